Background: an optimization exercise with open tools, aiming at a short achievable clock period and few clock cycles. Do not read the settings as production practice.
Where RTL was checked, it was by simulation tests only, not by an equivalence proof against the original.
Order is by start time. A run may have started before the one above it ended, and the first run may already hold edits.
Not every run is shown, and edits may drop behaviour that the tests do not exercise.
Function not checked in run 2: the RTL went through the layout flow alone.
Power is estimated from default activity; no workload was simulated.

==> design/flow/design.v <==
`timescale 1ns/1ps
`default_nettype none
package proc_pkg;
    typedef logic [31:0] word_t;
    typedef logic [4:0]  reg_addr_t;
    typedef enum logic [4:0] {
        op_alu  = 5'b00000,
        op_j    = 5'b00001,
        op_bne  = 5'b00010,
        op_jal  = 5'b00011,
        op_jr   = 5'b00100,
        op_addi = 5'b00101,
        op_blt  = 5'b00110,
        op_sw   = 5'b00111,
        op_lw   = 5'b01000
    } opcode_e;
    typedef enum logic [4:0] {
        alu_add = 5'd0,
        alu_sub = 5'd1,
        alu_and = 5'd2,
        alu_or  = 5'd3,
        alu_sll = 5'd4,
        alu_sra = 5'd5
    } alu_op_e;
    localparam reg_addr_t link_reg = 5'd31;
    localparam word_t     nop_word = 32'd0;
    typedef struct packed {
        word_t pc;
        word_t insn;
    } if_id_t;
    typedef struct packed {
        word_t pc;
        word_t a;
        word_t b;
        word_t insn;
    } id_ex_t;
    typedef struct packed {
        word_t o;
        word_t b;
        word_t insn;
    } ex_mem_t;
    typedef struct packed {
        word_t o;
        word_t d;
        word_t insn;
    } mem_wb_t;
    typedef struct packed {
        logic      enable;
        reg_addr_t addr;
        word_t     data;
    } reg_write_t;
    typedef struct packed {
        word_t address;
        word_t data;
        logic  write;
    } dmem_req_t;
    function automatic logic [4:0] opcode_of(input word_t insn);
        opcode_of = insn[31:27];
    endfunction
    function automatic logic [4:0] rd_of(input word_t insn);
        rd_of = insn[26:22];
    endfunction
    function automatic logic [4:0] rs_of(input word_t insn);
        rs_of = insn[21:17];
    endfunction
    function automatic logic [4:0] src_b_of(input word_t insn);
        case (proc_pkg::opcode_of(insn))
            proc_pkg::op_sw, proc_pkg::op_bne, proc_pkg::op_blt, proc_pkg::op_jr: src_b_of = insn[26:22];
            default: src_b_of = insn[16:12];
        endcase
    endfunction
    function automatic logic [4:0] dest_of(input word_t insn);
        dest_of = (proc_pkg::opcode_of(insn) == proc_pkg::op_jal) ? proc_pkg::link_reg : insn[26:22];
    endfunction
    function automatic logic writes_reg(input word_t insn);
        logic writer;
        case (proc_pkg::opcode_of(insn))
            proc_pkg::op_alu, proc_pkg::op_addi, proc_pkg::op_lw, proc_pkg::op_jal: writer = 1'b1;
            default: writer = 1'b0;
        endcase
        writes_reg = writer && (proc_pkg::dest_of(insn) != '0);
    endfunction
    function automatic logic [31:0] sext_imm(input word_t insn);
        sext_imm = {{15{insn[16]}}, insn[16:0]};
    endfunction
    function automatic logic [31:0] sext_target(input word_t insn);
        sext_target = {{5{insn[26]}}, insn[26:0]};
    endfunction
endpackage
`default_nettype wire
`timescale 1ns/1ps
`default_nettype none
module alu (
    input  proc_pkg::word_t   operand_a,
    input  proc_pkg::word_t   operand_b,
    input  logic [4:0]        op,
    input  logic [4:0]        shamt,
    output proc_pkg::word_t   result,
    output logic              not_equal,
    output logic              less_than
);
    always_comb begin
        case (op)
            proc_pkg::alu_add: begin
                result = operand_a + operand_b;
            end
            proc_pkg::alu_sub: begin
                result = operand_a - operand_b;
            end
            proc_pkg::alu_and: begin
                result = operand_a & operand_b;
            end
            proc_pkg::alu_or: begin
                result = operand_a | operand_b;
            end
            proc_pkg::alu_sll: begin
                result = operand_a << shamt;
            end
            proc_pkg::alu_sra: begin
                result = $signed(operand_a) >>> shamt;
            end
            default: begin
                result = '0;
            end
        endcase
    end
    assign not_equal = (operand_a != operand_b);
    assign less_than = ($signed(operand_a) < $signed(operand_b));
endmodule
`default_nettype wire
`timescale 1ns/1ps
`default_nettype none
module fetch_stage (
    input  logic             clock,
    input  logic             reset,
    input  logic             stall,
    input  logic             redirect_valid,
    input  proc_pkg::word_t  redirect_pc,
    input  proc_pkg::word_t  q_imem,
    output proc_pkg::word_t  address_imem,
    output proc_pkg::if_id_t if_id
);
    proc_pkg::word_t pc;
    proc_pkg::word_t pc_plus_one;
    assign pc_plus_one  = pc + 32'd1;
    assign address_imem = pc;
    always_ff @(posedge clock) begin
        if (reset) begin
            pc <= '0;
        end else if (redirect_valid) begin
            pc <= redirect_pc;
        end else if (!stall) begin
            pc <= pc_plus_one;
        end
    end
    always_ff @(posedge clock) begin
        if (!stall) begin
            if_id.pc <= pc_plus_one;
        end
        if (reset || redirect_valid) begin
            if_id.insn <= proc_pkg::nop_word;
        end else if (!stall) begin
            if_id.insn <= q_imem;
        end
    end
endmodule
`default_nettype wire
`timescale 1ns/1ps
`default_nettype none
module decode_stage (
    input  logic                clock,
    input  logic                reset,
    input  proc_pkg::if_id_t    if_id,
    input  logic                redirect_valid,
    input  proc_pkg::word_t     data_read_a,
    input  proc_pkg::word_t     data_read_b,
    output proc_pkg::reg_addr_t read_reg_a,
    output proc_pkg::reg_addr_t read_reg_b,
    output logic                stall,
    output proc_pkg::id_ex_t    id_ex
);
    logic [4:0] opcode;
    proc_pkg::reg_addr_t load_rd;
    logic      load_in_ex;
    logic      needs_a;
    logic      needs_b;
    assign opcode     = proc_pkg::opcode_of(if_id.insn);
    assign read_reg_a = proc_pkg::rs_of(if_id.insn);
    assign read_reg_b = proc_pkg::src_b_of(if_id.insn);
    always_comb begin
        needs_a = 1'b0;
        needs_b = 1'b0;
        case (opcode)
            proc_pkg::op_alu, proc_pkg::op_bne, proc_pkg::op_blt: begin
                needs_a = 1'b1;
                needs_b = 1'b1;
            end
            proc_pkg::op_addi, proc_pkg::op_lw, proc_pkg::op_sw: needs_a = 1'b1;
            proc_pkg::op_jr: needs_b = 1'b1;
            default: begin
                needs_a = 1'b0;
                needs_b = 1'b0;
            end
        endcase
    end
    assign load_rd    = proc_pkg::rd_of(id_ex.insn);
    assign load_in_ex = (proc_pkg::opcode_of(id_ex.insn) == proc_pkg::op_lw) && (load_rd != '0);
    assign stall = load_in_ex &&
                   ((needs_a && (read_reg_a == load_rd)) ||
                    (needs_b && (read_reg_b == load_rd)));
    always_ff @(posedge clock) begin
        id_ex.pc <= if_id.pc;
        id_ex.a  <= data_read_a;
        id_ex.b  <= data_read_b;
        if (reset) begin
            id_ex.insn <= proc_pkg::nop_word;
        end else if (stall || redirect_valid) begin
            id_ex.insn <= proc_pkg::nop_word;
        end else begin
            id_ex.insn <= if_id.insn;
        end
    end
endmodule
`default_nettype wire
`timescale 1ns/1ps
`default_nettype none
module execute_stage (
    input  logic                 clock,
    input  logic                 reset,
    input  proc_pkg::id_ex_t     id_ex,
    input  proc_pkg::reg_write_t reg_write,
    output logic                 redirect_valid,
    output proc_pkg::word_t      redirect_pc,
    output proc_pkg::ex_mem_t    ex_mem
);
    logic [4:0] opcode;
    logic [4:0] alu_op;
    proc_pkg::word_t   operand_a;
    proc_pkg::word_t   operand_b;
    proc_pkg::word_t   immediate;
    proc_pkg::word_t   alu_b;
    proc_pkg::word_t   alu_result;
    proc_pkg::word_t   result;
    logic    uses_imm;
    logic    not_equal;
    logic    less_than;
    function automatic logic [31:0] bypass(
        input logic [4:0]  src,
        input logic [31:0] reg_value,
        input logic [95:0] mem_stage,
        input logic [37:0] wb_stage
    );
        if (proc_pkg::writes_reg(mem_stage[31:0]) && (proc_pkg::dest_of(mem_stage[31:0]) == src)) begin
            bypass = mem_stage[95:64];
        end else if (wb_stage[37] && (wb_stage[36:32] == src) && (src != '0)) begin
            bypass = wb_stage[31:0];
        end else begin
            bypass = reg_value;
        end
    endfunction
    assign opcode    = proc_pkg::opcode_of(id_ex.insn);
    assign immediate = proc_pkg::sext_imm(id_ex.insn);
    assign operand_a = bypass(proc_pkg::rs_of(id_ex.insn), id_ex.a, ex_mem, reg_write);
    assign operand_b = bypass(proc_pkg::src_b_of(id_ex.insn), id_ex.b, ex_mem, reg_write);
    assign uses_imm = (opcode == proc_pkg::op_addi) || (opcode == proc_pkg::op_lw) || (opcode == proc_pkg::op_sw);
    assign alu_b    = uses_imm ? immediate : operand_b;
    always_comb begin
        case (opcode)
            proc_pkg::op_addi, proc_pkg::op_lw, proc_pkg::op_sw: alu_op = proc_pkg::alu_add;
            proc_pkg::op_bne, proc_pkg::op_blt: alu_op = proc_pkg::alu_sub;
            default: alu_op = id_ex.insn[6:2];
        endcase
    end
    alu u_alu (
        .operand_a (operand_a),
        .operand_b (alu_b),
        .op        (alu_op),
        .shamt     (id_ex.insn[11:7]),
        .result    (alu_result),
        .not_equal (not_equal),
        .less_than (less_than)
    );
    always_comb begin
        redirect_valid = 1'b0;
        redirect_pc    = id_ex.pc + immediate;
        case (opcode)
            proc_pkg::op_bne: redirect_valid = not_equal;
            proc_pkg::op_blt: redirect_valid = not_equal && !less_than;
            proc_pkg::op_j, proc_pkg::op_jal: begin
                redirect_valid = 1'b1;
                redirect_pc    = proc_pkg::sext_target(id_ex.insn);
            end
            proc_pkg::op_jr: begin
                redirect_valid = 1'b1;
                redirect_pc    = operand_b;
            end
            default: redirect_valid = 1'b0;
        endcase
    end
    assign result = (opcode == proc_pkg::op_jal) ? id_ex.pc : alu_result;
    always_ff @(posedge clock) begin
        ex_mem.o <= result;
        ex_mem.b <= operand_b;
        if (reset) begin
            ex_mem.insn <= proc_pkg::nop_word;
        end else begin
            ex_mem.insn <= id_ex.insn;
        end
    end
endmodule
`default_nettype wire
`timescale 1ns/1ps
`default_nettype none
module memory_writeback (
    input  logic                 clock,
    input  logic                 reset,
    input  proc_pkg::ex_mem_t    ex_mem,
    input  proc_pkg::word_t      q_dmem,
    output proc_pkg::dmem_req_t  dmem_req,
    output proc_pkg::reg_write_t reg_write
);
    proc_pkg::mem_wb_t mem_wb;
    logic    store_bypass;
    assign store_bypass = reg_write.enable && (reg_write.addr == proc_pkg::rd_of(ex_mem.insn));
    assign dmem_req.address = ex_mem.o;
    assign dmem_req.data    = store_bypass ? reg_write.data : ex_mem.b;
    assign dmem_req.write   = (proc_pkg::opcode_of(ex_mem.insn) == proc_pkg::op_sw);
    always_ff @(posedge clock) begin
        mem_wb.o <= ex_mem.o;
        mem_wb.d <= q_dmem;
        if (reset) begin
            mem_wb.insn <= proc_pkg::nop_word;
        end else begin
            mem_wb.insn <= ex_mem.insn;
        end
    end
    assign reg_write.enable = proc_pkg::writes_reg(mem_wb.insn);
    assign reg_write.addr   = proc_pkg::dest_of(mem_wb.insn);
    assign reg_write.data   = (proc_pkg::opcode_of(mem_wb.insn) == proc_pkg::op_lw) ? mem_wb.d : mem_wb.o;
endmodule
`default_nettype wire
`timescale 1ns/1ps
`default_nettype none
module processor (
    input  logic                 clock,
    input  logic                 reset,
    output proc_pkg::word_t      address_imem,
    input  proc_pkg::word_t      q_imem,
    output proc_pkg::dmem_req_t  dmem_req,
    input  proc_pkg::word_t      q_dmem,
    output proc_pkg::reg_addr_t  read_reg_a,
    output proc_pkg::reg_addr_t  read_reg_b,
    input  proc_pkg::word_t      data_read_a,
    input  proc_pkg::word_t      data_read_b,
    output proc_pkg::reg_write_t reg_write
);
    proc_pkg::if_id_t  if_id;
    proc_pkg::id_ex_t  id_ex;
    proc_pkg::ex_mem_t ex_mem;
    proc_pkg::word_t   redirect_pc;
    logic    redirect_valid;
    logic    stall;
    fetch_stage u_fetch (
        .clock          (clock),
        .reset          (reset),
        .stall          (stall),
        .redirect_valid (redirect_valid),
        .redirect_pc    (redirect_pc),
        .q_imem         (q_imem),
        .address_imem   (address_imem),
        .if_id          (if_id)
    );
    decode_stage u_decode (
        .clock          (clock),
        .reset          (reset),
        .if_id          (if_id),
        .redirect_valid (redirect_valid),
        .data_read_a    (data_read_a),
        .data_read_b    (data_read_b),
        .read_reg_a     (read_reg_a),
        .read_reg_b     (read_reg_b),
        .stall          (stall),
        .id_ex          (id_ex)
    );
    execute_stage u_execute (
        .clock          (clock),
        .reset          (reset),
        .id_ex          (id_ex),
        .reg_write      (reg_write),
        .redirect_valid (redirect_valid),
        .redirect_pc    (redirect_pc),
        .ex_mem         (ex_mem)
    );
    memory_writeback u_memory_writeback (
        .clock     (clock),
        .reset     (reset),
        .ex_mem    (ex_mem),
        .q_dmem    (q_dmem),
        .dmem_req  (dmem_req),
        .reg_write (reg_write)
    );
endmodule
`default_nettype wire
==> design/flow/run.sh <==
#!/bin/bash
# synth_recipe.tcl (not shown) runs the flow's synth.tcl, then flattens the netlist and writes it again
# the make line also repeats each setting of config.mk as NAME=value (left out here)
make -C /OpenROAD-flow-scripts/flow DESIGN_CONFIG=/design/flow/config.mk WORK_HOME=/design/flow/orfs CLKGATE_MAP_FILE= SYNTH_SCRIPT=/design/flow/synth_recipe.tcl finish
==> design/flow/config.mk <==
export PLATFORM = sky130hd
export DESIGN_NAME = processor
export DESIGN_NICKNAME = processor
export VERILOG_FILES = /design/flow/design.v
export SDC_FILE = /design/flow/constraint.sdc
export NUM_CORES = 4
export LEC_CHECK = 0
export CAP_MARGIN = 20
export CORE_MARGIN = 2
export CORE_UTILIZATION = 40
export SLEW_MARGIN = 20
==> design/flow/constraint.sdc <==
create_clock -name core_clock -period 8.5 [get_ports {clock}]
set_input_delay 1.7000 -clock core_clock [delete_from_list [all_inputs] [get_ports {clock}]]
set_output_delay 1.7000 -clock core_clock [all_outputs]
set_load 0.01 [all_outputs]
==> results of run 1 <==
[final cells by class]
cell class	instances	area (um2)	share of cell area
diodes	3	7.51	0.000245
clock buffers	54	1210	0.0394
clock inverters	23	415	0.0136
inverters	120	450	0.0147
multi-input cells	2189	16100	0.526
flip-flops and latches	372	7770	0.254
well taps	846	1060	0.0345
repair buffers	391	3630	0.118
[layer usage]
layer  GRT usage  vias to the layer above
met3       0.103                      342
met2       0.595                     1571
met4       0.218                        8
met1       0.515                    12518
li1            -                    11010
met5           0                        -
[synth_stat cells (all sizes together), types with 28 or more instances]
library cell,n
mux4,40
o31ai,29
a221oi,32
dfxtp,340
mux2i,166
xor2,45
nor3,92
buf,106
edfxtp,32
xnor2,69
ha,131
mux2,112
nor2,255
nand2,220
o22ai,31
and3,31
clkbuf,130
o31a,29
o21ai,144
nor2b,34
o211ai,28
a211oi,43
a21oi,190
inv,118
a21o,28
a31oi,30
and2,48
nand3,44
[critical path, stage by stage (launching register included)]
cell       delay [ns]
dfxtp_1          0.44
nor2_1           0.30
a21boi_2         0.46
mux2i_1          0.54
xnor2_1          0.12
o21ai_0          0.18
o2111ai_1        0.19
nor2_4           0.53
buf_4            0.25
mux2_2           0.30
nor2_1           0.06
a21oi_1          0.45
inv_1            0.19
fa_1             0.51
nor2b_1          0.19
o21ai_0          0.28
a31o_2           0.22
a31oi_1          0.17
o21ai_0          0.61
a21oi_1          0.24
o21ai_0          0.34
a211oi_4         0.14
or2_2            0.32
nor2_2           0.30
buf_12           0.21
and2_1           0.17
[stage by stage]
| stage | worst slack [ns] | instance area [um2] | util | instances |
|---|---|---|---|---|
| final | 0.659 | 30600 | 0.487 | 3998 |
| after global routing | 0.189 | 30600 | 0.487 | 3996 |
| after CTS | 0.737 | 30600 | 0.486 | 3994 |
| after detailed placement | 0.754 | 29000 | 0.461 | 3917 |
| after global placement | 0.961 | 29000 | 0.461 | 3916 |
| after floorplan | 2.46 | 25400 | - | 2917 |
[cell families (layout without fill, tap and decap cells)]
family                     count (synthesis)  count (layout)  synth area share
AOI/OAI and AO/OA                        781             781             0.214
xor gates and xnor gates                 114             114            0.0393
other                                      0               3                 0
adders and majority gates                134             134            0.0669
buffers and inverters                    356             588            0.0633
and+or+nand+nor                          842             842             0.160
muxes                                    318             318             0.151
DFF                                      372             372             0.306
[where the power goes]
part	internal, mW	switching (mW)	leakage, nW
logic	1.45	2.38	8.48
registers	2.04	0.311	3.21
clock network	1.30	0.824	0.786
total	4.79	3.52	12.5
[final timing paths]
check,to,cells past startpoint
setup / recovery,u_decode.id_ex[29]$_SDFF_PP0_,25
setup reg to reg,u_decode.id_ex[29]$_SDFF_PP0_,25
hold / removal,u_decode.id_ex[110]$_DFF_P_,0
hold reg to reg,u_decode.id_ex[110]$_DFF_P_,0
==> metrics.md, run 1 <==
| Metric | Value |
|---|---|
| Setup bufs post-CTS | 0 |
| Die ar. | 0.0655 mm2 |
| Crit path time final | 7.84 ns |
| Pleak | 12.5 nW |
| Cts repair resizes | 0 |
| Sequential share of the synthesized area | 0.306 |
| YS warnings | 5 |
| Clk buf depth | 3 |
| Setup TNS | 0 ns |
| Drc violations | 0 |
| Area of the mapped netlist | 0.0254 mm2 |
| Most used DFF post-synth | dfxtp_1 |
| Ports | 275 |
| Area grow syn2layout | 20.7% |
| Reg2reg start | u_decode.id_ex[31]$_SDFF_PP0_ |
| Worst EP arrival | 8.37 ns |
| CP Max Fanout | 26 |
| CTS Buf Count | 42 |
| Largest area contributor in the netlist | dfxtp_1 |
| Vias in the first global route | 24506 |
| Clock Sinks | 372 |
| Initial Utilization | 0.403 |
| Largest net degree at the start of global routing | 62 |
| Total congestion overflow | 0 |
| Maximum vdd drop | 153 uV |
| Worst slew margin | 0.202 |
| Net count, final | 3380 |
| Hold_sp | u_fetch.if_id[46]$_DFFE_PN_ |
| Share of cells above drive strength 1 | 0.138 |
| Most common cell after layout, fill and taps aside | dfxtp_1 |
| Total of max-cap violations | 0 |
| Post-synth EDFFs | 32 |
| Critical Path Source Type | register |
| Worst skew pair latency | 0.61 ns |
| Row count | 92 |
| Via density | 6.37 |
| Uppermost routed layer | met5 |
| Worst Hold Class | reg -> reg |
| Dpl hpwl | 105000 um |
| Die width | 256 um |
| Routed vias | 25449 |
| Pwr Total | 8.30 mW |
| Total global-route track usage | 0.395 |
| Final ANT Viol Nets | 0 |
| Worst EP required | 9.03 ns |
| Synth unique cells | 111 |
| Initial drt markers | 2961 |
| Avg WL per Cell | 33.4 um |
| Die height | 256 um |
| Avg Cell Area, Syn | 8.70 um2 |
| Final Max Slew Viols | 0 |
| Port Buffers | 274 |
| Fmax | 0.128 GHz |
| Share of the synthesized area in the top cell type | 0.268 |
| Crit path kind | reg -> reg |
| Worst-margin pin slew | 1.20 ns |
| Cells after Synth | 2917 |
| Final Hold Fails | 0 |
| Initial antenna violation count | 7 |
| H-tree depth | 2 |
| M1 WL | 54600 um |
| CTS Hold Bufs | 0 |
| Crit path launch | u_decode.id_ex[31]$_SDFF_PP0_ |
| Synth Net Count | 3181 |
| Crit end category | register |
| DRT Pass-1 Iters | 7 |
| # setup viols final | 0 |
| Wire length reported by the detailed router | 134000 um |
| WL met2 | 56800 um |
| GP Congestion | 1.04 |
| Post-route clock skew | 0.0478 ns |
| Met3 WL | 13700 um |
| R2r setup slk | 0.66 ns |
| Synth Register Bits | 372 |
| Clock-pin transition on the worst setup and hold timing paths | 0.06 ns |
| Area contributors post-synth | dfxtp_1 (27%), mux2i_1 (6.5%), ha_1 (6.5%) |
| Most frequent cells in the layout | dfxtp_1 (337), clkdlybuf4s50_1 (273), nor2_1 (249) |
| TritonCTS clock tree | built |
| Area of the core | 0.0630 mm2 |
| Hold slack | 0.330 ns |
| First-pass GRT wire length | 188000 um |
| RSZ-0062 raised after global routing | no |
| PwrDens | 271 mW/mm2 |
| Max FFs per register | 128 |
| Clk root buf | clkbuf_16 |
| Fillers | 5995 |
| Final worst-path cycle share | 0.922 |
| Async SR Flop Fraction | 0 |
| Outcome | no timing/DRC/antenna violations |
Testbench counts, summed over its fixed seeds: cycles 248,580.
==> run 2, diff against run 1 <==
==> design/flow/design.v (replaced) <==
`timescale 1ns/1ps
`default_nettype none
package proc_pkg;
    typedef logic [31:0] word_t;
    typedef logic [4:0]  reg_addr_t;
    typedef enum logic [4:0] {
        op_alu  = 5'b00000,
        op_j    = 5'b00001,
        op_bne  = 5'b00010,
        op_jal  = 5'b00011,
        op_jr   = 5'b00100,
        op_addi = 5'b00101,
        op_blt  = 5'b00110,
        op_sw   = 5'b00111,
        op_lw   = 5'b01000
    } opcode_e;
    typedef enum logic [4:0] {
        alu_add = 5'd0,
        alu_sub = 5'd1,
        alu_and = 5'd2,
        alu_or  = 5'd3,
        alu_sll = 5'd4,
        alu_sra = 5'd5
    } alu_op_e;
    localparam reg_addr_t link_reg = 5'd31;
    localparam word_t     nop_word = 32'd0;
    typedef struct packed {
        word_t pc;
        word_t insn;
    } if_id_t;
    typedef struct packed {
        word_t pc;
        word_t a;
        word_t b;
        word_t insn;
    } id_ex_t;
    typedef struct packed {
        word_t o;
        word_t b;
        word_t insn;
    } ex_mem_t;
    typedef struct packed {
        word_t o;
        word_t d;
        word_t insn;
    } mem_wb_t;
    typedef struct packed {
        logic      enable;
        reg_addr_t addr;
        word_t     data;
    } reg_write_t;
    typedef struct packed {
        word_t address;
        word_t data;
        logic  write;
    } dmem_req_t;
    function automatic logic [4:0] opcode_of(input word_t insn);
        opcode_of = insn[31:27];
    endfunction
    function automatic logic [4:0] rd_of(input word_t insn);
        rd_of = insn[26:22];
    endfunction
    function automatic logic [4:0] rs_of(input word_t insn);
        rs_of = insn[21:17];
    endfunction
    function automatic logic [4:0] src_b_of(input word_t insn);
        case (proc_pkg::opcode_of(insn))
            proc_pkg::op_sw, proc_pkg::op_bne, proc_pkg::op_blt, proc_pkg::op_jr: src_b_of = insn[26:22];
            default: src_b_of = insn[16:12];
        endcase
    endfunction
    function automatic logic [4:0] dest_of(input word_t insn);
        dest_of = (proc_pkg::opcode_of(insn) == proc_pkg::op_jal) ? proc_pkg::link_reg : insn[26:22];
    endfunction
    function automatic logic writes_reg(input word_t insn);
        logic writer;
        case (proc_pkg::opcode_of(insn))
            proc_pkg::op_alu, proc_pkg::op_addi, proc_pkg::op_lw, proc_pkg::op_jal: writer = 1'b1;
            default: writer = 1'b0;
        endcase
        writes_reg = writer && (proc_pkg::dest_of(insn) != '0);
    endfunction
    function automatic logic [31:0] sext_imm(input word_t insn);
        sext_imm = {{15{insn[16]}}, insn[16:0]};
    endfunction
    function automatic logic [31:0] sext_target(input word_t insn);
        sext_target = {{5{insn[26]}}, insn[26:0]};
    endfunction
endpackage
`default_nettype wire
`timescale 1ns/1ps
`default_nettype none
module alu (
    input  logic [31:0] operand_a,
    input  logic [31:0] operand_b,
    input  logic [4:0]  shamt,
    input  logic        sel_add,
    input  logic        sel_sub,
    input  logic        sel_and,
    input  logic        sel_or,
    input  logic        sel_sll,
    input  logic        sel_sra,
    input  logic        sel_b,
    output logic [31:0] result
);
    logic [31:0] sum, diff, sll, sra;
    assign sum  = operand_a + operand_b;
    assign diff = operand_a - operand_b;
    assign sll  = operand_a << shamt;
    assign sra  = $signed(operand_a) >>> shamt;
    assign result = ({32{sel_add}} & sum)
                  | ({32{sel_sub}} & diff)
                  | ({32{sel_and}} & (operand_a & operand_b))
                  | ({32{sel_or}}  & (operand_a | operand_b))
                  | ({32{sel_sll}} & sll)
                  | ({32{sel_sra}} & sra)
                  | ({32{sel_b}}   & operand_b);
endmodule
`default_nettype wire
`timescale 1ns/1ps
`default_nettype none
module processor (
    input  logic         clock,
    input  logic         reset,
    output logic [31:0]  address_imem,
    input  logic [31:0]  q_imem,
    output logic [64:0]  dmem_req,
    input  logic [31:0]  q_dmem,
    output logic [4:0]   read_reg_a,
    output logic [4:0]   read_reg_b,
    input  logic [31:0]  data_read_a,
    input  logic [31:0]  data_read_b,
    output logic [37:0]  reg_write
);
    logic [31:0] pc;
    logic [31:0] pc_inc;
    logic [31:0] link;
    logic [4:0]  f_op;
    logic        f_is_j, f_is_jal, f_is_jr31;
    logic [31:0] f_target;
    localparam int BB = 4;
    localparam int BN = 1 << BB;
    logic [BN-1:0]  btb_v;
    logic [31:BB]   btb_tag [BN];
    logic [31:0]    btb_tgt [BN];
    logic [1:0]     btb_ctr [BN];
    logic [BN-1:0]  f_match;
    logic           f_hit, f_btb_taken;
    logic [1:0]     f_ctr;
    logic [31:0]    f_btb_tgt;
    logic           u_en;
    logic [31:0]    u_pc, u_tgt;
    logic [1:0]     u_ctr;
    logic        d_valid;
    logic [31:0] d_insn;
    logic [31:0] d_pc, d_pc1;
    logic        d_btb_hit, d_btb_taken;
    logic [1:0]  d_ctr;
    logic        d_is_j, d_is_jr31;
    logic [4:0]  d_rb;
    logic [4:0]  d_rd;
    logic        d_writes, d_is_lw, d_is_sw, d_is_bne, d_is_blt, d_is_jr, d_is_jal;
    logic        d_uses_imm, d_needs_a, d_needs_b, d_pred_taken, d_jr_pred;
    logic [31:0] d_jr_tgt;
    logic        d_sel_add, d_sel_sub, d_sel_and, d_sel_or, d_sel_sll, d_sel_sra;
    logic        e_valid;
    logic [31:0] e_a, e_b, e_bop;
    logic        e_fwd_a, e_fwd_b, e_fwd_bop, e_fwd_bl;
    logic [4:0]  e_rd;
    logic        e_writes, e_is_lw, e_is_sw, e_is_bne, e_is_blt, e_is_jr;
    logic        e_pred_taken, e_jr_pred;
    logic [31:0] e_alt, e_jr_tgt, e_tgt, e_pc;
    logic        e_btb_hit, e_btb_taken, e_is_jr31, e_is_jump;
    logic [1:0]  e_ctr;
    logic [4:0]  e_shamt;
    logic        e_sel_add, e_sel_sub, e_sel_and, e_sel_or, e_sel_sll, e_sel_sra, e_sel_b;
    logic [31:0] m_res, m_sd;
    logic [4:0]  m_rd;
    logic        m_writes, m_is_lw, m_store;
    logic        w_en;
    logic [4:0]  w_rd;
    logic [31:0] w_data;
    logic        stall;
    logic        d_redirect;
    logic [31:0] d_tgt;
    logic        e_redirect;
    logic [31:0] e_redirect_pc;
    assign address_imem = pc;
    assign pc_inc       = pc + 32'd1;
    assign f_op      = q_imem[31:27];
    assign f_is_j    = (f_op == 5'd1);
    assign f_is_jal  = (f_op == 5'd3);
    assign f_is_jr31 = (f_op == 5'd4) && (q_imem[26:22] == 5'd31);
    assign f_target  = {{5{q_imem[26]}}, q_imem[26:0]};
    always_ff @(posedge clock) begin
        if (reset) begin
            pc <= 32'd0;
        end else if (e_redirect) begin
            pc <= e_redirect_pc;
        end else if (d_redirect) begin
            pc <= d_tgt;
        end else if (!stall) begin
            if (f_btb_taken)        pc <= f_btb_tgt;
            else if (f_is_j || f_is_jal) pc <= f_target;
            else if (f_is_jr31)     pc <= link;
            else                    pc <= pc_inc;
        end
    end
    always_ff @(posedge clock) begin
        if (reset) begin
            link <= 32'd0;
        end else if (!stall && f_is_jal) begin
            link <= pc_inc;
        end
    end
    always_comb begin
        f_hit     = 1'b0;
        f_ctr     = 2'b00;
        f_btb_tgt = 32'd0;
        for (int i = 0; i < BN; i++) begin
            f_match[i] = btb_v[i] && (pc[BB-1:0] == i[BB-1:0]) && (btb_tag[i] == pc[31:BB]);
            f_hit      = f_hit | f_match[i];
            f_ctr      = f_ctr | ({2{f_match[i]}} & btb_ctr[i]);
            f_btb_tgt  = f_btb_tgt | ({32{f_match[i]}} & btb_tgt[i]);
        end
        f_btb_taken = f_hit && f_ctr[1];
    end
    always_ff @(posedge clock) begin
        if (reset) begin
            btb_v <= '0;
        end else if (u_en) begin
            btb_v[u_pc[BB-1:0]] <= 1'b1;
        end
    end
    always_ff @(posedge clock) begin
        if (u_en) begin
            btb_tag[u_pc[BB-1:0]] <= u_pc[31:BB];
            btb_tgt[u_pc[BB-1:0]] <= u_tgt;
            btb_ctr[u_pc[BB-1:0]] <= u_ctr;
        end
    end
    logic [4:0] q_op, q_rd;
    logic       q_alu, q_bne, q_blt, q_jal, q_jr, q_addi, q_sw, q_lw;
    logic [4:0] q_fn;
    assign q_op   = q_imem[31:27];
    assign q_rd   = q_imem[26:22];
    assign q_fn   = q_imem[6:2];
    assign q_alu  = (q_op == 5'd0);
    assign q_bne  = (q_op == 5'd2);
    assign q_jal  = (q_op == 5'd3);
    assign q_jr   = (q_op == 5'd4);
    assign q_addi = (q_op == 5'd5);
    assign q_blt  = (q_op == 5'd6);
    assign q_sw   = (q_op == 5'd7);
    assign q_lw   = (q_op == 5'd8);
    always_ff @(posedge clock) begin
        if (reset || e_redirect || d_redirect) begin
            d_valid <= 1'b0;
        end else if (!stall) begin
            d_valid <= 1'b1;
        end
    end
    always_ff @(posedge clock) begin
        if (!stall) begin
            d_insn       <= q_imem;
            d_pc         <= pc;
            d_pc1        <= pc_inc;
            d_btb_hit    <= f_hit;
            d_btb_taken  <= f_btb_taken;
            d_ctr        <= f_ctr;
            d_is_j       <= (q_op == 5'd1);
            d_is_jr31    <= q_jr && (q_rd == 5'd31);
            d_rb         <= (q_sw || q_bne || q_blt || q_jr) ? q_imem[26:22] : q_imem[16:12];
            d_rd         <= q_jal ? 5'd31 : q_rd;
            d_writes     <= q_jal || ((q_alu || q_addi || q_lw) && (q_rd != 5'd0));
            d_is_lw      <= q_lw;
            d_is_sw      <= q_sw;
            d_is_bne     <= q_bne;
            d_is_blt     <= q_blt;
            d_is_jr      <= q_jr;
            d_is_jal     <= q_jal;
            d_uses_imm   <= q_addi || q_lw || q_sw;
            d_needs_a    <= q_alu || q_bne || q_blt || q_addi || q_lw || q_sw;
            d_needs_b    <= q_alu || q_bne || q_blt || q_jr;
            d_pred_taken <= q_bne || (q_blt && q_imem[16]);
            d_jr_pred    <= f_btb_taken || f_is_jr31;
            d_jr_tgt     <= f_btb_taken ? f_btb_tgt : link;
            d_sel_add    <= (q_alu && q_fn == 5'd0) || q_addi || q_lw || q_sw;
            d_sel_sub    <= q_alu && q_fn == 5'd1;
            d_sel_and    <= q_alu && q_fn == 5'd2;
            d_sel_or     <= q_alu && q_fn == 5'd3;
            d_sel_sll    <= q_alu && q_fn == 5'd4;
            d_sel_sra    <= q_alu && q_fn == 5'd5;
        end
    end
    logic [4:0]  d_rs;
    logic [31:0] d_imm;
    logic [31:0] m_value;
    logic [31:0] a_val, b_val;
    assign d_rs       = d_insn[21:17];
    assign d_imm      = {{15{d_insn[16]}}, d_insn[16:0]};
    assign read_reg_a = d_rs;
    assign read_reg_b = d_rb;
    assign stall = d_valid && e_valid && e_is_lw && e_writes &&
                   ((d_needs_a && (d_rs == e_rd)) || (d_needs_b && (d_rb == e_rd)));
    assign d_tgt      = d_pc1 + d_imm;
    assign d_redirect = d_valid && !d_btb_hit && d_pred_taken && !stall;
    assign m_value = m_is_lw ? q_dmem : m_res;
    assign a_val   = (m_writes && (m_rd == d_rs)) ? m_value : data_read_a;
    assign b_val   = (m_writes && (m_rd == d_rb)) ? m_value : data_read_b;
    always_ff @(posedge clock) begin
        if (reset || e_redirect || stall) begin
            e_valid <= 1'b0;
        end else begin
            e_valid <= d_valid;
        end
    end
    always_ff @(posedge clock) begin
        e_a          <= a_val;
        e_b          <= b_val;
        e_bop        <= d_is_jal ? d_pc1 : (d_uses_imm ? d_imm : b_val);
        e_fwd_a      <= e_valid && e_writes && !e_is_lw && (e_rd == d_rs);
        e_fwd_b      <= e_valid && e_writes && !e_is_lw && (e_rd == d_rb);
        e_fwd_bop    <= e_valid && e_writes && !e_is_lw && (e_rd == d_rb) && !d_uses_imm && !d_is_jal;
        e_fwd_bl     <= e_valid && e_writes && e_is_lw && (e_rd == d_rb);
        e_rd         <= d_rd;
        e_writes     <= d_writes;
        e_is_lw      <= d_is_lw;
        e_is_sw      <= d_is_sw;
        e_is_bne     <= d_is_bne;
        e_is_blt     <= d_is_blt;
        e_is_jr      <= d_is_jr;
        e_pred_taken <= d_btb_hit ? d_btb_taken : d_pred_taken;
        e_btb_hit    <= d_btb_hit;
        e_btb_taken  <= d_btb_taken;
        e_ctr        <= d_ctr;
        e_is_jr31    <= d_is_jr31;
        e_is_jump    <= d_is_j || d_is_jal;
        e_tgt        <= d_tgt;
        e_pc         <= d_pc;
        e_jr_pred    <= d_jr_pred;
        e_jr_tgt     <= d_jr_tgt;
        if (d_is_j || d_is_jal)                              e_alt <= {{5{d_insn[26]}}, d_insn[26:0]};
        else if (d_btb_hit ? d_btb_taken : d_pred_taken)     e_alt <= d_pc1;
        else                                                 e_alt <= d_tgt;
        e_shamt      <= d_insn[11:7];
        e_sel_add    <= d_sel_add;
        e_sel_sub    <= d_sel_sub;
        e_sel_and    <= d_sel_and;
        e_sel_or     <= d_sel_or;
        e_sel_sll    <= d_sel_sll;
        e_sel_sra    <= d_sel_sra;
        e_sel_b      <= d_is_jal;
    end
    logic [31:0] op_a, op_b, op_bop, alu_result;
    logic        taken, br_miss, jr_miss, bogus;
    assign op_a   = e_fwd_a   ? m_res : e_a;
    assign op_b   = e_fwd_b   ? m_res : e_b;
    assign op_bop = e_fwd_bop ? m_res : e_bop;
    alu u_alu (
        .operand_a (op_a),
        .operand_b (op_bop),
        .shamt     (e_shamt),
        .sel_add   (e_sel_add),
        .sel_sub   (e_sel_sub),
        .sel_and   (e_sel_and),
        .sel_or    (e_sel_or),
        .sel_sll   (e_sel_sll),
        .sel_sra   (e_sel_sra),
        .sel_b     (e_sel_b),
        .result    (alu_result)
    );
    assign taken   = e_is_bne ? (op_a != op_b) : ($signed(op_a) > $signed(op_b));
    assign br_miss = (e_is_bne || e_is_blt) && (taken != e_pred_taken);
    assign jr_miss = e_is_jr && !(e_jr_pred && (op_b == e_jr_tgt));
    assign bogus         = e_btb_taken && !(e_is_bne || e_is_blt || e_is_jr);
    assign e_redirect    = e_valid && (br_miss || jr_miss || bogus);
    assign e_redirect_pc = e_is_jr ? op_b : e_alt;
    always_ff @(posedge clock) begin
        if (reset) begin
            m_writes <= 1'b0;
            m_is_lw  <= 1'b0;
            m_store  <= 1'b0;
        end else begin
            m_writes <= e_valid && e_writes;
            m_is_lw  <= e_valid && e_is_lw;
            m_store  <= e_valid && e_is_sw;
        end
    end
    always_ff @(posedge clock) begin
        m_res <= alu_result;
        m_sd  <= e_fwd_bl ? q_dmem : op_b;
        m_rd  <= e_rd;
    end
    always_ff @(posedge clock) begin
        if (reset) begin
            u_en <= 1'b0;
        end else begin
            u_en <= e_valid && (((e_is_bne || e_is_blt) && (e_btb_hit || taken)) ||
                                (e_is_jr && !e_is_jr31));
        end
    end
    always_ff @(posedge clock) begin
        u_pc  <= e_pc;
        u_tgt <= e_is_jr ? op_b : e_tgt;
        if (e_is_jr || !e_btb_hit)  u_ctr <= 2'b11;
        else if (taken)             u_ctr <= (e_ctr == 2'b11) ? 2'b11 : e_ctr + 2'd1;
        else                        u_ctr <= (e_ctr == 2'b00) ? 2'b00 : e_ctr - 2'd1;
    end
    assign dmem_req = {m_res, m_sd, m_store};
    always_ff @(posedge clock) begin
        if (reset) begin
            w_en <= 1'b0;
        end else begin
            w_en <= m_writes;
        end
    end
    always_ff @(posedge clock) begin
        w_rd   <= m_rd;
        w_data <= m_value;
    end
    assign reg_write = {w_en, w_rd, w_data};
endmodule
`default_nettype wire
--- a/design/flow/config.mk
+++ b/design/flow/config.mk
@@ -5,7 +5,9 @@
 export SDC_FILE = /design/flow/constraint.sdc
 export NUM_CORES = 4
 export LEC_CHECK = 0
+export ABC_CLOCK_PERIOD_IN_PS = 2500
 export CAP_MARGIN = 20
 export CORE_MARGIN = 2
 export CORE_UTILIZATION = 40
+export SETUP_SLACK_MARGIN = 5
 export SLEW_MARGIN = 20
==> metrics.md, run 2 <==
| Metric | Value |
|---|---|
| Outcome | no timing/DRC/antenna violations |
| Pwr Total | 19.4 mW (+130%) |
| Ports | 275 (unchanged) |
| Dpl cells | 8729 (+120%) |
| R2r setup slk | 4.51 ns (+3.85 ns) |
| Worst-margin pin slew | 1.30 ns (+0.101 ns) |
| Largest area contributor in the netlist | edfxtp_1 |
| Most frequent cells after synthesis | edfxtp_1 (1149), dfxtp_1 (517), nor2_1 (441), nand2_1 (390), inv_1 (317) |
| CP Capture Point | m_res[31]$_DFF_P_ |
| Worst Hold Class | reg -> reg |
| # setup viols final | 0 (unchanged) |
| Synth Net Count | 6461 (+100%) |
| Avg Cell Area, Syn | 12.1 um2 (+39%) |
| Most common cell in the synthesized netlist | edfxtp_1 |
| Port Buffers | 274 (unchanged) |
| Post-layout util | 0.513 (+0.0261) |
| Fmax | 0.251 GHz (+97%) |
| Crit path launch | e_fwd_bop$_DFF_P_ |
| Post-synth EDFFs | 1149 (+3500%) |
| Initial drt markers | 7943 (+170%) |
| Total congestion overflow | 0 (unchanged) |
| Critical path's most frequent cell | buf_6 |
| Crit path kind | reg -> reg |
| Final Max Slew Viols | 0 (unchanged) |
| Die height | 435 um (+70%) |
| Total of max-cap violations | 0 (unchanged) |
| Initial Utilization | 0.402 (-0.00165) |
| DRT Pass-1 Iters | 13 (+6) |
| Vias in the first global route | 53744 (+120%) |
| Initial antenna violation count | 19 (+12) |
| Crit path max-delay cell type | or4b_4 |
| FF-to-FF path depth | 15 (-40%) |
| Total global-route track usage | 0.310 (-0.0852) |
| Row count | 158 (+72%) |
| Setup TNS | 0 ns (unchanged) |
| Worst EP required | 9.23 ns (+0.20 ns) |
| Most frequent cells in the layout | edfxtp_1 (1149), dfxtp_1 (443), nor2_1 (417) |
| Max incr delay on CP | 0.49 ns (-0.12 ns) |
| Worst slew margin | 0.133 (-0.0687) |
| Drc violations | 0 (unchanged) |
| Final worst-path cycle share | 0.469 (-0.454) |
| CP Max Fanout | 5 (-81%) |
| Critical Path Source Type | register |
| CP Cell Sequence | buf_6 -> buf_6 -> mux2_4 -> inv_4 -> ha_4 -> a2111oi_4 -> o211ai_1 -> nand3_1 -> or4b_4 -> a211oi_4 -> o41a_1 -> nand4b_1 -> nand2_1 -> mux2i_1 -> a221o_1 |
| Area contributors post-synth | edfxtp_1 (46%), dfxtp_1 (14%), xor2_1 (3.5%) |
| Async SR Flop Fraction | 0 (unchanged) |
| Share of the synthesized area in the top cell type | 0.464 (+0.196) |
| Routed vias | 57623 (+130%) |
| PwrDens | 205 mW/mm2 (-25%) |
| Worst EP arrival | 4.71 ns (-3.66 ns) |
| Clk root buf | clkbuf_16 |
| Hold Path Stages | 0 (unchanged) |
| CTS Buf Count | 175 (+320%) |
| Cells after Synth | 6161 (+110%) |
| Crit end category | register |
| Most used DFF post-synth | edfxtp_1 |
| Area of the core | 0.185 mm2 (+190%) |
| H-tree depth | 4 (+2) |
| Most common cell after layout, fill and taps aside | edfxtp_1 |
| CTS Hold Bufs | 0 (unchanged) |
| YS warnings | 1 (-4) |
| RSZ-0062 raised after global routing | yes |
| Worst R2R End | m_res[31]$_DFF_P_ |
| Net count, final | 7156 (+110%) |
| Share of cells above drive strength 1 | 0.221 (+0.0836) |
| Pleak | 35.0 nW (+180%) |
| Max FFs per register | 512 (+300%) |
| Clock Sinks | 1666 (+350%) |
| GP Congestion | 1.04 (-0.51%) |
| Sequential share of the synthesized area | 0.604 (+0.298) |
| Synth Register Bits | 1666 (+350%) |
| Clock-pin transition on the worst setup and hold timing paths | 0.06 ns (about the same) |
| Final Hold Fails | 0 (unchanged) |
| Die width | 435 um (+70%) |
| Worst skew pair latency | 0.87 ns (+0.26 ns) |
| Post-route clock skew | 0.0652 ns (+0.0174 ns) |
| Area grow syn2layout | 27.7% |
| Wire length reported by the detailed router | 309000 um (+130%) |
| TritonCTS clock tree | built |
| Avg WL per Cell | 32.6 um (-2.5%) |
| Final ANT Viol Nets | 0 (unchanged) |
| Crit path time final | 3.99 ns (-3.85 ns) |
| Hold_sp | d_jr_tgt[2]$_DFFE_PN_ |
| First-pass GRT wire length | 419000 um (+120%) |
| Area of the mapped netlist | 0.0743 mm2 (+190%) |
| Maximum vdd drop | 163 uV (+6.7%) |
| Non-Filler Instances | 9500 (+140%) |
| Die ar. | 0.189 mm2 (+190%) |
| Synth unique cells | 89 (-20%) |
| Dpl hpwl | 197000 um (+88%) |
| Via density | 6.07 (-4.7%) |
| Largest net degree at the start of global routing | 75 (+21%) |
| Clk buf depth | 3 (unchanged) |
| Reg2reg start | e_fwd_bop$_DFF_P_ |
-- run 2: cell count changes after synthesis, moves of 96 or more --
| cell | before | now |
|---|---|---|
| xnor2_1 | 69 | 284 |
| nand4_1 | 15 | 157 |
| xor2_1 | 45 | 293 |
| nand2_1 | 220 | 390 |
| nor2_1 | 253 | 441 |
| nor4_1 | 15 | 111 |
| inv_1 | 106 | 317 |
| edfxtp_1 | 32 | 1149 |
| dfxtp_1 | 340 | 517 |
-- run 2: how the worst min path moves through the flow --
| stage | endpoint | slack, ns |
|---|---|---|
| after floorplan | u_pc[0]$_DFF_P_ | 0.31 |
| after global placement | u_pc[27]$_DFF_P_ | 0.31 |
| after detailed placement | u_pc[25]$_DFF_P_ | 0.31 |
| after CTS | e_jr_tgt[2]$_DFF_P_ | 0.31 |
| after global routing | u_pc[9]$_DFF_P_ | 0.32 |
| final | e_jr_tgt[2]$_DFF_P_ | 0.32 |
-- run 2: logic make-up (layout without fill, tap and decap cells) --
group	count (synthesis)	in the layout	share of synthesized area
other cells	0	11	0
xor+xnor	577	577	0.0680
mux	321	321	0.0499
compound gates	1171	1171	0.108
flops	1666	1666	0.604
fa+ha+maj	171	171	0.0291
buf+inv	665	1511	0.0361
simple gates	1590	1592	0.105
-- run 2: per-stage QoR --
stage / instance area, um2 / hold WS, ns / setup slack, ns
6_report: 94900 / 0.316 / 4.51
5_1_grt: 94900 / 0.323 / 4.50
4_1_cts: 90600 / 0.305 / 4.49
3_5_place_dp: 80500 / 0.312 / 2.96
3_3_place_gp: 80400 / 0.310 / 2.97
2_1_floorplan: 74900 / 0.310 / 4.80
-- run 2: what timing repair did --
item / 4_1_cts / 5_1_grt
pin swaps: 46 / 154
gates cloned: 19 / 18
resized for setup: 570 / 465
setup buffers: 201 / 190
setup endpoints to repair: 351 / 199
-- run 2: power by group --
group          internal (mW)  total (mW)  switching, mW
logic                  0.863        2.17           1.31
registers               8.98        9.32          0.341
clock network           4.48        7.91           3.43
-- run 2: final cells by class --
cell class	instances	area, um2
multi-input combinational	3832	30200
clock inverter	79	958
antenna	11	27.5
tap	2480	3100
clock buffer	251	4980
timing repair inverter	1	7.51
sequential	1666	45100
inverter	322	1240
fill	15871	90100
timing repair buffer	858	9290
-- run 2: critical path, delay by kind of cell (launching register included) --
family	cells	cell delay, ns
AO/OA/AOI/OAI	5	1.52
AND/OR/NAND/NOR	4	0.86
flip-flops	1	0.47
multiplexers	2	0.46
buffers and inverters	3	0.32
adder cells (fa/ha/maj)	1	0.22
-- run 2: per-layer routing --
metal	up-vias	routed length, um	track usage
met5	-	19	0
met3	880	33100	0.0631
met4	4	24500	0.194
li1	24326	-	-
met1	28541	113000	0.397
met2	3872	139000	0.482
==> run 3, diff against run 2 <==
--- a/design/flow/design.v
+++ b/design/flow/design.v
@@ -90,6 +90,42 @@
 `default_nettype wire
 `timescale 1ns/1ps
 `default_nettype none
+module prefix_carry (
+    input  logic [31:0] a,
+    input  logic [31:0] b,
+    input  logic        cin,
+    output logic [32:0] c
+);
+    logic [31:0] g [6];
+    logic [31:0] p [6];
+    always_comb begin
+        g[0] = a & b;
+        p[0] = a ^ b;
+        g[0][0] = g[0][0] | (p[0][0] & cin);
+        for (int k = 0; k < 5; k++) begin
+            for (int i = 0; i < 32; i++) begin
+                if (i >= (1 << k)) begin
+                    g[k+1][i] = g[k][i] | (p[k][i] & g[k][i - (1 << k)]);
+                    p[k+1][i] = p[k][i] & p[k][i - (1 << k)];
+                end else begin
+                    g[k+1][i] = g[k][i];
+                    p[k+1][i] = p[k][i];
+                end
+            end
+        end
+        c = {g[5], cin};
+    end
+endmodule
+module fast_add (
+    input  logic [31:0] a,
+    input  logic [31:0] b,
+    input  logic        cin,
+    output logic [31:0] s
+);
+    logic [32:0] c;
+    prefix_carry u_pc (.a(a), .b(b), .cin(cin), .c(c));
+    assign s = a ^ b ^ c[31:0];
+endmodule
 module alu (
     input  logic [31:0] operand_a,
     input  logic [31:0] operand_b,
@@ -104,8 +140,8 @@
     output logic [31:0] result
 );
     logic [31:0] sum, diff, sll, sra;
-    assign sum  = operand_a + operand_b;
-    assign diff = operand_a - operand_b;
+    fast_add u_add (.a(operand_a), .b(operand_b),  .cin(1'b0), .s(sum));
+    fast_add u_sub (.a(operand_a), .b(~operand_b), .cin(1'b1), .s(diff));
     assign sll  = operand_a << shamt;
     assign sra  = $signed(operand_a) >>> shamt;
     assign result = ({32{sel_add}} & sum)
@@ -160,7 +196,7 @@
     logic [4:0]  d_rb;
     logic [4:0]  d_rd;
     logic        d_writes, d_is_lw, d_is_sw, d_is_bne, d_is_blt, d_is_jr, d_is_jal;
-    logic        d_uses_imm, d_needs_a, d_needs_b, d_pred_taken, d_jr_pred;
+    logic        d_uses_imm, d_pred_taken, d_jr_pred;
     logic [31:0] d_jr_tgt;
     logic        d_sel_add, d_sel_sub, d_sel_and, d_sel_or, d_sel_sll, d_sel_sra;
     logic        e_valid;
@@ -270,7 +306,7 @@
             d_ctr        <= f_ctr;
             d_is_j       <= (q_op == 5'd1);
             d_is_jr31    <= q_jr && (q_rd == 5'd31);
-            d_rb         <= (q_sw || q_bne || q_blt || q_jr) ? q_imem[26:22] : q_imem[16:12];
+            d_rb         <= q_rb;
             d_rd         <= q_jal ? 5'd31 : q_rd;
             d_writes     <= q_jal || ((q_alu || q_addi || q_lw) && (q_rd != 5'd0));
             d_is_lw      <= q_lw;
@@ -280,8 +316,6 @@
             d_is_jr      <= q_jr;
             d_is_jal     <= q_jal;
             d_uses_imm   <= q_addi || q_lw || q_sw;
-            d_needs_a    <= q_alu || q_bne || q_blt || q_addi || q_lw || q_sw;
-            d_needs_b    <= q_alu || q_bne || q_blt || q_jr;
             d_pred_taken <= q_bne || (q_blt && q_imem[16]);
             d_jr_pred    <= f_btb_taken || f_is_jr31;
             d_jr_tgt     <= f_btb_taken ? f_btb_tgt : link;
@@ -301,8 +335,21 @@
     assign d_imm      = {{15{d_insn[16]}}, d_insn[16:0]};
     assign read_reg_a = d_rs;
     assign read_reg_b = d_rb;
-    assign stall = d_valid && e_valid && e_is_lw && e_writes &&
-                   ((d_needs_a && (d_rs == e_rd)) || (d_needs_b && (d_rb == e_rd)));
+    logic       stall_r;
+    logic [4:0] q_rb;
+    logic       q_needs_a, q_needs_b;
+    assign q_rb      = (q_sw || q_bne || q_blt || q_jr) ? q_imem[26:22] : q_imem[16:12];
+    assign q_needs_a = q_alu || q_bne || q_blt || q_addi || q_lw || q_sw;
+    assign q_needs_b = q_alu || q_bne || q_blt || q_jr;
+    always_ff @(posedge clock) begin
+        if (reset || stall) begin
+            stall_r <= 1'b0;
+        end else begin
+            stall_r <= d_valid && d_is_lw && d_writes &&
+                       ((q_needs_a && (q_imem[21:17] == d_rd)) || (q_needs_b && (q_rb == d_rd)));
+        end
+    end
+    assign stall = stall_r && d_valid;
     assign d_tgt      = d_pc1 + d_imm;
     assign d_redirect = d_valid && !d_btb_hit && d_pred_taken && !stall;
     assign m_value = m_is_lw ? q_dmem : m_res;
@@ -370,7 +417,9 @@
         .sel_b     (e_sel_b),
         .result    (alu_result)
     );
-    assign taken   = e_is_bne ? (op_a != op_b) : ($signed(op_a) > $signed(op_b));
+    logic [32:0] gt_c;
+    prefix_carry u_gt (.a({~op_b[31], op_b[30:0]}), .b(~{~op_a[31], op_a[30:0]}), .cin(1'b1), .c(gt_c));
+    assign taken   = e_is_bne ? (op_a != op_b) : !gt_c[32];
     assign br_miss = (e_is_bne || e_is_blt) && (taken != e_pred_taken);
     assign jr_miss = e_is_jr && !(e_jr_pred && (op_b == e_jr_tgt));
     assign bogus         = e_btb_taken && !(e_is_bne || e_is_blt || e_is_jr);
==> metrics.md, run 3 <==
| Metric | Value |
|---|---|
| Outcome | no timing/DRC/antenna violations |
| Fmax | 0.252 GHz (+0.54%) |
| Most common cell in the synthesized netlist | edfxtp_1 |
| # setup viols final | 0 (unchanged) |
| Hold_sp | e_pc[15]$_DFF_P_ |
| Wire length reported by the detailed router | 286000 um (-7.7%) |
| Area of the mapped netlist | 0.0728 mm2 (-2.1%) |
| Final worst-path cycle share | 0.466 (-0.00251) |
| Most used DFF post-synth | edfxtp_1 |
| Reg2reg start | e_fwd_b$_DFF_P_ |
| Post-route clock skew | 0.0427 ns (-0.0225 ns) |
| Initial antenna violation count | 25 (+6) |
| Largest net degree at the start of global routing | 133 (+77%) |
| Clock Sinks | 1665 (-0.060%) |
| Die height | 431 um (-1.0%) |
| Area of the core | 0.181 mm2 (-2.3%) |
| Most frequent cells after synthesis | edfxtp_1 (1147), xnor2_1 (544), dfxtp_1 (518), nor2_1 (411), nand2_1 (349) |
| Row count | 156 (-1.3%) |
| CP Max Fanout | 7 (+2) |
| Post-synth EDFFs | 1147 (-0.17%) |
| Most common cell after layout, fill and taps aside | edfxtp_1 |
| Routed vias | 53614 (-7.0%) |
| Initial drt markers | 7893 (-0.63%) |
| Die width | 431 um (-1.0%) |
| Drc violations | 0 (unchanged) |
| Avg Cell Area, Syn | 12.5 um2 (+3.3%) |
| Die ar. | 0.185 mm2 (-2.0%) |
| Worst EP arrival | 4.64 ns (-0.07 ns) |
| Most frequent cells in the layout | edfxtp_1 (1147), xnor2_1 (542), dfxtp_1 (439) |
| Pwr Total | 19.2 mW (-1.3%) |
| Total global-route track usage | 0.300 (-0.0102) |
| Worst Hold Class | reg -> reg |
| Port Buffers | 274 (unchanged) |
| PwrDens | 211 mW/mm2 (+3.1%) |
| Synth unique cells | 81 (-9.0%) |
| Dpl hpwl | 176000 um (-10%) |
| GP Congestion | 0.987 (-4.9%) |
| Crit path launch | e_fwd_b$_DFF_P_ |
| CTS Buf Count | 175 (unchanged) |
| Synth Register Bits | 1665 (-0.060%) |
| Area grow syn2layout | 24.9% |
| Total of max-cap violations | 0 (unchanged) |
| Net count, final | 6687 (-6.6%) |
| YS warnings | 4 (+3) |
| Final Hold Fails | 0 (unchanged) |
| Ports | 275 (unchanged) |
| Crit path time final | 3.96 ns (-0.0213 ns) |
| Clk root buf | clkbuf_16 |
| Initial Utilization | 0.403 (+0.00109) |
| Critical Path Source Type | register |
| First-pass GRT wire length | 395000 um (-5.7%) |
| Total congestion overflow | 0 (unchanged) |
| Final ANT Viol Nets | 0 (unchanged) |
| Area contributors post-synth | edfxtp_1 (47%), dfxtp_1 (14%), xnor2_1 (6.5%) |
| Maximum vdd drop | 163 uV (-0.15%) |
| Setup TNS | 0 ns (unchanged) |
| Cells after Synth | 5844 (-5.1%) |
| Share of cells above drive strength 1 | 0.201 (-0.0198) |
| DRT Pass-1 Iters | 8 (-5) |
| Worst slew margin | 0.163 (+0.0300) |
| H-tree depth | 4 (unchanged) |
| Final Max Slew Viols | 0 (unchanged) |
| Sequential share of the synthesized area | 0.616 (+0.0121) |
| Crit path max-delay cell type | o32ai_4 |
| Async SR Flop Fraction | 0 (unchanged) |
| Pleak | 32.2 nW (-8.0%) |
| Max incr delay on CP | 0.50 ns (about the same) |
| Critical path buffers and inverters | 4 (+1) |
| Via density | 6.01 (-0.86%) |
| Worst-margin pin slew | 1.25 ns (-0.0450 ns) |
| Clock-pin transition on the worst setup and hold timing paths | 0.06 ns (about the same) |
| Synth Net Count | 6144 (-4.9%) |
| Worst EP required | 9.17 ns (-0.06 ns) |
| Clk buf depth | 3 (unchanged) |
| TritonCTS clock tree | built |
| Max FFs per register | 512 (unchanged) |
| RSZ-0062 raised after global routing | yes |
| CTS Hold Bufs | 0 (unchanged) |
| Crit path kind | reg -> reg |
| Crit end category | register |
| Avg WL per Cell | 32.0 um (-1.7%) |
| Worst skew pair latency | 0.87 ns (about the same) |
| Share of the synthesized area in the top cell type | 0.473 (+0.00891) |
| CP Cell Sequence | buf_12 -> buf_4 -> mux2i_2 -> inv_1 -> ha_1 -> nand4_1 -> nor2_2 -> nand4_1 -> or3_4 -> nor2_4 -> nor4_4 -> o2bb2ai_4 -> buf_12 -> a21o_4 -> o32ai_4 |
| Vias in the first global route | 51059 (-5.0%) |
| Top delay family on crit path | simple AND/OR/NAND/NOR gates |
| Largest area contributor in the netlist | edfxtp_1 |
[run 3: cell types whose count changed after synthesis, sizes merged, moves of 61 or more]
cell and delta:
a22oi -73, inv -74, xor2 -239, nor3 -89
a22o +68, a221oi +61, xnor2 +260
[run 3: cells by family (layout without fill, tap and decap cells)]
| group | count (synthesis) | count (layout) | synth area share |
|---|---|---|---|
| adders and majority gates | 170 | 170 | 0.0295 |
| buffers and inverters | 597 | 1287 | 0.0328 |
| muxes | 330 | 330 | 0.0530 |
| and+or+nand+nor | 1320 | 1323 | 0.0857 |
| xor gates and xnor gates | 598 | 598 | 0.0720 |
| AOI/OAI and AO/OA | 1164 | 1167 | 0.111 |
| other | 0 | 6 | 0 |
| DFF | 1665 | 1665 | 0.616 |
[run 3: worst reg2reg max path, stage by stage (launching register included)]
cell	delay (ns)
dfxtp_4	0.37
buf_12	0.15
buf_4	0.14
mux2i_2	0.30
inv_1	0.12
ha_1	0.31
nand4_1	0.22
nor2_2	0.22
nand4_1	0.20
or3_4	0.42
nor2_4	0.14
nor4_4	0.05
o2bb2ai_4	0.19
buf_12	0.17
a21o_4	0.28
o32ai_4	0.51
[run 3: cell type report]
type / count / area (um2)
fill: 15623 / 89900
clock buffer: 253 / 5090
antenna: 6 / 15.0
inverter: 248 / 968
timing repair inverter: 1 / 5.00
tap: 2370 / 2970
clock inverter: 77 / 785
timing repair buffer: 708 / 7530
multi-input combinational: 3588 / 28500
sequential: 1665 / 45100
[run 3: path summary, 6_finish.rpt]
check	end	slack (ns)	depth (start not counted)
max reg2reg	pc[8]$_SDFFE_PP0P_	4.54	15
min	u_pc[15]$_DFF_P_	0.32	0
min reg2reg	u_pc[15]$_DFF_P_	0.32	0
max	pc[8]$_SDFFE_PP0P_	4.54	15
[run 3: power by group]
part / switching (mW) / leakage, nW / internal, mW
clock network: 3.36 / 2.87 / 4.42
registers: 0.337 / 15.1 / 8.97
logic: 1.23 / 14.3 / 0.846
[run 3: through the flow]
stage                     area, um2   util  cells  setup slack (ns)  hold WS (ns)
after floorplan               73200      -   5844              4.38         0.310
after global placement        78400  0.434   8265              2.66         0.310
after detailed placement      78500  0.434   8267              2.93         0.312
after CTS                     89100  0.493   8825              4.63         0.326
after global routing          90900  0.503   8910              4.50         0.327
final                         90900  0.503   8916              4.54         0.324
[run 3: metal layers]
metal  up-vias  routed length, um  global-route usage
li1      22808                  -                   -
met1     26847             109000               0.387
met2      3220             131000               0.478
met3       739              26400              0.0524
met4         0              19100               0.168
met5         -                  0                   0
[run 3: repair_timing]
action	CTS	global route
gates cloned	29	1
gates resized for setup	619	221
setup buffers	199	82
pin swaps	62	113
setup endpoints to repair	222	119
Testbench counts for the RTL of run 3, summed over its fixed seeds: cycles 186,182.
==> run 4, diff against run 3 <==
==> design/flow/design.v (replaced) <==
`timescale 1ns/1ps
`default_nettype none
package proc_pkg;
    typedef logic [31:0] word_t;
    typedef logic [4:0]  reg_addr_t;
    typedef enum logic [4:0] {
        op_alu  = 5'b00000,
        op_j    = 5'b00001,
        op_bne  = 5'b00010,
        op_jal  = 5'b00011,
        op_jr   = 5'b00100,
        op_addi = 5'b00101,
        op_blt  = 5'b00110,
        op_sw   = 5'b00111,
        op_lw   = 5'b01000
    } opcode_e;
    typedef enum logic [4:0] {
        alu_add = 5'd0,
        alu_sub = 5'd1,
        alu_and = 5'd2,
        alu_or  = 5'd3,
        alu_sll = 5'd4,
        alu_sra = 5'd5
    } alu_op_e;
    localparam reg_addr_t link_reg = 5'd31;
    localparam word_t     nop_word = 32'd0;
    typedef struct packed {
        word_t pc;
        word_t insn;
    } if_id_t;
    typedef struct packed {
        word_t pc;
        word_t a;
        word_t b;
        word_t insn;
    } id_ex_t;
    typedef struct packed {
        word_t o;
        word_t b;
        word_t insn;
    } ex_mem_t;
    typedef struct packed {
        word_t o;
        word_t d;
        word_t insn;
    } mem_wb_t;
    typedef struct packed {
        logic      enable;
        reg_addr_t addr;
        word_t     data;
    } reg_write_t;
    typedef struct packed {
        word_t address;
        word_t data;
        logic  write;
    } dmem_req_t;
    function automatic logic [4:0] opcode_of(input word_t insn);
        opcode_of = insn[31:27];
    endfunction
    function automatic logic [4:0] rd_of(input word_t insn);
        rd_of = insn[26:22];
    endfunction
    function automatic logic [4:0] rs_of(input word_t insn);
        rs_of = insn[21:17];
    endfunction
    function automatic logic [4:0] src_b_of(input word_t insn);
        case (proc_pkg::opcode_of(insn))
            proc_pkg::op_sw, proc_pkg::op_bne, proc_pkg::op_blt, proc_pkg::op_jr: src_b_of = insn[26:22];
            default: src_b_of = insn[16:12];
        endcase
    endfunction
    function automatic logic [4:0] dest_of(input word_t insn);
        dest_of = (proc_pkg::opcode_of(insn) == proc_pkg::op_jal) ? proc_pkg::link_reg : insn[26:22];
    endfunction
    function automatic logic writes_reg(input word_t insn);
        logic writer;
        case (proc_pkg::opcode_of(insn))
            proc_pkg::op_alu, proc_pkg::op_addi, proc_pkg::op_lw, proc_pkg::op_jal: writer = 1'b1;
            default: writer = 1'b0;
        endcase
        writes_reg = writer && (proc_pkg::dest_of(insn) != '0);
    endfunction
    function automatic logic [31:0] sext_imm(input word_t insn);
        sext_imm = {{15{insn[16]}}, insn[16:0]};
    endfunction
    function automatic logic [31:0] sext_target(input word_t insn);
        sext_target = {{5{insn[26]}}, insn[26:0]};
    endfunction
endpackage
`default_nettype wire
`timescale 1ns/1ps
`default_nettype none
module prefix_carry (
    input  logic [31:0] a,
    input  logic [31:0] b,
    input  logic        cin,
    output logic [32:0] c
);
    logic [31:0] g [6];
    logic [31:0] p [6];
    always_comb begin
        g[0] = a & b;
        p[0] = a ^ b;
        g[0][0] = g[0][0] | (p[0][0] & cin);
        for (int k = 0; k < 5; k++) begin
            for (int i = 0; i < 32; i++) begin
                if (i >= (1 << k)) begin
                    g[k+1][i] = g[k][i] | (p[k][i] & g[k][i - (1 << k)]);
                    p[k+1][i] = p[k][i] & p[k][i - (1 << k)];
                end else begin
                    g[k+1][i] = g[k][i];
                    p[k+1][i] = p[k][i];
                end
            end
        end
        c = {g[5], cin};
    end
endmodule
module fast_add (
    input  logic [31:0] a,
    input  logic [31:0] b,
    input  logic        cin,
    output logic [31:0] s
);
    logic [32:0] c;
    prefix_carry u_pc (.a(a), .b(b), .cin(cin), .c(c));
    assign s = a ^ b ^ c[31:0];
endmodule
module alu (
    input  logic [31:0] operand_a,
    input  logic [31:0] operand_b,
    input  logic [4:0]  shamt,
    input  logic        sel_add,
    input  logic        sel_sub,
    input  logic        sel_and,
    input  logic        sel_or,
    input  logic        sel_sll,
    input  logic        sel_sra,
    input  logic        sel_b,
    output logic [31:0] result
);
    logic [31:0] sum, diff, sll, sra;
    fast_add u_add (.a(operand_a), .b(operand_b),  .cin(1'b0), .s(sum));
    fast_add u_sub (.a(operand_a), .b(~operand_b), .cin(1'b1), .s(diff));
    assign sll  = operand_a << shamt;
    assign sra  = $signed(operand_a) >>> shamt;
    assign result = ({32{sel_add}} & sum)
                  | ({32{sel_sub}} & diff)
                  | ({32{sel_and}} & (operand_a & operand_b))
                  | ({32{sel_or}}  & (operand_a | operand_b))
                  | ({32{sel_sll}} & sll)
                  | ({32{sel_sra}} & sra)
                  | ({32{sel_b}}   & operand_b);
endmodule
module sum_equals (
    input  logic [31:0] a,
    input  logic [31:0] b,
    input  logic [31:0] k,
    output logic        eq
);
    logic [31:0] cin_req, cout;
    assign cin_req = a ^ b ^ k;
    assign cout    = (a & b) | ((a | b) & ~k);
    assign eq      = !cin_req[0] && (cin_req[31:1] == cout[30:0]);
endmodule
`default_nettype wire
`timescale 1ns/1ps
`default_nettype none
module processor (
    input  logic         clock,
    input  logic         reset,
    output logic [31:0]  address_imem,
    input  logic [31:0]  q_imem,
    output logic [64:0]  dmem_req,
    input  logic [31:0]  q_dmem,
    output logic [4:0]   read_reg_a,
    output logic [4:0]   read_reg_b,
    input  logic [31:0]  data_read_a,
    input  logic [31:0]  data_read_b,
    output logic [37:0]  reg_write
);
    localparam int BB = 4;
    localparam int BN = 1 << BB;
    localparam int TB = 6;
    localparam int LB = 12;
    logic [31:0] pc;             
    logic [31:0] pc_n;           
    logic [31:0] pc_i;
    logic [31:0] pc_next;
    logic [31:0] pc_inc;
    logic [31:0] link;
    logic [BN-1:0]  btb_v;
    logic [TB-1:0]  btb_tag [BN];
    logic [LB-1:0]  btb_lo  [BN];
    logic [1:0]     btb_ctr [BN];
    logic           f_hit, f_btb_taken;
    logic [1:0]     f_ctr;
    logic [LB-1:0]  f_lo;
    logic [31:0]    f_btb_tgt;
    logic [4:0]  q_op, q_rd, q_fn, q_rb;
    logic        q_alu, q_j, q_bne, q_blt, q_jal, q_jr, q_jr31, q_addi, q_sw, q_lw;
    logic        q_needs_a, q_needs_b;
    logic [31:0] q_jtarget;
    logic        d_valid;
    logic [31:0] d_insn;
    logic [31:0] d_pc, d_pc1;
    logic [31:17] d_hi_p, d_hi_m;    
    logic [4:0]  d_rb, d_rd;
    logic [4:0]  d_ra_out, d_rb_out, d_rs_n, d_rb_n;
    logic        d_writes, d_is_lw, d_is_sw, d_is_bne, d_is_blt, d_is_jr, d_is_jr31, d_is_jump;
    logic        d_uses_imm, d_is_jal, d_static_taken;
    logic        d_btb_hit, d_btb_taken;
    logic [1:0]  d_ctr;
    logic [31:0] d_fol;          
    logic [31:0] d_jtarget;
    logic        d_sel_add, d_sel_sub, d_sel_and, d_sel_or, d_sel_sll, d_sel_sra;
    logic        stall_r;
    logic        e_valid;
    logic [31:0] e_a, e_b, e_bop;
    logic        e_fwd_bl;
    logic [4:0]  e_rd;
    logic        e_writes, e_is_lw, e_is_sw, e_is_bne, e_is_blt, e_is_jr, e_is_jr31;
    logic        e_btb_hit;
    logic [1:0]  e_ctr;
    logic        e_fol_tgt, e_fol_pc1, e_fol_ok;
    logic [31:0] e_fol, e_tgt, e_alt, e_pc;
    logic [4:0]  e_shamt;
    logic        e_sel_add, e_sel_sub, e_sel_and, e_sel_or, e_sel_sll, e_sel_sra, e_sel_b;
    logic [31:0] m_res, m_res_n, m_addr, m_sd;
    logic [4:0]  m_rd;
    logic        m_writes, m_is_lw, m_store;
    logic        w_en;
    logic [4:0]  w_rd;
    logic [31:0] w_data;
    logic           u_en;
    logic [31:0]    u_pc;
    logic [LB-1:0]  u_lo;
    logic [1:0]     u_ctr;
    logic        stall;
    logic        d_redirect;
    logic [31:0] d_tgt;
    logic        e_redirect;
    logic [31:0] e_redirect_pc;
    assign address_imem = pc;
    assign pc_i         = ~pc_n;
    assign pc_inc       = pc_i + 32'd1;
    assign q_op      = q_imem[31:27];
    assign q_rd      = q_imem[26:22];
    assign q_fn      = q_imem[6:2];
    assign q_alu     = (q_op == 5'd0);
    assign q_j       = (q_op == 5'd1);
    assign q_bne     = (q_op == 5'd2);
    assign q_jal     = (q_op == 5'd3);
    assign q_jr      = (q_op == 5'd4);
    assign q_addi    = (q_op == 5'd5);
    assign q_blt     = (q_op == 5'd6);
    assign q_sw      = (q_op == 5'd7);
    assign q_lw      = (q_op == 5'd8);
    assign q_jr31    = q_jr && (q_rd == 5'd31);
    assign q_rb      = (q_sw || q_bne || q_blt || q_jr) ? q_rd : q_imem[16:12];
    assign q_needs_a = q_alu || q_bne || q_blt || q_addi || q_lw || q_sw;
    assign q_needs_b = q_alu || q_bne || q_blt || q_jr;
    assign q_jtarget = {{5{q_imem[26]}}, q_imem[26:0]};
    always_comb begin
        f_hit = 1'b0;
        f_ctr = 2'b00;
        f_lo  = '0;
        for (int i = 0; i < BN; i++) begin
            if (pc_i[BB-1:0] == i[BB-1:0]) begin
                f_hit = btb_v[i] && (btb_tag[i] == pc_i[BB+TB-1:BB]);
                f_ctr = btb_ctr[i];
                f_lo  = btb_lo[i];
            end
        end
        f_btb_taken = f_hit && f_ctr[1];
        f_btb_tgt   = {pc_i[31:LB], f_lo};
    end
    always_comb begin
        if (reset)                    pc_next = 32'd0;
        else if (e_redirect)          pc_next = e_redirect_pc;
        else if (d_redirect)          pc_next = d_tgt;
        else if (stall)               pc_next = pc_i;
        else if (f_btb_taken)         pc_next = f_btb_tgt;
        else if (q_j || q_jal)        pc_next = q_jtarget;
        else if (q_jr31)              pc_next = link;
        else                          pc_next = pc_inc;
    end
    always_ff @(posedge clock) begin
        pc       <= pc_next;
        pc_n     <= ~pc_next;
    end
    always_ff @(posedge clock) begin
        if (reset) begin
            link <= 32'd0;
        end else if (!stall && q_jal) begin
            link <= pc_inc;
        end
    end
    always_ff @(posedge clock) begin
        if (reset) begin
            btb_v <= '0;
        end else if (u_en) begin
            btb_v[u_pc[BB-1:0]] <= 1'b1;
        end
    end
    always_ff @(posedge clock) begin
        if (u_en) begin
            btb_tag[u_pc[BB-1:0]] <= u_pc[BB+TB-1:BB];
            btb_lo[u_pc[BB-1:0]]  <= u_lo;
            btb_ctr[u_pc[BB-1:0]] <= u_ctr;
        end
    end
    always_ff @(posedge clock) begin
        if (reset || e_redirect || d_redirect) begin
            d_valid <= 1'b0;
        end else if (!stall) begin
            d_valid <= 1'b1;
        end
    end
    always_ff @(posedge clock) begin
        if (!stall) begin
            d_insn         <= {q_imem[31:22], 5'd0, q_imem[16:0]};
            d_pc           <= pc_i;
            d_pc1          <= pc_inc;
            d_hi_p         <= pc_inc[31:17] + 15'd1;
            d_hi_m         <= pc_inc[31:17] - 15'd1;
            d_rb_n         <= ~q_rb;
            d_rs_n         <= ~q_imem[21:17];
            d_ra_out       <= q_imem[21:17];
            d_rb_out       <= q_rb;
            d_rd           <= q_jal ? 5'd31 : q_rd;
            d_writes       <= q_jal || ((q_alu || q_addi || q_lw) && (q_rd != 5'd0));
            d_is_lw        <= q_lw;
            d_is_sw        <= q_sw;
            d_is_bne       <= q_bne;
            d_is_blt       <= q_blt;
            d_is_jr        <= q_jr;
            d_is_jr31      <= q_jr31;
            d_is_jal       <= q_jal;
            d_is_jump      <= q_j || q_jal;
            d_uses_imm     <= q_addi || q_lw || q_sw;
            d_static_taken <= q_bne || (q_blt && q_imem[16]);
            d_btb_hit      <= f_hit;
            d_btb_taken    <= f_btb_taken;
            d_ctr          <= f_ctr;
            d_sel_add      <= (q_alu && q_fn == 5'd0) || q_addi || q_lw || q_sw;
            d_sel_sub      <= q_alu && q_fn == 5'd1;
            d_sel_and      <= q_alu && q_fn == 5'd2;
            d_sel_or       <= q_alu && q_fn == 5'd3;
            d_sel_sll      <= q_alu && q_fn == 5'd4;
            d_sel_sra      <= q_alu && q_fn == 5'd5;
            if (f_btb_taken)           d_fol <= f_btb_tgt;
            else if (q_j || q_jal)     d_fol <= q_jtarget;
            else if (q_jr31)           d_fol <= link;
            else                       d_fol <= pc_inc;
        end
    end
    always_ff @(posedge clock) begin
        if (reset || stall) begin
            stall_r <= 1'b0;
        end else begin
            stall_r <= d_valid && d_is_lw && d_writes &&
                       ((q_needs_a && (q_imem[21:17] == d_rd)) || (q_needs_b && (q_rb == d_rd)));
        end
    end
    assign stall = stall_r && d_valid;
    logic [4:0]  d_rs;
    logic [31:0] d_imm;
    logic [31:0] m_value;
    logic [31:0] a_val, b_val;
    logic        d_taken_path;
    assign d_rs       = ~d_rs_n;
    assign d_rb       = ~d_rb_n;
    assign d_jtarget  = {{5{d_insn[26]}}, d_insn[26:22], d_rs, d_insn[16:0]};
    assign d_imm      = {{15{d_insn[16]}}, d_insn[16:0]};
    assign read_reg_a = d_ra_out;
    assign read_reg_b = d_rb_out;
    logic [17:0] d_lo_sum;
    assign d_lo_sum = {1'b0, d_pc1[16:0]} + {1'b0, d_insn[16:0]};
    always_comb begin
        d_tgt[16:0] = d_lo_sum[16:0];
        if (d_insn[16] == d_lo_sum[17]) d_tgt[31:17] = d_pc1[31:17];
        else if (d_lo_sum[17])          d_tgt[31:17] = d_hi_p;
        else                            d_tgt[31:17] = d_hi_m;
    end
    logic d_fol_is_tgt;
    sum_equals u_fol_eq (.a(d_pc1), .b(d_imm), .k(d_fol), .eq(d_fol_is_tgt));
    assign d_redirect = d_valid && !d_btb_hit && d_static_taken && !stall;
    assign d_taken_path = !d_btb_hit && d_static_taken;
    assign m_value = m_is_lw ? q_dmem : m_res;
    assign a_val   = (m_writes && (m_rd == d_rs)) ? m_value : data_read_a;
    assign b_val   = (m_writes && (m_rd == d_rb)) ? m_value : data_read_b;
    always_ff @(posedge clock) begin
        if (reset || e_redirect || stall) begin
            e_valid <= 1'b0;
        end else begin
            e_valid <= d_valid;
        end
    end
    logic        fwd_a, fwd_b;
    logic [31:0] alu_result;
    assign fwd_a = e_valid && e_writes && !e_is_lw && (e_rd == d_rs);
    assign fwd_b = e_valid && e_writes && !e_is_lw && (e_rd == d_rb);
    always_ff @(posedge clock) begin
        e_a          <= fwd_a ? alu_result : a_val;
        e_b          <= fwd_b ? alu_result : b_val;
        if (d_is_jal)         e_bop <= d_pc1;
        else if (d_uses_imm)  e_bop <= d_imm;
        else if (fwd_b)       e_bop <= alu_result;
        else                  e_bop <= b_val;
        e_fwd_bl     <= e_valid && e_writes && e_is_lw && (e_rd == d_rb);
        e_rd         <= d_rd;
        e_writes     <= d_writes;
        e_is_lw      <= d_is_lw;
        e_is_sw      <= d_is_sw;
        e_is_bne     <= d_is_bne;
        e_is_blt     <= d_is_blt;
        e_is_jr      <= d_is_jr;
        e_is_jr31    <= d_is_jr31;
        e_btb_hit    <= d_btb_hit;
        e_ctr        <= d_ctr;
        e_pc         <= d_pc;
        e_tgt        <= d_tgt;
        e_alt        <= d_is_jump ? d_jtarget : d_pc1;
        e_fol        <= d_fol;
        e_fol_tgt    <= d_taken_path || d_fol_is_tgt;
        e_fol_pc1    <= !d_taken_path ? (d_fol == d_pc1) : (d_insn[16:0] == 17'd0);
        e_fol_ok     <= d_is_jump ? (d_fol == d_jtarget) : (d_fol == d_pc1);
        e_shamt      <= d_insn[11:7];
        e_sel_add    <= d_sel_add;
        e_sel_sub    <= d_sel_sub;
        e_sel_and    <= d_sel_and;
        e_sel_or     <= d_sel_or;
        e_sel_sll    <= d_sel_sll;
        e_sel_sra    <= d_sel_sra;
        e_sel_b      <= d_is_jal;
    end
    logic [31:0] op_a, op_b, op_bop;
    logic        is_br, taken, ne, gt;
    logic [32:0] gt_c;
    assign op_a   = e_a;
    assign op_b   = e_b;
    assign op_bop = e_bop;
    alu u_alu (
        .operand_a (op_a),
        .operand_b (op_bop),
        .shamt     (e_shamt),
        .sel_add   (e_sel_add),
        .sel_sub   (e_sel_sub),
        .sel_and   (e_sel_and),
        .sel_or    (e_sel_or),
        .sel_sll   (e_sel_sll),
        .sel_sra   (e_sel_sra),
        .sel_b     (e_sel_b),
        .result    (alu_result)
    );
    prefix_carry u_gt (.a({~op_b[31], op_b[30:0]}), .b(~{~op_a[31], op_a[30:0]}), .cin(1'b1), .c(gt_c));
    assign ne    = (op_a != op_b);
    assign gt    = !gt_c[32];
    assign is_br = e_is_bne || e_is_blt;
    assign taken = e_is_bne ? ne : gt;
    always_comb begin
        if (is_br)        e_redirect = taken ? !e_fol_tgt : !e_fol_pc1;
        else if (e_is_jr) e_redirect = (op_b != e_fol);
        else              e_redirect = !e_fol_ok;
        e_redirect = e_redirect && e_valid;
    end
    assign e_redirect_pc = e_is_jr ? op_b : ((is_br && taken) ? e_tgt : e_alt);
    always_ff @(posedge clock) begin
        if (reset) begin
            m_writes <= 1'b0;
            m_is_lw  <= 1'b0;
            m_store  <= 1'b0;
        end else begin
            m_writes <= e_valid && e_writes;
            m_is_lw  <= e_valid && e_is_lw;
            m_store  <= e_valid && e_is_sw;
        end
    end
    always_ff @(posedge clock) begin
        m_addr   <= alu_result;
        m_res_n  <= ~alu_result;
        m_sd     <= e_fwd_bl ? q_dmem : op_b;
        m_rd     <= e_rd;
    end
    always_ff @(posedge clock) begin
        if (reset) begin
            u_en <= 1'b0;
        end else begin
            u_en <= e_valid && ((is_br && (e_btb_hit || taken)) || (e_is_jr && !e_is_jr31));
        end
    end
    always_ff @(posedge clock) begin
        u_pc <= e_pc;
        u_lo <= e_is_jr ? op_b[LB-1:0] : e_tgt[LB-1:0];
        if (e_is_jr || !e_btb_hit)  u_ctr <= 2'b11;
        else if (taken)             u_ctr <= (e_ctr == 2'b11) ? 2'b11 : e_ctr + 2'd1;
        else                        u_ctr <= (e_ctr == 2'b00) ? 2'b00 : e_ctr - 2'd1;
    end
    assign m_res    = ~m_res_n;
    assign dmem_req = {m_addr, m_sd, m_store};
    always_ff @(posedge clock) begin
        if (reset) begin
            w_en <= 1'b0;
        end else begin
            w_en <= m_writes;
        end
    end
    always_ff @(posedge clock) begin
        w_rd   <= m_rd;
        w_data <= m_value;
    end
    assign reg_write = {w_en, w_rd, w_data};
endmodule
`default_nettype wire
==> design/flow/flow/run.sh (new file) <==
#!/bin/bash
# Layout flow: the standard ORFS flow (standard.sh, unchanged synthesis)
# with these changes to how the layout is optimised:
#  - cell sizing may swap cells of a different footprint, so repair can
#    replace slow port buffers and resize freely (MATCH_CELL_FOOTPRINT=0)
#  - ports are buffered with buf_4 instead of the default delay buffer
#  - setup repair aims for extra slack, to push the achieved period down
# The SDC, clock period, I/O delays, floorplan rules, power grid and tap
# cells are the standard ones. Each step's full output goes to a log here.
set -euo pipefail
bash standard.sh \
    MATCH_CELL_FOOTPRINT=0 \
    "BUFFER_PORTS_ARGS=-buffer_cell sky130_fd_sc_hd__buf_4" \
    SETUP_SLACK_MARGIN=5.6 \
    finish > standard_flow.log 2>&1
==> design/flow/standard.sh (new file) <==
#!/bin/bash
# synth_recipe.tcl (not shown) runs the flow's synth.tcl, then flattens the netlist and writes it again
# the make line also repeats each setting of config.mk as NAME=value (left out here)
make -C /OpenROAD-flow-scripts/flow DESIGN_CONFIG=/design/flow/config.mk WORK_HOME=/design/flow/orfs CLKGATE_MAP_FILE= SYNTH_SCRIPT=/design/flow/synth_recipe.tcl "${@:-finish}"
removed: design/flow/run.sh
==> metrics.md, run 4 <==
| Metric | Value |
|---|---|
| Outcome | no timing/DRC/antenna violations |
| Largest net degree at the start of global routing | 84 (-37%) |
| Met2 Use GR | 0.451 (-0.0272) |
| Post-layout util | 0.552 (+0.0490) |
| Synth unique cells | 92 (+14%) |
| Setup TNS | 0 ns (unchanged) |
| Clock Sinks | 1005 (-40%) |
| Avg Cell Area, Syn | 10.6 um2 (-15%) |
| Ports | 275 (unchanged) |
| Port Buffers | 274 (unchanged) |
| M1 GR Usage | 0.413 (+0.0261) |
| Worst-margin pin slew | 1.29 ns (+0.0390 ns) |
| Initial Utilization | 0.404 (+0.00101) |
| Share of cells above drive strength 1 | 0.368 (+0.167) |
| Wire length reported by the detailed router | 200000 um (-30%) |
| H-tree depth | 3 (-1) |
| Dpl cell area | 0.0545 mm2 (-31%) |
| Dpl hpwl | 129000 um (-27%) |
| Drc violations | 0 (unchanged) |
| Row count | 129 (-17%) |
| Avg WL per Cell | 28.0 um (-13%) |
| Most common cell after layout, fill and taps aside | edfxtp_1 |
| TritonCTS clock tree | built |
| Final worst-path cycle share | 0.431 (-0.0353) |
| Routed vias | 42758 (-20%) |
| First-pass GRT wire length | 281000 um (-29%) |
| Initial antenna violation count | 5 (-80%) |
| Net count, final | 5749 (-14%) |
| Die ar. | 0.128 mm2 (-31%) |
| Final Max Slew Viols | 0 (unchanged) |
| Total of max-cap violations | 0 (unchanged) |
| Most frequent cells in the layout | edfxtp_1 (490), buf_4 (488), nand2_1 (365) |
| Area grow syn2layout | 36.7% |
| GP Congestion | 0.998 (+1.1%) |
| Most common cell in the synthesized netlist | dfxtp_1 |
| Most frequent cells after synthesis | dfxtp_1 (515), edfxtp_1 (490), nand2_1 (399), o21ai_0 (302), nor2_1 (298) |
| Clk buf depth | 3 (unchanged) |
| Fillers | 10267 (-34%) |
| ANT cells | 0 (-6) |
| CP Max Fanout | 4 (-3) |
| Worst skew pair latency | 0.76 ns (-0.11 ns) |
| PwrDens | 201 mW/mm2 (-4.7%) |
| YS warnings | 4 (unchanged) |
| Worst EP arrival | 4.15 ns (-0.49 ns) |
| Maximum vdd drop | 171 uV (+5.2%) |
| Pleak | 26.2 nW (-19%) |
| Total congestion overflow | 0 (unchanged) |
| Initial drt markers | 5303 (-33%) |
| Synth Register Bits | 1005 (-40%) |
| Non-Filler Instances | 7145 (-20%) |
| Async SR Flop Fraction | 0 (unchanged) |
| Area of the core | 0.124 mm2 (-32%) |
| Worst slew margin | 0.139 (-0.0249) |
| Sequential share of the synthesized area | 0.501 (-0.115) |
| Fmax | 0.273 GHz (+8.2%) |
| Most used DFF post-synth | dfxtp_1 |
| Post-synth EDFFs | 490 (-57%) |
| Crit path time final | 3.66 ns (-0.300 ns) |
| CTS Buf Count | 109 (-38%) |
| Hold Path Stages | 0 (unchanged) |
| Final Hold Fails | 0 (unchanged) |
| Worst EP required | 8.98 ns (-0.19 ns) |
| Vias in the first global route | 40415 (-21%) |
| RSZ-0062 raised after global routing | yes |
| Crit end category | register |
| FF-to-FF path depth | 11 (-4) |
| Dpl cells | 6438 (-22%) |
| Clock-pin transition on the worst setup and hold timing paths | 0.07 ns (about the same) |
| Post-route clock skew | 0.0645 ns (+0.0218 ns) |
| Die height | 357 um (-17%) |
| Total global-route track usage | 0.299 (-0.00148) |
| Crit path kind | reg -> reg |
| Final ANT Viol Nets | 0 (unchanged) |
| Clk root buf | clkbuf_16 |
| # setup viols final | 0 (unchanged) |
| DRT Pass-1 Iters | 6 (-2) |
| Grt met3 use | 0.0671 (+0.0148) |
| CTS Hold Bufs | 0 (unchanged) |
| GR peak layer | met2 |
| Worst Hold Class | reg -> reg |
| Cells after Synth | 4727 (-19%) |
| Area of the mapped netlist | 0.0500 mm2 (-31%) |
| Share of the synthesized area in the top cell type | 0.294 (-0.179) |
| Largest area contributor in the netlist | edfxtp_1 |
| Design area | 0.0683 mm2 (-25%) |
| Max FFs per register | 192 (-63%) |
| Area contributors post-synth | edfxtp_1 (29%), dfxtp_1 (21%), ha_1 (4.3%) |
| Critical Path Source Type | register |
| Pwr Total | 13.7 mW (-28%) |
| Synth Net Count | 5063 (-18%) |
| Via density | 5.98 (-0.48%) |
| Die width | 357 um (-17%) |
run 4: critical path: stages (launching register included):
cell and delay, ns:
dfxtp_4 0.35, buf_12 0.12, or4_4 0.54, buf_6 0.14, or4_4 0.51, or2_4 0.32
nor4_4 0.25, xnor2_4 0.14, or4_4 0.58, nor2_4 0.21, nand2_1 0.10, xnor2_1 0.13
run 4: cells by family after synthesis:
group,after synthesis,share of synthesized area
AO/OA/AOI/OAI,1132,0.148
XOR/XNOR,358,0.0629
adder cells (fa/ha/maj),208,0.0571
buffers and inverters,555,0.0428
flip-flops,1005,0.501
multiplexers,312,0.0788
AND/OR/NAND/NOR,1157,0.109
run 4: timing repair:
action                                   CTS  global route
pin swaps                                196           172
gates cloned                              32             5
gates resized for setup                 1027           380
endpoints found under the setup margin   476           409
endpoints found under the hold margin      0             0
setup buffers                            347           117
run 4: path summary, 6_finish.rpt:
kind	end	start	slack [ns]
setup reg to reg	d_hi_m[30]$_DFFE_PN_	pc_n[7]$_DFF_P_	4.84
hold reg to reg	u_pc[2]$_DFF_P_	e_pc[2]$_DFF_P_	0.33
hold / removal	u_pc[2]$_DFF_P_	e_pc[2]$_DFF_P_	0.33
setup / recovery	d_hi_m[30]$_DFFE_PN_	pc_n[7]$_DFF_P_	4.84
run 4: area by class of cell:
cell class              instances  area, um2  area share
well taps                    1637       2050      0.0300
flip-flops and latches       1005      25400       0.372
multi-input cells            3176      27600       0.404
inverters                     283       1150      0.0168
repair buffers                838       8370       0.122
clock buffers                 145       3070      0.0449
clock inverters                61        664     0.00972
run 4: where the power goes:
group	switching, mW	total [mW]	internal (mW)
Sequential	0.363	5.81	5.45
Clock	2.15	4.95	2.81
Combinational	1.65	2.97	1.32
run 4: metrics by stage:
step           worst slack, ns  hold WS, ns
2_1_floorplan             5.03        0.310
3_3_place_gp              3.86        0.311
3_5_place_dp              3.68        0.312
4_1_cts                   4.81        0.328
5_1_grt                   4.75        0.335
6_report                  4.84        0.327
run 4: per-layer routing:
metal  wire, um  vias up  part of all wire
met4       9860        8             0.049
met1      80800    21042              0.40
met5         57        -           0.00028
met3      21800      501              0.11
li1           -    18583                 -
met2      87700     2624              0.44
Testbench counts for the RTL of run 4, summed over its fixed seeds: cycles 185,912.
==> run 5, diff against run 4 <==
--- a/design/flow/design.v
+++ b/design/flow/design.v
@@ -322,8 +322,8 @@
             d_insn         <= {q_imem[31:22], 5'd0, q_imem[16:0]};
             d_pc           <= pc_i;
             d_pc1          <= pc_inc;
-            d_hi_p         <= pc_inc[31:17] + 15'd1;
-            d_hi_m         <= pc_inc[31:17] - 15'd1;
+            d_hi_p         <= pc_i[31:17] + 15'd1;
+            d_hi_m         <= pc_i[31:17] - 15'd1;
             d_rb_n         <= ~q_rb;
             d_rs_n         <= ~q_imem[21:17];
             d_ra_out       <= q_imem[21:17];
@@ -376,10 +376,10 @@
     assign read_reg_a = d_ra_out;
     assign read_reg_b = d_rb_out;
     logic [17:0] d_lo_sum;
-    assign d_lo_sum = {1'b0, d_pc1[16:0]} + {1'b0, d_insn[16:0]};
+    assign d_lo_sum = {1'b0, d_pc[16:0]} + {1'b0, d_insn[16:0]} + 18'd1;
     always_comb begin
         d_tgt[16:0] = d_lo_sum[16:0];
-        if (d_insn[16] == d_lo_sum[17]) d_tgt[31:17] = d_pc1[31:17];
+        if (d_insn[16] == d_lo_sum[17]) d_tgt[31:17] = d_pc[31:17];
         else if (d_lo_sum[17])          d_tgt[31:17] = d_hi_p;
         else                            d_tgt[31:17] = d_hi_m;
     end
@@ -401,12 +401,14 @@
     logic [31:0] alu_result;
     assign fwd_a = e_valid && e_writes && !e_is_lw && (e_rd == d_rs);
     assign fwd_b = e_valid && e_writes && !e_is_lw && (e_rd == d_rb);
+    logic  fwd_bop;
+    assign fwd_bop = fwd_b && !d_is_jal && !d_uses_imm;
     always_ff @(posedge clock) begin
         e_a          <= fwd_a ? alu_result : a_val;
         e_b          <= fwd_b ? alu_result : b_val;
-        if (d_is_jal)         e_bop <= d_pc1;
+        if (fwd_bop)          e_bop <= alu_result;
+        else if (d_is_jal)    e_bop <= d_pc1;
         else if (d_uses_imm)  e_bop <= d_imm;
-        else if (fwd_b)       e_bop <= alu_result;
         else                  e_bop <= b_val;
         e_fwd_bl     <= e_valid && e_writes && e_is_lw && (e_rd == d_rb);
         e_rd         <= d_rd;
==> design/flow/flow/run.sh (replaced) <==
#!/bin/bash
# Layout flow: the standard ORFS flow (standard.sh: its synthesis
# script, floorplan, power grid, placement, CTS and routing) with these
# changes to how the layout is optimised:
#  - cell sizing may swap cells of a different footprint, so repair can
#    replace slow port buffers and resize freely (MATCH_CELL_FOOTPRINT=0)
#  - ports are buffered with buf_4 instead of the default delay buffer
#  - some slow wide OR / AND-OR cells are added to the don't-use list, so
#    mapping builds carry chains from faster NAND/NOR/AOI gates
#  - setup repair aims for extra slack, to push the achieved period down
# The SDC, clock period, I/O delays, floorplan rules, power grid and tap
# cells are the standard ones. Each step's full output goes to a log here.
set -euo pipefail
EXTRA_DONT_USE="$(tr '\n' ' ' < flow/dont_use_extra.txt)"
make -s -C "$FLOW_HOME" DESIGN_CONFIG="$PWD/config.mk" WORK_HOME="$PWD/orfs" \
    print-DONT_USE_CELLS > dont_use_base.log 2>&1
BASE_DONT_USE="$(sed -n 's/^DONT_USE_CELLS: //p' dont_use_base.log)"
if [[ -z "$BASE_DONT_USE" ]]; then
    echo "could not read the platform's DONT_USE_CELLS" >&2
    exit 1
fi
bash standard.sh \
    MATCH_CELL_FOOTPRINT=0 \
    "BUFFER_PORTS_ARGS=-buffer_cell sky130_fd_sc_hd__buf_4" \
    "DONT_USE_CELLS=$BASE_DONT_USE $EXTRA_DONT_USE" \
    SETUP_SLACK_MARGIN=5.6 \
    finish > standard_flow.log 2>&1
==> design/flow/flow/dont_use_extra.txt (new file) <==
sky130_fd_sc_hd__or4_1
sky130_fd_sc_hd__or4_2
sky130_fd_sc_hd__or4_4
sky130_fd_sc_hd__or4b_1
sky130_fd_sc_hd__or4b_2
sky130_fd_sc_hd__or4b_4
sky130_fd_sc_hd__or4bb_1
sky130_fd_sc_hd__or4bb_2
sky130_fd_sc_hd__or4bb_4
sky130_fd_sc_hd__or3_1
sky130_fd_sc_hd__or3_2
sky130_fd_sc_hd__or3_4
sky130_fd_sc_hd__or3b_1
sky130_fd_sc_hd__or3b_2
sky130_fd_sc_hd__or3b_4
sky130_fd_sc_hd__a2111o_1
sky130_fd_sc_hd__a2111o_2
sky130_fd_sc_hd__a2111o_4
sky130_fd_sc_hd__o2111a_1
sky130_fd_sc_hd__o2111a_2
sky130_fd_sc_hd__o2111a_4
sky130_fd_sc_hd__a311o_1
sky130_fd_sc_hd__a311o_2
sky130_fd_sc_hd__a311o_4
sky130_fd_sc_hd__o311a_1
sky130_fd_sc_hd__o311a_2
sky130_fd_sc_hd__o311a_4
sky130_fd_sc_hd__o41a_1
sky130_fd_sc_hd__o41a_2
sky130_fd_sc_hd__o41a_4
sky130_fd_sc_hd__a41o_1
sky130_fd_sc_hd__a41o_2
sky130_fd_sc_hd__a41o_4
==> metrics.md, run 5 <==
| Metric | Value |
|---|---|
| Clock-pin transition on the worst setup and hold timing paths | 0.07 ns (about the same) |
| Uppermost routed layer | met5 |
| Dpl hpwl | 131000 um (+1.5%) |
| Most common cell after layout, fill and taps aside | edfxtp_1 |
| Crit path launch | e_a[0]$_DFF_P_ |
| Worst R2R End | e_bop[28]$_DFF_P_ |
| Clk root buf | clkbuf_16 |
| Initial drt markers | 5377 (+1.4%) |
| # setup viols final | 0 (unchanged) |
| Worst slew margin | 0.266 (+0.128) |
| Crit path max-delay cell type | fa_2 |
| Vias in the first global route | 39131 (-3.2%) |
| Met3 WL | 19100 um (-12%) |
| YS warnings | 4 (unchanged) |
| Share of the synthesized area in the top cell type | 0.304 (+0.00969) |
| CP Capture Point | e_bop[28]$_DFF_P_ |
| Clock Sinks | 1027 (+2.2%) |
| Most used DFF post-synth | dfxtp_1 |
| Post-synth EDFFs | 512 (+4.5%) |
| Final ANT Viol Nets | 0 (unchanged) |
| Most common cell in the synthesized netlist | dfxtp_1 |
| Area contributors post-synth | edfxtp_1 (30%), dfxtp_1 (20%), xnor2_1 (4.0%) |
| Share of cells above drive strength 1 | 0.315 (-0.0534) |
| Crit path time final | 3.47 ns (-0.196 ns) |
| Crit path kind | reg -> reg |
| GP Congestion | 0.969 (-2.8%) |
| Clk buf depth | 3 (unchanged) |
| Synth unique cells | 98 (+6.5%) |
| Initial Utilization | 0.403 (-0.00109) |
| Worst EP arrival | 4.07 ns (-0.08 ns) |
| M1 WL | 82200 um (+1.6%) |
| PwrDens | 210 mW/mm2 (+4.2%) |
| Die height | 360 um (+0.57%) |
| H-tree depth | 3 (unchanged) |
| Total congestion overflow | 0 (unchanged) |
| Largest area contributor in the netlist | edfxtp_1 |
| Total global-route track usage | 0.288 (-0.0110) |
| CTS Buf Count | 109 (unchanged) |
| Critical Path Source Type | register |
| Worst skew pair latency | 0.78 ns (+0.02 ns) |
| Crit end category | register |
| Initial antenna violation count | 4 (-1) |
| Die ar. | 0.129 mm2 (+1.1%) |
| Dpl cell area | 0.0543 mm2 (-0.30%) |
| Async SR Flop Fraction | 0 (unchanged) |
| First-pass GRT wire length | 275000 um (-2.2%) |
| Largest net degree at the start of global routing | 135 (+61%) |
| Port Buffers | 274 (unchanged) |
| Most frequent cells after synthesis | dfxtp_1 (515), edfxtp_1 (512), nand2_1 (415), o21ai_0 (327), nor2_1 (300) |
| Worst EP required | 9.10 ns (+0.12 ns) |
| DRT Pass-1 Iters | 6 (unchanged) |
| Cells after Synth | 4683 (-0.93%) |
| Outcome | no timing/DRC/antenna violations |
| Synth Net Count | 5002 (-1.2%) |
| Final Hold Fails | 0 (unchanged) |
| Final Max Slew Viols | 0 (unchanged) |
| Pwr Total | 13.7 mW (-0.15%) |
| Fmax | 0.288 GHz (+5.6%) |
| TritonCTS clock tree | built |
| Design area | 0.0654 mm2 (-4.2%) |
| Reg2reg start | e_a[0]$_DFF_P_ |
| Drc violations | 0 (unchanged) |
| RSZ-0062 raised after global routing | yes |
| Area of the mapped netlist | 0.0506 mm2 (+1.2%) |
| Area grow syn2layout | 29.5% |
| Pleak | 25.3 nW (-3.5%) |
| Most frequent cells in the layout | edfxtp_1 (512), buf_4 (421), nand2_1 (403) |
| Critical path buffers and inverters | 3 (+1) |
| Area of the core | 0.126 mm2 (+1.4%) |
| Synth Register Bits | 1027 (+2.2%) |
| Top delay family on crit path | compound AO/OA/AOI/OAI gates |
| Net count, final | 5551 (-3.4%) |
| Row count | 130 (+0.78%) |
| Levels on crit path | 15 (+4) |
| Die width | 360 um (+0.57%) |
| Sequential share of the synthesized area | 0.508 (+0.00733) |
| Avg Cell Area, Syn | 10.8 um2 (+2.1%) |
| Wire length reported by the detailed router | 194000 um (-3.1%) |
| Total of max-cap violations | 0 (unchanged) |
| Final worst-path cycle share | 0.408 (-0.0230) |
| Max FFs per register | 192 (unchanged) |
| Worst-margin pin slew | 1.10 ns (-0.191 ns) |
| Post-layout util | 0.521 (-0.0307) |
| Avg WL per Cell | 27.8 um (-0.76%) |
| Ports | 275 (unchanged) |
| Hold slack | 0.327 ns (-0.0000860 ns) |
| WL met2 | 85300 um (-2.7%) |
| Critical path's most frequent cell | a221oi_4 |
| Post-route clock skew | 0.0599 ns (-0.00454 ns) |
| Fillers | 10937 (+6.5%) |
| Worst Hold Class | reg -> reg |
| Setup TNS | 0 ns (unchanged) |
| FF-to-FF path depth | 15 (+4) |
| CP Cell Sequence | inv_4 -> ha_4 -> fa_2 -> or2_4 -> a221oi_4 -> o311ai_4 -> a211oi_4 -> buf_6 -> nor3_4 -> o31ai_4 -> a211oi_2 -> xnor2_2 -> a221oi_4 -> buf_12 -> a21oi_1 |
| Max incr delay on CP | 0.40 ns (-0.18 ns) |
| Routed vias | 41337 (-3.3%) |
| R2r setup slk | 5.03 ns (+0.20 ns) |
| Via density | 5.92 (-1.0%) |
| CP Max Fanout | 5 (+1) |
| Maximum vdd drop | 179 uV (+4.3%) |
-- run 5: cell types whose count changed in the layout (fill, tap and decap cells not counted), sizes merged, moves of 22 or more --
cell    delta
buf      -127
edfxtp    +22
xnor2     +56
a221oi    +30
xor2      -52
o21ai     +43
-- run 5: what timing repair did --
action / CTS / global route
setup buffers: 247 / 80
resized for setup: 867 / 247
hold buffers: 0 / 0
hold endpoints to repair: 0 / 0
pin swaps: 149 / 105
gates cloned: 18 / 10
setup endpoints to repair: 457 / 436
-- run 5: logic make-up (layout without fill, tap and decap cells) --
family	Yosys count	in the layout	synth area share
AOI/OAI and AO/OA	1107	1107	0.145
xor gates and xnor gates	362	362	0.0629
adders and majority gates	190	190	0.0520
buffers and inverters	537	1178	0.0445
DFF	1027	1027	0.508
muxes	309	309	0.0801
other	0	2	0
and+or+nand+nor	1151	1154	0.107
-- run 5: metrics by stage --
step | instances | worst slack [ns]
after detailed placement | 6416 | 3.37
final | 6979 | 5.03
after global routing | 6977 | 4.97
after CTS | 6887 | 5.11
after floorplan | 4683 | 5.17
after global placement | 6416 | 3.48
-- run 5: final cells by class --
| class | instances | area, um2 | share of cell area |
|---|---|---|---|
| inverter | 264 | 1090 | 0.0167 |
| timing repair inverter | 1 | 8.76 | 0.000134 |
| tap | 1650 | 2060 | 0.0315 |
| clock buffer | 144 | 3040 | 0.0465 |
| clock inverter | 62 | 649 | 0.00992 |
| multi-input combinational | 3122 | 25500 | 0.389 |
| antenna | 2 | 5.00 | 0.0000765 |
| timing repair buffer | 707 | 7090 | 0.108 |
| sequential | 1027 | 26000 | 0.398 |
-- run 5: worst register-to-register path, cell delays in order (launching register included) --
cell and delay [ns]:
dfxtp_4 0.39, inv_4 0.05, ha_4 0.16, fa_2 0.40
or2_4 0.26, a221oi_4 0.30, o311ai_4 0.19, a211oi_4 0.25
buf_6 0.15, nor3_4 0.06, o31ai_4 0.30, a211oi_2 0.15
xnor2_2 0.18, a221oi_4 0.28, buf_12 0.17, a21oi_1 0.07
-- run 5: worst min path at each step --
stage | from | endpoint | depth (start not counted)
global route | e_pc[5]$_DFF_P_ | u_pc[5]$_DFF_P_ | 0
global placement | e_pc[9]$_DFF_P_ | u_pc[9]$_DFF_P_ | 0
finish | e_pc[5]$_DFF_P_ | u_pc[5]$_DFF_P_ | 0
floorplan | e_pc[0]$_DFF_P_ | u_pc[0]$_DFF_P_ | 0
detailed placement | e_pc[5]$_DFF_P_ | u_pc[5]$_DFF_P_ | 0
CTS | e_pc[5]$_DFF_P_ | u_pc[5]$_DFF_P_ | 0
-- run 5: per-layer routing --
| layer | up-vias | track usage |
|---|---|---|
| met2 | 2316 | 0.436 |
| met4 | 2 | 0.101 |
| met3 | 385 | 0.0520 |
| li1 | 18113 | - |
| met1 | 20521 | 0.412 |
| met5 | - | 0 |
-- run 5: report_power, final --
part / internal (mW) / switching, mW
combinational: 1.25 / 1.55
clock: 2.77 / 2.16
sequential: 5.58 / 0.406
total: 9.59 / 4.12
Testbench counts for the RTL of run 5, summed over its fixed seeds: cycles 185,912.
==> run 6, diff against run 5 <==
--- a/design/flow/design.v
+++ b/design/flow/design.v
@@ -193,6 +193,13 @@
     logic [TB-1:0]  btb_tag [BN];
     logic [LB-1:0]  btb_lo  [BN];
     logic [1:0]     btb_ctr [BN];
+    logic [3:0]     btb_cnt  [BN];
+    logic [3:0]     btb_trip [BN];
+    logic [BN-1:0]  btb_lv;
+    logic [BN-1:0]  btb_pt;      
+    logic [BN-1:0]  f_tag_hit;
+    logic [3:0]     f_cnt, f_trip;
+    logic           f_lv, f_exit;
     logic           f_hit, f_btb_taken;
     logic [1:0]     f_ctr;
     logic [LB-1:0]  f_lo;
@@ -211,6 +218,8 @@
     logic        d_uses_imm, d_is_jal, d_static_taken;
     logic        d_btb_hit, d_btb_taken;
     logic [1:0]  d_ctr;
+    logic [3:0]  d_cnt, d_trip;
+    logic        d_lv;
     logic [31:0] d_fol;          
     logic [31:0] d_jtarget;
     logic        d_sel_add, d_sel_sub, d_sel_and, d_sel_or, d_sel_sll, d_sel_sra;
@@ -222,6 +231,8 @@
     logic        e_writes, e_is_lw, e_is_sw, e_is_bne, e_is_blt, e_is_jr, e_is_jr31;
     logic        e_btb_hit;
     logic [1:0]  e_ctr;
+    logic [3:0]  e_cnt, e_trip;
+    logic        e_lv, e_back;
     logic        e_fol_tgt, e_fol_pc1, e_fol_ok;
     logic [31:0] e_fol, e_tgt, e_alt, e_pc;
     logic [4:0]  e_shamt;
@@ -236,6 +247,8 @@
     logic [31:0]    u_pc;
     logic [LB-1:0]  u_lo;
     logic [1:0]     u_ctr;
+    logic [3:0]     u_cnt, u_trip;
+    logic           u_lv;
     logic        stall;
     logic        d_redirect;
     logic [31:0] d_tgt;
@@ -264,15 +277,26 @@
     always_comb begin
         f_hit = 1'b0;
         f_ctr = 2'b00;
+        f_cnt  = 4'd0;
+        f_trip = 4'd0;
+        f_lv   = 1'b0;
         f_lo  = '0;
         for (int i = 0; i < BN; i++) begin
+            f_tag_hit[i] = btb_v[i] && (btb_tag[i] == pc_i[BB+TB-1:BB]);
+        end
+        f_exit = 1'b0;
+        for (int i = 0; i < BN; i++) begin
             if (pc_i[BB-1:0] == i[BB-1:0]) begin
-                f_hit = btb_v[i] && (btb_tag[i] == pc_i[BB+TB-1:BB]);
+                f_hit  = f_tag_hit[i];
+                f_exit = !btb_pt[i];
                 f_ctr = btb_ctr[i];
+                f_cnt  = btb_cnt[i];
+                f_trip = btb_trip[i];
+                f_lv   = btb_lv[i];
                 f_lo  = btb_lo[i];
             end
         end
-        f_btb_taken = f_hit && f_ctr[1];
+        f_btb_taken = f_hit && !f_exit;
         f_btb_tgt   = {pc_i[31:LB], f_lo};
     end
     always_comb begin
@@ -299,8 +323,12 @@
     always_ff @(posedge clock) begin
         if (reset) begin
             btb_v <= '0;
+            btb_lv <= '0;
+            btb_pt <= '0;
         end else if (u_en) begin
             btb_v[u_pc[BB-1:0]] <= 1'b1;
+            btb_lv[u_pc[BB-1:0]] <= u_lv;
+            btb_pt[u_pc[BB-1:0]] <= u_ctr[1] && !(u_lv && (u_cnt == u_trip));
         end
     end
     always_ff @(posedge clock) begin
@@ -308,6 +336,8 @@
             btb_tag[u_pc[BB-1:0]] <= u_pc[BB+TB-1:BB];
             btb_lo[u_pc[BB-1:0]]  <= u_lo;
             btb_ctr[u_pc[BB-1:0]] <= u_ctr;
+            btb_cnt[u_pc[BB-1:0]]  <= u_cnt;
+            btb_trip[u_pc[BB-1:0]] <= u_trip;
         end
     end
     always_ff @(posedge clock) begin
@@ -343,6 +373,9 @@
             d_btb_hit      <= f_hit;
             d_btb_taken    <= f_btb_taken;
             d_ctr          <= f_ctr;
+            d_cnt          <= f_cnt;
+            d_trip         <= f_trip;
+            d_lv           <= f_lv;
             d_sel_add      <= (q_alu && q_fn == 5'd0) || q_addi || q_lw || q_sw;
             d_sel_sub      <= q_alu && q_fn == 5'd1;
             d_sel_and      <= q_alu && q_fn == 5'd2;
@@ -421,6 +454,10 @@
         e_is_jr31    <= d_is_jr31;
         e_btb_hit    <= d_btb_hit;
         e_ctr        <= d_ctr;
+        e_cnt        <= d_cnt;
+        e_trip       <= d_trip;
+        e_lv         <= d_lv;
+        e_back       <= d_insn[16];
         e_pc         <= d_pc;
         e_tgt        <= d_tgt;
         e_alt        <= d_is_jump ? d_jtarget : d_pc1;
@@ -495,6 +532,19 @@
     always_ff @(posedge clock) begin
         u_pc <= e_pc;
         u_lo <= e_is_jr ? op_b[LB-1:0] : e_tgt[LB-1:0];
+        if (e_is_jr || !e_btb_hit || !e_back) begin
+            u_cnt  <= (!e_is_jr && taken) ? 4'd1 : 4'd0;
+            u_trip <= 4'd0;
+            u_lv   <= 1'b0;
+        end else if (taken) begin
+            u_cnt  <= (e_cnt == 4'd15) ? 4'd15 : e_cnt + 4'd1;
+            u_trip <= e_trip;
+            u_lv   <= e_lv && (e_cnt != 4'd15);
+        end else begin
+            u_cnt  <= 4'd0;
+            u_trip <= e_cnt;
+            u_lv   <= (e_cnt != 4'd15) && (e_cnt != 4'd0);
+        end
         if (e_is_jr || !e_btb_hit)  u_ctr <= 2'b11;
         else if (taken)             u_ctr <= (e_ctr == 2'b11) ? 2'b11 : e_ctr + 2'd1;
         else                        u_ctr <= (e_ctr == 2'b00) ? 2'b00 : e_ctr - 2'd1;
==> metrics.md, run 6 <==
| Metric | Value |
|---|---|
| Outcome | no timing/DRC/antenna violations |
| Fmax | 0.265 GHz (-8.1%) |
| Maximum vdd drop | 191 uV (+6.8%) |
| Hold slack | 0.326 ns (-0.000777 ns) |
| Worst Hold Class | reg -> reg |
| Largest area contributor in the netlist | edfxtp_1 |
| Worst EP arrival | 4.46 ns (+0.39 ns) |
| Crit end category | register |
| Area contributors post-synth | edfxtp_1 (34%), dfxtp_1 (20%), mux2i_1 (3.8%) |
| Final worst-path cycle share | 0.444 (+0.0360) |
| Die ar. | 0.148 mm2 (+15%) |
| Post-synthesis simple-gate area fraction | 0.105 (-0.00262) |
| Total global-route track usage | 0.293 (+0.00525) |
| Dpl hpwl | 153000 um (+16%) |
| Most frequent cells in the layout | edfxtp_1 (649), nand2_1 (454), buf_4 (377) |
| H-tree depth | 4 (+1) |
| GP Congestion | 0.987 (+1.8%) |
| CTS Hold Bufs | 0 (unchanged) |
| YS warnings | 4 (unchanged) |
| Area of the core | 0.144 mm2 (+15%) |
| Register Area | 0.0312 mm2 (+20%) |
| Synth Register Bits | 1215 (+18%) |
| Cells after Synth | 5295 (+13%) |
| Post-synth EDFFs | 649 (+27%) |
| Area grow syn2layout | 29.1% |
| DRT Pass-1 Iters | 8 (+2) |
| Clk root buf | clkbuf_16 |
| Largest family of logic cells by synthesized area | compound AO/OA/AOI/OAI gates |
| First-pass GRT wire length | 315000 um (+15%) |
| Largest net degree at the start of global routing | 95 (-30%) |
| Die height | 385 um (+7.1%) |
| TritonCTS clock tree | built |
| Crit path kind | reg -> reg |
| Clock-pin transition on the worst setup and hold timing paths | 0.07 ns (about the same) |
| Via density | 5.91 (-0.28%) |
| Vias in the first global route | 43908 (+12%) |
| Sequential share of the synthesized area | 0.531 (+0.0229) |
| Total of max-cap violations | 0 (unchanged) |
| Most used DFF post-synth | edfxtp_1 |
| Avg Cell Area, Syn | 11.0 um2 (+1.6%) |
| Synth Net Count | 5616 (+12%) |
| Wire length reported by the detailed router | 225000 um (+16%) |
| Worst slew margin | 0.267 (+0.00107) |
| Post-route clock skew | 0.0532 ns (-0.00670 ns) |
| Avg WL per Cell | 28.7 um (+3.2%) |
| Area taken by multi-input logic gates | 0.0283 mm2 (+11%) |
| Clk buf depth | 3 (unchanged) |
| Setup TNS | 0 ns (unchanged) |
| RSZ-0062 raised after global routing | yes |
| Worst-margin pin slew | 1.10 ns (-0.00160 ns) |
| Final Max Slew Viols | 0 (unchanged) |
| Async SR Flop Fraction | 0 (unchanged) |
| Pleak | 27.8 nW (+10%) |
| Routed vias | 46297 (+12%) |
| Share of the synthesized area in the top cell type | 0.336 (+0.0316) |
| Drc violations | 0 (unchanged) |
| Adder-cell share of the synthesized area | 0.0456 (-0.00646) |
| Synth unique cells | 96 (-2.0%) |
| Share of cells above drive strength 1 | 0.308 (-0.00646) |
| Net count, final | 6141 (+11%) |
| Clock Sinks | 1215 (+18%) |
| Worst skew pair latency | 0.80 ns (+0.02 ns) |
| # setup viols final | 0 (unchanged) |
| Final Hold Fails | 0 (unchanged) |
| Initial drt markers | 4980 (-7.4%) |
| Total congestion overflow | 0 (unchanged) |
| Port Buffers | 274 (unchanged) |
| Initial Utilization | 0.404 (+0.00100) |
| Ports | 275 (unchanged) |
| Row count | 139 (+6.9%) |
| Max FFs per register | 192 (unchanged) |
| Critical Path Source Type | register |
| PwrDens | 216 mW/mm2 (+3.3%) |
| Crit path time final | 3.77 ns (+0.306 ns) |
| Fillers | 12333 (+13%) |
| Worst EP required | 9.18 ns (+0.08 ns) |
| Area of the mapped netlist | 0.0580 mm2 (+15%) |
| Most common cell after layout, fill and taps aside | edfxtp_1 |
| Final ANT Viol Nets | 0 (unchanged) |
| Compound-Gate Fraction of Synth Area | 0.141 (-0.00368) |
| Initial antenna violation count | 7 (+3) |
| Most common cell in the synthesized netlist | edfxtp_1 |
| CP Max Fanout | 4 (-1) |
| Xor and xnor area share after synthesis | 0.0546 (-0.00829) |
| Die width | 385 um (+7.1%) |
| Post-synthesis mux area share | 0.0813 (+0.00118) |
| Most frequent cells after synthesis | edfxtp_1 (649), dfxtp_1 (566), nand2_1 (479), nor2_1 (362), o21ai_0 (339) |
| CTS Buf Count | 134 (+23%) |
run 6: critical path, cell delays in order, from the launching register on:
cell and delay (ns):
dfxtp_2 0.36, ha_4 0.18, fa_2 0.40, a211o_1 0.32
a2111oi_4 0.36, nand4bb_4 0.24, a31oi_4 0.16, o31ai_4 0.35
a211oi_2 0.14, o41ai_2 0.45, mux2i_2 0.27, buf_6 0.15
nor3_2 0.04, a21oi_2 0.27
run 6: logic make-up (layout without fill, tap and decap cells):
kind of cell | after synthesis | after routing
buffers and inverters | 589 | 1224
adders and majority gates | 191 | 191
muxes | 378 | 378
other | 0 | 3
and+or+nand+nor | 1307 | 1309
xor gates and xnor gates | 360 | 360
AOI/OAI and AO/OA | 1255 | 1255
DFF | 1215 | 1215
run 6: area by class of cell:
cell class | count | area share
repair inverters | 1 | 0.000100
repair buffers | 705 | 0.0984
inverters | 270 | 0.0143
multi-input cells | 3493 | 0.377
well taps | 1903 | 0.0318
flip-flops and latches | 1215 | 0.417
diodes | 3 | 0.000100
clock buffers | 191 | 0.0502
clock inverters | 57 | 0.0113
run 6: per-stage QoR:
stage / power [mW] / instance area (um2) / cells / utilization / worst slack [ns]
final: 16.2 / 74900 / 7838 / 0.521 / 4.73
after floorplan: 8.45 / 58400 / 5295 / - / 5.04
after detailed placement: 9.49 / 62200 / 7250 / 0.433 / 2.89
after global placement: 9.47 / 62200 / 7249 / 0.433 / 3.04
after global routing: 16.7 / 74900 / 7835 / 0.521 / 4.71
after CTS: 15.9 / 71700 / 7718 / 0.499 / 4.75
run 6: what timing repair did:
item                       CTS  global route
setup buffers              191           106
resized for setup          776           563
pin swaps                   81           161
setup endpoints to repair  482           445
gates cloned                29            11
run 6: path summary, 6_finish.rpt:
path	start	end	cells past startpoint	slack (ns)
setup / recovery	e_bop[0]$_DFF_P_	e_a[30]$_DFF_P_	13	4.73
hold reg to reg	e_pc[1]$_DFF_P_	u_pc[1]$_DFF_P_	0	0.33
setup reg to reg	e_bop[0]$_DFF_P_	e_a[30]$_DFF_P_	13	4.73
hold / removal	e_pc[1]$_DFF_P_	u_pc[1]$_DFF_P_	0	0.33
run 6: metal layers:
layer / vias to the layer above / track usage / part of all wire
met2: 2361 / 0.473 / 0.47
met1: 23055 / 0.380 / 0.39
met3: 538 / 0.0497 / 0.079
li1: 20339 / - / -
met5: - / 0 / 0.000084
met4: 4 / 0.143 / 0.056
run 6: power by group:
part	total, mW	internal [mW]	switching, mW
combinational	3.11	1.34	1.77
sequential	7.06	6.61	0.454
clock	6.04	3.45	2.59
total	16.2	11.4	4.82
Testbench counts for the RTL of run 6, summed over its fixed seeds: cycles 181,048.
==> run 7, diff against run 6 <==
--- a/design/flow/design.v
+++ b/design/flow/design.v
@@ -237,7 +237,7 @@
     logic [31:0] e_fol, e_tgt, e_alt, e_pc;
     logic [4:0]  e_shamt;
     logic        e_sel_add, e_sel_sub, e_sel_and, e_sel_or, e_sel_sll, e_sel_sra, e_sel_b;
-    logic [31:0] m_res, m_res_n, m_addr, m_sd;
+    logic [31:0] m_res, m_addr, m_sd;
     logic [4:0]  m_rd;
     logic        m_writes, m_is_lw, m_store;
     logic        w_en;
@@ -518,7 +518,6 @@
     end
     always_ff @(posedge clock) begin
         m_addr   <= alu_result;
-        m_res_n  <= ~alu_result;
         m_sd     <= e_fwd_bl ? q_dmem : op_b;
         m_rd     <= e_rd;
     end
@@ -549,7 +548,7 @@
         else if (taken)             u_ctr <= (e_ctr == 2'b11) ? 2'b11 : e_ctr + 2'd1;
         else                        u_ctr <= (e_ctr == 2'b00) ? 2'b00 : e_ctr - 2'd1;
     end
-    assign m_res    = ~m_res_n;
+    assign m_res    = m_addr;
     assign dmem_req = {m_addr, m_sd, m_store};
     always_ff @(posedge clock) begin
         if (reset) begin
==> metrics.md, run 7 <==
| Metric | Value |
|---|---|
| Worst skew pair latency | 0.80 ns (about the same) |
| Port Buffers | 274 (unchanged) |
| Cells after Synth | 5181 (-2.2%) |
| Most used DFF post-synth | edfxtp_1 |
| Die ar. | 0.146 mm2 (-1.4%) |
| Sequential share of the synthesized area | 0.527 (-0.00345) |
| CTS Hold Bufs | 0 (unchanged) |
| Largest family of logic cells by synthesized area | compound AO/OA/AOI/OAI gates |
| Post-synthesis mux area share | 0.0805 (-0.000782) |
| Hold slack | 0.327 ns (+0.00109 ns) |
| GP Congestion | 1.03 (+4.8%) |
| Synth Register Bits | 1183 (-2.6%) |
| Ports | 275 (unchanged) |
| # setup viols final | 0 (unchanged) |
| Largest area contributor in the netlist | edfxtp_1 |
| Post-synth EDFFs | 649 (unchanged) |
| Post-synthesis simple-gate area fraction | 0.107 (+0.00269) |
| Worst-margin pin slew | 1.11 ns (+0.0150 ns) |
| Pleak | 28.2 nW (+1.3%) |
| Via density | 6.07 (+2.7%) |
| TritonCTS clock tree | built |
| CTS Buf Count | 131 (-2.2%) |
| Dpl hpwl | 165000 um (+8.0%) |
| Final Max Slew Viols | 0 (unchanged) |
| Net count, final | 6109 (-0.52%) |
| Clock Sinks | 1183 (-2.6%) |
| Worst EP required | 9.18 ns (about the same) |
| Most frequent cells after synthesis | edfxtp_1 (649), dfxtp_1 (534), nand2_1 (422), nor2_1 (387), o21ai_0 (281) |
| Wire length reported by the detailed router | 241000 um (+7.4%) |
| Worst slew margin | 0.257 (-0.00999) |
| Avg Cell Area, Syn | 11.0 um2 (+0.73%) |
| Row count | 138 (-0.72%) |
| Most frequent cells in the layout | edfxtp_1 (649), buf_4 (431), nand2_1 (381) |
| Most common cell in the synthesized netlist | edfxtp_1 |
| Area of the core | 0.142 mm2 (-1.4%) |
| Vias in the first global route | 44708 (+1.8%) |
| Area taken by multi-input logic gates | 0.0288 mm2 (+2.0%) |
| R2r setup slk | 5.10 ns (+0.37 ns) |
| Power share of the sequential group | 0.426 (-0.009) |
| H-tree depth | 4 (unchanged) |
| Total of max-cap violations | 0 (unchanged) |
| Final ANT Viol Nets | 0 (unchanged) |
| Comb pwr share | 0.221 (+0.029) |
| Total net switching power | 5.10 mW (+5.9%) |
| Clock-pin transition on the worst setup and hold timing paths | 0.06 ns (about the same) |
| CP Max Fanout | 6 (+2) |
| Compound-Gate Fraction of Synth Area | 0.141 (-0.000366) |
| Register Area | 0.0306 mm2 (-2.0%) |
| First-pass GRT wire length | 333000 um (+5.9%) |
| Drc violations | 0 (unchanged) |
| Clk root buf | clkbuf_16 |
| Synth unique cells | 101 (+5.2%) |
| Die height | 382 um (-0.71%) |
| Adder-cell share of the synthesized area | 0.0462 (+0.000665) |
| Worst R2R End | pc[0]$_DFF_P_ |
| RSZ-0062 raised after global routing | yes |
| Largest net degree at the start of global routing | 119 (+25%) |
| Crit path time final | 3.40 ns (-0.372 ns) |
| Area grow syn2layout | 31.6% |
| Share of the synthesized area in the top cell type | 0.341 (+0.00490) |
| Crit end category | register |
| Max FFs per register | 192 (unchanged) |
| Worst hold path endpoint | u_pc[0]$_DFF_P_ |
| Final Hold Fails | 0 (unchanged) |
| Int Power | 11.4 mW (-0.32%) |
| Post-route clock skew | 0.0416 ns (-0.0116 ns) |
| Hold_sp | e_pc[0]$_DFF_P_ |
| Hold Path Stages | 0 (unchanged) |
| Crit path kind | reg -> reg |
| Initial drt markers | 5779 (+16%) |
| Clk buf depth | 3 (unchanged) |
| Area of the mapped netlist | 0.0572 mm2 (-1.4%) |
| Total congestion overflow | 0 (unchanged) |
| Most common cell after layout, fill and taps aside | edfxtp_1 |
| Xor and xnor area share after synthesis | 0.0552 (+0.000665) |
| Async SR Flop Fraction | 0 (unchanged) |
| Synth Net Count | 5502 (-2.0%) |
| Total global-route track usage | 0.317 (+0.0241) |
| Fillers | 12105 (-1.8%) |
| Critical Path Source Type | register |
| PwrDens | 219 mW/mm2 (+1.1%) |
| Initial antenna violation count | 15 (+8) |
| Setup TNS | 0 ns (unchanged) |
| Final worst-path cycle share | 0.400 (-0.0438) |
| YS warnings | 4 (unchanged) |
| Share of cells above drive strength 1 | 0.342 (+0.0338) |
| DRT Pass-1 Iters | 6 (-2) |
| Clock power frac | 0.353 (-0.019) |
| FF-to-FF path depth | 16 (+3) |
| Worst EP arrival | 4.08 ns (-0.38 ns) |
| Routed vias | 47252 (+2.1%) |
| Avg WL per Cell | 31.0 um (+8.1%) |
| Worst Hold Class | reg -> reg |
| Area contributors post-synth | edfxtp_1 (34%), dfxtp_1 (19%), ha_1 (3.4%) |
| Maximum vdd drop | 182 uV (-4.8%) |
| Switch share | 0.310 (+0.0128) |
| Initial Utilization | 0.404 (about the same) |
| Reg2reg start | pc_n[0]$_DFF_P_ |
| Fmax | 0.294 GHz (+11%) |
| Die width | 382 um (-0.71%) |
| Outcome | no timing/DRC/antenna violations |
## run 7: cell types whose count changed after synthesis, moves of 25 or more
cell and change:
mux2i_1 -51, nand4_1 -27, a21oi_1 -48, nor3_1 +38, clkbuf_1 -31, nand2_1 -57, nor2_1 +25, o21ai_0 -58
mux2_2 +29, dfxtp_1 -32, a22oi_1 -46
## run 7: worst max path at each step
stage	startpoint	endpoint	cells after the start
global route	pc_n[1]$_DFF_P_	pc[0]$_DFF_P_	16
global placement	q_imem[31]	pc[6]$_DFF_P_	9
finish	pc_n[0]$_DFF_P_	pc[0]$_DFF_P_	16
floorplan	q_imem[31]	pc[12]$_DFF_P_	12
detailed placement	e_a[6]$_DFF_P_	pc_n[19]$_DFF_P_	12
CTS	e_a[0]$_DFF_P_	e_bop[20]$_DFF_P_	14
## run 7: kinds of logic after synthesis
kind of cell	Yosys count
AOI/OAI and AO/OA	1198
xor gates and xnor gates	360
DFF	1183
muxes	360
adders and majority gates	191
and+or+nand+nor	1313
buffers and inverters	576
## run 7: power groups by stage
| stage | clock network, mW | logic, mW | registers, mW |
|---|---|---|---|
| after floorplan | 0 | 1.66 | 6.86 |
| after global placement | 0 | 2.57 | 7.11 |
| after detailed placement | 0 | 2.58 | 7.12 |
| after CTS | 5.84 | 3.23 | 6.99 |
| after global routing | 6.09 | 3.80 | 7.04 |
| final | 5.81 | 3.65 | 7.02 |
## run 7: final cells by class
type / instances / share of cell area
Sequential cell: 1183 / 0.407
Multi-Input combinational cell: 3424 / 0.383
Timing Repair Buffer: 774 / 0.106
Clock buffer: 182 / 0.0481
Tap cell: 1890 / 0.0314
Inverter: 274 / 0.0146
Clock inverter: 58 / 0.0103
Antenna cell: 3 / 0.0000997
## run 7: repair_timing
item / CTS / global route
pin swaps: 146 / 195
resized for setup: 1073 / 462
endpoints found under the setup margin: 466 / 434
gates cloned: 23 / 9
setup buffers: 250 / 126
## run 7: metrics by stage
stage / util / instance area (um2) / total power [mW] / instances / setup WS (ns)
2_1_floorplan: - / 57500 / 8.52 / 5181 / 5.13
3_3_place_gp: 0.432 / 61300 / 9.68 / 7137 / 3.40
3_5_place_dp: 0.432 / 61300 / 9.70 / 7137 / 3.31
4_1_cts: 0.509 / 72200 / 16.1 / 7650 / 5.17
5_1_grt: 0.531 / 75300 / 16.9 / 7785 / 5.00
6_report: 0.531 / 75300 / 16.5 / 7788 / 5.10
## run 7: layer usage
layer  up-vias  share of wire  GRT usage
met2      2917           0.45      0.495
li1      20187              -          -
met1     23367           0.37      0.392
met5         -        0.00028          0
met4        10          0.081      0.208
met3       771           0.10     0.0738
## run 7: worst max-delay path, stage by stage, from the launching register on
cell      delay, ns
dfxtp_4        0.37
buf_6          0.12
ha_4           0.18
buf_12         0.14
or2_4          0.26
o31ai_4        0.19
a21oi_2        0.09
o311ai_2       0.33
o31a_1         0.20
o211ai_2       0.14
o21ai_4        0.19
buf_12         0.14
buf_12         0.13
buf_12         0.10
mux2i_4        0.26
a21oi_4        0.11
o31ai_4        0.35
Testbench counts for the RTL of run 7, summed over its fixed seeds: cycles 181,048.
==> run 8, diff against run 7 <==
--- a/design/flow/design.v
+++ b/design/flow/design.v
@@ -253,7 +253,6 @@
     logic        d_redirect;
     logic [31:0] d_tgt;
     logic        e_redirect;
-    logic [31:0] e_redirect_pc;
     assign address_imem = pc;
     assign pc_i         = ~pc_n;
     assign pc_inc       = pc_i + 32'd1;
@@ -299,15 +298,27 @@
         f_btb_taken = f_hit && !f_exit;
         f_btb_tgt   = {pc_i[31:LB], f_lo};
     end
+    logic [31:0] pc_rest;
+    always_comb begin
+        if (d_redirect)               pc_rest = d_tgt;
+        else if (stall)               pc_rest = pc_i;
+        else if (f_btb_taken)         pc_rest = f_btb_tgt;
+        else if (q_j || q_jal)        pc_rest = q_jtarget;
+        else if (q_jr31)              pc_rest = link;
+        else                          pc_rest = pc_inc;
+    end
+    logic        redir_t, redir_n, jr_miss;
+    logic [31:0] pc_if_t, pc_if_n;
+    assign redir_t = e_valid && !e_is_jr && (is_br ? !e_fol_tgt : !e_fol_ok);
+    assign redir_n = e_valid && !e_is_jr && (is_br ? !e_fol_pc1 : !e_fol_ok);
+    assign jr_miss = e_valid && e_is_jr && (op_b != e_fol);
+    assign pc_if_t = redir_t ? (is_br ? e_tgt : e_alt) : pc_rest;
+    assign pc_if_n = redir_n ? e_alt : pc_rest;
     always_comb begin
         if (reset)                    pc_next = 32'd0;
-        else if (e_redirect)          pc_next = e_redirect_pc;
-        else if (d_redirect)          pc_next = d_tgt;
-        else if (stall)               pc_next = pc_i;
-        else if (f_btb_taken)         pc_next = f_btb_tgt;
-        else if (q_j || q_jal)        pc_next = q_jtarget;
-        else if (q_jr31)              pc_next = link;
-        else                          pc_next = pc_inc;
+        else if (jr_miss)             pc_next = op_b;
+        else if (taken)               pc_next = pc_if_t;
+        else                          pc_next = pc_if_n;
     end
     always_ff @(posedge clock) begin
         pc       <= pc_next;
@@ -498,13 +509,7 @@
     assign gt    = !gt_c[32];
     assign is_br = e_is_bne || e_is_blt;
     assign taken = e_is_bne ? ne : gt;
-    always_comb begin
-        if (is_br)        e_redirect = taken ? !e_fol_tgt : !e_fol_pc1;
-        else if (e_is_jr) e_redirect = (op_b != e_fol);
-        else              e_redirect = !e_fol_ok;
-        e_redirect = e_redirect && e_valid;
-    end
-    assign e_redirect_pc = e_is_jr ? op_b : ((is_br && taken) ? e_tgt : e_alt);
+    assign e_redirect = jr_miss || (taken ? redir_t : redir_n);
     always_ff @(posedge clock) begin
         if (reset) begin
             m_writes <= 1'b0;
--- a/design/flow/flow/dont_use_extra.txt
+++ b/design/flow/flow/dont_use_extra.txt
@@ -31,3 +31,55 @@
 sky130_fd_sc_hd__a41o_1
 sky130_fd_sc_hd__a41o_2
 sky130_fd_sc_hd__a41o_4
+sky130_fd_sc_hd__fa_1
+sky130_fd_sc_hd__fa_2
+sky130_fd_sc_hd__fa_4
+sky130_fd_sc_hd__ha_1
+sky130_fd_sc_hd__ha_2
+sky130_fd_sc_hd__ha_4
+sky130_fd_sc_hd__a2111oi_0
+sky130_fd_sc_hd__a2111oi_1
+sky130_fd_sc_hd__a2111oi_2
+sky130_fd_sc_hd__a2111oi_4
+sky130_fd_sc_hd__o2111ai_1
+sky130_fd_sc_hd__o2111ai_2
+sky130_fd_sc_hd__o2111ai_4
+sky130_fd_sc_hd__a221o_1
+sky130_fd_sc_hd__a221o_2
+sky130_fd_sc_hd__a221o_4
+sky130_fd_sc_hd__a211o_1
+sky130_fd_sc_hd__a211o_2
+sky130_fd_sc_hd__a211o_4
+sky130_fd_sc_hd__o221a_1
+sky130_fd_sc_hd__o221a_2
+sky130_fd_sc_hd__o221a_4
+sky130_fd_sc_hd__o211a_1
+sky130_fd_sc_hd__o211a_2
+sky130_fd_sc_hd__o211a_4
+sky130_fd_sc_hd__a31o_1
+sky130_fd_sc_hd__a31o_2
+sky130_fd_sc_hd__a31o_4
+sky130_fd_sc_hd__o31a_1
+sky130_fd_sc_hd__o31a_2
+sky130_fd_sc_hd__o31a_4
+sky130_fd_sc_hd__a32o_1
+sky130_fd_sc_hd__a32o_2
+sky130_fd_sc_hd__a32o_4
+sky130_fd_sc_hd__o32a_1
+sky130_fd_sc_hd__o32a_2
+sky130_fd_sc_hd__o32a_4
+sky130_fd_sc_hd__a2bb2o_1
+sky130_fd_sc_hd__a2bb2o_2
+sky130_fd_sc_hd__a2bb2o_4
+sky130_fd_sc_hd__o2bb2a_1
+sky130_fd_sc_hd__o2bb2a_2
+sky130_fd_sc_hd__o2bb2a_4
+sky130_fd_sc_hd__o41ai_1
+sky130_fd_sc_hd__o41ai_2
+sky130_fd_sc_hd__o41ai_4
+sky130_fd_sc_hd__a41oi_1
+sky130_fd_sc_hd__a41oi_2
+sky130_fd_sc_hd__a41oi_4
+sky130_fd_sc_hd__nor4_1
+sky130_fd_sc_hd__nor4_2
+sky130_fd_sc_hd__nor4_4
==> metrics.md, run 8 <==
| Metric | Value |
|---|---|
| CTS Hold Bufs | 0 (unchanged) |
| # setup viols final | 0 (unchanged) |
| Outcome | no timing/DRC/antenna violations |
| Cells after Synth | 5320 (+2.7%) |
| Synth Net Count | 5450 (-0.95%) |
| Avg WL per Cell | 29.7 um (-4.3%) |
| Die width | 378 um (-1.0%) |
| Max incr delay on CP | 0.41 ns (+0.04 ns) |
| GP Congestion | 1.03 (-0.53%) |
| H-tree depth | 3 (-1) |
| Total of max-cap violations | 0 (unchanged) |
| Worst EP arrival | 4.05 ns (-0.03 ns) |
| Dpl hpwl | 151000 um (-8.1%) |
| CP Cell Sequence | or2_4 -> maj3_2 -> a222oi_1 -> nor3_2 -> nor3_2 -> buf_4 -> a21oi_4 -> maj3_2 -> a21oi_4 -> buf_12 -> buf_8 -> mux2i_4 -> a211oi_2 -> o21a_1 |
| Pleak | 26.6 nW (-5.7%) |
| Clk buf depth | 3 (unchanged) |
| Largest net degree at the start of global routing | 94 (-21%) |
| Share of cells above drive strength 1 | 0.304 (-0.0381) |
| Wire length reported by the detailed router | 231000 um (-4.4%) |
| Clk root buf | clkbuf_16 |
| Post-synth EDFFs | 649 (unchanged) |
| Area of the core | 0.139 mm2 (-1.8%) |
| YS warnings | 4 (unchanged) |
| Worst skew pair latency | 0.80 ns (about the same) |
| Worst-margin pin slew | 1.10 ns (-0.0169 ns) |
| Area grow syn2layout | 28.6% |
| Via density | 6.01 (-0.95%) |
| Async SR Flop Fraction | 0 (unchanged) |
| RSZ-0062 raised after global routing | yes |
| Pwr Total | 15.9 mW (-3.7%) |
| Final ANT Viol Nets | 0 (unchanged) |
| Drc violations | 0 (unchanged) |
| TritonCTS clock tree | built |
| Most frequent cells after synthesis | edfxtp_1 (649), dfxtp_1 (534), nand2_1 (490), nor2_1 (471), a21oi_1 (299) |
| Crit path kind | reg -> reg |
| Clock Sinks | 1183 (unchanged) |
| Maximum vdd drop | 197 uV (+8.4%) |
| Net count, final | 5925 (-3.0%) |
| CP Max Fanout | 7 (+1) |
| PwrDens | 220 mW/mm2 (+0.68%) |
| Max FFs per register | 192 (unchanged) |
| Die ar. | 0.143 mm2 (-2.1%) |
| Most used DFF post-synth | edfxtp_1 |
| Clock-pin transition on the worst setup and hold timing paths | 0.06 ns (about the same) |
| Die height | 378 um (-1.0%) |
| Most common cell in the synthesized netlist | edfxtp_1 |
| Largest area contributor in the netlist | edfxtp_1 |
| Share of the synthesized area in the top cell type | 0.348 (+0.00731) |
| Register Area | 0.0306 mm2 (about the same) |
| Design area | 0.0720 mm2 (-4.3%) |
| First-pass GRT wire length | 322000 um (-3.3%) |
| Fillers | 12273 (+1.4%) |
| Initial Utilization | 0.402 (-0.00119) |
| Fmax | 0.294 GHz (-0.11%) |
| Total congestion overflow | 0 (unchanged) |
| Total global-route track usage | 0.312 (-0.00539) |
| Synth Register Bits | 1183 (unchanged) |
| Routed vias | 46765 (-1.0%) |
| Crit end category | register |
| Ports | 275 (unchanged) |
| Sequential share of the synthesized area | 0.539 (+0.0113) |
| Row count | 137 (-0.72%) |
| Synth unique cells | 79 (-22%) |
| Initial drt markers | 5203 (-10%) |
| Area contributors post-synth | edfxtp_1 (35%), dfxtp_1 (19%), xnor2_1 (3.8%) |
| Avg Cell Area, Syn | 10.5 um2 (-4.7%) |
| Worst slew margin | 0.268 (+0.0105) |
| Post-route clock skew | 0.107 ns (+0.0652 ns) |
| CTS Buf Count | 121 (-7.6%) |
| Most frequent cells in the layout | edfxtp_1 (649), nand2_1 (460), nor2_1 (441) |
| Final Hold Fails | 0 (unchanged) |
| Critical Path Source Type | register |
| Crit path max-delay cell type | edfxtp_1 |
| Area taken by multi-input logic gates | 0.0270 mm2 (-6.2%) |
| Worst Hold Class | reg -> reg |
| Vias in the first global route | 44960 (+0.56%) |
| Final worst-path cycle share | 0.401 (+0.000425) |
| Most common cell after layout, fill and taps aside | edfxtp_1 |
| Fin worst setup slack | 5.09 ns (-0.00361 ns) |
| Worst EP required | 9.15 ns (-0.03 ns) |
| Pre-CTS worst setup slack | 3.48 ns (+0.169 ns) |
| Area of the mapped netlist | 0.0560 mm2 (-2.1%) |
| DRT Pass-1 Iters | 7 (+1) |
| Setup TNS | 0 ns (unchanged) |
| Final Max Slew Viols | 0 (unchanged) |
| Port Buffers | 274 (unchanged) |
| Initial antenna violation count | 4 (-11) |
| Crit path time final | 3.41 ns (+0.00361 ns) |
| Dpl cell area | 0.0601 mm2 (-1.9%) |
[run 8: area by class of cell]
cell class | instances | share of cell area
Timing Repair inverter | 2 | 0.000191
Clock buffer | 159 | 0.0469
Tap cell | 1876 | 0.0326
Clock inverter | 72 | 0.0109
Sequential cell | 1183 | 0.425
Timing Repair Buffer | 707 | 0.0984
Multi-Input combinational cell | 3595 | 0.375
Inverter | 185 | 0.0104
Antenna cell | 3 | 0.000104
[run 8: per-stage QoR]
step	std cells	utilization	hold slack (ns)
floorplan	5320	-	0.310
global placement	7225	0.432	0.314
detailed placement	7225	0.432	0.313
CTS	7701	0.504	0.327
global route	7779	0.517	0.337
finish	7782	0.517	0.324
[run 8: logic make-up after synthesis]
kind of cell,after synthesis,share of synthesized area
and+or+nand+nor,1510,0.125
AOI/OAI and AO/OA,1224,0.142
DFF,1183,0.539
buffers and inverters,544,0.0388
xor gates and xnor gates,426,0.0666
muxes,371,0.0783
adders and majority gates,62,0.0112
[run 8: critical path: cells and delay by family, from the launching register on]
family	cells	cell delay, ns
fa+ha+maj	2	0.70
compound gates	5	0.94
buf+inv	3	0.47
flops	1	0.41
simple gates	3	0.48
mux	1	0.25
[run 8: per-layer routing]
| metal | part of all wire | vias to the layer above | GRT usage |
|---|---|---|---|
| met4 | 0.073 | 2 | 0.190 |
| met1 | 0.38 | 23079 | 0.390 |
| met3 | 0.080 | 742 | 0.0497 |
| met5 | 0.000074 | - | 0 |
| li1 | - | 20347 | - |
| met2 | 0.47 | 2595 | 0.505 |
[run 8: path summary, 6_finish.rpt]
| path | end | from | cells past startpoint | slack [ns] |
|---|---|---|---|---|
| max | pc[23]$_DFF_P_ | d_imm[10]$_DFFE_PN_ | 14 | 5.09 |
| min | u_pc[5]$_DFF_P_ | e_pc[5]$_DFF_P_ | 0 | 0.32 |
| max reg2reg | pc[23]$_DFF_P_ | d_imm[10]$_DFFE_PN_ | 14 | 5.09 |
| min reg2reg | u_pc[5]$_DFF_P_ | e_pc[5]$_DFF_P_ | 0 | 0.32 |
[run 8: repair_timing]
item | CTS | global route
setup buffers | 219 | 72
pin swaps | 186 | 128
gates cloned | 26 | 6
resized for setup | 971 | 275
endpoints found under the setup margin | 448 | 387
[run 8: power by group]
| part | switching [mW] | internal, mW | total, mW | leakage [nW] |
|---|---|---|---|---|
| logic | 1.77 | 1.38 | 3.15 | 13.6 |
| registers | 0.611 | 6.57 | 7.18 | 11.0 |
| clock network | 2.43 | 3.10 | 5.53 | 2.01 |
| total | 4.81 | 11.0 | 15.9 | 26.6 |
Testbench counts for the RTL of run 8, summed over its fixed seeds: cycles 181,048.
==> run 9, diff against run 8 <==
--- a/design/flow/design.v
+++ b/design/flow/design.v
@@ -226,7 +226,7 @@
     logic        stall_r;
     logic        e_valid;
     logic [31:0] e_a, e_b, e_bop;
-    logic        e_fwd_bl;
+    logic        e_fwd_bl, e_fwd_bm;
     logic [4:0]  e_rd;
     logic        e_writes, e_is_lw, e_is_sw, e_is_bne, e_is_blt, e_is_jr, e_is_jr31;
     logic        e_btb_hit;
@@ -449,7 +449,8 @@
     assign fwd_bop = fwd_b && !d_is_jal && !d_uses_imm;
     always_ff @(posedge clock) begin
         e_a          <= fwd_a ? alu_result : a_val;
-        e_b          <= fwd_b ? alu_result : b_val;
+        e_b          <= b_val;
+        e_fwd_bm     <= fwd_b;
         if (fwd_bop)          e_bop <= alu_result;
         else if (d_is_jal)    e_bop <= d_pc1;
         else if (d_uses_imm)  e_bop <= d_imm;
@@ -489,7 +490,7 @@
     logic        is_br, taken, ne, gt;
     logic [32:0] gt_c;
     assign op_a   = e_a;
-    assign op_b   = e_b;
+    assign op_b   = e_bop;
     assign op_bop = e_bop;
     alu u_alu (
         .operand_a (op_a),
@@ -523,7 +524,9 @@
     end
     always_ff @(posedge clock) begin
         m_addr   <= alu_result;
-        m_sd     <= e_fwd_bl ? q_dmem : op_b;
+        if (e_fwd_bl)       m_sd <= q_dmem;
+        else if (e_fwd_bm)  m_sd <= m_res;
+        else                m_sd <= e_b;
         m_rd     <= e_rd;
     end
     always_ff @(posedge clock) begin
==> metrics.md, run 9 <==
| Metric | Value |
|---|---|
| Outcome | no timing/DRC/antenna violations |
| Avg WL per Cell | 29.0 um (-2.2%) |
| Pre-CTS worst setup slack | 3.79 ns (+0.310 ns) |
| Area of the mapped netlist | 0.0563 mm2 (+0.59%) |
| Final ANT Viol Nets | 0 (unchanged) |
| Most common cell in the synthesized netlist | edfxtp_1 |
| Total congestion overflow | 0 (unchanged) |
| Synth Net Count | 5454 (+0.073%) |
| Row count | 137 (unchanged) |
| Final Hold Fails | 0 (unchanged) |
| Most frequent cells after synthesis | edfxtp_1 (649), dfxtp_1 (535), nand2_1 (467), nor2_1 (464), a21oi_1 (319) |
| Largest area contributor in the netlist | edfxtp_1 |
| Net count, final | 5968 (+0.73%) |
| PwrDens | 222 mW/mm2 (+0.94%) |
| Hold_sp | e_pc[9]$_DFF_P_ |
| Most frequent cells in the layout | edfxtp_1 (649), buf_4 (461), nand2_1 (445) |
| Final worst-path cycle share | 0.392 (-0.00895) |
| Vias in the first global route | 44882 (-0.17%) |
| Dpl cells | 7210 (-0.21%) |
| Sequential share of the synthesized area | 0.536 (-0.00279) |
| DRT Pass-1 Iters | 9 (+2) |
| Dpl hpwl | 152000 um (+0.36%) |
| Worst Hold Class | reg -> reg |
| Clock-pin transition on the worst setup and hold timing paths | 0.07 ns (about the same) |
| Cells after Synth | 5324 (+0.075%) |
| Share of the synthesized area in the top cell type | 0.346 (-0.00203) |
| Maximum vdd drop | 201 uV (+1.9%) |
| Synth Register Bits | 1184 (+0.085%) |
| # setup viols final | 0 (unchanged) |
| Critical Path Source Type | register |
| Post-synthesis mux area share | 0.0783 (about the same) |
| Initial antenna violation count | 7 (+3) |
| Routed vias | 46965 (+0.43%) |
| Crit path kind | reg -> reg |
| Total of max-cap violations | 0 (unchanged) |
| H-tree depth | 3 (unchanged) |
| Post-synthesis simple-gate area fraction | 0.125 (+0.000515) |
| R2r setup slk | 5.17 ns (+0.08 ns) |
| Clk root buf | clkbuf_16 |
| YS warnings | 4 (unchanged) |
| CP Max Fanout | 7 (unchanged) |
| Via density | 6.01 (about the same) |
| Largest net degree at the start of global routing | 138 (+47%) |
| Final Max Slew Viols | 0 (unchanged) |
| Crit path max-delay cell type | dfxtp_4 |
| TritonCTS clock tree | built |
| Setup TNS | 0 ns (unchanged) |
| Crit path time final | 3.33 ns (-0.0761 ns) |
| Clock Sinks | 1184 (+0.085%) |
| Post-route clock skew | 0.0901 ns (-0.0167 ns) |
| Worst-margin pin slew | 1.28 ns (+0.179 ns) |
| Compound-Gate Fraction of Synth Area | 0.146 (+0.00488) |
| Most used DFF post-synth | edfxtp_1 |
| Max incr delay on CP | 0.36 ns (-0.05 ns) |
| Post-layout util | 0.519 (+0.00212) |
| Synth unique cells | 90 (+14%) |
| Xor and xnor area share after synthesis | 0.0632 (-0.00343) |
| Total global-route track usage | 0.305 (-0.00625) |
| Post-synth EDFFs | 649 (unchanged) |
| Area grow syn2layout | 28.8% |
| Worst R2R End | pc[20]$_DFF_P_ |
| First-pass GRT wire length | 318000 um (-1.2%) |
| Async SR Flop Fraction | 0 (unchanged) |
| Avg Cell Area, Syn | 10.6 um2 (+0.51%) |
| Worst EP required | 9.14 ns (about the same) |
| Die width | 379 um (+0.29%) |
| Die ar. | 0.144 mm2 (+0.58%) |
| Fillers | 12160 (-0.92%) |
| Most common cell after layout, fill and taps aside | edfxtp_1 |
| Area contributors post-synth | edfxtp_1 (35%), dfxtp_1 (19%), mux2i_1 (4.2%) |
| Area of the core | 0.140 mm2 (+0.37%) |
| Worst skew pair latency | 0.80 ns (about the same) |
| Initial drt markers | 5531 (+6.3%) |
| Worst EP arrival | 3.97 ns (-0.08 ns) |
| Crit end category | register |
| Clk buf depth | 3 (unchanged) |
| Die height | 379 um (+0.29%) |
| Fmax | 0.300 GHz (+2.3%) |
| Worst hold path endpoint | u_pc[9]$_DFF_P_ |
| CTS Buf Count | 119 (-1.7%) |
| Pwr Total | 16.1 mW (+1.7%) |
| RSZ-0062 raised after global routing | yes |
| Initial Utilization | 0.403 (+0.000874) |
| Port Buffers | 274 (unchanged) |
| Drc violations | 0 (unchanged) |
| Worst slew margin | 0.149 (-0.119) |
| CP Cell Sequence | buf_12 -> buf_8 -> buf_6 -> nor2b_4 -> buf_6 -> nand4_1 -> nor3_2 -> nor4b_2 -> and4_4 -> o21a_4 -> inv_8 -> a21oi_4 -> buf_12 -> mux2_4 -> mux2_4 -> a221oi_4 -> o21ai_1 |
| Fin worst setup slack | 5.17 ns (+0.0761 ns) |
| Wire length reported by the detailed router | 227000 um (-1.8%) |
| Ports | 275 (unchanged) |
| Pleak | 27.0 nW (+1.6%) |
| FF-to-FF path depth | 17 (+3) |
| Max FFs per register | 192 (unchanged) |
| Reg2reg start | pc_n[0]$_DFF_P_ |
| CTS Hold Bufs | 0 (unchanged) |
| Share of cells above drive strength 1 | 0.307 (+0.00277) |
| Largest family of logic cells by synthesized area | compound AO/OA/AOI/OAI gates |
| GP Congestion | 0.995 (-3.3%) |
| Hold Path Stages | 0 (unchanged) |
| Non-Filler Instances | 7819 (+0.48%) |
| Adder-cell share of the synthesized area | 0.0114 (+0.000201) |
## run 9: cell count changes after synthesis, moves of 23 or more
cell,previous run,this run
o21ai_0,292,250
mux2i_1,200,238
xor2_1,184,154
inv_1,176,152
a21o_1,28,51
nand2_1,490,467
## run 9: per-stage QoR
step	instance area, um2	hold slack [ns]
after floorplan	56600	0.310
after global placement	60300	0.313
after detailed placement	60300	0.313
after CTS	70400	0.326
after global routing	72600	0.329
final	72600	0.325
## run 9: layout make-up
cell class	count	area, um2	share of cell area
Inverter	166	709	0.00978
Timing Repair inverter	4	60.1	0.000828
Tap cell	1876	2350	0.0323
Multi-Input combinational cell	3604	27100	0.374
Clock buffer	155	3310	0.0456
Timing Repair Buffer	759	7450	0.103
Sequential cell	1184	30700	0.422
Antenna cell	2	5.00	0.0000690
Clock inverter	69	891	0.0123
## run 9: how the worst max path moves through the flow
stage	startpoint	endpoint	slack, ns	cells after the start
after floorplan	q_imem[27]	pc[19]$_DFF_P_	4.90	11
after global placement	pc_n[0]$_DFF_P_	pc[7]$_DFF_P_	3.71	12
after detailed placement	q_imem[31]	pc_n[2]$_DFF_P_	3.79	12
after CTS	pc_n[0]$_DFF_P_	pc[20]$_DFF_P_	5.17	17
after global routing	pc_n[0]$_DFF_P_	pc[20]$_DFF_P_	5.06	13
final	pc_n[0]$_DFF_P_	pc[20]$_DFF_P_	5.17	17
## run 9: where the power goes
part           internal (mW)  switching [mW]
Clock                   3.22            2.39
Sequential              6.55           0.581
Combinational           1.46            1.93
Total                   11.2            4.90
## run 9: layer usage
layer,share of wire,vias to the layer above,GRT usage,wire [um]
met1,0.37,23038,0.370,83600
met2,0.46,2615,0.497,105000
met3,0.082,808,0.0509,18600
met4,0.087,4,0.208,19800
met5,0.00011,-,0,26
li1,-,20500,-,-
## run 9: timing repair
item | in CTS | in global routing
gates cloned | 22 | 6
resized for setup | 938 | 293
setup endpoints to repair | 497 | 359
setup buffers | 249 | 106
pin swaps | 140 | 131
## run 9: logic make-up (layout without fill, tap and decap cells)
kind of cell | count (synthesis) | after routing
xor+xnor | 403 | 403
flops | 1184 | 1184
mux | 383 | 383
fa+ha+maj | 63 | 63
buf+inv | 539 | 1153
compound gates | 1250 | 1250
other cells | 0 | 2
simple gates | 1502 | 1505
## run 9: worst max-delay path: cells and delay by family, from the launching register on
family	cells	cell delay [ns]
muxes	2	0.58
buffers and inverters	6	0.73
and+or+nand+nor	5	0.82
DFF	1	0.36
AOI/OAI and AO/OA	4	0.65
Testbench counts for the RTL of run 9, summed over its fixed seeds: cycles 181,048.
==> run 10, diff against run 9 <==
--- a/design/flow/flow/dont_use_extra.txt
+++ b/design/flow/flow/dont_use_extra.txt
@@ -83,3 +83,12 @@
 sky130_fd_sc_hd__nor4_1
 sky130_fd_sc_hd__nor4_2
 sky130_fd_sc_hd__nor4_4
+sky130_fd_sc_hd__maj3_1
+sky130_fd_sc_hd__maj3_2
+sky130_fd_sc_hd__maj3_4
+sky130_fd_sc_hd__xor3_1
+sky130_fd_sc_hd__xor3_2
+sky130_fd_sc_hd__xor3_4
+sky130_fd_sc_hd__xnor3_1
+sky130_fd_sc_hd__xnor3_2
+sky130_fd_sc_hd__xnor3_4
==> metrics.md, run 10 <==
| Metric | Value |
|---|---|
| Crit end category | register |
| DRT Pass-1 Iters | 6 (-3) |
| Setup TNS | 0 ns (unchanged) |
| CP Max Fanout | 5 (-2) |
| Final Hold Fails | 0 (unchanged) |
| Worst skew pair latency | 0.79 ns (about the same) |
| Hold Path Stages | 0 (unchanged) |
| Dpl cells | 7346 (+1.9%) |
| Die ar. | 0.146 mm2 (+1.2%) |
| H-tree depth | 4 (+1) |
| # setup viols final | 0 (unchanged) |
| Largest net degree at the start of global routing | 95 (-31%) |
| Wire length reported by the detailed router | 230000 um (+1.3%) |
| Total global-route track usage | 0.301 (-0.00394) |
| Most common cell after layout, fill and taps aside | edfxtp_1 |
| Post-route clock skew | 0.0418 ns (-0.0483 ns) |
| Max FFs per register | 192 (unchanged) |
| Fmax | 0.302 GHz (+0.54%) |
| CTS Buf Count | 133 (+12%) |
| Row count | 138 (+0.73%) |
| Outcome | no timing/DRC/antenna violations |
| Synth Register Bits | 1184 (unchanged) |
| Dpl hpwl | 149000 um (-2.2%) |
| Synth unique cells | 96 (+6.7%) |
| Share of the synthesized area in the top cell type | 0.342 (-0.00416) |
| Routed vias | 48338 (+2.9%) |
| Total of max-cap violations | 0 (unchanged) |
| Clock-pin transition on the worst setup and hold timing paths | 0.06 ns (about the same) |
| First-pass GRT wire length | 323000 um (+1.3%) |
| Sequential share of the synthesized area | 0.530 (-0.00645) |
| Most used DFF post-synth | edfxtp_1 |
| Area of the core | 0.142 mm2 (+1.3%) |
| Async SR Flop Fraction | 0 (unchanged) |
| Final worst-path cycle share | 0.390 (-0.00210) |
| RSZ-0062 raised after global routing | yes |
| Pleak | 27.8 nW (+2.9%) |
| TritonCTS clock tree | built |
| Clk root buf | clkbuf_16 |
| Worst EP arrival | 4.01 ns (+0.04 ns) |
| Drc violations | 0 (unchanged) |
| Worst-margin pin slew | 1.15 ns (-0.126 ns) |
| Most common cell in the synthesized netlist | edfxtp_1 |
| Final Max Slew Viols | 0 (unchanged) |
| Largest area contributor in the netlist | edfxtp_1 |
| Critical path's most frequent cell | buf_12 |
| Die width | 382 um (+0.60%) |
| Avg Cell Area, Syn | 10.4 um2 (-1.3%) |
| Hold_sp | d_sel_and$_DFFE_PN_ |
| Port Buffers | 274 (unchanged) |
| Avg WL per Cell | 28.8 um (-0.60%) |
| FF-to-FF path depth | 13 (-4) |
| Synth Net Count | 5591 (+2.5%) |
| Worst R2R End | pc_n[27]$_DFF_P_ |
| Area grow syn2layout | 29.1% |
| Fillers | 12341 (+1.5%) |
| CP Cell Sequence | buf_12 -> nor3_4 -> and3b_1 -> nand4_1 -> buf_12 -> buf_12 -> buf_6 -> mux2i_4 -> o221ai_4 -> o311ai_4 -> a21oi_2 -> buf_4 -> o21ai_2 -> o211ai_1 |
| YS warnings | 4 (unchanged) |
| Worst slew margin | 0.230 (+0.0813) |
| Final ANT Viol Nets | 0 (unchanged) |
| GP Congestion | 0.974 (-2.1%) |
| Clk buf depth | 3 (unchanged) |
| Most frequent cells after synthesis | edfxtp_1 (649), dfxtp_1 (535), nor2_1 (502), nand2_1 (487), a21oi_1 (345) |
| Total congestion overflow | 0 (unchanged) |
| Crit path time final | 3.31 ns (-0.0178 ns) |
| Share of cells above drive strength 1 | 0.305 (-0.00153) |
| Pre-CTS worst setup slack | 3.67 ns (-0.120 ns) |
| Non-Filler Instances | 7972 (+2.0%) |
| Die height | 382 um (+0.60%) |
| Cells after Synth | 5461 (+2.6%) |
| Worst hold path endpoint | e_sel_and$_DFF_P_ |
| Crit path max-delay cell type | buf_12 |
| Worst EP required | 9.20 ns (+0.06 ns) |
| Maximum vdd drop | 202 uV (+0.36%) |
| Area contributors post-synth | edfxtp_1 (34%), dfxtp_1 (19%), mux2i_1 (3.9%) |
| Clock Sinks | 1184 (unchanged) |
| Fin worst setup slack | 5.19 ns (+0.0178 ns) |
| CTS Hold Bufs | 0 (unchanged) |
| Initial antenna violation count | 7 (unchanged) |
| Critical Path Source Type | input port |
| R2r setup slk | 5.26 ns (+0.09 ns) |
| Post-synth EDFFs | 649 (unchanged) |
| Area of the mapped netlist | 0.0570 mm2 (+1.2%) |
| PwrDens | 224 mW/mm2 (+0.85%) |
| Most frequent cells in the layout | edfxtp_1 (649), nor2_1 (468), nand2_1 (452) |
| Net count, final | 6099 (+2.2%) |
| Initial drt markers | 5813 (+5.1%) |
| Reg2reg start | d_pc[1]$_DFFE_PN_ |
| Max incr delay on CP | 0.25 ns (-0.11 ns) |
| Initial Utilization | 0.403 (-0.000521) |
| Ports | 275 (unchanged) |
| Worst Hold Class | reg -> reg |
| Via density | 6.06 (+0.95%) |
| Crit path kind | in -> reg |
| Vias in the first global route | 46086 (+2.7%) |
## run 10: worst max-delay path by stage
stage                     slack, ns  cells past startpoint               end               from
after floorplan                4.69                     14   pc_n[0]$_DFF_P_         q_imem[31]
after global placement         3.76                     11  pc_n[22]$_DFF_P_    pc_n[2]$_DFF_P_
after detailed placement       3.67                     11  pc_n[29]$_DFF_P_    pc_n[2]$_DFF_P_
after CTS                      5.33                     12  pc_n[23]$_DFF_P_  d_pc[1]$_DFFE_PN_
after global routing           5.14                     14     pc[4]$_DFF_P_         q_imem[31]
final                          5.19                     14     pc[4]$_DFF_P_         q_imem[31]
## run 10: worst max-delay path: cells and delay by family
family	cells	cell delay [ns]
AOI/OAI and AO/OA	5	0.75
and+or+nand+nor	3	0.62
buffers and inverters	5	0.75
muxes	1	0.18
## run 10: metal layers
layer / wire [um] / part of all wire / GRT usage
met2: 108000 / 0.47 / 0.494
met5: 197 / 0.00086 / 0.00959
met1: 85200 / 0.37 / 0.366
met3: 20300 / 0.088 / 0.0611
met4: 16600 / 0.072 / 0.180
## run 10: where the power goes
| part | internal, mW | total [mW] | switching (mW) | leakage (nW) |
|---|---|---|---|---|
| sequential | 6.58 | 7.20 | 0.623 | 11.0 |
| combinational | 1.53 | 3.50 | 1.97 | 14.6 |
| clock | 3.25 | 5.81 | 2.55 | 2.14 |
## run 10: timing repair
item	in CTS	in global routing
gates cloned	23	9
setup buffers	236	110
setup endpoints to repair	438	362
pin swaps	165	163
gates resized for setup	941	370
## run 10: area by class of cell
cell class | instances | area [um2] | area share
antenna | 3 | 7.51 | 0.000102
clock buffer | 176 | 3660 | 0.0498
clock inverter | 69 | 729 | 0.00991
inverter | 158 | 687 | 0.00933
multi-input combinational | 3740 | 27800 | 0.378
sequential | 1184 | 30700 | 0.416
tap | 1890 | 2360 | 0.0321
timing repair buffer | 749 | 7640 | 0.104
timing repair inverter | 3 | 70.1 | 0.000952
## run 10: stage by stage
step | hold WS (ns) | utilization | power (mW) | instance area (um2)
global route | 0.332 | 0.520 | 17.0 | 73600
CTS | 0.328 | 0.501 | 16.2 | 70900
floorplan | 0.310 | - | 8.72 | 57200
detailed placement | 0.312 | 0.429 | 9.83 | 60800
global placement | 0.315 | 0.429 | 9.81 | 60800
finish | 0.323 | 0.520 | 16.5 | 73600
## run 10: cell families (layout without fill, tap and decap cells)
group           Yosys count  in the layout  share of synthesized area
simple gates           1605           1613                      0.133
compound gates         1361           1361                      0.160
flops                  1184           1184                      0.530
buf+inv                 545           1155                     0.0398
xor+xnor                389            389                     0.0603
mux                     377            377                     0.0782
other cells               0              3                          0
==> run 11, diff against run 10 <==
--- a/design/flow/design.v
+++ b/design/flow/design.v
@@ -221,6 +221,8 @@
     logic [3:0]  d_cnt, d_trip;
     logic        d_lv;
     logic [31:0] d_fol;          
+    logic [31:0] d_fol_tgt;      
+    logic        d_fol_seq;      
     logic [31:0] d_jtarget;
     logic        d_sel_add, d_sel_sub, d_sel_and, d_sel_or, d_sel_sll, d_sel_sra;
     logic        stall_r;
@@ -327,8 +329,8 @@
     always_ff @(posedge clock) begin
         if (reset) begin
             link <= 32'd0;
-        end else if (!stall && q_jal) begin
-            link <= pc_inc;
+        end else if (d_valid && d_is_jal) begin
+            link <= d_pc1;
         end
     end
     always_ff @(posedge clock) begin
@@ -362,7 +364,6 @@
         if (!stall) begin
             d_insn         <= {q_imem[31:22], 5'd0, q_imem[16:0]};
             d_pc           <= pc_i;
-            d_pc1          <= pc_inc;
             d_hi_p         <= pc_i[31:17] + 15'd1;
             d_hi_m         <= pc_i[31:17] - 15'd1;
             d_rb_n         <= ~q_rb;
@@ -393,10 +394,10 @@
             d_sel_or       <= q_alu && q_fn == 5'd3;
             d_sel_sll      <= q_alu && q_fn == 5'd4;
             d_sel_sra      <= q_alu && q_fn == 5'd5;
-            if (f_btb_taken)           d_fol <= f_btb_tgt;
-            else if (q_j || q_jal)     d_fol <= q_jtarget;
-            else if (q_jr31)           d_fol <= link;
-            else                       d_fol <= pc_inc;
+            d_fol_seq      <= !(f_btb_taken || q_j || q_jal || q_jr31);
+            if (f_btb_taken)           d_fol_tgt <= f_btb_tgt;
+            else if (q_j || q_jal)     d_fol_tgt <= q_jtarget;
+            else                       d_fol_tgt <= link;
         end
     end
     always_ff @(posedge clock) begin
@@ -413,6 +414,8 @@
     logic [31:0] m_value;
     logic [31:0] a_val, b_val;
     logic        d_taken_path;
+    assign d_pc1      = d_pc + 32'd1;
+    assign d_fol      = d_fol_seq ? d_pc1 : d_fol_tgt;
     assign d_rs       = ~d_rs_n;
     assign d_rb       = ~d_rb_n;
     assign d_jtarget  = {{5{d_insn[26]}}, d_insn[26:22], d_rs, d_insn[16:0]};
==> metrics.md, run 11 <==
| Metric | Value |
|---|---|
| CTS Buf Count | 121 (-9.0%) |
| Row count | 137 (-0.72%) |
| Ports | 275 (unchanged) |
| # setup viols final | 0 (unchanged) |
| Net count, final | 6278 (+2.9%) |
| YS warnings | 4 (unchanged) |
| Post-layout util | 0.521 (+0.000662) |
| Crit end category | register |
| Avg Cell Area, Syn | 9.94 um2 (-4.8%) |
| Initial drt markers | 5008 (-14%) |
| Final Hold Fails | 0 (unchanged) |
| Worst Hold Class | reg -> reg |
| Wire length reported by the detailed router | 225000 um (-2.1%) |
| Power share of the sequential group | 0.419 (-0.017) |
| Most frequent cells after synthesis | edfxtp_1 (618), nand2_1 (597), nor2_1 (550), dfxtp_1 (535), o21ai_0 (404) |
| Largest net degree at the start of global routing | 66 (-31%) |
| GP Congestion | 0.979 (+0.46%) |
| Switch share | 0.318 (+0.00655) |
| Worst slew margin | 0.150 (-0.0803) |
| Synth Register Bits | 1153 (-2.6%) |
| Fillers | 12342 (+0.0081%) |
| Clk buf depth | 3 (unchanged) |
| Clock-pin transition on the worst setup and hold timing paths | 0.07 ns (about the same) |
| Die height | 379 um (-0.74%) |
| Async SR Flop Fraction | 0 (unchanged) |
| Synth unique cells | 83 (-14%) |
| Most frequent cells in the layout | edfxtp_1 (618), nand2_1 (569), buf_4 (486) |
| Non-Filler Instances | 8129 (+2.0%) |
| First-pass GRT wire length | 319000 um (-1.2%) |
| Cells after Synth | 5652 (+3.5%) |
| CP Max Fanout | 4 (-1) |
| Worst skew pair latency | 0.79 ns (about the same) |
| Die width | 379 um (-0.74%) |
| Most common cell after layout, fill and taps aside | edfxtp_1 |
| Total global-route track usage | 0.303 (+0.00127) |
| Die ar. | 0.143 mm2 (-1.5%) |
| Int Power | 11.7 mW (+3.1%) |
| Most common cell in the synthesized netlist | edfxtp_1 |
| Total of max-cap violations | 0 (unchanged) |
| Vias in the first global route | 46102 (+0.035%) |
| Maximum vdd drop | 232 uV (+15%) |
| Clk root buf | clkbuf_16 |
| Routed vias | 48388 (+0.10%) |
| Fmax | 0.281 GHz (-7.1%) |
| RSZ-0062 raised after global routing | yes |
| Setup TNS | 0 ns (unchanged) |
| Total congestion overflow | 0 (unchanged) |
| Post-synth EDFFs | 618 (-4.8%) |
| Worst EP arrival | 4.22 ns (+0.21 ns) |
| Share of the synthesized area in the top cell type | 0.330 (-0.0114) |
| Most used DFF post-synth | edfxtp_1 |
| Dpl hpwl | 149000 um (+0.11%) |
| Synth Net Count | 5782 (+3.4%) |
| Worst EP required | 9.15 ns (-0.05 ns) |
| Initial Utilization | 0.403 (about the same) |
| Max FFs per register | 192 (unchanged) |
| Share of cells above drive strength 1 | 0.287 (-0.0186) |
| Largest area contributor in the netlist | edfxtp_1 |
| Drc violations | 0 (unchanged) |
| Final Max Slew Viols | 0 (unchanged) |
| Outcome | no timing/DRC/antenna violations |
| DRT Pass-1 Iters | 7 (+1) |
| Clock Sinks | 1153 (-2.6%) |
| Post-route clock skew | 0.0657 ns (+0.0239 ns) |
| Worst-margin pin slew | 1.27 ns (+0.120 ns) |
| Critical Path Source Type | register |
| Final worst-path cycle share | 0.419 (+0.0296) |
| Area grow syn2layout | 29.3% |
| Pleak | 27.6 nW (-0.71%) |
| PwrDens | 236 mW/mm2 (+5.5%) |
| Crit path time final | 3.56 ns (+0.252 ns) |
| Via density | 5.95 (-1.8%) |
| TritonCTS clock tree | built |
| Clock power frac | 0.337 (-0.015) |
| H-tree depth | 3 (-1) |
| Area of the core | 0.140 mm2 (-1.5%) |
| Comb pwr share | 0.244 (+0.032) |
| Area contributors post-synth | edfxtp_1 (33%), dfxtp_1 (19%), mux2i_1 (4.9%) |
| Register Area | 0.0297 mm2 (-3.1%) |
| Total net switching power | 5.47 mW (+6.3%) |
| Initial antenna violation count | 8 (+1) |
| Crit path kind | reg -> reg |
| Port Buffers | 274 (unchanged) |
| Avg WL per Cell | 27.7 um (-4.0%) |
| Area of the mapped netlist | 0.0562 mm2 (-1.5%) |
| Area taken by multi-input logic gates | 0.0281 mm2 (+0.99%) |
| Sequential share of the synthesized area | 0.521 (-0.00860) |
| Dpl cells | 7493 (+2.0%) |
| Final ANT Viol Nets | 0 (unchanged) |
-- run 11: cell types whose count changed in the layout (fill, tap and decap cells not counted), moves of 22 or more --
cell and change:
nand2_1 +117, o21ai_0 +98, buf_4 +58, mux2i_1 +48
a211oi_1 +40, nand2b_1 -39, xor2_1 +37, edfxtp_1 -31
mux4_2 -31, inv_1 +26, a21oi_2 -24, nor2b_1 -22
-- run 11: worst max-delay path, cell delays in order, from the launching register on --
cell and delay, ns:
edfxtp_1 0.44, and4_4 0.30, and3_4 0.26, nand3_4 0.12, nor3_4 0.26, nand4_4 0.15, nor3_4 0.30, and2_4 0.23
nor3_1 0.06, a221oi_2 0.31, o21ai_2 0.09, a211oi_2 0.26, and4_4 0.28, a31oi_4 0.11, o31ai_2 0.25
-- run 11: power by group through the flow --
stage | registers, mW | clock network [mW] | logic, mW
floorplan | 6.89 | 0 | 2.14
CTS | 7.17 | 5.83 | 3.74
detailed placement | 7.27 | 0 | 3.02
global placement | 7.26 | 0 | 3.01
global route | 7.25 | 6.04 | 4.43
finish | 7.20 | 5.79 | 4.20
-- run 11: cells by family (layout without fill, tap and decap cells) --
| logic type | after synthesis | count (layout) | share of synthesized area |
|---|---|---|---|
| AND/OR/NAND/NOR | 1669 | 1681 | 0.134 |
| AO/OA/AOI/OAI | 1428 | 1428 | 0.162 |
| flip-flops | 1153 | 1153 | 0.521 |
| buffers and inverters | 577 | 1163 | 0.0410 |
| XOR/XNOR | 438 | 438 | 0.0684 |
| multiplexers | 387 | 387 | 0.0737 |
| other | 0 | 3 | 0 |
-- run 11: layout make-up --
class	count	area share
Inverter	173	0.00925
Timing Repair inverter	1	0.0000689
Sequential cell	1153	0.409
Clock buffer	159	0.0475
Timing Repair Buffer	764	0.103
Tap cell	1876	0.0323
Antenna cell	3	0.000103
Multi-Input combinational cell	3934	0.386
Clock inverter	66	0.0129
-- run 11: stage by stage --
stage	hold slack [ns]	setup WS, ns	area [um2]	power, mW
after floorplan	0.310	4.85	56500	9.03
after global placement	0.314	2.99	59900	10.3
after detailed placement	0.315	2.93	59900	10.3
after CTS	0.329	4.94	70200	16.7
after global routing	0.331	4.82	72600	17.7
final	0.328	4.94	72600	17.2
-- run 11: worst paths after layout --
| path | startpoint | to | slack, ns | depth (start not counted) |
|---|---|---|---|---|
| worst max-delay path | d_pc[1]$_DFFE_PN_ | e_fol_tgt$_DFF_P_ | 4.94 | 14 |
| worst max register to register | d_pc[1]$_DFFE_PN_ | e_fol_tgt$_DFF_P_ | 4.94 | 14 |
| worst min-delay path | e_pc[9]$_DFF_P_ | u_pc[9]$_DFF_P_ | 0.33 | 0 |
| worst min register to register | e_pc[9]$_DFF_P_ | u_pc[9]$_DFF_P_ | 0.33 | 0 |
-- run 11: metal layers --
metal	global-route usage	vias to the layer above	wire, um
met5	0	-	48
met4	0.203	8	17800
met3	0.0520	711	17200
li1	-	21468	-
met2	0.489	2517	104000
met1	0.371	23684	86300
-- run 11: what timing repair did --
item,in CTS,in global routing
hold buffers,0,0
endpoints found under the setup margin,424,308
gates resized for setup,907,340
gates cloned,24,3
pin swaps,149,183
setup buffers,266,115
Testbench counts for the RTL of run 11, summed over its fixed seeds: cycles 181,048.
==> run 12, diff against run 11 <==
--- a/design/flow/config.mk
+++ b/design/flow/config.mk
@@ -8,6 +8,6 @@
 export ABC_CLOCK_PERIOD_IN_PS = 2500
 export CAP_MARGIN = 20
 export CORE_MARGIN = 2
-export CORE_UTILIZATION = 40
+export CORE_UTILIZATION = 55
 export SETUP_SLACK_MARGIN = 5
 export SLEW_MARGIN = 20
==> metrics.md, run 12 <==
| Metric | Value |
|---|---|
| Sequential share of the synthesized area | 0.521 (unchanged) |
| Cells after Synth | 5652 (unchanged) |
| Row count | 117 (-15%) |
| Largest family of logic cells by synthesized area | compound AO/OA/AOI/OAI gates |
| Total global-route track usage | 0.392 (+0.0892) |
| Worst EP arrival | 4.06 ns (-0.16 ns) |
| YS warnings | 4 (unchanged) |
| GP Congestion | 1.02 (+4.2%) |
| Post-synthesis mux area share | 0.0737 (unchanged) |
| Hold Path Stages | 0 (unchanged) |
| Xor and xnor area share after synthesis | 0.0684 (unchanged) |
| Compound-Gate Fraction of Synth Area | 0.162 (unchanged) |
| Critical path buffers and inverters | 5 (+5) |
| Clock-pin transition on the worst setup and hold timing paths | 0.07 ns (about the same) |
| Adder-cell share of the synthesized area | 0 (unchanged) |
| CTS Buf Count | 116 (-4.1%) |
| M1 WL | 78200 um (-9.4%) |
| Drc violations | 0 (unchanged) |
| Total of max-cap violations | 0 (unchanged) |
| Avg WL per Cell | 28.3 um (+2.2%) |
| Largest area contributor in the netlist | edfxtp_1 |
| Post-synthesis simple-gate area fraction | 0.134 (unchanged) |
| PwrDens | 233 mW/mm2 (-1.6%) |
| Post-route clock skew | 0.0584 ns (-0.00727 ns) |
| # setup viols final | 0 (unchanged) |
| CP Max Fanout | 4 (unchanged) |
| Outcome | no timing/DRC/antenna violations |
| Initial drt markers | 5886 (+18%) |
| Area of the mapped netlist | 0.0562 mm2 (unchanged) |
| WL met2 | 98200 um (-5.3%) |
| Dpl hpwl | 136000 um (-8.4%) |
| Top delay family on crit path | compound AO/OA/AOI/OAI gates |
| Pleak | 27.3 nW (-1.0%) |
| Port Buffers | 274 (unchanged) |
| Worst Hold Class | reg -> reg |
| Area grow syn2layout | 26.8% |
| Crit path max-delay cell type | dfxtp_4 |
| Die ar. | 0.105 mm2 (-27%) |
| Most frequent cells after synthesis | edfxtp_1 (618), nand2_1 (597), nor2_1 (550), dfxtp_1 (535), o21ai_0 (404) |
| Synth unique cells | 83 (unchanged) |
| Share of cells above drive strength 1 | 0.275 (-0.0119) |
| Max FFs per register | 192 (unchanged) |
| Largest net degree at the start of global routing | 88 (+33%) |
| Setup TNS | 0 ns (unchanged) |
| Clk buf depth | 3 (unchanged) |
| Worst slew margin | 0.332 (+0.182) |
| TritonCTS clock tree | built |
| RSZ-0062 raised after global routing | yes |
| Crit path time final | 3.48 ns (-0.0804 ns) |
| Met3 WL | 19100 um (+11%) |
| Final Max Slew Viols | 0 (unchanged) |
| Most common cell after layout, fill and taps aside | edfxtp_1 |
| Async SR Flop Fraction | 0 (unchanged) |
| Via density | 6.37 (+7.1%) |
| CTS Hold Bufs | 0 (unchanged) |
| Max incr delay on CP | 0.36 ns (-0.08 ns) |
| Total congestion overflow | 0 (unchanged) |
| Synth Net Count | 5782 (unchanged) |
| Crit end category | register |
| Fmax | 0.287 GHz (+2.3%) |
| Area contributors post-synth | edfxtp_1 (33%), dfxtp_1 (19%), mux2i_1 (4.9%) |
| Clk root buf | clkbuf_16 |
| Synth Register Bits | 1153 (unchanged) |
| FF-to-FF path depth | 19 (+5) |
| Post-synth EDFFs | 618 (unchanged) |
| Dpl cells | 6980 (-6.8%) |
| Area of the core | 0.102 mm2 (-27%) |
| Ports | 275 (unchanged) |
| Most frequent cells in the layout | edfxtp_1 (618), nand2_1 (563), buf_4 (500) |
| H-tree depth | 3 (unchanged) |
| Worst skew pair latency | 0.77 ns (-0.02 ns) |
| Clock Sinks | 1153 (unchanged) |
| Worst EP required | 9.08 ns (-0.07 ns) |
| Uppermost routed layer | met5 |
| Initial antenna violation count | 4 (-4) |
| Final Hold Fails | 0 (unchanged) |
| Avg Cell Area, Syn | 9.94 um2 (unchanged) |
| Final worst-path cycle share | 0.410 (-0.00946) |
| Levels on crit path | 19 (+5) |
| Routed vias | 48394 (+0.012%) |
| Die width | 324 um (-15%) |
| Most common cell in the synthesized netlist | edfxtp_1 |
| Die height | 324 um (-15%) |
| Maximum vdd drop | 233 uV (+0.52%) |
| Initial Utilization | 0.553 (+0.150) |
| Net count, final | 6253 (-0.40%) |
| First-pass GRT wire length | 301000 um (-5.7%) |
| Worst-margin pin slew | 1.00 ns (-0.270 ns) |
| DRT Pass-1 Iters | 8 (+1) |
| Share of the synthesized area in the top cell type | 0.330 (unchanged) |
| Non-Filler Instances | 7594 (-6.6%) |
| Final ANT Viol Nets | 0 (unchanged) |
| Wire length reported by the detailed router | 215000 um (-4.6%) |
| Crit path kind | reg -> reg |
| CP Cell Sequence | buf_6 -> buf_6 -> a31oi_4 -> o31ai_4 -> buf_6 -> o211ai_1 -> buf_4 -> a211oi_2 -> buf_4 -> o221ai_4 -> a31oi_1 -> a21o_1 -> o21ai_2 -> o21ai_2 -> o21ai_1 -> nand2_1 -> o21ai_2 -> a21oi_2 -> a21oi_1 |
| Most used DFF post-synth | edfxtp_1 |
| Vias in the first global route | 44900 (-2.6%) |
| Critical Path Source Type | register |
| R2r setup slk | 5.02 ns (+0.08 ns) |
run 12: where the power goes:
group	switching, mW	total [mW]	internal (mW)
clock network	2.33	5.29	2.95
registers	0.649	7.17	6.52
logic	2.38	4.13	1.75
total	5.37	16.6	11.2
run 12: timing repair:
item / in CTS / in global routing
endpoints found under the setup margin: 364 / 286
gates cloned: 25 / 7
pin swaps: 140 / 152
setup buffers: 205 / 156
resized for setup: 708 / 440
run 12: cell type report:
cell class / instances / area, um2
repair inverters: 1 / 5.00
fillers: 7681 / 30300
repair buffers: 745 / 7250
clock buffers: 152 / 3230
flip-flops and latches: 1153 / 29600
diodes: 1 / 2.50
inverters: 173 / 692
clock inverters: 68 / 708
well taps: 1368 / 1710
multi-input cells: 3933 / 28000
run 12: logic make-up after synthesis:
logic type                count (synthesis)
and+or+nand+nor                        1669
AOI/OAI and AO/OA                      1428
DFF                                    1153
buffers and inverters                   577
xor gates and xnor gates                438
muxes                                   387
run 12: path summary, 6_finish.rpt:
check	from	endpoint
worst max-delay path	e_a[0]$_DFF_P_	e_bop[30]$_DFF_P_
worst min register to register	e_pc[4]$_DFF_P_	u_pc[4]$_DFF_P_
worst min-delay path	e_pc[4]$_DFF_P_	u_pc[4]$_DFF_P_
worst max register to register	e_a[0]$_DFF_P_	e_bop[30]$_DFF_P_
run 12: routing by layer:
layer,vias up,GRT usage
met5,-,0
met4,4,0.290
met1,23215,0.478
li1,21409,-
met2,2901,0.627
met3,865,0.0667
run 12: metrics by stage:
stage	hold slack, ns	setup slack, ns	util	power [mW]	area, um2
after floorplan	0.310	4.85	-	9.03	56500
after global placement	0.313	3.59	0.583	10.2	59200
after detailed placement	0.315	3.47	0.583	10.2	59300
after CTS	0.327	5.03	0.668	16.0	67900
after global routing	0.336	4.89	0.701	17.1	71300
final	0.317	5.02	0.701	16.6	71300
==> run 13, diff against run 12 <==
--- a/design/flow/design.v
+++ b/design/flow/design.v
@@ -221,8 +221,6 @@
     logic [3:0]  d_cnt, d_trip;
     logic        d_lv;
     logic [31:0] d_fol;          
-    logic [31:0] d_fol_tgt;      
-    logic        d_fol_seq;      
     logic [31:0] d_jtarget;
     logic        d_sel_add, d_sel_sub, d_sel_and, d_sel_or, d_sel_sll, d_sel_sra;
     logic        stall_r;
@@ -329,8 +327,8 @@
     always_ff @(posedge clock) begin
         if (reset) begin
             link <= 32'd0;
-        end else if (d_valid && d_is_jal) begin
-            link <= d_pc1;
+        end else if (!stall && q_jal) begin
+            link <= pc_inc;
         end
     end
     always_ff @(posedge clock) begin
@@ -364,6 +362,7 @@
         if (!stall) begin
             d_insn         <= {q_imem[31:22], 5'd0, q_imem[16:0]};
             d_pc           <= pc_i;
+            d_pc1          <= pc_inc;
             d_hi_p         <= pc_i[31:17] + 15'd1;
             d_hi_m         <= pc_i[31:17] - 15'd1;
             d_rb_n         <= ~q_rb;
@@ -394,10 +393,10 @@
             d_sel_or       <= q_alu && q_fn == 5'd3;
             d_sel_sll      <= q_alu && q_fn == 5'd4;
             d_sel_sra      <= q_alu && q_fn == 5'd5;
-            d_fol_seq      <= !(f_btb_taken || q_j || q_jal || q_jr31);
-            if (f_btb_taken)           d_fol_tgt <= f_btb_tgt;
-            else if (q_j || q_jal)     d_fol_tgt <= q_jtarget;
-            else                       d_fol_tgt <= link;
+            if (f_btb_taken)           d_fol <= f_btb_tgt;
+            else if (q_j || q_jal)     d_fol <= q_jtarget;
+            else if (q_jr31)           d_fol <= link;
+            else                       d_fol <= pc_inc;
         end
     end
     always_ff @(posedge clock) begin
@@ -414,8 +413,6 @@
     logic [31:0] m_value;
     logic [31:0] a_val, b_val;
     logic        d_taken_path;
-    assign d_pc1      = d_pc + 32'd1;
-    assign d_fol      = d_fol_seq ? d_pc1 : d_fol_tgt;
     assign d_rs       = ~d_rs_n;
     assign d_rb       = ~d_rb_n;
     assign d_jtarget  = {{5{d_insn[26]}}, d_insn[26:22], d_rs, d_insn[16:0]};
--- a/design/flow/flow/dont_use_extra.txt
+++ b/design/flow/flow/dont_use_extra.txt
@@ -83,12 +83,3 @@
 sky130_fd_sc_hd__nor4_1
 sky130_fd_sc_hd__nor4_2
 sky130_fd_sc_hd__nor4_4
-sky130_fd_sc_hd__maj3_1
-sky130_fd_sc_hd__maj3_2
-sky130_fd_sc_hd__maj3_4
-sky130_fd_sc_hd__xor3_1
-sky130_fd_sc_hd__xor3_2
-sky130_fd_sc_hd__xor3_4
-sky130_fd_sc_hd__xnor3_1
-sky130_fd_sc_hd__xnor3_2
-sky130_fd_sc_hd__xnor3_4
==> metrics.md, run 13 <==
| Metric | Value |
|---|---|
| Outcome | no timing/DRC/antenna violations |
| Crit path kind | reg -> reg |
| Synth unique cells | 90 (+8.4%) |
| Worst slew margin | 0.209 (-0.123) |
| Drc violations | 0 (unchanged) |
| Compound-Gate Fraction of Synth Area | 0.146 (-0.0153) |
| Vias in the first global route | 44585 (-0.70%) |
| Die ar. | 0.105 mm2 (+0.28%) |
| Area grow syn2layout | 28.6% |
| # setup viols final | 0 (unchanged) |
| Initial Utilization | 0.554 (+0.000778) |
| TritonCTS clock tree | built |
| ANT cells | 0 (-1) |
| Avg WL per Cell | 31.7 um (+12%) |
| Post-synthesis simple-gate area fraction | 0.125 (-0.00898) |
| Post-route clock skew | 0.0673 ns (+0.00886 ns) |
| Area taken by multi-input logic gates | 0.0274 mm2 (-2.4%) |
| YS warnings | 4 (unchanged) |
| Avg Cell Area, Syn | 10.6 um2 (+6.5%) |
| Crit path time final | 3.39 ns (-0.0903 ns) |
| Largest net degree at the start of global routing | 75 (-15%) |
| Wire length reported by the detailed router | 234000 um (+8.8%) |
| Worst EP arrival | 4.02 ns (-0.04 ns) |
| Clock Sinks | 1184 (+2.7%) |
| Via density | 6.53 (+2.5%) |
| Adder-cell share of the synthesized area | 0.0114 (+0.0114) |
| Most used DFF post-synth | edfxtp_1 |
| Hold slack | 0.318 ns (+0.00116 ns) |
| Port Buffers | 274 (unchanged) |
| Maximum vdd drop | 231 uV (-0.85%) |
| Total global-route track usage | 0.430 (+0.0378) |
| Xor and xnor area share after synthesis | 0.0632 (-0.00524) |
| Fin worst setup slack | 5.11 ns (+0.0903 ns) |
| Met2 Use GR | 0.666 (+0.0393) |
| GP Congestion | 1.05 (+2.6%) |
| Max FFs per register | 192 (unchanged) |
| Synth Net Count | 5454 (-5.7%) |
| Die height | 324 um (+0.14%) |
| Pleak | 27.3 nW (+0.20%) |
| Total of max-cap violations | 0 (unchanged) |
| RSZ-0062 raised after global routing | yes |
| Share of cells above drive strength 1 | 0.305 (+0.0299) |
| DRT Pass-1 Iters | 10 (+2) |
| M1 GR Usage | 0.509 (+0.0309) |
| Most common cell after layout, fill and taps aside | edfxtp_1 |
| Fillers | 7292 (-5.1%) |
| Ports | 275 (unchanged) |
| Net count, final | 6020 (-3.7%) |
| Final ANT Viol Nets | 0 (unchanged) |
| Pre-CTS worst setup slack | 3.34 ns (-0.125 ns) |
| Share of the synthesized area in the top cell type | 0.346 (+0.0156) |
| Setup TNS | 0 ns (unchanged) |
| Largest area contributor in the netlist | edfxtp_1 |
| Initial antenna violation count | 7 (+3) |
| CTS Hold Bufs | 0 (unchanged) |
| Critical Path Source Type | register |
| Clk buf depth | 3 (unchanged) |
| Initial drt markers | 6813 (+16%) |
| Post-synthesis mux area share | 0.0783 (+0.00463) |
| Most frequent cells after synthesis | edfxtp_1 (649), dfxtp_1 (535), nand2_1 (467), nor2_1 (464), a21oi_1 (319) |
| Grt met3 use | 0.107 (+0.0403) |
| Die width | 324 um (+0.14%) |
| CTS Buf Count | 118 (+1.7%) |
| CP Max Fanout | 6 (+2) |
| Worst skew pair latency | 0.75 ns (-0.02 ns) |
| Most common cell in the synthesized netlist | edfxtp_1 |
| Clk root buf | clkbuf_16 |
| GR peak layer | met2 |
| Largest family of logic cells by synthesized area | compound AO/OA/AOI/OAI gates |
| Dpl hpwl | 153000 um (+12%) |
| Post-synth EDFFs | 649 (+5.0%) |
| Area of the mapped netlist | 0.0563 mm2 (+0.29%) |
| Row count | 117 (unchanged) |
| Area contributors post-synth | edfxtp_1 (35%), dfxtp_1 (19%), mux2i_1 (4.2%) |
| PwrDens | 225 mW/mm2 (-3.4%) |
| Final Hold Fails | 0 (unchanged) |
| Worst-margin pin slew | 1.19 ns (+0.187 ns) |
| Crit end category | register |
| Cells after Synth | 5324 (-5.8%) |
| Final Max Slew Viols | 0 (unchanged) |
| Post-layout util | 0.712 (+0.0109) |
| Area of the core | 0.102 mm2 (+0.14%) |
| Final worst-path cycle share | 0.399 (-0.0106) |
| Worst Hold Class | reg -> reg |
| Async SR Flop Fraction | 0 (unchanged) |
| Worst EP required | 9.13 ns (+0.05 ns) |
| Clock-pin transition on the worst setup and hold timing paths | 0.06 ns (about the same) |
| Routed vias | 48091 (-0.63%) |
| Fmax | 0.295 GHz (+2.7%) |
| Most frequent cells in the layout | edfxtp_1 (649), buf_4 (553), nand2_1 (440) |
| Sequential share of the synthesized area | 0.536 (+0.0150) |
| First-pass GRT wire length | 322000 um (+7.1%) |
| Register Area | 0.0306 mm2 (+3.1%) |
| Synth Register Bits | 1184 (+2.7%) |
| H-tree depth | 3 (unchanged) |
| Total congestion overflow | 0 (unchanged) |
run 13: changes by cell type in the layout (fill, tap and decap cells not counted), sizes merged, moves of 23 or more:
| cell | delta |
|---|---|
| mux4 | +24 |
| nand3 | -26 |
| mux2i | -35 |
| buf | +68 |
| xor2 | -43 |
| edfxtp | +31 |
| nor2 | -84 |
| a31oi | +26 |
| a211oi | -45 |
| maj3 | +63 |
| nand2 | -129 |
| o21ai | -134 |
| a221oi | +23 |
| o22ai | -27 |
run 13: kinds of logic (layout without fill, tap and decap cells):
group	Yosys count	after routing
compound gates	1250	1251
xor+xnor	403	403
fa+ha+maj	63	63
buf+inv	539	1205
flops	1184	1184
mux	383	383
simple gates	1502	1505
run 13: cell type report:
cell class / count / share of cell area
timing repair inverter: 1 / 0.000414
tap: 1368 / 0.0236
timing repair buffer: 814 / 0.109
clock buffer: 157 / 0.0453
multi-input combinational: 3605 / 0.377
clock inverter: 67 / 0.0127
inverter: 166 / 0.0103
sequential: 1184 / 0.422
run 13: per-layer routing:
layer,part of all wire,vias to the layer above
met4,0.10,6
met3,0.11,970
met2,0.44,3224
met5,0.00016,-
li1,-,20582
met1,0.35,23309
run 13: worst paths after layout:
| path | slack (ns) | to | depth (start not counted) | startpoint |
|---|---|---|---|---|
| setup / recovery | 5.11 | pc[21]$_DFF_P_ | 14 | pc_n[0]$_DFF_P_ |
| hold / removal | 0.32 | e_trip[0]$_DFF_P_ | 0 | d_trip[0]$_DFFE_PN_ |
| setup reg to reg | 5.11 | pc[21]$_DFF_P_ | 14 | pc_n[0]$_DFF_P_ |
| hold reg to reg | 0.32 | e_trip[0]$_DFF_P_ | 0 | d_trip[0]$_DFFE_PN_ |
run 13: timing repair:
item / in CTS / in global routing
setup buffers: 277 / 117
pin swaps: 156 / 146
setup endpoints to repair: 391 / 272
gates resized for setup: 863 / 317
gates cloned: 23 / 6
run 13: critical path, stage by stage (launching register included):
cell	delay, ns
dfxtp_4	0.38
buf_4	0.15
clkbuf_16	0.15
nor2b_4	0.13
a221oi_4	0.30
o22ai_1	0.11
a222oi_1	0.42
o22a_2	0.26
nor2_4	0.06
a21oi_4	0.23
buf_12	0.19
mux2_4	0.31
mux2_4	0.27
a221oi_4	0.20
o21ai_1	0.09
run 13: per-stage QoR:
step                      power [mW]  std cells  area (um2)
final                           16.3       7362       72500
after global routing            16.7       7362       72500
after CTS                       15.9       7239       70000
after detailed placement        9.73       6715       59800
after global placement          9.72       6715       59800
after floorplan                 8.63       5324       56600
run 13: where the power goes:
part / total [mW] / switching [mW] / leakage (nW) / internal (mW)
clock network: 5.65 / 2.33 / 2.06 / 3.33
registers: 7.15 / 0.592 / 10.7 / 6.55
logic: 3.50 / 1.99 / 14.6 / 1.51
Testbench counts for the RTL of run 13, summed over its fixed seeds: cycles 181,048.

-- afterwards: timing with drivers on the ports --
How much do the figures lean on ideal ports? The routed layouts below were timed once more, with nothing changed but the port constraints. Step 1 (the two cells are an assumption about what drives the block):
set clk [get_ports {clock}]
set_driving_cell -lib_cell sky130_fd_sc_hd__clkbuf_16 $clk
set_driving_cell -lib_cell sky130_fd_sc_hd__buf_2 [delete_from_list [all_inputs] $clk]
Step 2 times the ports against the registers' clock, not the clock port: input delays grow and output delays shrink by t, the midpoint of the rising clock arrivals with the driver on. a / b / c = ideal ports / drivers / drivers and shift; a / b = the first two.
run	t, ns	setup WS [ns]	latest minus earliest clock arrival (ns)	worst data-port slew with drivers (ns)
run 1	0.648	0.659 / 0.659 / 0.659	0.048 / 0.048	0.10
run 2	0.934	4.514 / 4.514 / 3.945	0.065 / 0.066	0.10
run 3	0.928	4.535 / 4.535 / 3.690	0.046 / 0.045	0.06
run 4	0.799	4.835 / 4.835 / 4.428	0.067 / 0.067	0.13
run 5	0.827	5.031 / 5.031 / 4.570	0.061 / 0.060	0.12
run 6	0.851	4.725 / 4.725 / 4.442	0.058 / 0.058	0.17
run 7	0.862	5.097 / 5.097 / 4.372	0.046 / 0.046	0.14
run 8	0.833	5.094 / 5.094 / 4.411	0.109 / 0.109	0.15
run 9	0.836	5.170 / 5.170 / 4.388	0.095 / 0.095	0.11
run 10	0.851	5.188 / 5.213 / 4.362	0.046 / 0.046	0.08
run 11	0.836	4.936 / 4.936 / 4.391	0.066 / 0.066	0.20
run 12	0.816	5.016 / 5.016 / 4.429	0.060 / 0.059	0.13
run 13	0.799	5.107 / 5.107 / 4.423	0.068 / 0.068	0.07
After both steps setup and hold are still met in every run listed. For run 3, which loses most, drivers alone change the setup slack by 0.000 ns; drivers and shift together by -0.845 ns.
